Background: an optimization exercise with open tools, aiming at small area, a short achievable clock period and few clock cycles per item. Do not read the settings as production practice. At most, simulation tests tie the RTL to the original design; equivalence was not proved. Runs are listed by start time; runs that overlapped did not see each other's results, and the first one shown may already differ from the original design. Not every run is shown, and edits may drop behaviour that the tests do not exercise. The RTL of runs 2 to 6, 9 and 10 was laid out without a check of its function.

==> design.v <==
`timescale 1ns/100ps
module muldiv_router (
    input  logic                clk_i,
    input  logic                arst_n_i,
    input  logic                cmd_valid_i,
    output logic                cmd_ready_o,
    input  logic [2:0]          cmd_op_i,
    input  logic [31:0]         cmd_src1_i,
    input  logic [31:0]         cmd_src2_i,
    input  logic [4:0]          cmd_tag_i,
    output logic                rsp_valid_o,
    input  logic                rsp_ready_i,
    output logic [4:0]          rsp_tag_o,
    output logic [31:0]         rsp_result_o,
    output logic                mul_cmd_valid,
    input  logic                mul_cmd_ready,
    output logic                div_cmd_valid,
    input  logic                div_cmd_ready,
    input  logic                mul_rsp_valid,
    output logic                mul_rsp_ready,
    input  logic [4:0]          mul_rsp_tag,
    input  logic [31:0]         mul_rsp_result,
    input  logic                div_rsp_valid,
    output logic                div_rsp_ready,
    input  logic [4:0]          div_rsp_tag,
    input  logic [31:0]         div_rsp_result
);
    logic  is_div;        
    logic  slot_load;
    logic  slot_valid_q;
    logic [5-1:0]  slot_tag_q;
    logic [32-1:0] slot_result_q;
    assign is_div = cmd_op_i[2];
    assign mul_cmd_valid = cmd_valid_i && !is_div;
    assign div_cmd_valid = cmd_valid_i && is_div;
    assign cmd_ready_o = is_div ? div_cmd_ready : mul_cmd_ready;
    assign slot_load = !slot_valid_q || rsp_ready_i;
    assign div_rsp_ready = slot_load;
    assign mul_rsp_ready = slot_load && !div_rsp_valid;   
    always_ff @(posedge clk_i or negedge arst_n_i) begin
        if (!arst_n_i) begin
            slot_valid_q <= 1'b0;
        end else if (slot_load) begin
            slot_valid_q <= div_rsp_valid || mul_rsp_valid;
        end
    end
    always_ff @(posedge clk_i) begin
        if (slot_load) begin
            if (div_rsp_valid) begin
                slot_tag_q    <= div_rsp_tag;
                slot_result_q <= div_rsp_result;
            end else begin
                slot_tag_q    <= mul_rsp_tag;
                slot_result_q <= mul_rsp_result;
            end
        end
    end
    assign rsp_valid_o  = slot_valid_q;
    assign rsp_tag_o    = slot_tag_q;
    assign rsp_result_o = slot_result_q;
endmodule
`timescale 1ns/100ps
module mul_unit (
    input  logic             clk_i,
    input  logic             arst_n_i,
    input  logic             cmd_valid,
    output logic             cmd_ready,
    input  logic [2:0]       cmd_op,
    input  logic [31:0]      cmd_src1,
    input  logic [31:0]      cmd_src2,
    input  logic [4:0]       cmd_tag,
    output logic             rsp_valid,
    input  logic             rsp_ready,
    output logic [4:0]       rsp_tag,
    output logic [31:0]      rsp_result
);
    localparam int MSB = 32 - 1;
    localparam logic [2:0] OP_MUL    = 3'd0;
    localparam logic [2:0] OP_MULH   = 3'd1;
    localparam logic [2:0] OP_MULHSU = 3'd2;
    localparam logic [1:0] MUL_IDLE = 2'd0;
    localparam logic [1:0] MUL_EXEC = 2'd1;
    localparam logic [1:0] MUL_RET  = 2'd2;
    logic [1:0] state;
    logic signed [32:0]     mcand_q;    
    logic signed [32:0]     mplier_q;
    logic        [2*32-1:0] product_q;
    logic                            is_high_q;
    logic [5-1:0]                            tag_q;
    logic accept;
    logic src1_signed;
    logic src2_signed;
    assign src1_signed = (cmd_op == OP_MULH) || (cmd_op == OP_MULHSU);
    assign src2_signed = (cmd_op == OP_MULH);
    assign cmd_ready = (state == MUL_IDLE);
    assign accept    = cmd_valid && cmd_ready;
    always_ff @(posedge clk_i or negedge arst_n_i) begin
        if (!arst_n_i) begin
            state <= MUL_IDLE;
        end else begin
            case (state)
                MUL_IDLE: if (accept) state <= MUL_EXEC;
                MUL_EXEC: state <= MUL_RET;
                MUL_RET:  if (rsp_ready) state <= MUL_IDLE;
                default:  state <= MUL_IDLE;
            endcase
        end
    end
    always_ff @(posedge clk_i) begin
        if (accept) begin
            mcand_q   <= {src1_signed & cmd_src1[MSB], cmd_src1};
            mplier_q  <= {src2_signed & cmd_src2[MSB], cmd_src2};
            is_high_q <= (cmd_op != OP_MUL);
            tag_q     <= cmd_tag;
        end
        if (state == MUL_EXEC) begin
            product_q <= mcand_q * mplier_q;   
        end
    end
    assign rsp_valid  = (state == MUL_RET);
    assign rsp_tag    = tag_q;
    assign rsp_result = is_high_q ? product_q[2*32-1:32] : product_q[MSB:0];
endmodule
`timescale 1ns/100ps
module div_unit (
    input  logic         clk_i,
    input  logic         arst_n_i,
    input  logic             cmd_valid,
    output logic             cmd_ready,
    input  logic [2:0]       cmd_op,
    input  logic [31:0]      cmd_src1,
    input  logic [31:0]      cmd_src2,
    input  logic [4:0]       cmd_tag,
    output logic             rsp_valid,
    input  logic             rsp_ready,
    output logic [4:0]       rsp_tag,
    output logic [31:0]      rsp_result
);
    localparam int MSB   = 32 - 1;
    localparam int CNT_W = $clog2(32);
    localparam logic [2:0] OP_DIV = 3'd4;
    localparam logic [2:0] OP_REM = 3'd6;
    localparam logic [1:0] DIV_IDLE  = 2'd0;
    localparam logic [1:0] DIV_CHECK = 2'd1;
    localparam logic [1:0] DIV_EXEC  = 2'd2;
    localparam logic [1:0] DIV_RET   = 2'd3;
    logic [1:0]       state;
    logic [CNT_W-1:0] cntr;
    logic [32-1:0] remainder_q;
    logic [32-1:0] quotient_q;
    logic [32-1:0] divisor_q;
    logic  is_rem_q;
    logic  dvs_neg_q;    
    logic  quo_neg_q;    
    logic  rem_neg_q;    
    logic [5-1:0]  tag_q;
    logic                  accept;
    logic                  signed_op;
    logic                  step_ok;
    logic [32:0]   shifted;
    logic [32+1:0] diff;
    logic [32-1:0]                 dvd_mag;
    logic [32-1:0]                 dvs_mag;
    assign cmd_ready = (state == DIV_IDLE);
    assign accept    = cmd_valid && cmd_ready;
    assign signed_op = (cmd_op == OP_DIV) || (cmd_op == OP_REM);
    assign dvd_mag = rem_neg_q ? -remainder_q : remainder_q;
    assign dvs_mag = dvs_neg_q ? -divisor_q : divisor_q;
    assign shifted = {remainder_q, quotient_q[MSB]};
    assign diff    = {1'b0, shifted} - {2'b00, divisor_q};
    assign step_ok = !diff[32+1];   
    always_ff @(posedge clk_i or negedge arst_n_i) begin
        if (!arst_n_i) begin
            state <= DIV_IDLE;
            cntr  <= '0;
        end else begin
            case (state)
                DIV_IDLE: if (accept) state <= DIV_CHECK;
                DIV_CHECK: begin
                    cntr <= CNT_W'(32 - 1);
                    if (divisor_q == '0) begin
                        state <= DIV_RET;   
                    end else begin
                        state <= DIV_EXEC;
                    end
                end
                DIV_EXEC: begin
                    cntr <= cntr - 1'b1;
                    if (cntr == '0) state <= DIV_RET;
                end
                DIV_RET: if (rsp_ready) state <= DIV_IDLE;
                default: state <= DIV_IDLE;
            endcase
        end
    end
    always_ff @(posedge clk_i) begin
        case (state)
            DIV_IDLE: begin
                if (accept) begin
                    is_rem_q    <= cmd_op[1];   
                    dvs_neg_q   <= signed_op & cmd_src2[MSB];
                    quo_neg_q   <= signed_op & (cmd_src1[MSB] ^ cmd_src2[MSB]);
                    rem_neg_q   <= signed_op & cmd_src1[MSB];
                    divisor_q   <= cmd_src2;
                    remainder_q <= cmd_src1;
                    quotient_q  <= '0;
                    tag_q       <= cmd_tag;
                end
            end
            DIV_CHECK: begin
                if (divisor_q == '0) begin
                    quo_neg_q  <= 1'b0;
                    rem_neg_q  <= 1'b0;
                    quotient_q <= '1;
                end else begin
                    divisor_q   <= dvs_mag;
                    remainder_q <= '0;
                    quotient_q  <= dvd_mag;   
                end
            end
            DIV_EXEC: begin
                if (step_ok) begin
                    remainder_q <= diff[MSB:0];
                    quotient_q  <= {quotient_q[MSB-1:0], 1'b1};
                end else begin
                    remainder_q <= shifted[MSB:0];
                    quotient_q  <= {quotient_q[MSB-1:0], 1'b0};
                end
            end
            default: ;   
        endcase
    end
    assign rsp_valid  = (state == DIV_RET);
    assign rsp_tag    = tag_q;
    assign rsp_result = is_rem_q ? (rem_neg_q ? -remainder_q : remainder_q)
                                 : (quo_neg_q ? -quotient_q : quotient_q);
endmodule
`timescale 1ns/100ps
module rv32m_unit (
    input  logic             clk_i,
    input  logic             arst_n_i,
    input  logic             cmd_valid_i,
    output logic             cmd_ready_o,
    input  logic [2:0]       cmd_op_i,
    input  logic [31:0]      cmd_src1_i,
    input  logic [31:0]      cmd_src2_i,
    input  logic [4:0]       cmd_tag_i,
    output logic             rsp_valid_o,
    input  logic             rsp_ready_i,
    output logic [4:0]       rsp_tag_o,
    output logic [31:0]      rsp_result_o
);
    logic  mul_cmd_valid, mul_cmd_ready, div_cmd_valid, div_cmd_ready;
    logic  mul_rsp_valid, mul_rsp_ready, div_rsp_valid, div_rsp_ready;
    logic [5-1:0]  mul_rsp_tag, div_rsp_tag;
    logic [32-1:0] mul_rsp_result, div_rsp_result;
    muldiv_router u_router (
        .clk_i          (clk_i),
        .arst_n_i       (arst_n_i),
        .cmd_valid_i    (cmd_valid_i),
        .cmd_ready_o    (cmd_ready_o),
        .cmd_op_i       (cmd_op_i),
        .cmd_src1_i     (cmd_src1_i),
        .cmd_src2_i     (cmd_src2_i),
        .cmd_tag_i      (cmd_tag_i),
        .rsp_valid_o    (rsp_valid_o),
        .rsp_ready_i    (rsp_ready_i),
        .rsp_tag_o      (rsp_tag_o),
        .rsp_result_o   (rsp_result_o),
        .mul_cmd_valid  (mul_cmd_valid),
        .mul_cmd_ready  (mul_cmd_ready),
        .div_cmd_valid  (div_cmd_valid),
        .div_cmd_ready  (div_cmd_ready),
        .mul_rsp_valid  (mul_rsp_valid),
        .mul_rsp_ready  (mul_rsp_ready),
        .mul_rsp_tag    (mul_rsp_tag),
        .mul_rsp_result (mul_rsp_result),
        .div_rsp_valid  (div_rsp_valid),
        .div_rsp_ready  (div_rsp_ready),
        .div_rsp_tag    (div_rsp_tag),
        .div_rsp_result (div_rsp_result)
    );
    mul_unit u_mul (
        .clk_i      (clk_i),
        .arst_n_i   (arst_n_i),
        .cmd_valid  (mul_cmd_valid),
        .cmd_ready  (mul_cmd_ready),
        .cmd_op     (cmd_op_i),
        .cmd_src1   (cmd_src1_i),
        .cmd_src2   (cmd_src2_i),
        .cmd_tag    (cmd_tag_i),
        .rsp_valid  (mul_rsp_valid),
        .rsp_ready  (mul_rsp_ready),
        .rsp_tag    (mul_rsp_tag),
        .rsp_result (mul_rsp_result)
    );
    div_unit u_div (
        .clk_i      (clk_i),
        .arst_n_i   (arst_n_i),
        .cmd_valid  (div_cmd_valid),
        .cmd_ready  (div_cmd_ready),
        .cmd_op     (cmd_op_i),
        .cmd_src1   (cmd_src1_i),
        .cmd_src2   (cmd_src2_i),
        .cmd_tag    (cmd_tag_i),
        .rsp_valid  (div_rsp_valid),
        .rsp_ready  (div_rsp_ready),
        .rsp_tag    (div_rsp_tag),
        .rsp_result (div_rsp_result)
    );
endmodule
==> run.sh <==
#!/bin/bash
# synth_recipe.tcl (not shown) runs the flow's synth.tcl, then flattens the netlist and writes it again
# the make line also repeats each setting of config.mk as NAME=value (left out here)
make -C /OpenROAD-flow-scripts/flow DESIGN_CONFIG=/design/flow/config.mk WORK_HOME=/design/flow/orfs CLKGATE_MAP_FILE= SYNTH_SCRIPT=/design/flow/synth_recipe.tcl finish
==> config.mk <==
export PLATFORM = sky130hd
export DESIGN_NAME = rv32m_unit
export DESIGN_NICKNAME = rv32m_unit
export VERILOG_FILES = /design/flow/design.v
export SDC_FILE = /design/flow/constraint.sdc
export NUM_CORES = 4
export LEC_CHECK = 0
export CAP_MARGIN = 20
export CORE_MARGIN = 2
export CORE_UTILIZATION = 40
export PLACE_DENSITY = 0.6
export SLEW_MARGIN = 20
==> constraint.sdc <==
create_clock -name core_clock -period 10.0 [get_ports {clk_i}]
set_input_delay 2.0000 -clock core_clock [delete_from_list [all_inputs] [get_ports {clk_i}]]
set_output_delay 2.0000 -clock core_clock [all_outputs]
set_load 0.01 [all_outputs]
==> results list, run 1 <==
- The average instance in the mapped netlist occupies 9.83 µm².
* Post-layout minimum cycle time: 8800 ps
- The most used flip-flop cell after synthesis is edfxtp_1.
- For this run, the top clock speed supported by timing is 0.114 GHz.
- Period utilisation layout: 88.0%
* Initial drt markers: 2567
- DR vias: 36800
* Number of sinks on the clock net: 288
- Via count of the first global-routing pass: 39800
* Warnings from Yosys: 3
- TritonRoute pass-1 iters: 5
- The max-slew violation total from the final report was 0.
- For the pin with the worst max-slew slack, the measured transition is 1180 ps.
* Number of input and output port buffers inserted: 114
* Worst hold path type: flop to flop
- Sequential cell area fraction in the yosys report: 16.2%
- Setup bufs post-CTS: 0
- Once the floorplan was initialized, standard cells occupied 40.3% of the core.
- Along the worst path, the maximum fanout reaches 25.
- Synth cell types: 89
- Count of nets after finishing: 6843
- After clock tree synthesis, the clock-pin slew on the worst setup and hold paths is 60 ps.
* Global-route wire length before repair: 236000 µm
- The initial antenna violation count was 8.
- Number of buffers created by CTS: 36
- Setup violation total in the final timing report: 0
- Post-Synthesis Cell Area: 53100 µm²
- Core box area: 132000 µm²
- The count of endpoints failing hold in the final timing report came to 0.
* Type of the worst setup path: flop to flop
- For this block, the routed nets add up to 148000 µm of wire.
* GPL Wtd Cong: 0.909
- Clock insertion delay at the later pin of the skew report: 550 ps
- The die covers 136000 µm².
- Global router's overall resource usage: 22.4%
- Largest net degree at the start of global routing: 74
- Worst max-slew margin expressed relative to the limit: 21.4%
- The die is 368 µm wide.
- The layout has 12600 filler cells.
- Clock tree from TritonCTS: done
* Placed inst area: 56300 µm²
- Instance count of the mapped netlist: 5400
- The area growth from synthesis to layout is 8.16%.
- STA puts the critical path data required time at 10260 ps.
- Row count: 133
* RSZ-0062 raised after global routing: no
* Max_cap viols: 0
* Finished layout cell area: 57400 µm²
- Ratio of routed vias to standard cells: 5.13
* GR Overflow Total: 0
- CP Capture Type: flop
* Crit start category: flop
- Data arrival time of the worst path: 9050 ps
- Summed over all failing endpoints, the final setup total negative slack is 0 ps.
* Post_cts resized: 0
* DRC: 0
- The clock arrives with 27.5 ps of skew.
- Share of cells above drive strength 1: 4.27%
- Result of the run: finished clean
- After detailed routing, the average wire length per cell comes to 20.6 µm.
- Number of top-level pins: 115
- Proportion of synthesized flip-flops having asynchronous set or reset: 3.47%
* Post-Syn Nets: 6855
- The count of nets left with antenna violations once routing finished came out at 0.
- Number of buffers added to fix hold violations after cts: 0
- Counting flops with a built-in enable in the synthesized netlist gives 278.
- DIE HEIGHT: 368 µm
* Detailed placement HPWL: 123000 µm
* Maximum root-to-sink buffer count: 3
- The synthesized design contains 288 register bits.
- The H-tree generated during clock tree synthesis spans 2 levels.
- Library cell used as clock root buffer: clkbuf_16
-- critical path, stage by stage (launching register included) --
cell and delay [ps]:
edfxtp_1 990, buf_4 290, and2_1 140, fa_1 430, fa_1 520, inv_1 50, fa_1 470, inv_1 50
fa_1 520, inv_1 80, fa_1 540, inv_1 50, fa_1 440, fa_1 490, inv_1 50, fa_1 500
inv_1 60, ha_1 400, and4_1 270, and4_1 290, nand4_1 110, o22ai_1 440, o211ai_2 220, a31oi_1 400
a31oi_1 190, nor2_1 240, a221o_1 190, a21oi_1 60
-- sequential cells by signal, summed over array words and instances, names as in the netlist, 2 cells and up --
name	count
u_mul.mplier_q	33
u_router.slot_result_q	32
u_mul.product_q	64
u_mul.tag_q	5
u_div.divisor_q	32
u_mul.mcand_q	33
u_div.quotient_q	32
u_div.state	2
u_mul.state	2
u_div.cntr	5
u_router.slot_tag_q	5
u_div.tag_q	5
u_div.remainder_q	32
-- metal layers --
metal,GRT usage (%),share of wire [%]
met5,0,0
met4,4.84,2.4
met2,38.5,50
met3,2.03,5.2
met1,30.9,43
-- metrics by stage --
stage | utilization, % | std cells | setup WS [ps] | hold slack (ps)
global placement | 42.7 | 7098 | 1320 | 487
detailed placement | 42.7 | 7101 | 1290 | 495
global route | 43.6 | 7167 | 748 | 544
floorplan | - | 5400 | 2280 | 463
CTS | 43.6 | 7163 | 1220 | 503
finish | 43.6 | 7168 | 1200 | 500
-- synthesized netlist by cell type, drive strengths merged, types with 36 or more instances --
library cell,instances,area (µm²)
nor2,92,345
ha,253,3170
nor3,36,196
edfxtp,278,8350
xnor2,124,1090
clkbuf,250,940
nor2b,43,269
xor2,70,613
inv,1158,4350
a21o,54,405
a21oi,89,453
and2,541,3380
fa,1126,22500
o21ai,171,856
mux2i,36,360
nand2,704,2640
-- placed cells by master (no fill, tap or decap), types with 15 or more instances in the layout --
master	instances
or3_1	15
nand4_1	16
nand2_1	703
and2_1	540
xor2_1	70
o31ai_1	19
xnor2_1	124
a21o_1	54
o21bai_1	15
clkdlybuf4s50_1	114
fa_1	1126
nor3_1	34
mux2_2	34
a21oi_1	85
buf_4	100
o21ai_1	18
mux2i_1	36
nor2b_1	42
nand2b_1	21
a31oi_1	21
nor2_1	92
o21ai_0	153
edfxtp_1	278
nand3_1	34
clkbuf_16	36
ha_1	251
inv_1	1158
-- area by class of cell --
cell class                      instances  area [µm²]  share of cell area (%)
Antenna cell                            1        2.50                 0.00436
Clock buffer                           40         916                    1.60
Clock inverter                         22         158                   0.275
Inverter                             1158        4350                    7.57
Multi-Input combinational cell       3682       39200                    68.2
Sequential cell                       288        8600                    15.0
Tap cell                             1755        2200                    3.83
Timing Repair Buffer                  222        2020                    3.51
-- kinds of logic (layout without fill, tap and decap cells) --
logic type / after synthesis / in the layout / synth area share, %
flops: 288 / 288 / 16.2
xor+xnor: 194 / 194 / 3.20
compound gates: 488 / 488 / 6.04
other cells: 0 / 1 / 0
fa+ha+maj: 1379 / 1379 / 48.4
buf+inv: 1430 / 1442 / 10.1
mux: 70 / 70 / 1.40
simple gates: 1551 / 1551 / 14.6
-- worst paths after layout --
path                                              startpoint                           endpoint  slack (ps)  cells past startpoint
max in group asynchronous                           arst_n_i  u_router.slot_valid_q$_DFFE_PN0N_        7840                      1
worst max-delay path            u_mul.mplier_q[17]$_DFFE_PP_      u_mul.product_q[63]$_DFFE_PN_        1200                     27
worst min register to register     u_div.cntr[0]$_DFFE_PN0N_          u_div.cntr[0]$_DFFE_PN0N_         500                      1
min in group asynchronous                           arst_n_i         u_mul.state[0]$_DFFE_PN0P_        1810                      1
worst min-delay path               u_div.cntr[0]$_DFFE_PN0N_          u_div.cntr[0]$_DFFE_PN0N_         500                      1
worst max register to register  u_mul.mplier_q[17]$_DFFE_PP_      u_mul.product_q[63]$_DFFE_PN_        1200                     27
Testbench counts, summed over its fixed seeds: cycles 19,759, items 1,920.
Power of run 1 is not shown: default switching activity piles up to over one toggle a cycle in this logic, so the estimate is an artifact.
==> run 2: too many edits to list; what changed since run 1 <==
design.v: 311 -> 2722 lines; modules unchanged: 0
  muldiv_router: edited, 60 -> 164 lines
  mul_unit: edited, 61 -> 2352 lines, shown in part
  div_unit: edited, 113 -> 103 lines
  rv32m_unit: edited, 73 -> 99 lines
==> module muldiv_router as of run 2 <==
module muldiv_router (
    input  logic                clk_i,
    input  logic                arst_n_i,
    input  logic                cmd_valid_i,
    output logic                cmd_ready_o,
    input  logic [2:0]          cmd_op_i,
    input  logic [31:0]         cmd_src1_i,
    input  logic [31:0]         cmd_src2_i,
    input  logic [4:0]          cmd_tag_i,
    output logic                rsp_valid_o,
    input  logic                rsp_ready_i,
    output logic [4:0]          rsp_tag_o,
    output logic [31:0]         rsp_result_o,
    output logic                mul_valid,
    input  logic                mul_ready,
    output logic [32:0]         mul_x,
    output logic [32:0]         mul_y,
    output logic                mul_hi,
    output logic [4:0]          mul_tag,
    input  logic                mul_rsp_valid,
    output logic                mul_rsp_take,
    input  logic [4:0]          mul_rsp_tag,
    input  logic [31:0]         mul_rsp_result,
    output logic [3-1:0] div_ld,
    output logic [31:0]         div_dvd,
    output logic [31:0]         div_dvs,
    output logic                div_is_rem,
    output logic                div_neg_q,
    output logic                div_neg_r,
    output logic [4:0]          div_tag,
    input  logic [3-1:0] div_free,
    input  logic [3-1:0] div_done,
    output logic [3-1:0] div_take,
    input  logic [3-1:0][4:0]  div_rsp_tag,
    input  logic [3-1:0][31:0] div_rsp_mag,
    input  logic [3-1:0]       div_rsp_neg
);
    localparam int NC = 3;
    localparam int EW = 3 + 1 + 1 + 32 + 32 + 5;
    logic [EW-1:0] in_e, h_q, k_q;
    logic          h_valid, k_valid;
    logic          accept, h_pop;
    logic          h_is_div, div_any_free;
    logic          in_sa, in_sb;
    logic [2:0]    h_op;
    logic          h_sa, h_sb;
    logic [31:0]   h_a, h_b;
    logic [4:0]    h_tag;
    assign in_sa = cmd_src1_i[31] & (cmd_op_i[2] ? !cmd_op_i[0]
                                                 : (cmd_op_i[1:0] == 2'd1 || cmd_op_i[1:0] == 2'd2));
    assign in_sb = cmd_src2_i[31] & (cmd_op_i[2] ? !cmd_op_i[0] : (cmd_op_i[1:0] == 2'd1));
    assign in_e  = {cmd_op_i, in_sa, in_sb, cmd_src1_i, cmd_src2_i, cmd_tag_i};
    assign {h_op, h_sa, h_sb, h_a, h_b, h_tag} = h_q;
    assign cmd_ready_o = !k_valid;
    assign accept      = cmd_valid_i && !k_valid;
    assign h_is_div     = h_op[2];
    assign div_any_free = |div_free;
    assign h_pop        = h_valid && (h_is_div ? div_any_free : mul_ready);
    always_ff @(posedge clk_i or negedge arst_n_i) begin
        if (!arst_n_i) begin
            h_valid <= 1'b0;
            k_valid <= 1'b0;
        end else begin
            if (!h_valid || h_pop) begin
                h_valid <= k_valid || accept;
                k_valid <= 1'b0;
            end else if (accept) begin
                k_valid <= 1'b1;
            end
        end
    end
    always_ff @(posedge clk_i) begin
        if (!h_valid || h_pop) begin
            h_q <= k_valid ? k_q : in_e;
        end
        if (accept && !k_valid) begin
            k_q <= in_e;
        end
    end
    assign mul_valid = h_valid && !h_is_div;
    assign mul_x     = {h_sa, h_a};
    assign mul_y     = {h_sb, h_b};
    assign mul_hi    = (h_op[1:0] != 2'd0);
    assign mul_tag   = h_tag;
    always_comb begin
        logic found;
        found  = 1'b0;
        div_ld = '0;
        for (int i = 0; i < NC; i++) begin
            if (div_free[i] && !found) begin
                div_ld[i] = h_valid && h_is_div;
                found     = 1'b1;
            end
        end
    end
    assign div_dvd    = h_sa ? -h_a : h_a;
    assign div_dvs    = h_sb ? -h_b : h_b;
    assign div_is_rem = h_op[1];
    assign div_neg_q  = h_sa ^ h_sb;
    assign div_neg_r  = h_sa;
    assign div_tag    = h_tag;
    logic        out_free, div_any_done;
    logic [4:0]  dsel_tag;
    logic [31:0] dsel_mag;
    logic        dsel_neg;
    logic        out_valid_q;
    logic [4:0]  out_tag_q;
    logic [31:0] out_result_q;
    localparam int WAIT_MAX = 15;
    logic [3:0]  wait_q;
    logic        div_first, div_win;
    assign out_free     = !out_valid_q || rsp_ready_i;
    assign div_any_done = |div_done;
    assign div_first    = (wait_q == WAIT_MAX[3:0]);
    assign div_win      = div_any_done && (div_first || !mul_rsp_valid);
    always_ff @(posedge clk_i or negedge arst_n_i) begin
        if (!arst_n_i) begin
            wait_q <= '0;
        end else if (!div_any_done || (out_free && div_win)) begin
            wait_q <= '0;
        end else if (!div_first) begin
            wait_q <= wait_q + 4'd1;
        end
    end
    always_comb begin
        logic found;
        found    = 1'b0;
        div_take = '0;
        dsel_tag = div_rsp_tag[0];
        dsel_mag = div_rsp_mag[0];
        dsel_neg = div_rsp_neg[0];
        for (int i = 0; i < NC; i++) begin
            if (div_done[i] && !found) begin
                div_take[i] = out_free && div_win;
                dsel_tag    = div_rsp_tag[i];
                dsel_mag    = div_rsp_mag[i];
                dsel_neg    = div_rsp_neg[i];
                found       = 1'b1;
            end
        end
    end
    assign mul_rsp_take = out_free && !div_win;
    always_ff @(posedge clk_i or negedge arst_n_i) begin
        if (!arst_n_i) begin
            out_valid_q <= 1'b0;
        end else if (out_free) begin
            out_valid_q <= div_any_done || mul_rsp_valid;
        end
    end
    always_ff @(posedge clk_i) begin
        if (out_free) begin
            if (div_win) begin
                out_tag_q    <= dsel_tag;
                out_result_q <= dsel_neg ? -dsel_mag : dsel_mag;
            end else begin
                out_tag_q    <= mul_rsp_tag;
                out_result_q <= mul_rsp_result;
            end
        end
    end
    assign rsp_valid_o  = out_valid_q;
    assign rsp_tag_o    = out_tag_q;
    assign rsp_result_o = out_result_q;
endmodule
==> module mul_unit, changes in run 2, first 47 of 2406 lines <==
@@ -1,61 +1,2352 @@
 module mul_unit (
-    input  logic             clk_i,
-    input  logic             arst_n_i,
-    input  logic             cmd_valid,
-    output logic             cmd_ready,
-    input  logic [2:0]       cmd_op,
-    input  logic [31:0]      cmd_src1,
-    input  logic [31:0]      cmd_src2,
-    input  logic [4:0]       cmd_tag,
-    output logic             rsp_valid,
-    input  logic             rsp_ready,
-    output logic [4:0]       rsp_tag,
-    output logic [31:0]      rsp_result
+    input  logic        clk_i,
+    input  logic        arst_n_i,
+    input  logic        in_valid,
+    output logic        in_ready,
+    input  logic [32:0] in_x,
+    input  logic [32:0] in_y,
+    input  logic        in_hi,
+    input  logic [4:0]  in_tag,
+    output logic        out_valid,
+    input  logic        out_take,
+    output logic [4:0]  out_tag,
+    output logic [31:0] out_result
 );
-    localparam int MSB = 32 - 1;
-    localparam logic [2:0] OP_MUL    = 3'd0;
-    localparam logic [2:0] OP_MULH   = 3'd1;
-    localparam logic [2:0] OP_MULHSU = 3'd2;
-    localparam logic [1:0] MUL_IDLE = 2'd0;
-    localparam logic [1:0] MUL_EXEC = 2'd1;
-    localparam logic [1:0] MUL_RET  = 2'd2;
-    logic [1:0] state;
-    logic signed [32:0]     mcand_q;    
-    logic signed [32:0]     mplier_q;
-    logic        [2*32-1:0] product_q;
-    logic                            is_high_q;
-    logic [5-1:0]                            tag_q;
-    logic accept;
-    logic src1_signed;
-    logic src2_signed;
-    assign src1_signed = (cmd_op == OP_MULH) || (cmd_op == OP_MULHSU);
-    assign src2_signed = (cmd_op == OP_MULH);
-    assign cmd_ready = (state == MUL_IDLE);
-    assign accept    = cmd_valid && cmd_ready;
==> module div_unit as of run 2 <==
module div_unit (
    input  logic         clk_i,
    input  logic         arst_n_i,
    input  logic         ld,
    input  logic [31:0]  ld_dvd,      
    input  logic [31:0]  ld_dvs,      
    input  logic         ld_is_rem,
    input  logic         ld_neg_q,
    input  logic         ld_neg_r,
    input  logic [4:0]   ld_tag,
    output logic         free,
    output logic         done,
    input  logic         take,
    output logic [4:0]   res_tag,
    output logic [31:0]  res_mag,
    output logic         res_neg
);
    localparam logic [1:0] ST_IDLE = 2'd0;
    localparam logic [1:0] ST_PREP = 2'd1;
    localparam logic [1:0] ST_EXEC = 2'd2;
    localparam logic [1:0] ST_DONE = 2'd3;
    logic [1:0]  state;
    logic [31:0] rem_q;      
    logic [32:0] dvs_q;      
    logic [31:0] quo_q;
    logic [3:0]  cntr;
    logic        is_rem_q, neg_q_q, neg_r_q;
    logic [4:0]  tag_q;
    function automatic logic [5:0] clz32(input logic [31:0] v);
        clz32 = 6'd32;
        for (int i = 0; i < 32; i++) if (v[i]) clz32 = 6'd31 - i[5:0];
    endfunction
    logic [5:0]  lz_dvd, lz_dvs;
    logic [5:0]  lz_diff;
    logic        dvs_zero, dvs_big;
    logic [4:0]  shamt;
    logic [32:0] dvs_aligned;
    assign lz_dvd   = clz32(rem_q);
    assign lz_dvs   = clz32(dvs_q[31:0]);
    assign dvs_zero = (dvs_q[31:0] == 32'd0);
    assign lz_diff  = lz_dvs - lz_dvd;
    assign dvs_big  = (lz_dvs < lz_dvd);           
    assign shamt    = lz_diff[4:0] | 5'd1;          
    assign dvs_aligned = {1'b0, dvs_q[31:0]} << shamt;
    logic [33:0] diff1, diff2;
    logic [31:0] rem1, rem2;
    logic        ge1, ge2;
    assign diff1 = {2'b00, rem_q} - {1'b0, dvs_q};
    assign ge1   = !diff1[33];
    assign rem1  = ge1 ? diff1[31:0] : rem_q;
    assign diff2 = {2'b00, rem1} - {2'b00, dvs_q[32:1]};
    assign ge2   = !diff2[33];
    assign rem2  = ge2 ? diff2[31:0] : rem1;
    assign free = (state == ST_IDLE) || ((state == ST_DONE) && take);
    assign done = (state == ST_DONE);
    always_ff @(posedge clk_i or negedge arst_n_i) begin
        if (!arst_n_i) begin
            state <= ST_IDLE;
        end else begin
            case (state)
                ST_IDLE: if (ld) state <= ST_PREP;
                ST_PREP: state <= (dvs_zero || dvs_big) ? ST_DONE : ST_EXEC;
                ST_EXEC: if (cntr == 4'd0) state <= ST_DONE;
                ST_DONE: if (take) state <= ld ? ST_PREP : ST_IDLE;
                default: state <= ST_IDLE;
            endcase
        end
    end
    always_ff @(posedge clk_i) begin
        case (state)
            ST_IDLE, ST_DONE: begin
                if (ld) begin
                    rem_q    <= ld_dvd;
                    dvs_q    <= {1'b0, ld_dvs};
                    is_rem_q <= ld_is_rem;
                    neg_q_q  <= ld_neg_q;
                    neg_r_q  <= ld_neg_r;
                    tag_q    <= ld_tag;
                end
            end
            ST_PREP: begin
                if (dvs_zero) begin
                    quo_q   <= '1;        
                    neg_q_q <= 1'b0;
                end else begin
                    quo_q <= '0;
                    dvs_q <= dvs_aligned;
                    cntr  <= shamt[4:1];
                end
            end
            ST_EXEC: begin
                rem_q <= rem2;
                quo_q <= {quo_q[29:0], ge1, ge2};
                dvs_q <= {2'b00, dvs_q[32:2]};
                cntr  <= cntr - 4'd1;
            end
            default: ;
        endcase
    end
    assign res_tag = tag_q;
    assign res_mag = is_rem_q ? rem_q : quo_q;
    assign res_neg = is_rem_q ? neg_r_q : neg_q_q;
endmodule
==> module rv32m_unit as of run 2 <==
module rv32m_unit (
    input  logic             clk_i,
    input  logic             arst_n_i,
    input  logic             cmd_valid_i,
    output logic             cmd_ready_o,
    input  logic [2:0]       cmd_op_i,
    input  logic [31:0]      cmd_src1_i,
    input  logic [31:0]      cmd_src2_i,
    input  logic [4:0]       cmd_tag_i,
    output logic             rsp_valid_o,
    input  logic             rsp_ready_i,
    output logic [4:0]       rsp_tag_o,
    output logic [31:0]      rsp_result_o
);
    localparam int NC = 3;
    logic        mul_valid, mul_ready, mul_hi;
    logic [32:0] mul_x, mul_y;
    logic [4:0]  mul_tag;
    logic        mul_rsp_valid, mul_rsp_take;
    logic [4:0]  mul_rsp_tag;
    logic [31:0] mul_rsp_result;
    logic [NC-1:0] div_ld, div_free, div_done, div_take;
    logic [31:0]   div_dvd, div_dvs;
    logic          div_is_rem, div_neg_q, div_neg_r;
    logic [4:0]    div_tag;
    logic [NC-1:0][4:0]  div_rsp_tag;
    logic [NC-1:0][31:0] div_rsp_mag;
    logic [NC-1:0]       div_rsp_neg;
    muldiv_router u_router (
        .clk_i          (clk_i),
        .arst_n_i       (arst_n_i),
        .cmd_valid_i    (cmd_valid_i),
        .cmd_ready_o    (cmd_ready_o),
        .cmd_op_i       (cmd_op_i),
        .cmd_src1_i     (cmd_src1_i),
        .cmd_src2_i     (cmd_src2_i),
        .cmd_tag_i      (cmd_tag_i),
        .rsp_valid_o    (rsp_valid_o),
        .rsp_ready_i    (rsp_ready_i),
        .rsp_tag_o      (rsp_tag_o),
        .rsp_result_o   (rsp_result_o),
        .mul_valid      (mul_valid),
        .mul_ready      (mul_ready),
        .mul_x          (mul_x),
        .mul_y          (mul_y),
        .mul_hi         (mul_hi),
        .mul_tag        (mul_tag),
        .mul_rsp_valid  (mul_rsp_valid),
        .mul_rsp_take   (mul_rsp_take),
        .mul_rsp_tag    (mul_rsp_tag),
        .mul_rsp_result (mul_rsp_result),
        .div_ld         (div_ld),
        .div_dvd        (div_dvd),
        .div_dvs        (div_dvs),
        .div_is_rem     (div_is_rem),
        .div_neg_q      (div_neg_q),
        .div_neg_r      (div_neg_r),
        .div_tag        (div_tag),
        .div_free       (div_free),
        .div_done       (div_done),
        .div_take       (div_take),
        .div_rsp_tag    (div_rsp_tag),
        .div_rsp_mag    (div_rsp_mag),
        .div_rsp_neg    (div_rsp_neg)
    );
    mul_unit u_mul (
        .clk_i      (clk_i),
        .arst_n_i   (arst_n_i),
        .in_valid   (mul_valid),
        .in_ready   (mul_ready),
        .in_x       (mul_x),
        .in_y       (mul_y),
        .in_hi      (mul_hi),
        .in_tag     (mul_tag),
        .out_valid  (mul_rsp_valid),
        .out_take   (mul_rsp_take),
        .out_tag    (mul_rsp_tag),
        .out_result (mul_rsp_result)
    );
    for (genvar i = 0; i < NC; i++) begin : g_div
        div_unit u_div (
            .clk_i     (clk_i),
            .arst_n_i  (arst_n_i),
            .ld        (div_ld[i]),
            .ld_dvd    (div_dvd),
            .ld_dvs    (div_dvs),
            .ld_is_rem (div_is_rem),
            .ld_neg_q  (div_neg_q),
            .ld_neg_r  (div_neg_r),
            .ld_tag    (div_tag),
            .free      (div_free[i]),
            .done      (div_done[i]),
            .take      (div_take[i]),
            .res_tag   (div_rsp_tag[i]),
            .res_mag   (div_rsp_mag[i]),
            .res_neg   (div_rsp_neg[i])
        );
    end
endmodule
==> run 2 against run 1 <==
  * Still clean
  * Maximum frequency increased by 14%
  * Critical path depth decreased by 2
  * Clock-buffer cell count increased by 62
  * Wire length increased by 97%
  * Core utilization increased by 0.42 points
  * Clock skew increased by 23 ps
  * Synthesized cell count increased by 44%
  * Final cell count increased by 40%
  * Worst hold slack improved by 3.5 ps
  * Critical endpoint is now g_div[1].u_div.rem_q[28]$_DFFE_PP_
  * Largest cell class unchanged
  * Highest routed layer is now met5
==> results list, run 2 <==
- Entering global routing, the biggest net connects 126 pins.
- Type of the worst setup path: flop to flop
- Post-Synthesis Cell Area: 72300 µm²
* Initial drt markers: 7786
* Worst clock skew on the final layout: 51.0 ps
- The run finished with no timing, DRC or antenna violations.
* Post_cts resized: 0
- The worst setup path is captured at a flop.
- The die is 429 µm tall.
- Worst max-slew margin expressed relative to the limit: 12.7%
- Number of input and output port buffers inserted: 114
* Setup violation total in the final timing report: 0
* Proportion of synthesized flip-flops having asynchronous set or reset: 2.12%
* Max H-tree Level: 3
- Longest individual stage delay on the worst path: 730 ps
- The core region is 180000 µm².
- The number of buffers and inverters on the critical path is 2.
- Setup slack of the critical path after layout: 2300 ps
- Number of sinks on the clock net: 659
- Detail Route Antenna Nets: 0
- Register with the most flip-flops: u_mul.cr
- #FFs+latches synth: 659
* Period utilisation layout: 77.0%
- For this run the aggregate overflow at the end of global routing stands at 0.
- Instance count of the mapped netlist: 7765
- Data arrival time of the worst path: 8200 ps
- Worst hold path type: flop to flop
- GPL Wtd Cong: 1.01
* Fillcell total: 17300
* Flip-flop count of the largest register after layout: 127
- 115 I/O pins were placed.
* Maximum root-to-sink buffer count: 3
- Ranked by instance count, the synthesized netlist is headed by xnor2_1, inv_1, edfxtp_1.
- The area growth from synthesis to layout is 9.72%.
* RSZ-0062 raised after global routing: no
- Clock slew seen by the registers of the worst setup and hold paths: 60 ps
- Library cell used as clock root buffer: clkbuf_16
- OpenSTA, run right after detailed placement, puts the worst setup slack at 2420 ps.
- Clock latency on the worst-skew pair, taken at its later pin, is 760 ps.
- Count of nets after finishing: 8525
* Post-layout minimum cycle time: 7700 ps
- Via count of the first global-routing pass: 62400
* Transition at the pin with the smallest max-transition slack: 1300 ps
- Synth area leader: edfxtp_1
- At the worst endpoint, the required time is 10500 ps.
* Most common cell after layout, fill and taps aside: xnor2_1
- During synthesis, Yosys emitted a total of 3 warnings.
- Crit start category: flop
* Post-Syn Nets: 8685
* Wire length per cell after detailed routing: 28.9 µm
- Kind of cell with the highest combined delay on the critical path: compound AO/OA/AOI/OAI gates
- Derived from the worst setup path, the maximum achievable clock frequency is 0.130 GHz.
- In this run, CTS created clock tree buffers numbering 87.
- DRC: 0
- Max stage delay cell, worst path: a21o_1
- Ratio of routed vias to standard cells: 6.28
- The initial antenna violation count was 19.
- Summing over every cut layer, the via total after detailed routing is 63100.
* Top cell type's share of synthesized area: 26.8%
- Number of placed cells counting well taps: 9886
* Max_cap viols: 0
- Counting instances, the worst hold path has a depth of 1.
- Main area contributors after synthesis: edfxtp_1, fa_1, xnor2_1
* Count of flip-flops with a built-in enable after synthesis: 645
* Number of cell instances on the worst register-to-register path: 25
- Syn Area/Cell: 9.31 µm²
* Detailed placement HPWL: 208000 µm
- Along the worst path, the maximum fanout reaches 34.
- The max-slew violation total from the final report is 0.
* Cell with the most instances after synthesis: xnor2_1
- Regs by FF count: u_mul.cr x127, g_div.u_div.dvs_q x99
- Commonest cells after routing, fill and taps aside: xnor2_1, inv_1, edfxtp_1, nand2_1, a22oi_1
- Global router's overall resource usage: 30.7%
- Clock tree from TritonCTS: done
- Final Core Density: 44.0%
- For this run, the leading register cell type out of synthesis is edfxtp_1.
- Cells with a size suffix above 1 make up 8.50% of the layout.
* Number of buffers added to fix hold violations after cts: 0
- Setup bufs post-CTS: 0
- In this run the horizontal extent of the chip is 429 µm.
- Once layout is complete, the cells apart from fillers number 10100.
- The die covers 184000 µm².
* Starting utilization of the core area: 40.1%
- Number of gates on the worst path with buffers counted: 25
* Number of failing hold endpoints at the final stage: 0
* Synth cell types: 117
* TritonRoute pass-1 iters: 8
- Global-route wire length before repair: 418000 µm
- Sequential cell area fraction in the yosys report: 27.3%
- Post-Route WL: 291000 µm
* Row count: 156
* Total negative slack: 0 ps
-- run 2: per-stage QoR --
step                      instance area, µm²  hold slack [ps]
after floorplan                        72300              456
after global placement                 76200              491
after detailed placement               76300              491
after CTS                              79300              505
after global routing                   79300              512
final                                  79300              504
-- run 2: cell families after synthesis --
family / Yosys count / synth area share (%)
AOI/OAI and AO/OA: 2128 / 20.1
DFF: 659 / 27.3
buffers and inverters: 1233 / 6.57
muxes: 384 / 5.67
xor gates and xnor gates: 859 / 10.4
and+or+nand+nor: 1658 / 10.3
adders and majority gates: 844 / 19.6
-- run 2: layout make-up --
type / instances / area, µm² / share of cell area [%]
well taps: 2370 / 2970 / 3.74
clock inverters: 62 / 767 / 0.967
diodes: 5 / 12.5 / 0.0158
repair buffers: 298 / 2560 / 3.23
flip-flops and latches: 659 / 19700 / 24.9
clock buffers: 102 / 2260 / 2.86
multi-input cells: 5873 / 48400 / 61.1
inverters: 686 / 2570 / 3.25
-- run 2: path summary, 6_finish.rpt --
| kind | start | end | slack, ps |
|---|---|---|---|
| min in group asynchronous | arst_n_i | g_div[2].u_div.state[1]$_DFFE_PN0P_ | 1770 |
| worst max-delay path | g_div[1].u_div.dvs_q[1]$_DFFE_PP_ | g_div[1].u_div.rem_q[28]$_DFFE_PP_ | 2300 |
| worst max register to register | g_div[1].u_div.dvs_q[1]$_DFFE_PP_ | g_div[1].u_div.rem_q[28]$_DFFE_PP_ | 2300 |
| max in group asynchronous | arst_n_i | u_router.k_valid$_DFFE_PN0P_ | 7550 |
| worst min register to register | u_router.h_q[71]$_DFFE_PN_ | u_mul.c_hi$_DFFE_PP_ | 500 |
| worst min-delay path | u_router.h_q[71]$_DFFE_PN_ | u_mul.c_hi$_DFFE_PP_ | 500 |
-- run 2: metal layers --
layer / global-route usage [%] / vias to the layer above / wire (µm)
li1: - / 27300 / -
met1: 38.1 / 31200 / 109000
met2: 47.6 / 3626 / 129000
met3: 7.48 / 969 / 30700
met4: 19.7 / 8 / 22100
met5: 0.0520 / - / 56
-- run 2: worst reg2reg max path, delay by kind of cell (launching register included) --
family / cells / cell delay [ps]
AOI/OAI and AO/OA: 15 / 4300
adders and majority gates: 2 / 600
buffers and inverters: 2 / 660
DFF: 1 / 470
muxes: 1 / 420
and+or+nand+nor: 5 / 1000
Power of run 2 is left out for the same reason.
==> run 3, diff against run 2 <==
--- a/design.v
+++ b/design.v
@@ -23,5 +23,5 @@
     input  logic [4:0]          mul_rsp_tag,
     input  logic [31:0]         mul_rsp_result,
-    output logic [3-1:0] div_ld,
+    output logic [2-1:0] div_ld,
     output logic [31:0]         div_dvd,
     output logic [31:0]         div_dvs,
@@ -30,12 +30,12 @@
     output logic                div_neg_r,
     output logic [4:0]          div_tag,
-    input  logic [3-1:0] div_free,
-    input  logic [3-1:0] div_done,
-    output logic [3-1:0] div_take,
-    input  logic [3-1:0][4:0]  div_rsp_tag,
-    input  logic [3-1:0][31:0] div_rsp_mag,
-    input  logic [3-1:0]       div_rsp_neg
+    input  logic [2-1:0] div_free,
+    input  logic [2-1:0] div_done,
+    output logic [2-1:0] div_take,
+    input  logic [2-1:0][4:0]  div_rsp_tag,
+    input  logic [2-1:0][31:0] div_rsp_mag,
+    input  logic [2-1:0]       div_rsp_neg
 );
-    localparam int NC = 3;
+    localparam int NC = 2;
     localparam int EW = 3 + 1 + 1 + 32 + 32 + 5;
     logic [EW-1:0] in_e, h_q, k_q;
@@ -2636,5 +2636,5 @@
     output logic [31:0]      rsp_result_o
 );
-    localparam int NC = 3;
+    localparam int NC = 2;
     logic        mul_valid, mul_ready, mul_hi;
     logic [32:0] mul_x, mul_y;
==> run 3 against run 2 <==
  * Wire length is 12% lower
  * Critical path depth is 1 higher
  * Final cell count is 15% lower
==> results list, run 3 <==
* Worst hold path type: flop to flop
* Max H-tree Level: 3
* Worst-case hold slack: 469 ps
* Width of the chip: 398 µm
- In the finished design, the share of the clock period the worst path needs comes to 81.4%.
* Register with the most flip-flops: u_mul.cr
- By instance count, the cell type seen most on the critical path is a211oi_1.
* Total Die Area: 158000 µm²
- Initial drt markers: 6991
- Xor-xnor portion of the synthesized cell area: 11.2%
- In this run the deepest clock path goes through 3 buffers.
* Ratio of routed vias to standard cells: 6.37
- Warnings from Yosys: 3
- Cell with the most instances after synthesis: xnor2_1
- Entering global routing, the biggest net connects 96 pins.
- Total negative slack: 0 ps
- Clock slew seen by the registers of the worst setup and hold paths: 60 ps
- Crit Reg-Reg Startpoint: g_div[1].u_div.dvs_q[18]$_DFFE_PP_
- Count of flip-flops with a built-in enable after synthesis: 536
- Clock insertion delay at the later pin of the skew report: 710 ps
- Wire length per cell after detailed routing: 30.0 µm
* Sequential cell area fraction in the yosys report: 26.4%
- At the worst endpoint, the required time is 10460 ps.
* Data arrival time of the worst path: 8600 ps
- Global router's overall resource usage: 31.6%
- Once layout is complete, the cells apart from fillers number 8502.
* Type of the worst setup path: flop to flop
- TritonCTS built the clock tree.
- The worst setup path is captured at a flop.
- Setup repair after global routing left no endpoint under its margin.
* Most frequent cells after synthesis: xnor2_1, inv_1, edfxtp_1
- Top cell type's share of synthesized area: 25.9%
- Crit start category: flop
* Synth cell types: 97
* Highest fanout seen on the critical path: 23
* Placed inst area: 65300 µm²
* Post-Synthesis Cell Area: 62100 µm²
- Clock tree synthesis inserted a total of 73 buffers.
- In the final design database the tool counted 7242 nets.
- Fillcell total: 14900
- After floorplanning, the core was divided into 144 placement rows.
* Max_cap viols: 0
- GPL Wtd Cong: 1.02
* Highest routed metal layer: met5
* Flip-flop count of the largest register after layout: 127
- The largest registers in the layout are u_mul.cr x127, u_router.h_q x74, u_router.k_q x74.
- Setup violations remaining at the end of the flow were counted as 0.
* Number of cell instances on the worst register-to-register path: 26
* Fraction of the mapped netlist area in simple logic gates: 9.39%
- Detailed placement HPWL: 180000 µm
- Number of input and output port buffers inserted: 114
* Number of top-level pins: 115
* Met1 routed wirelength after detailed routing: 98600 µm
- Longest individual stage delay on the worst path: 710 ps
* TritonRoute pass-1 iters: 9
- Global-route wire length before repair: 369000 µm
* DR vias: 54100
* Post-layout minimum cycle time: 8140 ps
* Met3 Routed Length: 29600 µm
- The worst register-to-register path ends at g_div[1].u_div.rem_q[6]$_DFFE_PP_.
- Number of failing hold endpoints at the final stage: 0
- Result of the run: finished clean
- In this run, post-CTS hold repair placed 0 buffers.
* Proportion of synthesized flip-flops having asynchronous set or reset: 2.19%
* Transition at the pin with the smallest max-transition slack: 1270 ps
* Relative area change from synthesis to final layout: 9.23%
- DRC: 0
- Library cell used as clock root buffer: clkbuf_16
- Worst max-slew margin expressed relative to the limit: 15.2%
* Number of sinks on the clock net: 548
- Leaving out fill and tap cells, the most frequent cell in the layout is xnor2_1.
- Share of cells above drive strength 1: 8.13%
* Count of pins over their slew limit: 0
* Worst clock skew on the final layout: 26.3 ps
- Detail Route met2 WL: 112000 µm
- Counting tap cells, the placed design contains a total of 8367 instances.
- Post_cts resized: 0
- The number of global-route vias before repair is 54000.
- Post-CTS timing repair inserted 0 buffers for setup.
- Counting every net in the synthesized netlist gives 7403.
- Starting utilization of the core area: 40.3%
* Adder-Cell Fraction of Synth Area: 21.2%
- Instance count of the mapped netlist: 6560
- Measured along the y axis, the die boundary spans 398 µm.
- The setup check on the worst reg-to-reg path leaves a slack of 1860 ps.
- The detail route stage leaves a number of antenna-violating nets equal to 0.
* Post-synthesis mux area share: 5.62%
* Max stage delay cell, worst path: nand2_1
- The synthesized netlist devotes 19.3% of its cell area to compound gates.
* Core box area: 154000 µm²
* Synth area leader: edfxtp_1
* Finished layout cell area: 67800 µm²
- Endpoint of the most critical setup path: g_div[1].u_div.rem_q[6]$_DFFE_PP_
* Syn Area/Cell: 9.46 µm²
- Source of the critical timing path: g_div[1].u_div.dvs_q[18]$_DFFE_PP_
- After synthesis the netlist holds a flip-flop and latch count of 548.
- Post-Route WL: 255000 µm
- For this run the aggregate overflow at the end of global routing stands at 0.
- The library cells used most frequently in the layout, excluding fill and tap cells, are xnor2_1, inv_1, edfxtp_1, a22oi_1, fa_1.
- Main area contributors after synthesis: edfxtp_1, fa_1, xnor2_1
- Combinational family with the most area after synthesis: adder cells
- The initial antenna violation count was 11.
* Main flop type after synthesis: edfxtp_1
- Static timing analysis puts the maximum clock frequency at 0.123 GHz.
-- run 3: cell families after synthesis --
group | count (synthesis)
AO/OA/AOI/OAI | 1771
XOR/XNOR | 794
adder cells (fa/ha/maj) | 767
buffers and inverters | 1123
flip-flops | 548
multiplexers | 306
AND/OR/NAND/NOR | 1251
-- run 3: per-stage QoR --
| stage | setup slack (ps) | util [%] |
|---|---|---|
| 4_1_cts | 2060 | 44.0 |
| 3_3_place_gp | 2090 | 42.4 |
| 3_5_place_dp | 2080 | 42.4 |
| 6_report | 1860 | 44.0 |
| 2_1_floorplan | 2040 | - |
| 5_1_grt | 1580 | 44.0 |
-- run 3: critical path, delay by kind of cell, from the launching register on --
kind	cells	cell delay [ps]
AND/OR/NAND/NOR	5	1330
adder cells (fa/ha/maj)	3	1070
buffers and inverters	3	630
flip-flops	1	520
multiplexers	1	310
AO/OA/AOI/OAI	14	3990
-- run 3: per-layer routing --
layer / track usage (%) / vias to the layer above
li1: - / 22900
met1: 41.4 / 26900
met2: 48.5 / 3550
met3: 8.09 / 826
met4: 15.8 / 6
met5: 0 / -
-- run 3: area by class of cell --
| class | instances | area, µm² | share of cell area (%) |
|---|---|---|---|
| inverters | 629 | 2360 | 3.48 |
| well taps | 2044 | 2560 | 3.77 |
| multi-input cells | 4889 | 41700 | 61.5 |
| repair buffers | 258 | 2270 | 3.35 |
| flip-flops and latches | 548 | 16400 | 24.2 |
| diodes | 2 | 5.00 | 0.00738 |
| clock buffers | 87 | 1920 | 2.83 |
| clock inverters | 45 | 571 | 0.841 |
-- run 3: worst min-delay path by stage --
stage	depth (start not counted)	endpoint	start	slack (ps)
2_1_floorplan	0	g_div[0].u_div.is_rem_q$_DFFE_PP_	u_router.h_q[72]$_DFFE_PN_	440
3_3_place_gp	0	g_div[0].u_div.tag_q[0]$_DFFE_PP_	u_router.h_q[0]$_DFFE_PN_	450
3_5_place_dp	0	u_mul.c_tag[3]$_DFFE_PP_	u_router.h_q[3]$_DFFE_PN_	460
4_1_cts	0	g_div[0].u_div.tag_q[2]$_DFFE_PP_	u_router.h_q[2]$_DFFE_PN_	470
5_1_grt	0	g_div[0].u_div.tag_q[2]$_DFFE_PP_	u_router.h_q[2]$_DFFE_PN_	490
6_report	0	g_div[0].u_div.tag_q[2]$_DFFE_PP_	u_router.h_q[2]$_DFFE_PN_	470
Power of run 3 is left out for the same reason.
==> run 4, diff against run 3 <==
--- a/config.mk
+++ b/config.mk
@@ -10,3 +10,4 @@
 export CORE_UTILIZATION = 40
 export PLACE_DENSITY = 0.6
+export SETUP_SLACK_MARGIN = 5
 export SLEW_MARGIN = 20
==> run 4 against run 3 <==
  * Critical path depth fell by 3
  * Register-to-register slack improved by 1900 ps
  * Maximum frequency rose by 31%
  * Core utilization rose by 6.0 points
  * Die area did not move
  * Sequential share of layout area fell by 2.9 points
  * Largest cell class unchanged
  * Area after synthesis did not move
  * Final area rose by 14%
  * Critical endpoint is now g_div[0].u_div.rem_q[31]$_DFFE_PP_
  * Worst setup slack improved by 1900 ps
  * Non-clock buffer count rose by 455
  * Global-route usage rose by 2.7 points
  * Via count rose by 6.4%
==> results list, run 4 <==
* Result of the run: finished clean
* Clock slew seen by the registers of the worst setup and hold paths: 60 ps
* Core box area: 154000 µm²
- Number of buffers added to fix hold violations after cts: 0
- Counting flops with an async set or reset pin after synthesis yields a share of 2.19%.
- The tightest min-delay check is of the flop to flop type.
* CP Capture Type: flop
- The H-tree was split into 3 levels.
* Met1 routed wirelength after detailed routing: 100000 µm
- Width of the chip: 398 µm
- Most common cell after layout, fill and taps aside: xnor2_1
- Counting flops with a built-in enable in the synthesized netlist gives 536.
- Sequential cells were found to cover 26.4% of the synthesized design area.
- Synth cell types: 97
* Number of input and output port buffers inserted: 114
- Using the TritonRoute via totals, the vias-per-cell ratio works out to 6.43.
- The max-slew violation total from the final report came to 0.
- Total Die Area: 158000 µm²
- The number of clock buffers added by TritonCTS is 73.
* GPL Wtd Cong: 1.00
* #FFs+latches synth: 548
* Highest fanout seen on the critical path: 5
- Detailed placement ended at an HPWL of 180000 µm.
- The first global-routing pass estimated 397000 µm of wire.
- After layout, the worst path uses 62.0% of the clock period.
* Relative area change from synthesis to final layout: 24.2%
* Detail Route met2 WL: 119000 µm
- Post-Syn Nets: 7403
- Clock insertion delay at the later pin of the skew report: 720 ps
- TritonCTS built the clock tree.
- In the final layout, the registers with the most flip-flops are u_mul.cr x127, u_router.h_q x74, u_router.k_q x74.
- Via count of the first global-routing pass: 56400
- Fillcell total: 13900
- Ranked by instance count, the synthesized netlist is headed by xnor2_1, inv_1, edfxtp_1.
- Number of failing hold endpoints at the final stage: 0
- Row count: 144
- After global routing the overflow that remains totals 0.
- Maximum root-to-sink buffer count: 3
- STA puts the critical path data arrival time at 6650 ps.
- DIE HEIGHT: 398 µm
* Post-layout minimum cycle time: 6200 ps
* Timing-limited maximum frequency: 0.161 GHz
* Share of cells above drive strength 1: 21.6%
- Headroom to the max-slew limit came out at 17.7%.
* Detail Route Antenna Nets: 0
- Main flop type after synthesis: edfxtp_1
* Starting utilization of the core area: 40.3%
- Instance count of the mapped netlist: 6560
- In the layout the commonest cells are xnor2_1, edfxtp_1, inv_1, a22oi_1, fa_1.
- Count of nets after finishing: 7705
* Wire length per cell after detailed routing: 31.3 µm
- Syn Area/Cell: 9.46 µm²
- After detailed routing, the met3 layer carries 35800 µm of wire.
- Total negative slack: 0 ps
* DRC: 0
* Global router's overall resource usage: 34.3%
- The most common cell in the synthesized netlist is xnor2_1.
- Max-cap violations in this run came to 0.
- Library cell used as clock root buffer: clkbuf_16
- RSZ-0062 raised after global routing: yes
* Number of top-level pins: 115
- The initial antenna violation count came to 14.
- The Yosys step of the flow raised 3 warnings.
- After detailed routing, no signal wire sits above met5.
* Register with the most flip-flops: u_mul.cr
- Largest net degree at the start of global routing: 134
- At the pin with the least slew margin, the transition time is 1230 ps.
* Crit start category: flop
* Initial drt markers: 7817
* Main area contributors after synthesis: edfxtp_1, fa_1, xnor2_1
- Top cell type's share of synthesized area: 25.9%
- Worst clock skew on the final layout: 44.1 ps
- Counting every sink on the clock net gives 548.
- The routed layout has 57600 vias.
- TritonRoute pass-1 iters: 8
* Post-Synthesis Cell Area: 62100 µm²
* Type of the worst setup path: flop to flop
- The synthesized design spends more area on one cell type than any other, namely edfxtp_1.
- Flip-flop count of the largest register after layout: 127
- Post-Route WL: 281000 µm
- Setup violation total in the final timing report: 0
* Required time of the critical path: 10450 ps
==> run 4: cell counts after synthesis <==
Identical to the previous run, type by type.
==> run 4: cells by family (layout without fill, tap and decap cells) <==
kind of cell / after synthesis / count (layout) / synth area share, %
muxes: 306 / 306 / 5.62
buffers and inverters: 1123 / 1484 / 6.82
AOI/OAI and AO/OA: 1771 / 1771 / 19.3
xor gates and xnor gates: 794 / 794 / 11.2
adders and majority gates: 767 / 767 / 21.2
other: 0 / 3 / 0
and+or+nand+nor: 1251 / 1251 / 9.39
DFF: 548 / 548 / 26.4
==> run 4: layout make-up <==
cell class                 count  area (µm²)  share of cell area [%]
multi-input combinational   4889       44900                    58.3
sequential                   548       16400                    21.3
timing repair buffer         713        8150                    10.6
inverter                     629        2560                    3.32
tap                         2044        2560                    3.32
clock buffer                  85        1940                    2.51
clock inverter                49         478                   0.620
timing repair inverter         8        70.1                  0.0909
antenna                        3        7.51                 0.00974
==> run 4: worst max-delay path, cell delays in order, from the launching register on <==
cell and delay, ps:
edfxtp_1 460, inv_2 150, ha_4 220, and2_4 150
or3_4 340, nor4b_4 360, o2111ai_4 180, nand2_2 140
nand4b_1 210, a311oi_4 150, buf_12 190, mux2_4 320
ha_4 220, nor2b_4 120, o31a_1 320, o41a_1 440
o311ai_4 310, a31oi_4 130, o31a_1 320, a221o_1 410
a211oi_2 240, xor2_1 190, nor2_1 60, a221o_1 290
==> run 4: routing by layer <==
layer,vias to the layer above,track usage (%)
li1,23900,-
met1,28200,41.1
met2,4238,51.9
met3,1344,12.1
met4,12,22.9
met5,-,0.0303
==> run 4: what timing repair did <==
item,in CTS,in global routing
setup endpoints to repair,228,189
pin swaps,178,246
gates cloned,46,6
setup buffers,300,113
endpoints found under the hold margin,0,0
resized for setup,553,386
==> run 4: path summary, 6_finish.rpt <==
| path | from | to | cells after the start | slack, ps |
|---|---|---|---|---|
| max | g_div[0].u_div.dvs_q[18]$_DFFE_PP_ | g_div[0].u_div.rem_q[31]$_DFFE_PP_ | 23 | 3800 |
| min | u_router.h_q[0]$_DFFE_PN_ | g_div[0].u_div.tag_q[0]$_DFFE_PP_ | 0 | 470 |
| max reg2reg | g_div[0].u_div.dvs_q[18]$_DFFE_PP_ | g_div[0].u_div.rem_q[31]$_DFFE_PP_ | 23 | 3800 |
| min reg2reg | u_router.h_q[0]$_DFFE_PN_ | g_div[0].u_div.tag_q[0]$_DFFE_PP_ | 0 | 470 |
| max in group asynchronous | arst_n_i | u_router.k_valid$_DFFE_PN0P_ | 1 | 7850 |
| min in group asynchronous | arst_n_i | u_router.k_valid$_DFFE_PN0P_ | 1 | 1680 |
==> run 4: per-stage QoR <==
step | hold WS [ps] | worst slack, ps | util (%) | instances | cell area, µm²
2_1_floorplan | 437 | 4020 | - | 6560 | 63200
3_3_place_gp | 446 | 2850 | 42.7 | 8363 | 65800
3_5_place_dp | 457 | 2790 | 42.7 | 8364 | 65800
4_1_cts | 473 | 3830 | 48.3 | 8844 | 74400
5_1_grt | 499 | 3680 | 50.0 | 8965 | 77100
6_report | 468 | 3800 | 50.0 | 8968 | 77100
Power of run 4 is left out for the same reason.
==> run 5, diff against run 4 <==
--- a/design.v
+++ b/design.v
@@ -16,5 +16,6 @@
     input  logic                mul_ready,
     output logic [32:0]         mul_x,
-    output logic [32:0]         mul_y,
+    output logic [16:0]         mul_one,
+    output logic [16:0]         mul_neg,
     output logic                mul_hi,
     output logic [4:0]          mul_tag,
@@ -23,20 +24,22 @@
     input  logic [4:0]          mul_rsp_tag,
     input  logic [31:0]         mul_rsp_result,
-    output logic [2-1:0] div_ld,
-    output logic [31:0]         div_dvd,
-    output logic [31:0]         div_dvs,
+    output logic [3-1:0] div_ld,
+    output logic [31:0]         div_a,
+    output logic                div_sa,
+    output logic [31:0]         div_b,
+    output logic                div_sb,
     output logic                div_is_rem,
     output logic                div_neg_q,
     output logic                div_neg_r,
     output logic [4:0]          div_tag,
-    input  logic [2-1:0] div_free,
-    input  logic [2-1:0] div_done,
-    output logic [2-1:0] div_take,
-    input  logic [2-1:0][4:0]  div_rsp_tag,
-    input  logic [2-1:0][31:0] div_rsp_mag,
-    input  logic [2-1:0]       div_rsp_neg
+    input  logic [3-1:0] div_free,
+    input  logic [3-1:0] div_done,
+    output logic [3-1:0] div_take,
+    input  logic [3-1:0][4:0]  div_rsp_tag,
+    input  logic [3-1:0][31:0] div_rsp_mag,
+    input  logic [3-1:0]       div_rsp_neg
 );
-    localparam int NC = 2;
-    localparam int EW = 3 + 1 + 1 + 32 + 32 + 5;
+    localparam int NC = 3;
+    localparam int EW = 3 + 1 + 32 + 17 + 17 + 5;
     logic [EW-1:0] in_e, h_q, k_q;
     logic          h_valid, k_valid;
@@ -44,13 +47,25 @@
     logic          h_is_div, div_any_free;
     logic          in_sa, in_sb;
+    logic [33:0]   in_y;
+    logic [16:0]   in_one, in_neg;
     logic [2:0]    h_op;
-    logic          h_sa, h_sb;
-    logic [31:0]   h_a, h_b;
+    logic          h_sa;
+    logic [31:0]   h_a;
+    logic [16:0]   h_one, h_neg;
     logic [4:0]    h_tag;
     assign in_sa = cmd_src1_i[31] & (cmd_op_i[2] ? !cmd_op_i[0]
                                                  : (cmd_op_i[1:0] == 2'd1 || cmd_op_i[1:0] == 2'd2));
     assign in_sb = cmd_src2_i[31] & (cmd_op_i[2] ? !cmd_op_i[0] : (cmd_op_i[1:0] == 2'd1));
-    assign in_e  = {cmd_op_i, in_sa, in_sb, cmd_src1_i, cmd_src2_i, cmd_tag_i};
-    assign {h_op, h_sa, h_sb, h_a, h_b, h_tag} = h_q;
+    assign in_y  = {in_sb, in_sb, cmd_src2_i};
+    for (genvar i = 0; i < 17; i++) begin : g_rec
+        assign in_neg[i] = in_y[2*i+1];
+        if (i == 0) begin : g_first
+            assign in_one[i] = in_y[0];
+        end else begin : g_rest
+            assign in_one[i] = in_y[2*i] ^ in_y[2*i-1];
+        end
+    end
+    assign in_e = {cmd_op_i, in_sa, cmd_src1_i, in_one, in_neg, cmd_tag_i};
+    assign {h_op, h_sa, h_a, h_one, h_neg, h_tag} = h_q;
     assign cmd_ready_o = !k_valid;
     assign accept      = cmd_valid_i && !k_valid;
@@ -81,5 +96,6 @@
     assign mul_valid = h_valid && !h_is_div;
     assign mul_x     = {h_sa, h_a};
-    assign mul_y     = {h_sb, h_b};
+    assign mul_one   = h_one;
+    assign mul_neg   = h_neg;
     assign mul_hi    = (h_op[1:0] != 2'd0);
     assign mul_tag   = h_tag;
@@ -95,8 +111,17 @@
         end
     end
-    assign div_dvd    = h_sa ? -h_a : h_a;
-    assign div_dvs    = h_sb ? -h_b : h_b;
+    for (genvar i = 0; i < 16; i++) begin : g_unrec
+        assign div_b[2*i+1] = h_neg[i];
+        if (i == 0) begin : g_first
+            assign div_b[0] = h_one[0];
+        end else begin : g_rest
+            assign div_b[2*i] = h_one[i] ^ h_neg[i-1];
+        end
+    end
+    assign div_a  = h_a;
+    assign div_sa = h_sa;
+    assign div_sb = h_neg[16];
     assign div_is_rem = h_op[1];
-    assign div_neg_q  = h_sa ^ h_sb;
+    assign div_neg_q  = h_sa ^ h_neg[16];
     assign div_neg_r  = h_sa;
     assign div_tag    = h_tag;
@@ -171,5 +196,6 @@
     output logic        in_ready,
     input  logic [32:0] in_x,
-    input  logic [32:0] in_y,
+    input  logic [16:0] in_one,     
+    input  logic [16:0] in_neg,     
     input  logic        in_hi,
     input  logic [4:0]  in_tag,
@@ -181,5 +207,4 @@
     logic [16:0][34:0] pp;
     logic [16:0] bneg;
-    logic [33:0] ye;
     logic [34:0] xe;
     logic [126:0] cn, cr;
@@ -1271,19 +1296,15 @@
     logic fs541;
     logic fc541;
-    assign ye = {in_y[32], in_y};
     assign xe = {{2{in_x[32]}}, in_x};
     for (genvar i = 0; i < 17; i++) begin : g_booth
-        logic b2, b1, b0, one, two;
-        assign b2 = ye[2*i+1];
-        assign b1 = ye[2*i];
+        logic two, nprev;
         if (i == 0) begin : g_first
-            assign b0 = 1'b0;
+            assign nprev = 1'b0;
         end else begin : g_rest
-            assign b0 = ye[2*i-1];
+            assign nprev = in_neg[i-1];
         end
-        assign one = b1 ^ b0;
-        assign two = (b2 & ~b1 & ~b0) | (~b2 & b1 & b0);
-        assign bneg[i] = b2;
-        assign pp[i] = (({35{one}} & xe) | ({35{two}} & {xe[33:0], 1'b0})) ^ {35{b2}};
+        assign two = !in_one[i] && (in_neg[i] ^ nprev);
+        assign bneg[i] = in_neg[i];
+        assign pp[i] = (({35{in_one[i]}} & xe) | ({35{two}} & {xe[33:0], 1'b0})) ^ {35{in_neg[i]}};
     end
     assign hs0 = pp[0][24] ^ pp[1][22];
@@ -2518,10 +2539,41 @@
 endmodule
 `timescale 1ns/100ps
+module div_prep (
+    input  logic [31:0] a,         
+    input  logic        sa,        
+    input  logic [31:0] b,         
+    input  logic        sb,        
+    output logic [31:0] dvd_mag,   
+    output logic [32:0] dvs_aln,   
+    output logic [4:0]  steps_m1,  
+    output logic        dvs_zero,
+    output logic        quo_zero   
+);
+    function automatic logic [5:0] clz32(input logic [31:0] v);
+        clz32 = 6'd32;
+        for (int i = 0; i < 32; i++) if (v[i]) clz32 = 6'd31 - i[5:0];
+    endfunction
+    logic [31:0] dvs_mag;
+    logic [5:0]  lz_a, lz_b;
+    logic [6:0]  span;           
+    assign dvd_mag = sa ? -a : a;
+    assign dvs_mag = sb ? -b : b;
+    assign lz_a = clz32(a ^ {32{sa}});
+    assign lz_b = clz32(b ^ {32{sb}});
+    assign span = {1'b0, lz_b} - {1'b0, lz_a} + {6'd0, sa};
+    assign dvs_zero = (b == 32'd0);
+    assign quo_zero = span[6];
+    assign steps_m1 = (span[5] && !span[6]) ? 5'd31 : span[4:0];
+    assign dvs_aln  = {1'b0, dvs_mag} << steps_m1;
+endmodule
 module div_unit (
     input  logic         clk_i,
     input  logic         arst_n_i,
     input  logic         ld,
-    input  logic [31:0]  ld_dvd,      
-    input  logic [31:0]  ld_dvs,      
+    input  logic [31:0]  ld_dvd,
+    input  logic [32:0]  ld_dvs,
+    input  logic [4:0]   ld_steps_m1,
+    input  logic         ld_dvs_zero,
+    input  logic         ld_quo_zero,
     input  logic         ld_is_rem,
     input  logic         ld_neg_q,
@@ -2536,39 +2588,17 @@
 );
     localparam logic [1:0] ST_IDLE = 2'd0;
-    localparam logic [1:0] ST_PREP = 2'd1;
-    localparam logic [1:0] ST_EXEC = 2'd2;
-    localparam logic [1:0] ST_DONE = 2'd3;
+    localparam logic [1:0] ST_EXEC = 2'd1;
+    localparam logic [1:0] ST_DONE = 2'd2;
     logic [1:0]  state;
     logic [31:0] rem_q;      
     logic [32:0] dvs_q;      
     logic [31:0] quo_q;
-    logic [3:0]  cntr;
+    logic [4:0]  cntr;
     logic        is_rem_q, neg_q_q, neg_r_q;
     logic [4:0]  tag_q;
-    function automatic logic [5:0] clz32(input logic [31:0] v);
-        clz32 = 6'd32;
-        for (int i = 0; i < 32; i++) if (v[i]) clz32 = 6'd31 - i[5:0];
-    endfunction
-    logic [5:0]  lz_dvd, lz_dvs;
-    logic [5:0]  lz_diff;
-    logic        dvs_zero, dvs_big;
-    logic [4:0]  shamt;
-    logic [32:0] dvs_aligned;
-    assign lz_dvd   = clz32(rem_q);
-    assign lz_dvs   = clz32(dvs_q[31:0]);
-    assign dvs_zero = (dvs_q[31:0] == 32'd0);
-    assign lz_diff  = lz_dvs - lz_dvd;
-    assign dvs_big  = (lz_dvs < lz_dvd);           
-    assign shamt    = lz_diff[4:0] | 5'd1;          
-    assign dvs_aligned = {1'b0, dvs_q[31:0]} << shamt;
-    logic [33:0] diff1, diff2;
-    logic [31:0] rem1, rem2;
-    logic        ge1, ge2;
-    assign diff1 = {2'b00, rem_q} - {1'b0, dvs_q};
-    assign ge1   = !diff1[33];
-    assign rem1  = ge1 ? diff1[31:0] : rem_q;
-    assign diff2 = {2'b00, rem1} - {2'b00, dvs_q[32:1]};
-    assign ge2   = !diff2[33];
-    assign rem2  = ge2 ? diff2[31:0] : rem1;
+    logic [33:0] diff;
+    logic        ge;
+    assign diff = {2'b00, rem_q} - {1'b0, dvs_q};
+    assign ge   = !diff[33];
     assign free = (state == ST_IDLE) || ((state == ST_DONE) && take);
     assign done = (state == ST_DONE);
@@ -2578,42 +2608,28 @@
         end else begin
             case (state)
-                ST_IDLE: if (ld) state <= ST_PREP;
-                ST_PREP: state <= (dvs_zero || dvs_big) ? ST_DONE : ST_EXEC;
-                ST_EXEC: if (cntr == 4'd0) state <= ST_DONE;
-                ST_DONE: if (take) state <= ld ? ST_PREP : ST_IDLE;
-                default: state <= ST_IDLE;
+                ST_EXEC: if (cntr == 5'd0) state <= ST_DONE;
+                default: begin
+                    if (ld) state <= (ld_dvs_zero || ld_quo_zero) ? ST_DONE : ST_EXEC;
+                    else if (state == ST_DONE && take) state <= ST_IDLE;
+                end
             endcase
         end
     end
     always_ff @(posedge clk_i) begin
-        case (state)
-            ST_IDLE, ST_DONE: begin
-                if (ld) begin
-                    rem_q    <= ld_dvd;
-                    dvs_q    <= {1'b0, ld_dvs};
-                    is_rem_q <= ld_is_rem;
-                    neg_q_q  <= ld_neg_q;
-                    neg_r_q  <= ld_neg_r;
-                    tag_q    <= ld_tag;
-                end
-            end
-            ST_PREP: begin
-                if (dvs_zero) begin
-                    quo_q   <= '1;        
-                    neg_q_q <= 1'b0;
-                end else begin
-                    quo_q <= '0;
-                    dvs_q <= dvs_aligned;
-                    cntr  <= shamt[4:1];
-                end
-            end
-            ST_EXEC: begin
-                rem_q <= rem2;
-                quo_q <= {quo_q[29:0], ge1, ge2};
-                dvs_q <= {2'b00, dvs_q[32:2]};
-                cntr  <= cntr - 4'd1;
-            end
-            default: ;
-        endcase
+        if (state == ST_EXEC) begin
+            if (ge) rem_q <= diff[31:0];
+            quo_q <= {quo_q[30:0], ge};
+            dvs_q <= {1'b0, dvs_q[32:1]};
+            cntr  <= cntr - 5'd1;
+        end else if (ld) begin
+            rem_q    <= ld_dvd;
+            dvs_q    <= ld_dvs;
+            quo_q    <= {32{ld_dvs_zero}};   
+            cntr     <= ld_steps_m1;
+            is_rem_q <= ld_is_rem;
+            neg_q_q  <= ld_neg_q && !ld_dvs_zero;
+            neg_r_q  <= ld_neg_r;
+            tag_q    <= ld_tag;
+        end
     end
     assign res_tag = tag_q;
@@ -2636,7 +2652,8 @@
     output logic [31:0]      rsp_result_o
 );
-    localparam int NC = 2;
+    localparam int NC = 3;
     logic        mul_valid, mul_ready, mul_hi;
-    logic [32:0] mul_x, mul_y;
+    logic [32:0] mul_x;
+    logic [16:0] mul_one, mul_neg;
     logic [4:0]  mul_tag;
     logic        mul_rsp_valid, mul_rsp_take;
@@ -2644,5 +2661,10 @@
     logic [31:0] mul_rsp_result;
     logic [NC-1:0] div_ld, div_free, div_done, div_take;
-    logic [31:0]   div_dvd, div_dvs;
+    logic [31:0]   div_a, div_b;
+    logic          div_sa, div_sb;
+    logic [31:0]   prep_dvd;
+    logic [32:0]   prep_dvs;
+    logic [4:0]    prep_steps_m1;
+    logic          prep_dvs_zero, prep_quo_zero;
     logic          div_is_rem, div_neg_q, div_neg_r;
     logic [4:0]    div_tag;
@@ -2666,5 +2688,6 @@
         .mul_ready      (mul_ready),
         .mul_x          (mul_x),
-        .mul_y          (mul_y),
+        .mul_one        (mul_one),
+        .mul_neg        (mul_neg),
         .mul_hi         (mul_hi),
         .mul_tag        (mul_tag),
@@ -2674,6 +2697,8 @@
         .mul_rsp_result (mul_rsp_result),
         .div_ld         (div_ld),
-        .div_dvd        (div_dvd),
-        .div_dvs        (div_dvs),
+        .div_a          (div_a),
+        .div_sa         (div_sa),
+        .div_b          (div_b),
+        .div_sb         (div_sb),
         .div_is_rem     (div_is_rem),
         .div_neg_q      (div_neg_q),
@@ -2693,5 +2718,6 @@
         .in_ready   (mul_ready),
         .in_x       (mul_x),
-        .in_y       (mul_y),
+        .in_one     (mul_one),
+        .in_neg     (mul_neg),
         .in_hi      (mul_hi),
         .in_tag     (mul_tag),
@@ -2701,4 +2727,15 @@
         .out_result (mul_rsp_result)
     );
+    div_prep u_prep (
+        .a        (div_a),
+        .sa       (div_sa),
+        .b        (div_b),
+        .sb       (div_sb),
+        .dvd_mag  (prep_dvd),
+        .dvs_aln  (prep_dvs),
+        .steps_m1 (prep_steps_m1),
+        .dvs_zero (prep_dvs_zero),
+        .quo_zero (prep_quo_zero)
+    );
     for (genvar i = 0; i < NC; i++) begin : g_div
         div_unit u_div (
@@ -2706,6 +2743,9 @@
             .arst_n_i  (arst_n_i),
             .ld        (div_ld[i]),
-            .ld_dvd    (div_dvd),
-            .ld_dvs    (div_dvs),
+            .ld_dvd    (prep_dvd),
+            .ld_dvs    (prep_dvs),
+            .ld_steps_m1 (prep_steps_m1),
+            .ld_dvs_zero (prep_dvs_zero),
+            .ld_quo_zero (prep_quo_zero),
             .ld_is_rem (div_is_rem),
             .ld_neg_q  (div_neg_q),
==> run 5 against run 4 <==
  * Sequential share of layout area rose by 3.7 points
  * Critical path type unchanged
  * Final cell count grew 11%
  * Critical path depth grew 12
  * Non-clock buffer count fell by 220
  * Clock-buffer cell count increased by 16
  * Still clean on timing, DRC and antenna
==> results list, run 5 <==
- Result of the run: finished clean
* Via count of the first global-routing pass: 56300
- Width of the chip: 418 µm
- During I/O placement, the number of pins put on the boundary was 115.
* Count of nets after finishing: 8427
- Global-route wire length before repair: 387000 µm
- Beginning of the worst hold path: g_div[2].u_div.dvs_q[32]$_SDFFE_PP0P_
- Number of buffers added to fix hold violations after cts: 0
- Max stage delay cell, worst path: mux4_2
- DR vias: 59800
- In this run, distinct cell masters in the synthesized netlist total 86.
* DIE HEIGHT: 418 µm
- Clock-pin slew was measured on the worst setup and hold paths at 80 ps.
- Library cell used as clock root buffer: clkbuf_16
* #FFs+latches synth: 664
* Timing-limited maximum frequency: 0.144 GHz
* Row count: 152
- Data arrival time of the worst path: 7360 ps
- TritonCTS built the clock tree.
- For this run, the share of the core covered by cells in the final layout is 46.4%.
- Top cell type's share of synthesized area: 28.3%
* Number of buffers created by CTS: 80
* Max_cap viols: 0
- Cell with the most instances after synthesis: nand2_1
* Number of failing hold endpoints at the final stage: 0
- The worst setup path is launched from a flop.
* Core box area: 171000 µm²
* Post-layout minimum cycle time: 6930 ps
- Total negative slack: 0 ps
- Ratio of routed vias to standard cells: 6.03
- Ranked by flip-flop count, first place goes to u_mul.cr.
- Largest net degree at the start of global routing: 128
* Wire length per cell after detailed routing: 27.8 µm
- Flip-flop count of the largest register after layout: 127
* Placed inst area: 71600 µm²
- Dividing the final minimum period by the clock period gives 69.3%.
- Leaving out fill and tap cells, the most frequent cells in the layout are nand2_1, nor2_1, edfxtp_1, inv_1, a21oi_1.
- Kind of cell with the highest combined delay on the critical path: compound AO/OA/AOI/OAI gates
* Total Die Area: 175000 µm²
- The detailed router finished its first iteration with 6927 violations.
- The setup check on the worst reg-to-reg path leaves a slack of 3070 ps.
- During synthesis, Yosys emitted a total of 4 warnings.
* Post-layout instance count excluding filler cells: 9912
* Max H-tree Level: 3
* Number of input and output port buffers inserted: 114
- The largest single stage delay on the critical path is 530 ps.
- GPL Wtd Cong: 0.993
* Sequential cell area fraction in the yosys report: 28.9%
* Transition at the pin with the smallest max-transition slack: 1200 ps
* Most frequent cells after synthesis: nand2_1, nor2_1, a21oi_1, inv_1, edfxtp_1
* Post-Syn Nets: 8544
- Detail Route Antenna Nets: 0
- GR Overflow Total: 0
- Post-Synthesis Cell Area: 68700 µm²
- Source of the critical timing path: u_router.h_q[5]$_DFFE_PN_
- Count of flip-flops with a built-in enable after synthesis: 647
- Instance count of the mapped netlist: 7737
* Worst clock skew on the final layout: 45.5 ps
- Worst max-slew margin expressed relative to the limit: 19.8%
- TritonRoute pass-1 iters: 10
* CP Capture Type: flop
- Detailed placement HPWL: 188000 µm
- The max-slew violation total from the final report was 0.
- Maximum root-to-sink buffer count: 3
- RSZ-0062 raised after global routing: yes
- Highest fanout seen on the critical path: 6
- The worst hold path passes through 2 cells.
- The number of buffers and inverters on the critical path is 5.
- Number of sinks on the clock net: 664
- Capture point of the worst reg-to-reg path: g_div[1].u_div.dvs_q[18]$_DFFE_PP_
- The largest registers in the layout are u_mul.cr x127, g_div.u_div.dvs_q x99.
* Most common cell after layout, fill and taps aside: nand2_1
* Finished layout cell area: 79400 µm²
- Starting utilization of the core area: 40.1%
- Hold Crit Endpoint: g_div[2].u_div.dvs_q[32]$_SDFFE_PP0P_
- Main flop type after synthesis: edfxtp_1
- Relative area change from synthesis to final layout: 15.7%
- In the final layout, the share of cells above drive strength 1 is 13.3%.
- Clock insertion delay at the later pin of the skew report: 740 ps
* Crit Reg-Reg Startpoint: u_router.h_q[5]$_DFFE_PN_
- Setup violation total in the final timing report: 0
- Proportion of synthesized flip-flops having asynchronous set or reset: 2.11%
- DRC: 0
* Initial antenna violation count: 17
- Number of placed cells counting well taps: 9561
* Post-Route WL: 276000 µm
- Global router's overall resource usage: 29.8%
- Number of cell instances on the worst register-to-register path: 35
- A synthesized cell averages 8.87 µm².
- Data on the critical path is required at its endpoint by 10430 ps.
* Main area contributors after synthesis: edfxtp_1, fa_1, xor2_1
- Type of the worst setup path: flop to flop
- Synth area leader: edfxtp_1
- The tightest min-delay check is of the flop to flop type.
run 5: cell types whose count changed after synthesis, sizes merged, moves of 111 or more:
| cell | previous run | this run |
|---|---|---|
| xor2 | 102 | 522 |
| a22oi | 521 | 104 |
| nand2 | 359 | 773 |
| nor2 | 396 | 673 |
| edfxtp | 536 | 647 |
| a21oi | 347 | 654 |
| o21ai | 275 | 441 |
| clkbuf | 387 | 502 |
| xnor2 | 692 | 198 |
| mux2i | 137 | 272 |
| a211oi | 65 | 353 |
run 5: area by class of cell:
cell class | count | area (µm²)
multi-input cells | 5719 | 45700
flip-flops and latches | 664 | 19800
inverters | 662 | 2500
well taps | 2233 | 2790
fillers | 16100 | 91700
repair buffers | 493 | 5990
diodes | 3 | 7.51
clock inverters | 37 | 424
clock buffers | 101 | 2140
run 5: worst max path at each step:
stage,to,slack [ps],cells past startpoint
3_3_place_gp,g_div[2].u_div.dvs_q[21]$_DFFE_PP_,1800,32
4_1_cts,g_div[1].u_div.dvs_q[20]$_DFFE_PP_,3070,34
3_5_place_dp,g_div[2].u_div.dvs_q[21]$_DFFE_PP_,1750,32
2_1_floorplan,g_div[0].u_div.dvs_q[31]$_DFFE_PP_,3430,38
5_1_grt,g_div[1].u_div.dvs_q[18]$_DFFE_PP_,2790,34
6_report,g_div[1].u_div.dvs_q[18]$_DFFE_PP_,3070,35
run 5: worst min-delay path: cells and delay by family, from the launching register on:
family / cells / cell delay, ps
and+or+nand+nor: 1 / 70
DFF: 1 / 330
AOI/OAI and AO/OA: 1 / 50
run 5: cell families (layout without fill, tap and decap cells):
logic type	count (synthesis)	count (layout)	synth area share, %
compound gates	1994	1994	18.0
xor+xnor	720	720	9.18
fa+ha+maj	731	731	18.5
buf+inv	1358	1293	7.47
flops	664	664	28.9
mux	416	416	6.38
other cells	0	3	0
simple gates	1854	1858	11.5
run 5: timing repair:
item / in CTS / in global routing
cloned: 10 / 30
resized for setup: 395 / 335
setup endpoints to repair: 325 / 397
setup buffers: 110 / 60
pin swaps: 63 / 86
run 5: metrics by stage:
stage               hold WS [ps]  worst slack [ps]
floorplan                    421              3430
global placement             490              1800
detailed placement           490              1750
CTS                          501              3070
global route                 521              2790
finish                       499              3070
run 5: routing by layer:
metal / track usage, % / routed length (µm) / vias to the layer above
met4: 14.0 / 16900 / 16
met2: 45.4 / 119000 / 3301
met1: 40.2 / 111000 / 29200
met3: 6.68 / 28700 / 770
li1: - / - / 26500
met5: 0.583 / 252 / -
Power of run 5 is left out for the same reason.
==> run 6, diff against run 5 <==
--- a/design.v
+++ b/design.v
@@ -29,4 +29,12 @@
     output logic [31:0]         div_b,
     output logic                div_sb,
+    input  logic [31:0]         prep_dvd_mag,
+    input  logic [31:0]         prep_dvs_mag,
+    input  logic [6:0]          prep_span,
+    input  logic                prep_dvs_zero,
+    output logic [31:0]         div_dvd_mag,
+    output logic [31:0]         div_dvs_mag,
+    output logic [6:0]          div_span,
+    output logic                div_dvs_zero,
     output logic                div_is_rem,
     output logic                div_neg_q,
@@ -72,5 +80,13 @@
     assign h_is_div     = h_op[2];
     assign div_any_free = |div_free;
-    assign h_pop        = h_valid && (h_is_div ? div_any_free : mul_ready);
+    logic          w_valid, w_pop, w_free;
+    logic          w_is_rem, w_neg_q, w_neg_r, w_dvs_zero;
+    logic [31:0]   w_dvd_mag, w_dvs_mag;
+    logic [6:0]    w_span;
+    logic [4:0]    w_tag;
+    logic [31:0]   h_b;
+    assign w_pop  = w_valid && div_any_free;
+    assign w_free = !w_valid || w_pop;
+    assign h_pop  = h_valid && (h_is_div ? w_free : mul_ready);
     always_ff @(posedge clk_i or negedge arst_n_i) begin
         if (!arst_n_i) begin
@@ -100,4 +116,31 @@
     assign mul_hi    = (h_op[1:0] != 2'd0);
     assign mul_tag   = h_tag;
+    for (genvar i = 0; i < 16; i++) begin : g_unrec
+        assign h_b[2*i+1] = h_neg[i];
+        if (i == 0) begin : g_first
+            assign h_b[0] = h_one[0];
+        end else begin : g_rest
+            assign h_b[2*i] = h_one[i] ^ h_neg[i-1];
+        end
+    end
+    always_ff @(posedge clk_i or negedge arst_n_i) begin
+        if (!arst_n_i) begin
+            w_valid <= 1'b0;
+        end else if (w_free) begin
+            w_valid <= h_valid && h_is_div;
+        end
+    end
+    always_ff @(posedge clk_i) begin
+        if (w_free && h_valid && h_is_div) begin
+            w_dvd_mag  <= prep_dvd_mag;
+            w_dvs_mag  <= prep_dvs_mag;
+            w_span     <= prep_span;
+            w_dvs_zero <= prep_dvs_zero;
+            w_is_rem   <= h_op[1];
+            w_neg_q    <= (h_sa ^ h_neg[16]) && !prep_dvs_zero;
+            w_neg_r    <= h_sa;
+            w_tag      <= h_tag;
+        end
+    end
     always_comb begin
         logic found;
@@ -106,24 +149,21 @@
         for (int i = 0; i < NC; i++) begin
             if (div_free[i] && !found) begin
-                div_ld[i] = h_valid && h_is_div;
+                div_ld[i] = w_valid;
                 found     = 1'b1;
             end
         end
     end
-    for (genvar i = 0; i < 16; i++) begin : g_unrec
-        assign div_b[2*i+1] = h_neg[i];
-        if (i == 0) begin : g_first
-            assign div_b[0] = h_one[0];
-        end else begin : g_rest
-            assign div_b[2*i] = h_one[i] ^ h_neg[i-1];
-        end
-    end
-    assign div_a  = h_a;
-    assign div_sa = h_sa;
-    assign div_sb = h_neg[16];
-    assign div_is_rem = h_op[1];
-    assign div_neg_q  = h_sa ^ h_neg[16];
-    assign div_neg_r  = h_sa;
-    assign div_tag    = h_tag;
+    assign div_a        = h_a;
+    assign div_sa       = h_sa;
+    assign div_b        = h_b;
+    assign div_sb       = h_neg[16];
+    assign div_dvd_mag  = w_dvd_mag;
+    assign div_dvs_mag  = w_dvs_mag;
+    assign div_span     = w_span;
+    assign div_dvs_zero = w_dvs_zero;
+    assign div_is_rem   = w_is_rem;
+    assign div_neg_q    = w_neg_q;
+    assign div_neg_r    = w_neg_r;
+    assign div_tag      = w_tag;
     logic        out_free, div_any_done;
     logic [4:0]  dsel_tag;
@@ -2545,7 +2585,11 @@
     input  logic        sb,        
     output logic [31:0] dvd_mag,   
+    output logic [31:0] dvs_mag,   
+    output logic [6:0]  span,      
+    output logic        dvs_zero,
+    input  logic [31:0] r_dvs_mag,
+    input  logic [6:0]  r_span,
     output logic [32:0] dvs_aln,   
     output logic [4:0]  steps_m1,  
-    output logic        dvs_zero,
     output logic        quo_zero   
 );
@@ -2554,16 +2598,14 @@
         for (int i = 0; i < 32; i++) if (v[i]) clz32 = 6'd31 - i[5:0];
     endfunction
-    logic [31:0] dvs_mag;
-    logic [5:0]  lz_a, lz_b;
-    logic [6:0]  span;           
-    assign dvd_mag = sa ? -a : a;
-    assign dvs_mag = sb ? -b : b;
-    assign lz_a = clz32(a ^ {32{sa}});
-    assign lz_b = clz32(b ^ {32{sb}});
-    assign span = {1'b0, lz_b} - {1'b0, lz_a} + {6'd0, sa};
+    logic [5:0] lz_a, lz_b;
+    assign dvd_mag  = sa ? -a : a;
+    assign dvs_mag  = sb ? -b : b;
+    assign lz_a     = clz32(a ^ {32{sa}});
+    assign lz_b     = clz32(b ^ {32{sb}});
+    assign span     = {1'b0, lz_b} - {1'b0, lz_a} + {6'd0, sa};
     assign dvs_zero = (b == 32'd0);
-    assign quo_zero = span[6];
-    assign steps_m1 = (span[5] && !span[6]) ? 5'd31 : span[4:0];
-    assign dvs_aln  = {1'b0, dvs_mag} << steps_m1;
+    assign quo_zero = r_span[6];
+    assign steps_m1 = (r_span[5] && !r_span[6]) ? 5'd31 : r_span[4:0];
+    assign dvs_aln  = {1'b0, r_dvs_mag} << steps_m1;
 endmodule
 module div_unit (
@@ -2628,5 +2670,5 @@
             cntr     <= ld_steps_m1;
             is_rem_q <= ld_is_rem;
-            neg_q_q  <= ld_neg_q && !ld_dvs_zero;
+            neg_q_q  <= ld_neg_q;
             neg_r_q  <= ld_neg_r;
             tag_q    <= ld_tag;
@@ -2663,8 +2705,10 @@
     logic [31:0]   div_a, div_b;
     logic          div_sa, div_sb;
-    logic [31:0]   prep_dvd;
+    logic [31:0]   prep_dvd_mag, prep_dvs_mag, div_dvd_mag, div_dvs_mag;
+    logic [6:0]    prep_span, div_span;
+    logic          prep_dvs_zero, div_dvs_zero;
     logic [32:0]   prep_dvs;
     logic [4:0]    prep_steps_m1;
-    logic          prep_dvs_zero, prep_quo_zero;
+    logic          prep_quo_zero;
     logic          div_is_rem, div_neg_q, div_neg_r;
     logic [4:0]    div_tag;
@@ -2701,4 +2745,12 @@
         .div_b          (div_b),
         .div_sb         (div_sb),
+        .prep_dvd_mag   (prep_dvd_mag),
+        .prep_dvs_mag   (prep_dvs_mag),
+        .prep_span      (prep_span),
+        .prep_dvs_zero  (prep_dvs_zero),
+        .div_dvd_mag    (div_dvd_mag),
+        .div_dvs_mag    (div_dvs_mag),
+        .div_span       (div_span),
+        .div_dvs_zero   (div_dvs_zero),
         .div_is_rem     (div_is_rem),
         .div_neg_q      (div_neg_q),
@@ -2732,8 +2784,12 @@
         .b        (div_b),
         .sb       (div_sb),
-        .dvd_mag  (prep_dvd),
+        .dvd_mag  (prep_dvd_mag),
+        .dvs_mag  (prep_dvs_mag),
+        .span     (prep_span),
+        .dvs_zero (prep_dvs_zero),
+        .r_dvs_mag(div_dvs_mag),
+        .r_span   (div_span),
         .dvs_aln  (prep_dvs),
         .steps_m1 (prep_steps_m1),
-        .dvs_zero (prep_dvs_zero),
         .quo_zero (prep_quo_zero)
     );
@@ -2743,8 +2799,8 @@
             .arst_n_i  (arst_n_i),
             .ld        (div_ld[i]),
-            .ld_dvd    (prep_dvd),
+            .ld_dvd    (div_dvd_mag),
             .ld_dvs    (prep_dvs),
             .ld_steps_m1 (prep_steps_m1),
-            .ld_dvs_zero (prep_dvs_zero),
+            .ld_dvs_zero (div_dvs_zero),
             .ld_quo_zero (prep_quo_zero),
             .ld_is_rem (div_is_rem),
==> run 6 against run 5 <==
  * Critical path depth is 10 lower
  * Die area is 1.2% higher
  * Maximum frequency is 36% higher
  * Final cell count is 3.1% lower
  * Worst hold slack worse by 47 ps
  * Largest cell class unchanged
==> results list, run 6 <==
* Syn Area/Cell: 9.46 µm²
- Clock insertion delay at the later pin of the skew report: 760 ps
- Count of nets after finishing: 8011
- Dividing the detail-routed wire length by the instance count gives 29.8 µm.
- After floorplanning, the core was divided into 152 placement rows.
- The number of placed instances, taps included, is 9226.
- In this run the clock root is driven by a clkbuf_16.
* Post-Synthesis Cell Area: 69500 µm²
* Sequential cell area fraction in the yosys report: 32.1%
* Number of sinks on the clock net: 745
- Entering global routing, the biggest net connects 134 pins.
- The count of endpoints failing hold in the final timing report came to 0.
- Once layout is complete, the cells apart from fillers number 9603.
- Detail Route Antenna Nets: 0
- Dividing the detail-routed via count by the number of cells gives 6.33.
* Starting utilization of the core area: 40.4%
- Data arrival time of the worst path: 5560 ps
- The netlist uses 93 different library cells.
- Synthesis inferred 745 register bits.
* Storage cell area: 22300 µm²
* GR Overflow Total: 0
* Clock slew seen by the registers of the worst setup and hold paths: 60 ps
- Synth area leader: edfxtp_1
- In this run the tightest slew margin relative to its limit is 10.3%.
- The floorplan step set the die height to 421 µm.
- For this run, the number of Yosys warnings is 4.
- Transition at the pin with the smallest max-transition slack: 1340 ps
* Dpl ws: 3880 ps
* Commonest cells after routing, fill and taps aside: edfxtp_1, nand2_1, o21ai_0, inv_1, fa_1
- The clock tree synthesis step divided the H-tree into 3 levels.
- In the final timing run, aggregate negative setup slack is 0 ps.
- In the final layout, the registers with the most flip-flops are u_mul.cr x127, g_div.u_div.dvs_q x99.
* Worst hold path type: flop to flop
- The number of hold buffers added after CTS was 0.
- Across the run, the number of max-cap violations was 0.
* Most common cell after layout, fill and taps aside: edfxtp_1
* Xor-xnor portion of the synthesized cell area: 3.78%
- The area growth from synthesis to layout is 14.1%.
* Maximum root-to-sink buffer count: 3
- Counting flops with a built-in enable in the synthesized netlist gives 727.
* Highest fanout seen on the critical path: 25
- Dividing the final minimum period by the clock period gives 51.0%.
- Wires add up to 286000 µm.
* Global-route wire length before repair: 403000 µm
- Global routing used 31.1% of the available tracks across all layers.
- Main area contributors after synthesis: edfxtp_1, fa_1, o21ai_0
* Core box area: 172000 µm²
- Setup slack of the critical path after layout: 4900 ps
- The HPWL after detailed placement is 187000 µm.
* Number of top-level pins: 115
* Fraction of the mapped netlist area in simple logic gates: 9.58%
- Counting I/O delays and the setup requirement, the final critical path takes 5100 ps.
- The register with the most flip-flops in the layout has 127 of them.
- The worst setup path is launched from a flop.
- Adder-Cell Fraction of Synth Area: 18.3%
- Initial antenna violation count: 19
* Instance count of the mapped netlist: 7343
* Worst-case hold slack: 452 ps
* Required time of the critical path: 10460 ps
- GPL Wtd Cong: 0.977
- Count of pins over their slew limit: 0
- Timing-limited maximum frequency: 0.196 GHz
- Combinational family with the most area after synthesis: compound AO/OA/AOI/OAI gates
- Post-Syn Nets: 8150
- Type of the worst setup path: flop to flop
* Fillcell total: 16100
* Footprint of the multi-input gates: 42900 µm²
- Main flop type after synthesis: edfxtp_1
- Width of the chip: 421 µm
- Clock tree from TritonCTS: done
- TritonRoute pass-1 iters: 9
* Cell with the most instances after synthesis: o21ai_0
- Synthesized-area fraction occupied by ao, oa, aoi and oai cells: 21.4%
- Number of buffers created by CTS: 88
- RSZ-0062 raised after global routing: yes
- Setup violation total in the final timing report: 0
- The first routing iteration left 7990 violations.
* Top cell type's share of synthesized area: 31.4%
- Counting flops per register, the top entry is u_mul.cr.
- The die covers 177000 µm².
* Proportion of synthesized flip-flops having asynchronous set or reset: 2.01%
* DRC: 0
- Result of the run: finished clean
- DR vias: 60800
- Across the routed clock network, the largest skew measured is 54.6 ps.
- Post-synthesis mux area share: 7.47%
- The post-route netlist has 14.1% of its cells at a drive strength greater than 1.
- Most frequent cells after synthesis: o21ai_0, edfxtp_1, nand2_1
* CP Capture Type: flop
- The number of global-route vias before repair was 57900.
- The count of buffers added on input and output ports is 114.
-- run 6: cell type report --
class                   instances  area share, %
multi-input cells            5238           54.2
clock inverters                52          0.625
repair buffers                473           7.21
flip-flops and latches        745           28.1
clock buffers                 111           2.91
well taps                    2310           3.65
repair inverters                1        0.00632
diodes                         16         0.0505
inverters                     657           3.28
-- run 6: layer usage --
| layer | track usage, % | share of wire, % | wire length (µm) | up-vias |
|---|---|---|---|---|
| li1 | - | - | - | 25900 |
| met1 | 39.1 | 37 | 107000 | 29700 |
| met2 | 46.7 | 43 | 122000 | 4042 |
| met3 | 9.09 | 12 | 33800 | 1127 |
| met4 | 19.7 | 8.3 | 23800 | 16 |
| met5 | 0 | 0.038 | 109 | - |
-- run 6: worst max-delay path: stages, from the launching register on --
cell	delay [ps]
edfxtp_1	330
buf_4	360
o21ai_0	170
a21o_1	200
a31oi_1	180
o21ai_1	110
o221ai_1	230
nand3_1	150
a21oi_2	140
nor2_1	60
o221ai_2	260
a21oi_2	70
o21ai_1	160
nand2b_1	80
o221a_4	310
o2111ai_2	180
nand3_2	210
ha_4	330
inv_2	40
ha_4	150
fa_2	370
a21o_1	210
a21oi_2	160
o21bai_1	90
a21oi_1	170
xor2_1	90
-- run 6: metrics by stage --
step	area (µm²)	utilization, %
after global routing	79200	46.0
after floorplan	69600	-
final	79200	46.0
after detailed placement	72400	42.0
after CTS	77300	44.9
after global placement	72400	42.0
-- run 6: what timing repair did --
action	CTS	global route
gates cloned	24	22
setup buffers	76	76
gates resized for setup	225	227
endpoints found under the setup margin	376	157
pin swaps	31	70
-- run 6: final timing paths --
check / cells past startpoint / from / endpoint / slack, ps
min in group asynchronous: 1 / arst_n_i / g_div[0].u_div.state[0]$_DFFE_PN0P_ / 1740
worst min-delay path: 0 / u_router.h_q[3]$_DFFE_PN_ / u_mul.c_tag[3]$_DFFE_PP_ / 450
worst max-delay path: 25 / u_router.h_q[41]$_DFFE_PN_ / u_router.w_span[6]$_DFFE_PP_ / 4900
worst max register to register: 25 / u_router.h_q[41]$_DFFE_PN_ / u_router.w_span[6]$_DFFE_PP_ / 4900
max in group asynchronous: 1 / arst_n_i / u_router.k_valid$_DFFE_PN0P_ / 7700
worst min register to register: 0 / u_router.h_q[3]$_DFFE_PN_ / u_mul.c_tag[3]$_DFFE_PP_ / 450
-- run 6: kinds of logic after synthesis --
group | Yosys count
and+or+nand+nor | 1487
AOI/OAI and AO/OA | 2238
DFF | 745
muxes | 478
adders and majority gates | 731
buffers and inverters | 1364
xor gates and xnor gates | 300
Power of run 6 is left out for the same reason.
==> run 7, diff against run 6 <==
--- a/design.v
+++ b/design.v
@@ -17,4 +17,5 @@
     output logic [32:0]         mul_x,
     output logic [16:0]         mul_one,
+    output logic [16:0]         mul_two,
     output logic [16:0]         mul_neg,
     output logic                mul_hi,
@@ -49,5 +50,5 @@
 );
     localparam int NC = 3;
-    localparam int EW = 3 + 1 + 32 + 17 + 17 + 5;
+    localparam int EW = 3 + 1 + 32 + 17 + 17 + 17 + 5;
     logic [EW-1:0] in_e, h_q, k_q;
     logic          h_valid, k_valid;
@@ -56,9 +57,9 @@
     logic          in_sa, in_sb;
     logic [33:0]   in_y;
-    logic [16:0]   in_one, in_neg;
+    logic [16:0]   in_one, in_two, in_neg;
     logic [2:0]    h_op;
     logic          h_sa;
     logic [31:0]   h_a;
-    logic [16:0]   h_one, h_neg;
+    logic [16:0]   h_one, h_two, h_neg;
     logic [4:0]    h_tag;
     assign in_sa = cmd_src1_i[31] & (cmd_op_i[2] ? !cmd_op_i[0]
@@ -70,10 +71,12 @@
         if (i == 0) begin : g_first
             assign in_one[i] = in_y[0];
+            assign in_two[i] = in_y[1] & !in_y[0];
         end else begin : g_rest
             assign in_one[i] = in_y[2*i] ^ in_y[2*i-1];
+            assign in_two[i] = (in_y[2*i+1] ^ in_y[2*i-1]) & !in_one[i];
         end
     end
-    assign in_e = {cmd_op_i, in_sa, cmd_src1_i, in_one, in_neg, cmd_tag_i};
-    assign {h_op, h_sa, h_a, h_one, h_neg, h_tag} = h_q;
+    assign in_e = {cmd_op_i, in_sa, cmd_src1_i, in_one, in_two, in_neg, cmd_tag_i};
+    assign {h_op, h_sa, h_a, h_one, h_two, h_neg, h_tag} = h_q;
     assign cmd_ready_o = !k_valid;
     assign accept      = cmd_valid_i && !k_valid;
@@ -113,4 +116,5 @@
     assign mul_x     = {h_sa, h_a};
     assign mul_one   = h_one;
+    assign mul_two   = h_two;
     assign mul_neg   = h_neg;
     assign mul_hi    = (h_op[1:0] != 2'd0);
@@ -170,4 +174,7 @@
     logic [31:0] dsel_mag;
     logic        dsel_neg;
+    logic        dr_valid, dr_load, dr_take;
+    logic [4:0]  dr_tag;
+    logic [31:0] dr_result;
     logic        out_valid_q;
     logic [4:0]  out_tag_q;
@@ -179,9 +186,11 @@
     assign div_any_done = |div_done;
     assign div_first    = (wait_q == WAIT_MAX[3:0]);
-    assign div_win      = div_any_done && (div_first || !mul_rsp_valid);
+    assign div_win      = dr_valid && (div_first || !mul_rsp_valid);
+    assign dr_take      = out_free && div_win;
+    assign dr_load      = !dr_valid || dr_take;
     always_ff @(posedge clk_i or negedge arst_n_i) begin
         if (!arst_n_i) begin
             wait_q <= '0;
-        end else if (!div_any_done || (out_free && div_win)) begin
+        end else if (!dr_valid || dr_take) begin
             wait_q <= '0;
         end else if (!div_first) begin
@@ -198,5 +207,5 @@
         for (int i = 0; i < NC; i++) begin
             if (div_done[i] && !found) begin
-                div_take[i] = out_free && div_win;
+                div_take[i] = dr_load;
                 dsel_tag    = div_rsp_tag[i];
                 dsel_mag    = div_rsp_mag[i];
@@ -206,4 +215,17 @@
         end
     end
+    always_ff @(posedge clk_i or negedge arst_n_i) begin
+        if (!arst_n_i) begin
+            dr_valid <= 1'b0;
+        end else if (dr_load) begin
+            dr_valid <= div_any_done;
+        end
+    end
+    always_ff @(posedge clk_i) begin
+        if (dr_load && div_any_done) begin
+            dr_tag    <= dsel_tag;
+            dr_result <= dsel_neg ? -dsel_mag : dsel_mag;
+        end
+    end
     assign mul_rsp_take = out_free && !div_win;
     always_ff @(posedge clk_i or negedge arst_n_i) begin
@@ -211,5 +233,5 @@
             out_valid_q <= 1'b0;
         end else if (out_free) begin
-            out_valid_q <= div_any_done || mul_rsp_valid;
+            out_valid_q <= dr_valid || mul_rsp_valid;
         end
     end
@@ -217,6 +239,6 @@
         if (out_free) begin
             if (div_win) begin
-                out_tag_q    <= dsel_tag;
-                out_result_q <= dsel_neg ? -dsel_mag : dsel_mag;
+                out_tag_q    <= dr_tag;
+                out_result_q <= dr_result;
             end else begin
                 out_tag_q    <= mul_rsp_tag;
@@ -237,4 +259,5 @@
     input  logic [32:0] in_x,
     input  logic [16:0] in_one,     
+    input  logic [16:0] in_two,     
     input  logic [16:0] in_neg,     
     input  logic        in_hi,
@@ -1338,13 +1361,6 @@
     assign xe = {{2{in_x[32]}}, in_x};
     for (genvar i = 0; i < 17; i++) begin : g_booth
-        logic two, nprev;
-        if (i == 0) begin : g_first
-            assign nprev = 1'b0;
-        end else begin : g_rest
-            assign nprev = in_neg[i-1];
-        end
-        assign two = !in_one[i] && (in_neg[i] ^ nprev);
         assign bneg[i] = in_neg[i];
-        assign pp[i] = (({35{in_one[i]}} & xe) | ({35{two}} & {xe[33:0], 1'b0})) ^ {35{in_neg[i]}};
+        assign pp[i] = (({35{in_one[i]}} & xe) | ({35{in_two[i]}} & {xe[33:0], 1'b0})) ^ {35{in_neg[i]}};
     end
     assign hs0 = pp[0][24] ^ pp[1][22];
@@ -2697,5 +2713,5 @@
     logic        mul_valid, mul_ready, mul_hi;
     logic [32:0] mul_x;
-    logic [16:0] mul_one, mul_neg;
+    logic [16:0] mul_one, mul_two, mul_neg;
     logic [4:0]  mul_tag;
     logic        mul_rsp_valid, mul_rsp_take;
@@ -2733,4 +2749,5 @@
         .mul_x          (mul_x),
         .mul_one        (mul_one),
+        .mul_two        (mul_two),
         .mul_neg        (mul_neg),
         .mul_hi         (mul_hi),
@@ -2771,4 +2788,5 @@
         .in_x       (mul_x),
         .in_one     (mul_one),
+        .in_two     (mul_two),
         .in_neg     (mul_neg),
         .in_hi      (mul_hi),
==> flow/run.sh (new file) <==
#!/bin/bash
set -euo pipefail
bash standard.sh SETUP_SLACK_MARGIN=5.8 finish > standard_flow.log 2>&1
==> standard.sh (new file) <==
#!/bin/bash
# synth_recipe.tcl (not shown) runs the flow's synth.tcl, then flattens the netlist and writes it again
# the make line also repeats each setting of config.mk as NAME=value (left out here)
make -C /OpenROAD-flow-scripts/flow DESIGN_CONFIG=/design/flow/config.mk WORK_HOME=/design/flow/orfs CLKGATE_MAP_FILE= SYNTH_SCRIPT=/design/flow/synth_recipe.tcl "${@:-finish}"
removed: run.sh
==> run 7 against run 6 <==
  * Still clean on timing, DRC and antenna
  * Synthesized cell count fell by 7.5%
  * Critical path depth increased by 1
  * Final area grew 1.9%
  * Sequential share of layout area up 2.1 points
  * Highest routed layer unchanged
==> results list, run 7 <==
- Number of buffers created by CTS: 98
* Crit start category: flop
- Period utilisation layout: 46.8%
- Clock latency on the worst-skew pair, taken at its later pin, is 780 ps.
* Worst max-slew margin expressed relative to the limit: 20.9%
* Post-layout minimum cycle time: 4680 ps
* Initial antenna violation count: 17
- The most used flip-flop cell after synthesis is edfxtp_1.
- Sequential cell area fraction in the yosys report: 35.7%
- Summed over all failing endpoints, the final setup total negative slack is 0 ps.
- The detailed router used layers up to and including met5.
- In this run, post-CTS hold repair placed 0 buffers.
- The floorplan has 151 rows.
- The H-tree generated during clock tree synthesis spans 3 levels.
- Count of nets after finishing: 7671
* Result of the run: finished clean
- Global router's overall resource usage: 29.9%
- The count of endpoints failing hold in the final timing report came to 0.
- The path class of the tightest hold or removal check is flop to flop.
- Setup violations remaining at the end of the flow were counted as 0.
- Highest fanout seen on the critical path: 18
* Type of the worst setup path: flop to flop
- TritonRoute pass-1 iters: 7
- Leaving out fill and tap cells, the most frequent cell in the layout is edfxtp_1.
- DRC: 0
* Finished layout cell area: 80700 µm²
- Worst clock skew on the final layout: 74.6 ps
- After synthesis, the mean cell area works out to 10.1 µm².
- Required time of the critical path: 10500 ps
- After detailed routing, the number of vias per cell comes to 6.12.
* Warnings from Yosys: 4
- Synth area leader: edfxtp_1
- Library cell used as clock root buffer: clkbuf_16
- Detailed placement finished with a half-perimeter wire length of 165000 µm.
- Beginning of the worst hold path: u_router.h_q[90]$_DFFE_PN_
- Share of cells above drive strength 1: 15.2%
- Detail Route met2 WL: 113000 µm
- Global-route wire length before repair: 379000 µm
- OpenSTA, run right after detailed placement, puts the worst setup slack at 4330 ps.
* Cell with the most instances after synthesis: edfxtp_1
- Total Die Area: 174000 µm²
* Top cell type's share of synthesized area: 35.0%
* Clock tree from TritonCTS: done
* Met3 Routed Length: 35600 µm
- The finished layout holds 9176 standard cells, fillers aside.
* Number of top-level pins: 115
- Number of sinks on the clock net: 815
* GPL Wtd Cong: 0.946
* Transition at the pin with the smallest max-transition slack: 1170 ps
* Largest net degree at the start of global routing: 97
- In the post-synthesis netlist, the biggest area contributors are edfxtp_1, fa_1, xnor2_1.
- Data arrival time of the worst path: 5180 ps
* Relative area change from synthesis to final layout: 18.2%
* Instance count of the mapped netlist: 6791
* Post-Syn Nets: 7597
- Port buffering added 114 buffers.
- Post-Route WL: 273000 µm
- Of all flip-flops after synthesis, the portion carrying an async set or reset was 1.96%.
* Starting utilization of the core area: 40.3%
- Sorting the synthesized cells by how often they occur yields edfxtp_1, xnor2_1, nand2_1.
- The worst register-to-register path begins at u_router.h_q[41]$_DFFE_PN_.
- After synthesis, the netlist uses 96 different library cells.
* Core box area: 169000 µm²
* Timing-limited maximum frequency: 0.214 GHz
* DR vias: 56200
- Counting flops per register, the top entry is u_mul.cr.
- Setup slack of the critical path after layout: 5320 ps
- Width of the chip: 417 µm
* Detail Route Antenna Nets: 0
- After detailed routing, the wire length on met1 is 105000 µm.
- Count of pins over their slew limit: 0
- The longest clock path from root to sink contains 3 buffers.
* Placed inst area: 71500 µm²
- Counting flops with a built-in enable in the synthesized netlist gives 796.
* Number of placed cells counting well taps: 8744
- #FFs+latches synth: 815
* Via count of the first global-routing pass: 54300
- DIE HEIGHT: 417 µm
- Setup repair after global routing could not meet its margin everywhere.
- Summing every instance area after synthesis gives 68300 µm².
- The library cells used most frequently in the layout, excluding fill and tap cells, are edfxtp_1, nand2_1, xnor2_1, inv_1, a22oi_1.
- Initial drt markers: 7951
* Source of the critical timing path: u_router.h_q[41]$_DFFE_PN_
* Max_cap viols: 0
- Wire length per cell after detailed routing: 29.7 µm
* GR Overflow Total: 0
* Clock slew seen by the registers of the worst setup and hold paths: 60 ps
- CP Capture Type: flop
- Flip-flop count of the largest register after layout: 127
- Regs by FF count: u_mul.cr x127, g_div.u_div.dvs_q x99
## run 7: cell count changes in the layout (fill, tap and decap cells not counted), moves of 61 or more
cell / previous run / this run
xnor2_2: 2 / 63
a22oi_1: 349 / 416
a221o_1: 70 / 5
a221oi_1: 125 / 8
a211oi_1: 155 / 23
o21ai_0: 700 / 318
xnor2_1: 192 / 632
o211a_1: 90 / 2
edfxtp_1: 727 / 796
mux2_2: 320 / 103
a22oi_2: 3 / 103
## run 7: per-layer routing
metal / global-route usage [%] / vias to the layer above
li1: - / 23800
met1: 39.9 / 27500
met2: 43.3 / 3855
met3: 9.03 / 996
met4: 16.5 / 8
met5: 0 / -
## run 7: cell type report
| type | instances | area (µm²) |
|---|---|---|
| fill | 15500 | 88700 |
| multi-input combinational | 4786 | 41300 |
| antenna | 13 | 32.5 |
| inverter | 674 | 2610 |
| clock inverter | 58 | 631 |
| sequential | 815 | 24400 |
| tap | 2218 | 2780 |
| clock buffer | 122 | 2570 |
| timing repair buffer | 490 | 6490 |
## run 7: path summary, 6_finish.rpt
kind	slack, ps	to	depth (start not counted)
max	5320	u_router.w_span[6]$_DFFE_PP_	26
min	440	u_router.w_is_rem$_DFFE_PP_	0
max reg2reg	5320	u_router.w_span[6]$_DFFE_PP_	26
min reg2reg	440	u_router.w_is_rem$_DFFE_PP_	0
max in group asynchronous	7620	u_router.k_valid$_DFFE_PN0P_	1
min in group asynchronous	1740	u_router.out_valid_q$_DFFE_PN0P_	1
## run 7: kinds of logic (layout without fill, tap and decap cells)
group,after synthesis,count (layout),share of synthesized area (%)
AOI/OAI and AO/OA,1593,1593,15.4
and+or+nand+nor,1358,1362,8.93
buffers and inverters,1194,1344,6.63
DFF,815,815,35.7
xor gates and xnor gates,810,810,10.4
adders and majority gates,730,730,18.6
muxes,291,291,4.45
other,0,13,0
## run 7: through the flow
step | util (%) | hold WS [ps]
after floorplan | - | 418
after global placement | 42.2 | 428
after detailed placement | 42.2 | 431
after CTS | 46.5 | 445
after global routing | 47.6 | 453
final | 47.6 | 442
## run 7: timing repair
item,4_1_cts,5_1_grt
resized for setup,496,246
setup buffers,109,73
endpoints found under the hold margin,0,0
endpoints found under the setup margin,649,566
gates cloned,39,17
pin swaps,119,171
## run 7: critical path, stage by stage (launching register included)
cell and delay (ps):
edfxtp_1 400, buf_12 210, inv_1 100, ha_4 300, inv_1 90, a2111oi_4 410, o2111ai_2 180, a32oi_2 320
o22ai_2 130, nand3_1 100, o21ai_1 80, nand3_1 110, buf_4 120, a31oi_1 70, o21ai_1 170, a22oi_2 110
ha_1 290, inv_1 60, ha_2 180, inv_2 40, fa_2 340, inv_2 60, a21oi_2 40, o21bai_1 160
a21o_1 130, a21oi_1 70, xor2_1 150
Testbench counts for the RTL of run 7, summed over its fixed seeds: cycles 2,167, items 1,920.
Power of run 7 is left out for the same reason.
==> run 8, diff against run 7 <==
==> run.sh (new file) <==
#!/bin/bash
# synth_recipe.tcl (not shown) runs the flow's synth.tcl, then flattens the netlist and writes it again
# the make line also repeats each setting of config.mk as NAME=value (left out here)
make -C /OpenROAD-flow-scripts/flow DESIGN_CONFIG=/design/flow/config.mk WORK_HOME=/design/flow/orfs CLKGATE_MAP_FILE= SYNTH_SCRIPT=/design/flow/synth_recipe.tcl finish
removed: flow/run.sh
removed: standard.sh
==> run 8 against run 7 <==
  * Clock-buffer cell count is 11 lower
  * Core utilization is 3.1 points lower
  * Final cell count fell by 2.3%
  * Synthesized cell count stayed put
  * Critical path type unchanged
==> results list, run 8 <==
- Result of the run: finished clean
- Worst hold path type: flop to flop
* DIE HEIGHT: 417 µm
- Summing the areas of all xor and xnor instances in the mapped netlist gives 10.4% of the synthesized area.
- The synthesized design devotes to its leading area cell type 35.0% of total area.
- After detailed routing, the number of vias per cell comes to 6.02.
- Fraction of the mapped netlist area in simple logic gates: 8.93%
* Post-synthesis mux area share: 4.45%
- Via count of the first global-routing pass: 53000
- Combinational family with the most area after synthesis: adder cells
* Width of the chip: 417 µm
- Number of failing hold endpoints at the final stage: 0
- Max H-tree Level: 3
- Initial drt markers: 6687
* Instance count of the mapped netlist: 6791
* Number of buffers created by CTS: 97
- Maximum root-to-sink buffer count: 3
- Dividing the final minimum period by the clock period gives 49.8%.
- Count of nets after finishing: 7471
* Largest net degree at the start of global routing: 91
* Footprint of the multi-input gates: 39700 µm²
- Setup violations remaining at the end of the flow were counted as 0.
* CP Capture Type: flop
- Hold Crit Endpoint: u_router.w_tag[3]$_DFFE_PP_
- Clock tree synthesis selected as its root buffer the cell clkbuf_16.
* Number of sinks on the clock net: 815
- Yosys mapped a number of flops with a built-in enable equal to 796.
- By startpoint and endpoint, the worst setup path is classified as flop to flop.
* Cells on Worst Hold Path: 0
- Post-Synthesis Cell Area: 68300 µm²
- Wire length per cell after detailed routing: 27.7 µm
- Synthesized-area fraction occupied by ao, oa, aoi and oai cells: 15.4%
- Capture point of the worst reg-to-reg path: u_router.w_span[6]$_DFFE_PP_
- GPL Wtd Cong: 0.940
* Number of top-level pins: 115
- Detailed placement HPWL: 166000 µm
- Counting instances in the post-synthesis netlist gives the leading cell types as edfxtp_1, xnor2_1, nand2_1.
- After filler insertion, the fill cell instance count of the layout stands at 16000.
- For the finished layout, the period the worst path requires is 4980 ps.
- From synthesis to final layout, the design area changed by 10.5%.
- Storage cell area: 24400 µm²
- Sequential elements use 35.7% of the synthesized area.
* Required time of the critical path: 10470 ps
* Number of cell instances on the worst register-to-register path: 24
- Worst clock skew on the final layout: 78.4 ps
- Cells with a size suffix above 1 make up 8.06% of the layout.
- Global router's overall resource usage: 28.0%
- The netlist uses 96 different library cells.
* Syn Area/Cell: 10.1 µm²
- TritonCTS built the clock tree.
- The floorplan step defined a core boundary enclosing 169000 µm².
- STA classifies the critical path startpoint as a flop.
- Adder-Cell Fraction of Synth Area: 18.6%
- Warnings from Yosys: 4
- The initial antenna violation count was 23.
- Once the floorplan was initialized, standard cells occupied 40.3% of the core.
* Clock insertion delay at the later pin of the skew report: 780 ps
- Post-Syn Nets: 7597
- Beginning of the worst hold path: u_router.h_q[3]$_DFFE_PN_
* Number of input and output port buffers inserted: 114
- Highest fanout seen on the critical path: 20
* DR vias: 54000
- edfxtp_1 is the most common cell in the netlist.
- The largest registers in the layout are u_mul.cr x127, g_div.u_div.dvs_q x99.
- The max-slew violation total from the final report is 0.
* #FFs+latches synth: 815
* Clock slew seen by the registers of the worst setup and hold paths: 60 ps
- Proportion of synthesized flip-flops having asynchronous set or reset: 1.96%
* Flip-flop count of the largest register after layout: 127
- Reg-to-reg slack, setup: 5020 ps
- Most common cell after layout, fill and taps aside: edfxtp_1
- Once detail routing completed, the nets flagged for antenna violations numbered 0.
- Row count: 151
* Crit Reg-Reg Startpoint: u_router.h_q[12]$_DFFE_PN_
- Headroom to the max-slew limit came out at 20.6%.
* GR Overflow Total: 0
- RSZ-0062 raised after global routing: yes
* Timing-limited maximum frequency: 0.201 GHz
- TritonRoute pass-1 iters: 6
- The first global-routing pass estimated 359000 µm of wire.
- The floorplan step defined a die boundary enclosing 174000 µm².
- In the layout the commonest cells are edfxtp_1, xnor2_1, nand2_1, inv_1, a22oi_1.
- Transition at the pin with the smallest max-transition slack: 1180 ps
- Data arrival time of the worst path: 5450 ps
- DRC: 0
* Register with the most flip-flops: u_mul.cr
- Main flop type after synthesis: edfxtp_1
- Summed over all layers, the routed wires come to 248000 µm.
- Synth area leader: edfxtp_1
* Main area contributors after synthesis: edfxtp_1, fa_1, xnor2_1
- Max-cap violations in this run came to 0.
- Summed over all failing endpoints, the final setup total negative slack is 0 ps.
-- run 8: worst max-delay path by stage --
stage | start | end | slack (ps) | cells after the start
6_report | u_router.h_q[12]$_DFFE_PN_ | u_router.w_span[6]$_DFFE_PP_ | 5020 | 24
5_1_grt | u_router.h_q[59]$_DFFE_PN_ | u_router.w_span[6]$_DFFE_PP_ | 4810 | 23
4_1_cts | u_router.h_q[9]$_DFFE_PN_ | u_mul.cr[83]$_DFFE_PP_ | 5010 | 14
3_5_place_dp | rsp_ready_i | u_router.h_q[22]$_DFFE_PN_ | 4100 | 10
3_3_place_gp | rsp_ready_i | u_router.h_q[22]$_DFFE_PN_ | 4160 | 10
2_1_floorplan | rsp_ready_i | u_mul.c_hi$_DFFE_PP_ | 3960 | 3
-- run 8: repair_timing --
item	4_1_cts	5_1_grt
cloned	4	1
gates resized for setup	46	43
pin swaps	2	3
setup endpoints to repair	99	163
hold buffers	0	0
setup buffers	13	21
-- run 8: layer usage --
layer	global-route usage, %	wire, µm	vias up
met4	12.2	12900	20
met3	7.53	28400	714
met5	0	140	-
li1	-	-	23300
met2	41.7	106000	3341
met1	38.2	101000	26600
-- run 8: area by class of cell --
type | count | share of cell area, %
Antenna cell | 2 | 0.00663
Clock buffer | 111 | 3.31
Multi-Input combinational cell | 4782 | 52.6
Timing Repair Buffer | 295 | 3.80
Clock inverter | 70 | 0.940
Sequential cell | 815 | 32.3
Tap cell | 2218 | 3.68
Inverter | 674 | 3.36
-- run 8: stage by stage --
stage / std cells / area (µm²) / worst slack, ps / hold slack (ps) / utilization, %
final: 8967 / 75500 / 5020 / 463 / 44.5
after global routing: 8965 / 75500 / 4810 / 475 / 44.5
after CTS: 8943 / 75100 / 5010 / 453 / 44.3
after detailed placement: 8745 / 71500 / 4100 / 446 / 42.2
after global placement: 8745 / 71500 / 4160 / 437 / 42.2
after floorplan: 6791 / 68400 / 3960 / 418 / -
-- run 8: critical path: stages, from the launching register on --
cell and delay, ps:
edfxtp_1 350, buf_4 380, inv_4 200, buf_12 250, ha_1 370, a211oi_1 190
a31oi_1 60, o22ai_1 240, nand3_1 100, o21ai_0 90, nand3_1 150, a221o_1 310
a21o_1 190, a22oi_2 150, ha_1 260, inv_1 60, ha_1 170, inv_1 80
fa_2 410, inv_1 60, a21oi_1 60, o21bai_1 170, a21o_1 150, a21oi_1 70
xor2_1 150
-- run 8: cells by family after synthesis --
family | Yosys count
DFF | 815
muxes | 291
AOI/OAI and AO/OA | 1593
buffers and inverters | 1194
xor gates and xnor gates | 810
and+or+nand+nor | 1358
adders and majority gates | 730
Power of run 8 is left out for the same reason.
==> run 9, diff against run 8 <==
--- a/design.v
+++ b/design.v
@@ -50,12 +50,18 @@
 );
     localparam int NC = 3;
-    localparam int EW = 3 + 1 + 32 + 17 + 17 + 17 + 5;
-    logic [EW-1:0] in_e, h_q, k_q;
+    localparam int KW = 3 + 1 + 32 + 1 + 32 + 5;
+    localparam int HW = 3 + 1 + 32 + 17 + 17 + 17 + 5;
+    logic [KW-1:0] in_e, k_q, nh_raw;
+    logic [HW-1:0] nh_e, h_q;
     logic          h_valid, k_valid;
     logic          accept, h_pop;
     logic          h_is_div, div_any_free;
     logic          in_sa, in_sb;
-    logic [33:0]   in_y;
-    logic [16:0]   in_one, in_two, in_neg;
+    logic [2:0]    nh_op;
+    logic          nh_sa, nh_sb;
+    logic [31:0]   nh_a, nh_b;
+    logic [4:0]    nh_tag;
+    logic [33:0]   nh_y;
+    logic [16:0]   nh_one, nh_two, nh_neg;
     logic [2:0]    h_op;
     logic          h_sa;
@@ -66,16 +72,19 @@
                                                  : (cmd_op_i[1:0] == 2'd1 || cmd_op_i[1:0] == 2'd2));
     assign in_sb = cmd_src2_i[31] & (cmd_op_i[2] ? !cmd_op_i[0] : (cmd_op_i[1:0] == 2'd1));
-    assign in_y  = {in_sb, in_sb, cmd_src2_i};
+    assign in_e  = {cmd_op_i, in_sa, cmd_src1_i, in_sb, cmd_src2_i, cmd_tag_i};
+    assign nh_raw = k_valid ? k_q : in_e;
+    assign {nh_op, nh_sa, nh_a, nh_sb, nh_b, nh_tag} = nh_raw;
+    assign nh_y   = {nh_sb, nh_sb, nh_b};
     for (genvar i = 0; i < 17; i++) begin : g_rec
-        assign in_neg[i] = in_y[2*i+1];
+        assign nh_neg[i] = nh_y[2*i+1];
         if (i == 0) begin : g_first
-            assign in_one[i] = in_y[0];
-            assign in_two[i] = in_y[1] & !in_y[0];
+            assign nh_one[i] = nh_y[0];
+            assign nh_two[i] = nh_y[1] & !nh_y[0];
         end else begin : g_rest
-            assign in_one[i] = in_y[2*i] ^ in_y[2*i-1];
-            assign in_two[i] = (in_y[2*i+1] ^ in_y[2*i-1]) & !in_one[i];
+            assign nh_one[i] = nh_y[2*i] ^ nh_y[2*i-1];
+            assign nh_two[i] = (nh_y[2*i+1] ^ nh_y[2*i-1]) & !nh_one[i];
         end
     end
-    assign in_e = {cmd_op_i, in_sa, cmd_src1_i, in_one, in_two, in_neg, cmd_tag_i};
+    assign nh_e = {nh_op, nh_sa, nh_a, nh_one, nh_two, nh_neg, nh_tag};
     assign {h_op, h_sa, h_a, h_one, h_two, h_neg, h_tag} = h_q;
     assign cmd_ready_o = !k_valid;
@@ -107,5 +116,5 @@
     always_ff @(posedge clk_i) begin
         if (!h_valid || h_pop) begin
-            h_q <= k_valid ? k_q : in_e;
+            h_q <= nh_e;
         end
         if (accept && !k_valid) begin
@@ -2606,8 +2615,10 @@
     input  logic [31:0] r_dvs_mag,
     input  logic [6:0]  r_span,
+    input  logic        r_dvs_zero,
     output logic [32:0] dvs_aln,   
-    output logic [4:0]  steps_m1,  
+    output logic [31:0] quo_init,  
     output logic        quo_zero   
 );
+    logic [4:0] steps_m1;          
     function automatic logic [5:0] clz32(input logic [31:0] v);
         clz32 = 6'd32;
@@ -2624,4 +2635,7 @@
     assign steps_m1 = (r_span[5] && !r_span[6]) ? 5'd31 : r_span[4:0];
     assign dvs_aln  = {1'b0, r_dvs_mag} << steps_m1;
+    assign quo_init = r_dvs_zero ? 32'hffff_ffff
+                    : quo_zero   ? 32'h0
+                    :              (32'h8000_0000 >> steps_m1);
 endmodule
 module div_unit (
@@ -2631,5 +2645,5 @@
     input  logic [31:0]  ld_dvd,
     input  logic [32:0]  ld_dvs,
-    input  logic [4:0]   ld_steps_m1,
+    input  logic [31:0]  ld_quo_init,
     input  logic         ld_dvs_zero,
     input  logic         ld_quo_zero,
@@ -2652,5 +2666,4 @@
     logic [32:0] dvs_q;      
     logic [31:0] quo_q;
-    logic [4:0]  cntr;
     logic        is_rem_q, neg_q_q, neg_r_q;
     logic [4:0]  tag_q;
@@ -2666,5 +2679,5 @@
         end else begin
             case (state)
-                ST_EXEC: if (cntr == 5'd0) state <= ST_DONE;
+                ST_EXEC: if (quo_q[31]) state <= ST_DONE;   
                 default: begin
                     if (ld) state <= (ld_dvs_zero || ld_quo_zero) ? ST_DONE : ST_EXEC;
@@ -2679,10 +2692,8 @@
             quo_q <= {quo_q[30:0], ge};
             dvs_q <= {1'b0, dvs_q[32:1]};
-            cntr  <= cntr - 5'd1;
         end else if (ld) begin
             rem_q    <= ld_dvd;
             dvs_q    <= ld_dvs;
-            quo_q    <= {32{ld_dvs_zero}};   
-            cntr     <= ld_steps_m1;
+            quo_q    <= ld_quo_init;
             is_rem_q <= ld_is_rem;
             neg_q_q  <= ld_neg_q;
@@ -2725,5 +2736,5 @@
     logic          prep_dvs_zero, div_dvs_zero;
     logic [32:0]   prep_dvs;
-    logic [4:0]    prep_steps_m1;
+    logic [31:0]   prep_quo_init;
     logic          prep_quo_zero;
     logic          div_is_rem, div_neg_q, div_neg_r;
@@ -2808,6 +2819,7 @@
         .r_dvs_mag(div_dvs_mag),
         .r_span   (div_span),
+        .r_dvs_zero(div_dvs_zero),
         .dvs_aln  (prep_dvs),
-        .steps_m1 (prep_steps_m1),
+        .quo_init (prep_quo_init),
         .quo_zero (prep_quo_zero)
     );
@@ -2819,5 +2831,5 @@
             .ld_dvd    (div_dvd_mag),
             .ld_dvs    (prep_dvs),
-            .ld_steps_m1 (prep_steps_m1),
+            .ld_quo_init (prep_quo_init),
             .ld_dvs_zero (div_dvs_zero),
             .ld_quo_zero (prep_quo_zero),
==> run 9 against run 8 <==
  * Still clean on timing, DRC and antenna
  * Worst hold slack worse by 9.3 ps
  * Final area down 1.9%
  * Critical path type unchanged
  * Synthesized cell count down 0.66%
  * Wire length down 0.34%
==> results list, run 9 <==
- By count the netlist is led by edfxtp_1, xnor2_1, inv_1.
- Starting utilization of the core area: 40.2%
- Post-Synthesis Cell Area: 67200 µm²
* Core box area: 167000 µm²
- TritonRoute pass-1 iters: 7
- Headroom to the max-slew limit came out at 20.6%.
* Largest net degree at the start of global routing: 134
- Timing-limited maximum frequency: 0.202 GHz
- The library cell used most frequently in the layout, excluding fill and tap cells, is edfxtp_1.
* Post-layout minimum cycle time: 4960 ps
- Counting flops with a built-in enable in the synthesized netlist gives 764.
- The biggest area contributor in the post-synthesis netlist is edfxtp_1.
* Top cell type's share of synthesized area: 34.1%
- Flip-flop count of the largest register after layout: 127
- Type of the worst setup path: flop to flop
* Count of nets after finishing: 7399
- Routing layer with the top usage in global route: met2
* Dpl ws: 4280 ps
- The H-tree was split into 3 levels.
- Met2 Usage GRT: 41.5%
- Averaged over all synthesized cells, the footprint is 9.97 µm².
- The number of global-route vias before repair came to 52000.
- For this run the aggregate overflow at the end of global routing stands at 0.
* Share of cells above drive strength 1: 6.78%
- Ratio of routed vias to standard cells: 6.04
- The HPWL after detailed placement is 164000 µm.
- In this run the tool buffered the top-level ports with 114 buffer cells.
* Result of the run: finished clean
- The tool flagged a number of max-cap violations equal to 0.
- For this run, the number of Yosys warnings is 4.
- Width of the chip: 414 µm
- The min-delay analysis places its worst path in the category flop to flop.
- DR vias: 53600
- In the final layout, the registers with the most flip-flops are u_mul.cr x127, g_div.u_div.dvs_q x99.
- Among all cell types in the netlist, the one instantiated most often is edfxtp_1.
- Fillcell total: 15800
- For the pin with the worst max-slew slack, the measured transition is 1180 ps.
* Sequential cell area fraction in the yosys report: 34.8%
- The tree is rooted in a clkbuf_16.
* Post-Syn Nets: 7546
- Global routing consumed, on the met3 layer, 7.72% of the routing resources.
- Clock tree from TritonCTS: done
- Number of cell instances on the worst register-to-register path: 12
* Instance count of the mapped netlist: 6746
* Count of pins over their slew limit: 0
* Row count: 150
- Proportion of synthesized flip-flops having asynchronous set or reset: 2.04%
- Cells on Worst Hold Path: 0
* #FFs+latches synth: 783
- Post-Route WL: 247000 µm
- Clock slew seen by the registers of the worst setup and hold paths: 60 ps
* DRC: 0
- Period utilisation layout: 49.6%
* Setup violation total in the final timing report: 0
- CP Capture Type: flop
- Required time of the critical path: 10430 ps
* RSZ-0062 raised after global routing: yes
- Global router's overall resource usage: 28.4%
- For this block, the initial DRC count from the detailed router was 7155.
* Clock insertion delay at the later pin of the skew report: 760 ps
- Number of buffers added to fix hold violations after cts: 0
- GPL Wtd Cong: 0.951
- Number of failing hold endpoints at the final stage: 0
- The first global-routing pass estimated 357000 µm of wire.
- Relative area change from synthesis to final layout: 10.1%
* Number of top-level pins: 115
- In the global route stage, met1 resource usage came out at 39.4%.
* DIE HEIGHT: 414 µm
* Worst clock skew on the final layout: 75.0 ps
- Along the worst path, the maximum fanout reaches 40.
* Crit start category: flop
- Main flop type after synthesis: edfxtp_1
- Summed over all failing endpoints, the final setup total negative slack is 0 ps.
- The die covers 171000 µm².
- Number of buffers created by CTS: 92
- Yosys mapped the design onto 98 distinct sky130hd cell types.
- The count of nets left with antenna violations once routing finished came out at 0.
- Summing all placed instances gives a cell area of 70400 µm².
* Main area contributors after synthesis: edfxtp_1, fa_1, xnor2_1
* Setup slack of the critical path after layout: 5040 ps
- At the worst endpoint, the arrival time is 5380 ps.
- Ranked by flip-flop count, first place goes to u_mul.cr.
- Maximum root-to-sink buffer count: 3
- Finished layout cell area: 74000 µm²
- Initial antenna violation count: 2
- Wire length per cell after detailed routing: 27.8 µm
* Number of sinks on the clock net: 783
- Commonest cells after routing, fill and taps aside: edfxtp_1, xnor2_1, inv_1, nand2_1, a22oi_1
[run 9: logic make-up after synthesis]
logic type,count (synthesis),synth area share [%]
buffers and inverters,1216,6.86
AND/OR/NAND/NOR,1289,8.76
AO/OA/AOI/OAI,1663,16.2
XOR/XNOR,797,10.4
multiplexers,274,4.19
flip-flops,783,34.8
adder cells (fa/ha/maj),724,18.8
[run 9: routing by layer]
metal	vias to the layer above	wire, µm
li1	23200	-
met1	26300	101000
met2	3377	104000
met3	700	29800
met4	4	12200
met5	-	75
[run 9: final timing paths]
kind | start | to | slack (ps)
worst max-delay path | u_router.h_q[77]$_DFFE_PN_ | u_mul.cr[65]$_DFFE_PP_ | 5040
worst min-delay path | u_router.w_tag[2]$_DFFE_PP_ | g_div[0].u_div.tag_q[2]$_DFFE_PP_ | 450
worst max register to register | u_router.h_q[77]$_DFFE_PN_ | u_mul.cr[65]$_DFFE_PP_ | 5040
worst min register to register | u_router.w_tag[2]$_DFFE_PP_ | g_div[0].u_div.tag_q[2]$_DFFE_PP_ | 450
max in group asynchronous | arst_n_i | u_router.k_valid$_DFFE_PN0P_ | 7670
min in group asynchronous | arst_n_i | g_div[1].u_div.state[0]$_DFFE_PN0P_ | 1720
[run 9: stage by stage]
stage,instances,utilization [%],hold WS (ps)
2_1_floorplan,6746,-,418
3_3_place_gp,8681,42.1,436
3_5_place_dp,8683,42.1,460
4_1_cts,8857,44.1,442
5_1_grt,8872,44.3,469
6_report,8873,44.3,454
[run 9: critical path, stage by stage (launching register included)]
cell      delay, ps
edfxtp_1        320
buf_4           610
a22oi_1         230
xnor2_1         340
fa_1            510
fa_1            560
inv_1            50
fa_1            490
inv_1            50
fa_1            470
inv_1            50
fa_1            500
fa_1            400
[run 9: layout make-up]
| class | count | area (µm²) | area share, % |
|---|---|---|---|
| clock inverter | 48 | 604 | 0.816 |
| antenna | 1 | 2.50 | 0.00338 |
| timing repair buffer | 292 | 2860 | 3.86 |
| tap | 2204 | 2760 | 3.72 |
| multi-input combinational | 4747 | 39400 | 53.2 |
| inverter | 683 | 2590 | 3.50 |
| clock buffer | 115 | 2410 | 3.25 |
| sequential | 783 | 23400 | 31.6 |
[run 9: timing repair]
action                                  4_1_cts  5_1_grt
resized for setup                            23       64
setup buffers                                 8       12
hold endpoints to repair                      0        0
endpoints found under the setup margin       59      118
pin swaps                                     1        2
gates cloned                                  3        1
Power of run 9 is left out for the same reason.
==> run 10, diff against run 9 <==
--- a/config.mk
+++ b/config.mk
@@ -10,4 +10,4 @@
 export CORE_UTILIZATION = 40
 export PLACE_DENSITY = 0.6
-export SETUP_SLACK_MARGIN = 5
+export SETUP_SLACK_MARGIN = 4.5
 export SLEW_MARGIN = 20
==> run 10 against run 9 <==
  * Still clean
  * Worst hold slack gained 2.3 ps
  * Area after synthesis is the same
  * Core utilization shrank 0.32 points
  * Critical path depth grew 14
  * Maximum frequency shrank 7.6%
  * Synthesized cell count is the same
  * Register-to-register slack lost 410 ps
  * Largest cell class unchanged
  * Highest routed layer unchanged
==> results list, run 10 <==
- Setup violations remaining at the end of the flow were counted as 0.
- Number of sinks on the clock net: 783
- DIE HEIGHT: 414 µm
- Clock tree from TritonCTS: done
* Largest net degree at the start of global routing: 129
* Required time of the critical path: 10490 ps
- Cell with the most instances after synthesis: edfxtp_1
- Counting flops with a built-in enable in the synthesized netlist gives 764.
* Most frequent cells after synthesis: edfxtp_1, xnor2_1, inv_1
* Proportion of synthesized flip-flops having asynchronous set or reset: 2.04%
- In the final routing, the length of wire on met1 measures 100000 µm.
- Detail Route met2 WL: 104000 µm
- On the critical path, the stage with the largest delay is an instance of fa_1.
- The share of synthesized area in the top cell type comes to 34.1%.
- Highest routed metal layer: met5
- The routed design has 246000 µm of wire.
- The run finished with no timing, DRC or antenna violations.
- Longest individual stage delay on the worst path: 450 ps
* Library cell used as clock root buffer: clkbuf_16
* Clock slew seen by the registers of the worst setup and hold paths: 60 ps
* Starting utilization of the core area: 40.2%
- Total Die Area: 171000 µm²
* Count of nets after finishing: 7367
- Row generation in the floorplan step produced 150 rows.
* CP Buf/Inv Count: 6
* GR Overflow Total: 0
- The min-delay analysis places its worst path in the category flop to flop.
- Among the stages of the critical path, the cell type that occurs most often is inv_1.
- Core box area: 167000 µm²
- Counting distinct cell types in the post-synthesis netlist gives 98.
* Worst-case hold slack: 456 ps
* Max_cap viols: 0
* Post-Synthesis Cell Area: 67200 µm²
- Timing-limited maximum frequency: 0.186 GHz
- Post-Syn Nets: 7546
- In the routed design, unresolved DRC markers number 0.
* Crit start category: flop
* Met3 Routed Length: 29800 µm
* Global-route wire length before repair: 356000 µm
* Via count of the first global-routing pass: 52600
- Summed over all failing endpoints, the final setup total negative slack is 0 ps.
* Instance count of the mapped netlist: 6746
- The max-slew violation total from the final report came to 0.
- In the global route stage, overall resource usage came out at 28.3%.
- The routed design could run at a clock period as short as 5360 ps.
- Regs by FF count: u_mul.cr x127, g_div.u_div.dvs_q x99
- Detail Route Antenna Nets: 0
- The library cells used most frequently in the layout, excluding fill and tap cells, are edfxtp_1, xnor2_1, inv_1, nand2_1, a22oi_1.
- Before antenna repair, the detailed router went through 7 iterations.
- Synth area leader: edfxtp_1
* Register with the most flip-flops: u_mul.cr
- Port buffering added 114 buffers.
- Highest fanout seen on the critical path: 29
- Syn Area/Cell: 9.97 µm²
- The worst path uses 53.6% of the clock period.
- By area the synthesized netlist is led by edfxtp_1, fa_1, xnor2_1.
- Initial antenna violation count: 5
* RSZ-0062 raised after global routing: yes
- At the pin with the least slew margin, the transition time is 1270 ps.
- After the first detailed-routing iteration, the DRC count stood at 6778.
* Relative area change from synthesis to final layout: 9.32%
* DR vias: 53400
- The library cell used most frequently in the layout, excluding fill and tap cells, is edfxtp_1.
- CTS built an H-tree with a depth of 3.
- Main flop type after synthesis: edfxtp_1
- The count of endpoints failing hold in the final timing report is 0.
- Number of buffers created by CTS: 93
* Maximum root-to-sink buffer count: 3
- The filler cells instantiated in the layout total 15800.
- Worst clock skew on the final layout: 57.0 ps
- Flip-flop count of the largest register after layout: 127
* CP Capture Type: flop
* Sequential cell area fraction in the yosys report: 34.8%
* Wire length per cell after detailed routing: 27.8 µm
- Data on the critical path arrives at its endpoint at 5850 ps.
* Kind of cell with the highest combined delay on the critical path: compound AO/OA/AOI/OAI gates
- The post-route netlist has 6.43% of its cells at a drive strength greater than 1.
- #FFs+latches synth: 783
* Number of top-level pins: 115
* Clock insertion delay at the later pin of the skew report: 740 ps
* GPL Wtd Cong: 0.960
- Yosys printed 4 warnings.
* Width of the chip: 414 µm
- Worst max-slew margin expressed relative to the limit: 14.4%
- Ratio of routed vias to standard cells: 6.04
- Detailed placement HPWL: 163000 µm
- The critical path is of the flop to flop type.
==> run 10: cell counts after synthesis <==
No cell type changed its count.
==> run 10: layout make-up <==
| type | instances | area, µm² | area share [%] |
|---|---|---|---|
| antenna | 2 | 5.00 | 0.00681 |
| clock inverter | 59 | 657 | 0.894 |
| sequential | 783 | 23400 | 31.8 |
| timing repair buffer | 259 | 2300 | 3.13 |
| clock buffer | 108 | 2430 | 3.30 |
| tap | 2204 | 2760 | 3.75 |
| multi-input combinational | 4747 | 39400 | 53.6 |
| inverter | 683 | 2580 | 3.51 |
==> run 10: worst reg2reg max path, stage by stage (launching register included) <==
cell and delay (ps):
edfxtp_1 400, buf_6 220, inv_1 110, clkbuf_8 380
ha_1 410, a211oi_1 280, o22ai_1 110, o22ai_1 230
a22oi_1 140, o22ai_1 210, nand3_1 90, o21ai_0 110
nand3_1 160, a221oi_1 280, o21bai_1 100, a22oi_1 200
ha_1 270, inv_1 60, ha_1 160, inv_1 70
fa_1 450, inv_1 80, a21oi_1 60, o21bai_1 200
a21o_1 150, a21oi_1 70, xor2_1 140
==> run 10: path summary, 6_finish.rpt <==
kind,startpoint,to,slack (ps),depth (start not counted)
max,u_router.h_q[7]$_DFFE_PN_,u_router.w_span[6]$_DFFE_PP_,4640,26
max reg2reg,u_router.h_q[7]$_DFFE_PN_,u_router.w_span[6]$_DFFE_PP_,4640,26
min reg2reg,u_router.h_q[1]$_DFFE_PN_,u_router.w_tag[1]$_DFFE_PP_,460,0
min,u_router.h_q[1]$_DFFE_PN_,u_router.w_tag[1]$_DFFE_PP_,460,0
max in group asynchronous,arst_n_i,u_router.k_valid$_DFFE_PN0P_,7440,1
min in group asynchronous,arst_n_i,u_router.wait_q[1]$_DFFE_PN0P_,1820,1
==> run 10: logic make-up (layout without fill, tap and decap cells) <==
group / after synthesis / after routing / share of synthesized area (%)
other: 0 / 2 / 0
multiplexers: 274 / 274 / 4.19
XOR/XNOR: 797 / 797 / 10.4
buffers and inverters: 1216 / 1109 / 6.86
AO/OA/AOI/OAI: 1663 / 1663 / 16.2
flip-flops: 783 / 783 / 34.8
AND/OR/NAND/NOR: 1289 / 1289 / 8.76
adder cells (fa/ha/maj): 724 / 724 / 18.8
==> run 10: what timing repair did <==
| item | 4_1_cts | 5_1_grt |
|---|---|---|
| setup buffers | 0 | 2 |
| resized for setup | 3 | 14 |
| setup endpoints to repair | 27 | 20 |
| hold buffers | 0 | 0 |
==> run 10: metrics by stage <==
stage	cell area (µm²)	std cells	setup slack (ps)	util, %
finish	73500	8845	4640	44.0
detailed placement	70300	8673	4140	42.1
CTS	73400	8840	4480	43.9
global route	73500	8843	4420	44.0
global placement	70300	8673	4150	42.1
floorplan	67300	6746	3960	-
==> run 10: routing by layer <==
layer | track usage, % | vias up
met5 | 0 | -
met4 | 11.9 | 6
met3 | 7.70 | 706
met2 | 41.7 | 3343
met1 | 39.2 | 26300
li1 | - | 23100
Power of run 10 is left out for the same reason.
==> run 11, diff against run 10 <==
--- a/design.v
+++ b/design.v
@@ -43,4 +43,6 @@
     output logic [4:0]          div_tag,
     input  logic [3-1:0] div_free,
+    input  logic [3-1:0] div_idle_n,
+    input  logic [3-1:0] div_done_n,
     input  logic [3-1:0] div_done,
     output logic [3-1:0] div_take,
@@ -50,21 +52,11 @@
 );
     localparam int NC = 3;
-    localparam int KW = 3 + 1 + 32 + 1 + 32 + 5;
-    localparam int HW = 3 + 1 + 32 + 17 + 17 + 17 + 5;
-    logic [KW-1:0] in_e, k_q, nh_raw;
-    logic [HW-1:0] nh_e, h_q;
-    logic          h_valid, k_valid;
-    logic          accept, h_pop;
-    logic          h_is_div, div_any_free;
+    logic          ready_q, accept, h_valid, h_pop, h_is_div;
     logic          in_sa, in_sb;
-    logic [2:0]    nh_op;
-    logic          nh_sa, nh_sb;
-    logic [31:0]   nh_a, nh_b;
-    logic [4:0]    nh_tag;
-    logic [33:0]   nh_y;
-    logic [16:0]   nh_one, nh_two, nh_neg;
+    logic [33:0]   in_y;
+    logic [16:0]   in_one, in_two, in_neg;
     logic [2:0]    h_op;
     logic          h_sa;
-    logic [31:0]   h_a;
+    logic [31:0]   h_a, h_b;
     logic [16:0]   h_one, h_two, h_neg;
     logic [4:0]    h_tag;
@@ -72,54 +64,38 @@
                                                  : (cmd_op_i[1:0] == 2'd1 || cmd_op_i[1:0] == 2'd2));
     assign in_sb = cmd_src2_i[31] & (cmd_op_i[2] ? !cmd_op_i[0] : (cmd_op_i[1:0] == 2'd1));
-    assign in_e  = {cmd_op_i, in_sa, cmd_src1_i, in_sb, cmd_src2_i, cmd_tag_i};
-    assign nh_raw = k_valid ? k_q : in_e;
-    assign {nh_op, nh_sa, nh_a, nh_sb, nh_b, nh_tag} = nh_raw;
-    assign nh_y   = {nh_sb, nh_sb, nh_b};
+    assign in_y  = {in_sb, in_sb, cmd_src2_i};
     for (genvar i = 0; i < 17; i++) begin : g_rec
-        assign nh_neg[i] = nh_y[2*i+1];
+        assign in_neg[i] = in_y[2*i+1];
         if (i == 0) begin : g_first
-            assign nh_one[i] = nh_y[0];
-            assign nh_two[i] = nh_y[1] & !nh_y[0];
+            assign in_one[i] = in_y[0];
+            assign in_two[i] = in_y[1] & !in_y[0];
         end else begin : g_rest
-            assign nh_one[i] = nh_y[2*i] ^ nh_y[2*i-1];
-            assign nh_two[i] = (nh_y[2*i+1] ^ nh_y[2*i-1]) & !nh_one[i];
+            assign in_one[i] = in_y[2*i] ^ in_y[2*i-1];
+            assign in_two[i] = (in_y[2*i+1] ^ in_y[2*i-1]) & !in_one[i];
         end
     end
-    assign nh_e = {nh_op, nh_sa, nh_a, nh_one, nh_two, nh_neg, nh_tag};
-    assign {h_op, h_sa, h_a, h_one, h_two, h_neg, h_tag} = h_q;
-    assign cmd_ready_o = !k_valid;
-    assign accept      = cmd_valid_i && !k_valid;
-    assign h_is_div     = h_op[2];
-    assign div_any_free = |div_free;
-    logic          w_valid, w_pop, w_free;
+    assign cmd_ready_o = ready_q;
+    assign accept      = cmd_valid_i && ready_q;
+    assign h_is_div    = h_op[2];
+    always_ff @(posedge clk_i) begin
+        if (accept) begin
+            h_op  <= cmd_op_i;
+            h_sa  <= in_sa;
+            h_a   <= cmd_src1_i;
+            h_one <= in_one;
+            h_two <= in_two;
+            h_neg <= in_neg;
+            h_tag <= cmd_tag_i;
+        end
+    end
+    logic          w_valid, w_pop, w_free, div_any_free;
     logic          w_is_rem, w_neg_q, w_neg_r, w_dvs_zero;
     logic [31:0]   w_dvd_mag, w_dvs_mag;
     logic [6:0]    w_span;
     logic [4:0]    w_tag;
-    logic [31:0]   h_b;
-    assign w_pop  = w_valid && div_any_free;
-    assign w_free = !w_valid || w_pop;
-    assign h_pop  = h_valid && (h_is_div ? w_free : mul_ready);
-    always_ff @(posedge clk_i or negedge arst_n_i) begin
-        if (!arst_n_i) begin
-            h_valid <= 1'b0;
-            k_valid <= 1'b0;
-        end else begin
-            if (!h_valid || h_pop) begin
-                h_valid <= k_valid || accept;
-                k_valid <= 1'b0;
-            end else if (accept) begin
-                k_valid <= 1'b1;
-            end
-        end
-    end
-    always_ff @(posedge clk_i) begin
-        if (!h_valid || h_pop) begin
-            h_q <= nh_e;
-        end
-        if (accept && !k_valid) begin
-            k_q <= in_e;
-        end
-    end
+    assign div_any_free = |div_free;
+    assign w_pop        = w_valid && div_any_free;
+    assign w_free       = !w_valid || w_pop;
+    assign h_pop        = h_valid && (h_is_div ? w_free : mul_ready);
     assign mul_valid = h_valid && !h_is_div;
     assign mul_x     = {h_sa, h_a};
@@ -179,32 +155,12 @@
     assign div_neg_r    = w_neg_r;
     assign div_tag      = w_tag;
-    logic        out_free, div_any_done;
-    logic [4:0]  dsel_tag;
-    logic [31:0] dsel_mag;
-    logic        dsel_neg;
-    logic        dr_valid, dr_load, dr_take;
-    logic [4:0]  dr_tag;
-    logic [31:0] dr_result;
-    logic        out_valid_q;
-    logic [4:0]  out_tag_q;
-    logic [31:0] out_result_q;
     localparam int WAIT_MAX = 15;
-    logic [3:0]  wait_q;
+    logic        div_any_done, dr_valid, dr_load, dr_take;
+    logic [4:0]  dsel_tag, dr_tag;
+    logic [31:0] dsel_mag, dr_result;
+    logic        dsel_neg;
+    logic [3:0]  wait_q, wait_n;
     logic        div_first, div_win;
-    assign out_free     = !out_valid_q || rsp_ready_i;
     assign div_any_done = |div_done;
-    assign div_first    = (wait_q == WAIT_MAX[3:0]);
-    assign div_win      = dr_valid && (div_first || !mul_rsp_valid);
-    assign dr_take      = out_free && div_win;
-    assign dr_load      = !dr_valid || dr_take;
-    always_ff @(posedge clk_i or negedge arst_n_i) begin
-        if (!arst_n_i) begin
-            wait_q <= '0;
-        end else if (!dr_valid || dr_take) begin
-            wait_q <= '0;
-        end else if (!div_first) begin
-            wait_q <= wait_q + 4'd1;
-        end
-    end
     always_comb begin
         logic found;
@@ -237,26 +193,74 @@
         end
     end
-    assign mul_rsp_take = out_free && !div_win;
+    logic        o_valid, s_valid, o_fire, q_space, new_valid;
+    logic [4:0]  o_tag, s_tag, new_tag;
+    logic [31:0] o_result, s_result, new_result;
+    assign o_fire  = o_valid && rsp_ready_i;
+    assign q_space = !s_valid || o_fire;
+    assign div_first    = (wait_q == WAIT_MAX[3:0]);
+    assign div_win      = dr_valid && (div_first || !mul_rsp_valid);
+    assign dr_take      = q_space && div_win;
+    assign dr_load      = !dr_valid || dr_take;
+    assign mul_rsp_take = q_space && !div_win;
+    assign new_valid  = div_win || mul_rsp_valid;
+    assign new_tag    = div_win ? dr_tag : mul_rsp_tag;
+    assign new_result = div_win ? dr_result : mul_rsp_result;
+    assign wait_n = (!dr_valid || dr_take) ? 4'd0
+                  : div_first              ? wait_q
+                  :                          wait_q + 4'd1;
     always_ff @(posedge clk_i or negedge arst_n_i) begin
         if (!arst_n_i) begin
-            out_valid_q <= 1'b0;
-        end else if (out_free) begin
-            out_valid_q <= dr_valid || mul_rsp_valid;
+            wait_q  <= '0;
+            o_valid <= 1'b0;
+            s_valid <= 1'b0;
+        end else begin
+            wait_q <= wait_n;
+            if (!o_valid || o_fire) begin
+                o_valid <= s_valid || new_valid;
+                s_valid <= s_valid && new_valid;
+            end else if (!s_valid) begin
+                s_valid <= new_valid;
+            end
         end
     end
     always_ff @(posedge clk_i) begin
-        if (out_free) begin
-            if (div_win) begin
-                out_tag_q    <= dr_tag;
-                out_result_q <= dr_result;
-            end else begin
-                out_tag_q    <= mul_rsp_tag;
-                out_result_q <= mul_rsp_result;
-            end
+        if (!o_valid || o_fire) begin
+            o_tag    <= s_valid ? s_tag : new_tag;
+            o_result <= s_valid ? s_result : new_result;
+        end
+        if (q_space && (s_valid || (o_valid && !o_fire))) begin
+            s_tag    <= new_tag;
+            s_result <= new_result;
+        end
+    end
+    assign rsp_valid_o  = o_valid;
+    assign rsp_tag_o    = o_tag;
+    assign rsp_result_o = o_result;
+    logic h_valid_n, h_is_div_n, c_valid_n, s_valid_n, w_valid_n, dr_valid_n;
+    logic mul_ok_n, div_ok_n;
+    assign h_valid_n  = accept || (h_valid && !h_pop);
+    assign h_is_div_n = accept ? cmd_op_i[2] : h_is_div;
+    assign c_valid_n  = mul_ready ? mul_valid : mul_rsp_valid;
+    assign s_valid_n  = (!o_valid || o_fire) ? (s_valid && new_valid)
+                      : (!s_valid)           ? new_valid
+                      :                        s_valid;
+    assign w_valid_n  = w_free ? (h_valid && h_is_div) : w_valid;
+    assign mul_ok_n   = !c_valid_n || (!s_valid_n && (wait_n != WAIT_MAX[3:0]));
+    assign dr_valid_n = dr_load ? div_any_done : dr_valid;
+    assign div_ok_n   = !w_valid_n || (|div_idle_n) || ((|div_done_n) && !dr_valid_n);
+    always_ff @(posedge clk_i or negedge arst_n_i) begin
+        if (!arst_n_i) begin
+            ready_q <= 1'b0;
+        end else begin
+            ready_q <= !h_valid_n || (h_is_div_n ? div_ok_n : mul_ok_n);
+        end
+    end
+    always_ff @(posedge clk_i or negedge arst_n_i) begin
+        if (!arst_n_i) begin
+            h_valid <= 1'b0;
+        end else begin
+            h_valid <= h_valid_n;
         end
     end
-    assign rsp_valid_o  = out_valid_q;
-    assign rsp_tag_o    = out_tag_q;
-    assign rsp_result_o = out_result_q;
 endmodule
 `timescale 1ns/100ps
@@ -2622,6 +2626,19 @@
     logic [4:0] steps_m1;          
     function automatic logic [5:0] clz32(input logic [31:0] v);
-        clz32 = 6'd32;
-        for (int i = 0; i < 32; i++) if (v[i]) clz32 = 6'd31 - i[5:0];
+        logic [15:0] v16;
+        logic [7:0]  v8;
+        logic [3:0]  v4;
+        logic [1:0]  v2;
+        logic        z16, z8, z4, z2, z1;
+        z16 = (v[31:16] == 16'd0);
+        v16 = z16 ? v[15:0] : v[31:16];
+        z8  = (v16[15:8] == 8'd0);
+        v8  = z8 ? v16[7:0] : v16[15:8];
+        z4  = (v8[7:4] == 4'd0);
+        v4  = z4 ? v8[3:0] : v8[7:4];
+        z2  = (v4[3:2] == 2'd0);
+        v2  = z2 ? v4[1:0] : v4[3:2];
+        z1  = !v2[1];
+        clz32 = (v == 32'd0) ? 6'd32 : {1'b0, z16, z8, z4, z2, z1};
     endfunction
     logic [5:0] lz_a, lz_b;
@@ -2653,4 +2670,6 @@
     input  logic [4:0]   ld_tag,
     output logic         free,
+    output logic         idle_n,      
+    output logic         done_n,      
     output logic         done,
     input  logic         take,
@@ -2674,4 +2693,7 @@
     assign free = (state == ST_IDLE) || ((state == ST_DONE) && take);
     assign done = (state == ST_DONE);
+    assign idle_n = !ld && ((state == ST_IDLE) || ((state == ST_DONE) && take));
+    assign done_n = ld ? (ld_dvs_zero || ld_quo_zero)
+                       : ((state == ST_EXEC) ? quo_q[31] : ((state == ST_DONE) && !take));
     always_ff @(posedge clk_i or negedge arst_n_i) begin
         if (!arst_n_i) begin
@@ -2688,11 +2710,13 @@
     end
     always_ff @(posedge clk_i) begin
+        if (ld) dvs_q <= ld_dvs;
+        else    dvs_q <= {1'b0, dvs_q[32:1]};
+    end
+    always_ff @(posedge clk_i) begin
         if (state == ST_EXEC) begin
             if (ge) rem_q <= diff[31:0];
             quo_q <= {quo_q[30:0], ge};
-            dvs_q <= {1'b0, dvs_q[32:1]};
         end else if (ld) begin
             rem_q    <= ld_dvd;
-            dvs_q    <= ld_dvs;
             quo_q    <= ld_quo_init;
             is_rem_q <= ld_is_rem;
@@ -2729,5 +2753,5 @@
     logic [4:0]  mul_rsp_tag;
     logic [31:0] mul_rsp_result;
-    logic [NC-1:0] div_ld, div_free, div_done, div_take;
+    logic [NC-1:0] div_ld, div_free, div_idle_n, div_done_n, div_done, div_take;
     logic [31:0]   div_a, div_b;
     logic          div_sa, div_sb;
@@ -2786,4 +2810,6 @@
         .div_tag        (div_tag),
         .div_free       (div_free),
+        .div_idle_n     (div_idle_n),
+        .div_done_n     (div_done_n),
         .div_done       (div_done),
         .div_take       (div_take),
@@ -2839,4 +2865,6 @@
             .ld_tag    (div_tag),
             .free      (div_free[i]),
+            .idle_n    (div_idle_n[i]),
+            .done_n    (div_done_n[i]),
             .done      (div_done[i]),
             .take      (div_take[i]),
--- a/config.mk
+++ b/config.mk
@@ -8,6 +8,6 @@
 export CAP_MARGIN = 20
 export CORE_MARGIN = 2
-export CORE_UTILIZATION = 40
-export PLACE_DENSITY = 0.6
-export SETUP_SLACK_MARGIN = 4.5
+export CORE_UTILIZATION = 55
+export PLACE_DENSITY = 0.7
+export SETUP_SLACK_MARGIN = 5
 export SLEW_MARGIN = 20
==> run 11 against run 10 <==
  * Still clean
  * Worst hold slack got worse by 38 ps
  * Area after synthesis decreased by 2.6%
  * Via count is 0.91% higher
  * Final cell count is 7.2% lower
  * Sequential share of layout area down 2.0 points
  * Register-to-register slack gained 360 ps
  * Maximum frequency up 7.1%
  * Critical path depth decreased by 2
  * Worst setup slack better by 360 ps
  * Die area is 29% lower
==> results list, run 11 <==
- The run finished with no timing, DRC or antenna violations.
- Initial antenna violation count: 14
- Starting utilization of the core area: 55.5%
* Number of buffers created by CTS: 86
* Warnings from Yosys: 4
- Post-Route WL: 229000 µm
* CP Capture Type: flop
* Total Die Area: 122000 µm²
- The worst path in the final design needs a cycle of 5010 ps, including I/O delays and setup.
- After global routing the overflow that remains totals 0.
* Share of cells above drive strength 1: 7.03%
- For this run, the post-layout net count is 7396.
- Leaving out fill and tap cells, the most frequent cell in the layout is xnor2_1.
* Maximum root-to-sink buffer count: 3
- Global-route wire length before repair: 338000 µm
- Clock tree synthesis found a total of 747 sinks.
* Combinational family with the most area after synthesis: adder cells
- Setup violations remaining at the end of the flow were counted as 0.
- Sequential cell area fraction in the yosys report: 32.6%
- Main flop type after synthesis: edfxtp_1
* Post-Synthesis Cell Area: 65500 µm²
- A synthesized cell averages 9.69 µm².
- Proportion of synthesized flip-flops having asynchronous set or reset: 2.28%
- Initial drt markers: 7247
* Synth cell types: 96
* Crit start category: flop
* Synth area leader: edfxtp_1
- Max_cap viols: 0
- The register with the most flip-flops in the layout has 127 of them.
- Row count: 126
- Number of top-level pins: 115
* Xor-xnor portion of the synthesized cell area: 11.0%
- The final critical path takes up 50.1% of the cycle.
- Largest net degree at the start of global routing: 98
* Clock insertion delay at the later pin of the skew report: 740 ps
* Main area contributors after synthesis: edfxtp_1, fa_1, xnor2_1
- The first TritonRoute pass finished after 7 iterations.
- Detail Route Antenna Nets: 0
* Ratio of routed vias to standard cells: 6.57
- Counting flops and latches in the post-synthesis netlist gives 747.
- The tightest min-delay check is of the flop to flop type.
* Instance count of the mapped netlist: 6758
- RSZ-0062 raised after global routing: yes
- Fraction of the mapped netlist area in simple logic gates: 9.63%
- Data arrival time of the worst path: 5460 ps
* Synthesized-area fraction occupied by ao, oa, aoi and oai cells: 16.8%
* Relative area change from synthesis to final layout: 9.11%
- Number of buffers added to fix hold violations after cts: 0
- Worst-case hold slack: 418 ps
* Register with the most flip-flops: u_mul.cr
- Clock slew seen by the registers of the worst setup and hold paths: 60 ps
- Type of the worst setup path: flop to flop
- Transition at the pin with the smallest max-transition slack: 1370 ps
- Number of input and output port buffers inserted: 114
- Measured against its own limit, the worst slew margin works out to 8.07%.
- Adder-Cell Fraction of Synth Area: 19.3%
* Cell with the most instances after synthesis: xnor2_1
- Global router's overall resource usage: 37.2%
* Worst clock skew on the final layout: 60.9 ps
- Commonest cells after routing, fill and taps aside: xnor2_1, edfxtp_1, inv_1, nand2_1, a22oi_1
* GPL Wtd Cong: 0.979
- In this run the vertical extent of the chip is 349 µm.
* Top cell type's share of synthesized area: 28.9%
* Clock tree from TritonCTS: done
- The HPWL after detailed placement is 154000 µm.
* Timing-limited maximum frequency: 0.200 GHz
- Library cell used as clock root buffer: clkbuf_16
- Yosys mapped a number of flops with a built-in enable equal to 631.
- For the worst setup path, the data required time is 10450 ps.
- DR vias: 53900
* Fillcell total: 9948
- Highest fanout seen on the critical path: 19
- The count of endpoints failing hold in the final timing report was 0.
- The H-tree was split into 3 levels.
* Post-synthesis mux area share: 3.67%
* Count of pins over their slew limit: 0
- After routing, the total negative slack on setup checks comes to 0 ps.
- After detailed routing, the number of remaining DRC violations is 0.
- Core box area: 118000 µm²
* Most frequent cells after synthesis: xnor2_1, inv_1, edfxtp_1
* Wire length per cell after detailed routing: 27.9 µm
- The number of global-route vias before repair came to 53300.
- Regs by FF count: u_mul.cr x127, g_div.u_div.dvs_q x99
- Measured along the x axis, the die boundary spans 349 µm.
- When the netlist entered floorplanning its net count stood at 7558.
[run 11: worst paths after layout]
check | from | end | slack, ps | cells past startpoint
worst max-delay path | u_router.h_neg[6]$_DFFE_PP_ | u_router.w_span[6]$_DFFE_PP_ | 4990 | 24
worst min-delay path | g_div[1].u_div.dvs_q[31]$_DFF_P_ | g_div[1].u_div.dvs_q[30]$_DFF_P_ | 420 | 2
worst max register to register | u_router.h_neg[6]$_DFFE_PP_ | u_router.w_span[6]$_DFFE_PP_ | 4990 | 24
worst min register to register | g_div[1].u_div.dvs_q[31]$_DFF_P_ | g_div[1].u_div.dvs_q[30]$_DFF_P_ | 420 | 2
max in group asynchronous | arst_n_i | u_router.s_valid$_DFF_PN0_ | 7710 | 1
min in group asynchronous | arst_n_i | g_div[0].u_div.state[1]$_DFFE_PN0P_ | 1720 | 1
[run 11: area by class of cell]
class                   instances  area, µm²  share of cell area [%]
multi-input cells            4817      39800                    55.7
flip-flops and latches        747      21400                    29.9
repair buffers                296       2900                    4.06
inverters                     646       2500                    3.50
clock buffers                 120       2450                    3.42
well taps                    1536       1920                    2.69
clock inverters                39        492                   0.688
repair inverters                2       17.5                  0.0245
diodes                          4       10.0                  0.0140
[run 11: layer usage]
metal | share of wire, % | GRT usage, % | routed length, µm | up-vias
met5 | 0.051 | 0 | 117 | -
met4 | 7.0 | 22.3 | 15900 | 18
met1 | 38 | 49.0 | 87300 | 26000
met2 | 42 | 54.4 | 96700 | 3724
li1 | - | - | - | 23200
met3 | 13 | 10.9 | 28600 | 963
[run 11: repair_timing]
action / in CTS / in global routing
setup buffers: 17 / 22
pin swaps: 4 / 8
cloned: 4 / 2
setup endpoints to repair: 47 / 79
gates resized for setup: 68 / 57
[run 11: logic make-up (layout without fill, tap and decap cells)]
kind of cell,after synthesis,count (layout)
multiplexers,229,229
other,0,4
AND/OR/NAND/NOR,1356,1356
flip-flops,747,747
AO/OA/AOI/OAI,1681,1681
XOR/XNOR,826,826
adder cells (fa/ha/maj),725,725
buffers and inverters,1194,1103
[run 11: critical path, stage by stage, from the launching register on]
cell and delay [ps]:
edfxtp_1 370, buf_6 220, inv_6 260, buf_4 370, ha_1 420, nor4_1 310
nand2_1 80, o21ai_0 160, o2111ai_1 340, a21oi_1 250, nor2b_1 70, o22a_1 200
o21ai_1 90, a21o_1 110, ha_1 220, inv_1 60, ha_2 170, inv_1 50
fa_2 350, inv_1 60, a21o_1 120, a21oi_2 60, o21bai_1 120, a21oi_1 90
xor2_1 140
[run 11: through the flow]
stage | setup slack, ps | cell area (µm²) | instances | utilization [%]
4_1_cts | 4970 | 71000 | 8178 | 60.1
5_1_grt | 4720 | 71500 | 8203 | 60.5
2_1_floorplan | 3990 | 65700 | 6758 | -
3_3_place_gp | 3520 | 67600 | 7998 | 57.3
3_5_place_dp | 3570 | 67600 | 7998 | 57.3
6_report | 4990 | 71500 | 8207 | 60.5
Testbench counts for the RTL of run 11, summed over its fixed seeds: cycles 2,202, items 1,920.
Power of run 11 is left out for the same reason.
==> run 12, diff against run 11 <==
--- a/config.mk
+++ b/config.mk
@@ -8,6 +8,6 @@
 export CAP_MARGIN = 20
 export CORE_MARGIN = 2
-export CORE_UTILIZATION = 55
-export PLACE_DENSITY = 0.7
+export CORE_UTILIZATION = 40
+export PLACE_DENSITY = 0.6
 export SETUP_SLACK_MARGIN = 5
 export SLEW_MARGIN = 20
==> run 12 against run 11 <==
  * Synthesized cell count unchanged
  * Maximum frequency rose by 0.90%
  * Die area rose by 37%
  * Global-route usage down 8.7 points
  * Core utilization fell by 16 points
  * Clock-buffer cell count fell by 2
  * Final cell count rose by 8.3%
  * Area after synthesis unchanged
  * Critical path depth fell by 12
  * Register-to-register slack better by 40 ps
  * Worst setup slack gained 45 ps
  * First-iteration DRC count is 10% lower
  * Critical path type unchanged
  * Critical endpoint is now u_mul.cr[61]$_DFFE_PP_
  * Highest routed layer unchanged
==> results list, run 12 <==
- Result of the run: finished clean
- Flip-flop count of the largest register after layout: 127
- The largest total area in the synthesized netlist belongs to edfxtp_1.
- After synthesis, the share of flip-flops with an asynchronous set or reset is 2.28%.
- Detail Route Antenna Nets: 0
- DIE HEIGHT: 409 µm
- Instance count of the mapped netlist: 6758
* Main flop type after synthesis: edfxtp_1
- Global routing finished with a remaining overflow of 0.
- Sequential elements use 32.6% of the synthesized area.
- The synthesized design contains 631 enable-type register cells.
- Wire length per cell after detailed routing: 27.8 µm
- Post-layout instance count excluding filler cells: 8886
- Post-layout minimum cycle time: 4960 ps
- Global-route wire length before repair: 356000 µm
- Number of buffers added to fix hold violations after cts: 0
* Data arrival time of the worst path: 5390 ps
* Transition at the pin with the smallest max-transition slack: 1230 ps
- Number of failing hold endpoints at the final stage: 0
- Via count of the first global-routing pass: 53000
* Max_cap viols: 0
* Post-Route WL: 247000 µm
- Cells fill 44.8% of the core in the end.
* Initial drt markers: 6487
- Max H-tree Level: 3
- Leaving out fill and tap cells, the most frequent cell in the layout is xnor2_1.
- The initial antenna violation count came to 9.
* Worst hold path type: flop to flop
- Clock insertion delay at the later pin of the skew report: 730 ps
- After routing, the total negative slack on setup checks comes to 0 ps.
* Detailed placement HPWL: 162000 µm
- Register with the most flip-flops: u_mul.cr
- Most frequent cells after synthesis: xnor2_1, inv_1, edfxtp_1
* Maximum root-to-sink buffer count: 3
- Commonest cells after routing, fill and taps aside: xnor2_1, edfxtp_1, inv_1, nand2_1, a22oi_1
* Finished layout cell area: 72900 µm²
* Number of placed cells counting well taps: 8643
* Regs by FF count: u_mul.cr x127, g_div.u_div.dvs_q x99
- Number of sinks on the clock net: 747
* Total Die Area: 167000 µm²
- Row count: 148
- Setup repair after global routing could not meet its margin everywhere.
- Worst clock skew on the final layout: 48.1 ps
* Number of top-level pins: 115
* Largest net degree at the start of global routing: 134
- Static timing analysis puts the maximum clock frequency at 0.202 GHz.
- The max-slew violation total from the final report is 0.
* Syn Area/Cell: 9.69 µm²
- Cell with the most instances after synthesis: xnor2_1
- After the last flow step, the layout net total stands at 7432.
- Global router's overall resource usage: 28.6%
- After clock tree synthesis, the clock-pin slew on the worst setup and hold paths is 60 ps.
- Main area contributors after synthesis: edfxtp_1, fa_1, xnor2_1
- In this run the worst path has a maximum fanout of 40.
- Period utilisation layout: 49.6%
- #FFs+latches synth: 747
- The number of nets in the synthesized netlist is 7558.
- Setup violation total in the final timing report: 0
- During synthesis, Yosys emitted a total of 4 warnings.
- Buffers placed on the I/O ports in this run total 114.
- Summed over its instances, the top area cell type makes up 28.9% of the synthesized netlist area.
- Number of buffers created by CTS: 89
- The cell sitting at the root of the clock tree is a clkbuf_16.
* GPL Wtd Cong: 0.956
* Worst max-slew margin expressed relative to the limit: 17.3%
- Type of the worst setup path: flop to flop
- CP Capture Type: flop
- The initial utilization of the core area, before any placement, comes to 40.2%.
- TritonCTS built the clock tree.
- Synth cell types: 96
- DR vias: 53800
* Width of the chip: 409 µm
- In this run the standard cell core region covers 163000 µm².
- Ratio of routed vias to standard cells: 6.05
* DRC: 0
* Share of cells above drive strength 1: 7.75%
* Relative area change from synthesis to final layout: 11.3%
* Placed inst area: 68500 µm²
- Fillcell total: 15400
- Crit start category: flop
- Post-Synthesis Cell Area: 65500 µm²
* Required time of the critical path: 10420 ps
* TritonRoute pass-1 iters: 6
run 12: routing by layer:
metal	part of all wire [%]	track usage, %	vias to the layer above
li1	-	-	23300
met1	40	37.8	26400
met2	43	43.0	3384
met3	12	8.13	737
met4	5.5	13.4	16
met5	0.070	0.230	-
run 12: worst max-delay path: stages, from the launching register on:
cell and delay [ps]:
edfxtp_1 320, buf_4 680, a22oi_1 230, xnor2_1 250, fa_1 480, fa_1 560
inv_1 60, fa_1 470, inv_1 50, fa_1 480, inv_1 60, fa_1 510
fa_1 460
run 12: timing repair:
action | 4_1_cts | 5_1_grt
setup buffers | 8 | 50
gates cloned | 1 | 12
endpoints found under the setup margin | 75 | 49
pin swaps | 3 | 21
gates resized for setup | 45 | 134
run 12: cells by family after synthesis:
group                      share of synthesized area (%)
muxes                                               3.67
buffers and inverters                               6.97
AOI/OAI and AO/OA                                   16.8
xor gates and xnor gates                            11.0
DFF                                                 32.6
adders and majority gates                           19.3
and+or+nand+nor                                     9.63
run 12: final cells by class:
class                           instances  area (µm²)  area share (%)
Antenna cell                            4        10.0          0.0137
Clock buffer                          118        2440            3.35
Clock inverter                         48         579           0.794
Inverter                              646        2500            3.42
Multi-Input combinational cell       4817       39900            54.7
Sequential cell                       747       21400            29.3
Tap cell                             2175        2720            3.73
Timing Repair Buffer                  328        3380            4.64
Timing Repair inverter                  3        27.5          0.0377
run 12: worst paths after layout:
check                                                      from                         endpoint  slack (ps)  depth (start not counted)
worst min register to register  g_div[0].u_div.dvs_q[2]$_DFF_P_  g_div[0].u_div.dvs_q[1]$_DFF_P_         420                          2
max in group asynchronous                              arst_n_i       u_router.s_valid$_DFF_PN0_        7690                          1
worst max register to register       u_router.h_a[19]$_DFFE_PP_           u_mul.cr[61]$_DFFE_PP_        5040                         12
worst min-delay path            g_div[0].u_div.dvs_q[2]$_DFF_P_  g_div[0].u_div.dvs_q[1]$_DFF_P_         420                          2
worst max-delay path                 u_router.h_a[19]$_DFFE_PP_           u_mul.cr[61]$_DFFE_PP_        5040                         12
min in group asynchronous                              arst_n_i      u_router.dr_valid$_DFF_PN0_        1740                          1
run 12: per-stage QoR:
| step | setup slack, ps | hold WS (ps) |
|---|---|---|
| floorplan | 3990 | 418 |
| global placement | 3590 | 435 |
| detailed placement | 3610 | 443 |
| CTS | 4860 | 423 |
| global route | 4820 | 472 |
| finish | 5040 | 423 |
Power of run 12 is left out for the same reason.
==> run 13, diff against run 12 <==
--- a/config.mk
+++ b/config.mk
@@ -9,4 +9,5 @@
 export CORE_MARGIN = 2
 export CORE_UTILIZATION = 40
+export CTS_BUF_LIST = sky130_fd_sc_hd__clkbuf_4 sky130_fd_sc_hd__clkbuf_8
 export PLACE_DENSITY = 0.6
 export SETUP_SLACK_MARGIN = 5
==> run 13 against run 12 <==
  * Die area unchanged
  * First-iteration DRC count up 0.14%
  * Largest cell class unchanged
  * Register-to-register slack better by 20 ps
  * Critical endpoint is now u_router.w_span[6]$_DFFE_PP_
  * Core utilization down 0.14 points
  * Sequential share of layout area up 0.092 points
==> results list, run 13 <==
* Number of buffers created by CTS: 143
- u_mul.cr holds more flip-flops than any other register.
* GPL Wtd Cong: 0.956
- Post-layout minimum cycle time: 4940 ps
* Number of sinks on the clock net: 747
* Relative area change from synthesis to final layout: 11.0%
* Warnings from Yosys: 4
- The final critical path takes up 49.4% of the cycle.
- Hold Crit Endpoint: g_div[0].u_div.dvs_q[3]$_DFF_P_
- Capture point of the worst reg-to-reg path: u_router.w_span[6]$_DFFE_PP_
- Count of flip-flops with a built-in enable after synthesis: 631
- Synthesized-area fraction occupied by ao, oa, aoi and oai cells: 16.8%
- Beginning of the worst hold path: g_div[0].u_div.dvs_q[4]$_DFF_P_
* Total Die Area: 167000 µm²
- The first global-routing pass estimated 356000 µm of wire.
- Sequential cell area fraction in the yosys report: 32.6%
* Detailed placement HPWL: 162000 µm
* Count of nets after finishing: 7469
- Adder-Cell Fraction of Synth Area: 19.3%
- Instance count of the mapped netlist: 6758
- The cell area that synthesis handed to floorplanning was 65500 µm².
* Main flop type after synthesis: edfxtp_1
- The tool flagged a number of max-cap violations equal to 0.
- The max-slew violation total from the final report is 0.
* Fraction of the mapped netlist area in simple logic gates: 9.63%
- Number of failing hold endpoints at the final stage: 0
* Crit Reg-Reg Startpoint: u_router.h_one[8]$_DFFE_PP_
- Result of the run: finished clean
* Synth cell types: 96
* Timing-limited maximum frequency: 0.202 GHz
- Clock insertion delay at the later pin of the skew report: 920 ps
- Number of cell instances on the worst register-to-register path: 24
- After synthesis, the mean cell area works out to 9.69 µm².
- Worst max-slew margin expressed relative to the limit: 19.8%
- The initial utilization of the core area, before any placement, comes to 40.2%.
- After detailed routing, the average wire length per cell comes to 27.4 µm.
- Data on the critical path is required at its endpoint by 10590 ps.
- RSZ-0062 raised after global routing: yes
- In the routed design, unresolved DRC markers number 0.
- After clock tree synthesis, the clock-pin slew on the worst setup and hold paths is 70 ps.
- Post-synthesis mux area share: 3.67%
- Type of the worst setup path: flop to flop
- Top cell type's share of synthesized area: 28.9%
* GR Overflow Total: 0
- Xor-xnor portion of the synthesized cell area: 11.0%
- Entering global routing, the biggest net connects 134 pins.
* Synth area leader: edfxtp_1
- Longest individual stage delay on the worst path: 530 ps
- Adding up every negative setup slack in the final design gives 0 ps.
* Number of input and output port buffers inserted: 114
- Reg-to-reg slack, setup: 5060 ps
- DIE HEIGHT: 409 µm
* CP Capture Type: flop
* Share of cells above drive strength 1: 8.70%
* Flip-flop count of the largest register after layout: 127
- The signal on the critical path passes through clkbuf_8, inv_1, ha_1, nor2_1, a21oi_1, nor3b_4, and3_4, mux4_2, nor2_2, a21oi_2, a21oi_1, o21ai_1, a21o_1, ha_1, inv_1, ha_2, inv_1, fa_2, inv_1, a21o_1, a21oi_2, o21bai_1, a21oi_1, xor2_1.
- Main area contributors after synthesis: edfxtp_1, fa_1, xnor2_1
- Detail Route Antenna Nets: 0
- In the layout the commonest cells are xnor2_1, edfxtp_1, inv_1, nand2_1, a22oi_1.
* Post-Route WL: 246000 µm
- Ranked by instance count, the synthesized netlist is headed by xnor2_1, inv_1, edfxtp_1.
- After synthesis the netlist holds a flip-flop and latch count of 747.
- Proportion of synthesized flip-flops having asynchronous set or reset: 2.28%
- Dividing the detail-routed via count by the number of cells gives 6.04.
- The H-tree was split into 4 levels.
* Library cell used as clock root buffer: clkbuf_8
- Yosys instantiated no cell more often than xnor2_1.
- Regs by FF count: u_mul.cr x127, g_div.u_div.dvs_q x99
* Core box area: 163000 µm²
- Worst hold path type: flop to flop
* DR vias: 54200
- Most common cell after layout, fill and taps aside: xnor2_1
- TritonCTS built the clock tree.
- The initial antenna violation count came to 10.
* Finished layout cell area: 72700 µm²
- No sink is reached through more buffers than the 3 on the longest clock path.
- Along the worst path, the maximum fanout reaches 35.
- STA classifies the critical path startpoint as a flop.
- Number of top-level pins: 115
* Initial drt markers: 6496
- Row generation in the floorplan step produced 148 rows.
- For the worst setup path, the data arrival time is 5530 ps.
* Max stage delay cell, worst path: mux4_2
* Transition at the pin with the smallest max-transition slack: 1190 ps
- Via count of the first global-routing pass: 53300
* TritonRoute pass-1 iters: 9
- The floorplan step set the die width to 409 µm.
- Most prevalent standard cell on the critical path: inv_1
- Placed inst area: 68500 µm²
- Worst clock skew on the final layout: 88.8 ps
* Setup violation total in the final timing report: 0
- Post-Syn Nets: 7558
* Global router's overall resource usage: 28.6%
- Cells on Worst Hold Path: 2
* Combinational family with the most area after synthesis: adder cells
## run 13: final cells by class
| cell class | count | area [µm²] |
|---|---|---|
| timing repair buffer | 312 | 3160 |
| antenna | 6 | 15.0 |
| inverter | 646 | 2490 |
| fill | 15500 | 90100 |
| tap | 2175 | 2720 |
| timing repair inverter | 2 | 22.5 |
| clock inverter | 64 | 576 |
| multi-input combinational | 4817 | 39900 |
| clock buffer | 195 | 2460 |
| sequential | 747 | 21400 |
## run 13: worst max-delay path by stage
stage,from,end,slack [ps],cells past startpoint
2_1_floorplan,rsp_ready_i,u_mul.c_hi$_DFFE_PP_,3990,3
3_3_place_gp,u_router.h_neg[9]$_DFFE_PP_,u_router.w_span[6]$_DFFE_PP_,3590,24
3_5_place_dp,u_router.h_neg[9]$_DFFE_PP_,u_router.w_span[6]$_DFFE_PP_,3610,24
4_1_cts,u_router.h_neg[14]$_DFFE_PP_,u_router.w_span[6]$_DFFE_PP_,4800,25
5_1_grt,u_router.h_one[15]$_DFFE_PP_,u_router.w_span[6]$_DFFE_PP_,4800,25
6_report,u_router.h_one[8]$_DFFE_PP_,u_router.w_span[6]$_DFFE_PP_,5060,24
## run 13: cell families after synthesis
kind of cell,Yosys count
AO/OA/AOI/OAI,1681
XOR/XNOR,826
adder cells (fa/ha/maj),725
buffers and inverters,1194
flip-flops,747
multiplexers,229
AND/OR/NAND/NOR,1356
## run 13: through the flow
step / util, % / worst slack, ps / instances / hold slack, ps
2_1_floorplan: - / 3990 / 6758 / 418
3_3_place_gp: 42.1 / 3590 / 8643 / 435
3_5_place_dp: 42.1 / 3610 / 8643 / 443
4_1_cts: 44.1 / 4800 / 8909 / 451
5_1_grt: 44.7 / 4800 / 8960 / 459
6_report: 44.7 / 5060 / 8964 / 447
## run 13: what timing repair did
item	4_1_cts	5_1_grt
setup buffers	7	39
resized for setup	42	115
endpoints found under the hold margin	0	0
hold buffers	0	0
cloned	0	8
pin swaps	3	12
endpoints found under the setup margin	75	67
## run 13: routing by layer
layer	wire length [µm]	GRT usage [%]	share of wire [%]	vias up
met5	69	0.0862	0.028	-
met4	13800	14.0	5.6	10
met3	29200	8.39	12	829
met2	105000	42.8	43	3429
met1	97200	37.7	40	26500
li1	-	-	-	23400
## run 13: critical path, delay by kind of cell (launching register included)
| kind | cells | cell delay, ps |
|---|---|---|
| AO/OA/AOI/OAI | 9 | 970 |
| XOR/XNOR | 1 | 140 |
| adder cells (fa/ha/maj) | 4 | 1130 |
| buffers and inverters | 5 | 610 |
| flip-flops | 1 | 330 |
| multiplexers | 1 | 530 |
| AND/OR/NAND/NOR | 4 | 900 |
Power of run 13 is left out for the same reason.
==> run 14, diff against run 13 <==
==> flow/run.sh (new file) <==
#!/bin/bash
set -euo pipefail
bash standard.sh SETUP_SLACK_MARGIN=5.35 finish > standard_flow.log 2>&1
==> standard.sh (new file) <==
#!/bin/bash
# synth_recipe.tcl (not shown) runs the flow's synth.tcl, then flattens the netlist and writes it again
# the make line also repeats each setting of config.mk as NAME=value (left out here)
make -C /OpenROAD-flow-scripts/flow DESIGN_CONFIG=/design/flow/config.mk WORK_HOME=/design/flow/orfs CLKGATE_MAP_FILE= SYNTH_SCRIPT=/design/flow/synth_recipe.tcl "${@:-finish}"
removed: run.sh
==> run 14 against run 13 <==
  * Final area grew 1.7%
  * Core utilization grew 0.74 points
  * Worst setup slack lost 61 ps
  * First-iteration DRC count grew 5.9%
  * Critical endpoint unchanged
  * Critical path depth grew 1
  * Flip-flop and latch count is the same
  * Sequential share of layout area shrank 0.48 points
  * Non-clock buffer count grew 34
==> results list, run 14 <==
- Transition at the pin with the smallest max-transition slack: 1270 ps
- The largest registers in the layout are u_mul.cr x127, g_div.u_div.dvs_q x99.
* Number of top-level pins: 115
- CTS built an H-tree with a depth of 4.
- The initialized floorplan defines 148 standard-cell rows.
- The routed layout has 54100 vias.
- Dividing the synthesized area by the synthesized cell count gives 9.69 µm².
- Data arrival time of the worst path: 5630 ps
* Main area contributors after synthesis: edfxtp_1, fa_1, xnor2_1
- Synth cell types: 96
- STA classifies the critical path startpoint as a flop.
* Post-layout minimum cycle time: 5000 ps
- Warnings from Yosys: 4
- Of the synthesized area, sequential elements account for 32.6%.
- DIE HEIGHT: 409 µm
- Met1 routed wirelength after detailed routing: 99900 µm
- Setup violations remaining at the end of the flow were counted as 0.
* Via count of the first global-routing pass: 53200
- In the routed design, unresolved DRC markers number 0.
- Of the total synthesized cell area, the portion taken by AND, OR, NAND and NOR gates is 9.63%.
- TritonCTS built the clock tree.
* Top cell type's share of synthesized area: 28.9%
* Highest fanout seen on the critical path: 5
* Width of the chip: 409 µm
- The congestion estimate from routability-driven global placement came to 0.946.
* Share of cells above drive strength 1: 9.95%
* Library cell used as clock root buffer: clkbuf_8
- TritonCTS created 143 clock buffers.
* Worst max-slew margin expressed relative to the limit: 14.6%
* Ratio of routed vias to standard cells: 6.00
- Setup repair after global routing could not meet its margin everywhere.
- The library cell used most frequently in the layout, excluding fill and tap cells, is xnor2_1.
- Dividing the detail-routed wire length by the instance count gives 27.8 µm.
- Total negative slack: 0 ps
- Flip-flop count of the largest register after layout: 127
- Clock slew seen by the registers of the worst setup and hold paths: 70 ps
- Xor-xnor portion of the synthesized cell area: 11.0%
- The floorplan step defined a die boundary enclosing 167000 µm².
- Max stage delay cell, worst path: or4_1
- STA classifies the critical path endpoint as a flop.
- The core region is 163000 µm².
- edfxtp_1 takes more of the synthesized area than any other cell.
* Number of failing hold endpoints at the final stage: 0
- Period utilisation layout: 50.0%
- Adder-Cell Fraction of Synth Area: 19.3%
* Max_cap viols: 0
* Detailed placement HPWL: 162000 µm
- Maximum root-to-sink buffer count: 3
- Most frequent cells after synthesis: xnor2_1, inv_1, edfxtp_1
- For this run, the leading register cell type out of synthesis is edfxtp_1.
* Synthesized-area fraction occupied by ao, oa, aoi and oai cells: 16.8%
* Relative area change from synthesis to final layout: 12.8%
* Result of the run: finished clean
* Proportion of synthesized flip-flops having asynchronous set or reset: 2.28%
- Fillcell total: 15300
* Reg-to-reg slack, setup: 5000 ps
- Post-Route WL: 250000 µm
* Cell with the most instances after synthesis: xnor2_1
* Detail Route Antenna Nets: 0
- Met3 Routed Length: 27600 µm
- In the final design database the tool counted 7503 nets.
- The library cells used most frequently in the layout, excluding fill and tap cells, are xnor2_1, edfxtp_1, inv_1, nand2_1, a22oi_1.
- When the netlist entered floorplanning its net count stood at 7558.
* Initial antenna violation count: 8
- After synthesis, the largest family of logic cells by area is adder cells.
- Global router's overall resource usage: 28.9%
- For this design, the sink count on the clock tree is 747.
- Clock latency on the worst-skew pair, taken at its later pin, is 900 ps.
- The first detailed-routing pass ran for 7 iterations.
- Register with the most flip-flops: u_mul.cr
- Required time of the critical path: 10630 ps
* Largest net degree at the start of global routing: 134
* Instance count of the mapped netlist: 6758
- Clock skew on the completed layout was measured at 53.9 ps.
* Post-Synthesis Cell Area: 65500 µm²
- Global-route wire length before repair: 358000 µm
- #FFs+latches synth: 747
* Detail Route met2 WL: 108000 µm
- Global routing finished with a remaining overflow of 0.
- Starting utilization of the core area: 40.2%
- Final Core Density: 45.4%
- Initial drt markers: 6880
* Worst hold path type: flop to flop
* Highest routed metal layer: met5
- Count of flip-flops with a built-in enable after synthesis: 631
- The count of buffers added on input and output ports is 114.
* Post-synthesis mux area share: 3.67%
- The max-slew violation total from the final report was 0.
- Timing-limited maximum frequency: 0.200 GHz
* Longest individual stage delay on the worst path: 510 ps
- The critical path is of the flop to flop type.
[run 14: final timing paths]
path                                                 startpoint                                  end  cells after the start
worst min register to register  g_div[0].u_div.dvs_q[5]$_DFF_P_      g_div[0].u_div.dvs_q[4]$_DFF_P_                      2
worst max register to register     u_router.h_one[15]$_DFFE_PP_         u_router.w_span[6]$_DFFE_PP_                     25
max in group asynchronous                              arst_n_i           u_router.s_valid$_DFF_PN0_                      1
min in group asynchronous                              arst_n_i  g_div[1].u_div.state[0]$_DFFE_PN0P_                      1
worst max-delay path               u_router.h_one[15]$_DFFE_PP_         u_router.w_span[6]$_DFFE_PP_                     25
worst min-delay path            g_div[0].u_div.dvs_q[5]$_DFF_P_      g_div[0].u_div.dvs_q[4]$_DFF_P_                      2
[run 14: kinds of logic after synthesis]
kind of cell | Yosys count
AOI/OAI and AO/OA | 1681
xor gates and xnor gates | 826
adders and majority gates | 725
buffers and inverters | 1194
DFF | 747
muxes | 229
and+or+nand+nor | 1356
[run 14: what timing repair did]
action,CTS,global route
hold buffers,0,0
gates resized for setup,185,165
gates cloned,7,13
endpoints found under the setup margin,98,177
setup buffers,32,37
pin swaps,26,33
[run 14: layout make-up]
class | instances | area [µm²] | area share, %
inverters | 646 | 2530 | 3.42
clock inverters | 69 | 500 | 0.677
diodes | 4 | 10.0 | 0.0135
flip-flops and latches | 747 | 21400 | 28.9
repair inverters | 2 | 13.8 | 0.0186
multi-input cells | 4817 | 40200 | 54.3
repair buffers | 346 | 4170 | 5.64
well taps | 2175 | 2720 | 3.68
clock buffers | 195 | 2450 | 3.32
[run 14: worst max-delay path, delay by kind of cell (launching register included)]
family          cells  cell delay (ps)
compound gates      9             1410
simple gates        5             1350
fa+ha+maj           4              880
buf+inv             6              550
flops               1              430
xor+xnor            1              140
[run 14: per-stage QoR]
step / instance area (µm²) / hold slack, ps / cells / setup WS [ps]
2_1_floorplan: 65800 / 418 / 6758 / 3990
3_3_place_gp: 68500 / 437 / 8641 / 3590
3_5_place_dp: 68500 / 438 / 8641 / 3640
4_1_cts: 72600 / 450 / 8944 / 5130
5_1_grt: 73900 / 475 / 9000 / 4830
6_report: 73900 / 444 / 9001 / 5000
[run 14: layer usage]
layer | vias to the layer above | GRT usage, %
met3 | 780 | 8.30
met1 | 26600 | 38.4
met4 | 12 | 14.3
li1 | 23400 | -
met2 | 3212 | 43.0
met5 | - | 0.287
Power of run 14 is left out for the same reason.

re-timing with driven ports:
Ports are ideal in the flow. The routed layouts listed here were re-timed in OpenROAD. Step 1, drivers: a clkbuf_16 drives clk_i and a buf_2 each remaining input, both assumed. Step 2 moves the port delays by t, midway between the first and last clock arrival at a register: inputs arrive t later, outputs are due t later. That takes back most of the time a late clock gives input paths. Slacks: no drivers / after step 1 / after step 2; pairs: no drivers / after step 1.
run | t (ns) | setup slack, ns | worst hold slack (ns) | worst slew at a driven data input, ns
run 1 | 0.577 | 1.204 / 1.204 / 1.204 | 0.500 / 0.500 / 0.500 | 0.08
run 2 | 0.827 | 2.304 / 2.304 / 2.304 | 0.504 / 0.504 / 0.504 | 0.06
run 3 | 0.788 | 1.863 / 1.863 / 1.863 | 0.469 / 0.469 / 0.469 | 0.08
run 4 | 0.779 | 3.797 / 3.797 / 3.797 | 0.468 / 0.468 / 0.468 | 0.10
run 5 | 0.798 | 3.073 / 3.073 / 3.073 | 0.499 / 0.499 / 0.499 | 0.07
run 6 | 0.816 | 4.896 / 4.896 / 4.473 | 0.452 / 0.452 / 0.452 | 0.07
run 7 | 0.831 | 5.323 / 5.323 / 5.153 | 0.442 / 0.442 / 0.442 | 0.09
run 8 | 0.830 | 5.016 / 5.016 / 4.584 | 0.463 / 0.463 / 0.463 | 0.10
run 9 | 0.810 | 5.044 / 5.044 / 4.420 | 0.454 / 0.454 / 0.454 | 0.08
run 10 | 0.813 | 4.636 / 4.636 / 4.249 | 0.456 / 0.456 / 0.456 | 0.05
run 11 | 0.793 | 4.993 / 4.993 / 4.504 | 0.418 / 0.418 / 0.418 | 0.07
run 12 | 0.792 | 5.037 / 5.037 / 4.486 | 0.423 / 0.423 / 0.423 | 0.10
run 13 | 0.962 | 5.061 / 5.061 / 4.396 | 0.447 / 0.447 / 0.447 | 0.09
run 14 | 0.958 | 5.000 / 5.000 / 4.563 | 0.444 / 0.444 / 0.444 | 0.10
After both steps setup and hold are still met in every run listed. The setup slack of run 13, which loses most, moves by 0.000 ns with the drivers and by -0.665 ns with both steps.
